From an optimization exercise on the open Yosys and OpenROAD flow, aimed at small area, a short achievable clock period and few clock cycles per item; shortcuts taken in it are not production practice. RTL that was checked went through simulation tests only; none was proved equivalent to the original. The runs stand in the order in which they began. Some may have run side by side, so a run need not build on the results above it, and the first need not be the original design. Some runs may be left out. An edit can pass the tests and still lose a function that they never use. Function not checked in run 3: the RTL went through the layout flow alone. Power is estimated from default activity; no workload was simulated.

`config.mk`:
```
export PLATFORM = sky130hd
export DESIGN_NAME = normalized_iir_section_filter
export DESIGN_NICKNAME = normalized_iir_section_filter
export VERILOG_FILES = /design/flow/design.v
export SDC_FILE = /design/flow/constraint.sdc
export NUM_CORES = 4
export LEC_CHECK = 0
export CAP_MARGIN = 20
export CORE_MARGIN = 2
export CORE_UTILIZATION = 40
export SLEW_MARGIN = 20
```
`constraint.sdc`:
```
create_clock -name core_clock -period 9.0 [get_ports {clock}]
set_input_delay 1.8000 -clock core_clock [delete_from_list [all_inputs] [get_ports {clock}]]
set_output_delay 1.8000 -clock core_clock [all_outputs]
set_load 0.01 [all_outputs]
```
`design.v`:
```
`default_nettype none
package nisf_pkg;
   localparam int SAMPLE_W = 16;
   localparam int COEF_BITS_DEF      = 24;
   localparam int COEF_FRAC_BITS_DEF = 16;
   localparam int CSR_INDEX_BITS = 3;
   localparam logic [CSR_INDEX_BITS-1:0] REG_DEN_LEAD   = 3'd0;
   localparam logic [CSR_INDEX_BITS-1:0] REG_DEN_FIRST  = 3'd1;
   localparam logic [CSR_INDEX_BITS-1:0] REG_DEN_SECOND = 3'd2;
   localparam logic [CSR_INDEX_BITS-1:0] REG_NUM_NOW    = 3'd3;
   localparam logic [CSR_INDEX_BITS-1:0] REG_NUM_FIRST  = 3'd4;
   localparam logic [CSR_INDEX_BITS-1:0] REG_NUM_SECOND = 3'd5;
   localparam logic OP_FILTER = 1'b0;
   localparam logic OP_FLUSH  = 1'b1;
   localparam int TERM_BITS = 3;
   localparam logic [TERM_BITS-1:0] TERM_NUM_NOW    = 3'd0;
   localparam logic [TERM_BITS-1:0] TERM_NUM_FIRST  = 3'd1;
   localparam logic [TERM_BITS-1:0] TERM_NUM_SECOND = 3'd2;
   localparam logic [TERM_BITS-1:0] TERM_DEN_FIRST  = 3'd3;
   localparam logic [TERM_BITS-1:0] TERM_DEN_SECOND = 3'd4;
   localparam logic [TERM_BITS-1:0] TERM_LAST       = TERM_DEN_SECOND;
   typedef struct packed {
      logic                       opcode;
      logic signed [SAMPLE_W-1:0] sample_in;
   } req_type;
   typedef struct packed {
      logic signed [SAMPLE_W-1:0] sample_out;
      logic                       saturated;
      logic                       div_error;
   } rsp_type;
   typedef struct packed {
      logic                 load;       
      logic                 mul_en;     
      logic [TERM_BITS-1:0] term;
      logic                 acc_en;     
      logic                 div_init;   
      logic                 div_step;   
      logic                 commit;     
      logic                 flush;      
   } dp_cmd_type;
   typedef struct packed {
      logic div_zero;
   } dp_status_type;
endpackage
`default_nettype wire
`default_nettype none
import nisf_pkg::*;
module nisf_ctrl #(
   parameter int COEF_BITS = nisf_pkg::COEF_BITS_DEF
) (
   input  wire logic          clock,
   input  wire logic          reset,
   input  wire logic          req_valid,
   input  wire logic          req_opcode,
   output logic               req_stall,
   output logic               rsp_valid,
   input  wire logic          rsp_stall,
   output nisf_pkg::dp_cmd_type         cmd,
   input  wire nisf_pkg::dp_status_type status
);
   localparam int ACC_BITS  = ((COEF_BITS + SAMPLE_W + 3 > 64) ? 64 : (COEF_BITS + SAMPLE_W + 3));
   localparam int DIV_STEPS = (ACC_BITS + 1) / 2;
   localparam int CNT_BITS  = (DIV_STEPS > 8) ? $clog2(DIV_STEPS) : 3;
   localparam logic [2:0] S_IDLE = 3'd0;
   localparam logic [2:0] S_MUL  = 3'd1;
   localparam logic [2:0] S_MACC = 3'd2;
   localparam logic [2:0] S_DIVI = 3'd3;
   localparam logic [2:0] S_DIV  = 3'd4;
   localparam logic [2:0] S_DONE = 3'd5;
   logic [2:0]          state_ff, state_in;
   logic [CNT_BITS-1:0] cnt_ff, cnt_in;
   logic                rsp_valid_ff, rsp_valid_in;
   always_comb begin
      state_in = state_ff;
      cnt_in   = cnt_ff;
      cmd      = '0;
      case (state_ff)
         S_IDLE: begin
            if (req_valid) begin
               if (req_opcode == OP_FLUSH) begin
                  cmd.flush = 1'b1;
               end else begin
                  cmd.load = 1'b1;
                  cnt_in   = '0;
                  state_in = S_MUL;
               end
            end
         end
         S_MUL: begin
            cmd.mul_en = 1'b1;
            cmd.term   = cnt_ff[TERM_BITS-1:0];
            cmd.acc_en = (cnt_ff != '0);
            if (cnt_ff == CNT_BITS'(TERM_LAST)) begin
               state_in = S_MACC;
            end else begin
               cnt_in = cnt_ff + 1'b1;
            end
         end
         S_MACC: begin
            cmd.acc_en = 1'b1;
            state_in   = status.div_zero ? S_DONE : S_DIVI;
         end
         S_DIVI: begin
            cmd.div_init = 1'b1;
            cnt_in       = '0;
            state_in     = S_DIV;
         end
         S_DIV: begin
            cmd.div_step = 1'b1;
            if (cnt_ff == CNT_BITS'(DIV_STEPS - 1)) begin
               state_in = S_DONE;
            end else begin
               cnt_in = cnt_ff + 1'b1;
            end
         end
         S_DONE: begin
            if (!rsp_valid_ff || !rsp_stall) begin
               cmd.commit = 1'b1;
               state_in   = S_IDLE;
            end
         end
         default: begin
            state_in = S_IDLE;
         end
      endcase
   end
   assign rsp_valid_in = cmd.commit | (rsp_valid_ff & rsp_stall);
   always_ff @(posedge clock) begin
      if (reset) begin
         state_ff     <= S_IDLE;
         cnt_ff       <= '0;
         rsp_valid_ff <= 1'b0;
      end else begin
         state_ff     <= state_in;
         cnt_ff       <= cnt_in;
         rsp_valid_ff <= rsp_valid_in;
      end
   end
   assign req_stall = (state_ff != S_IDLE);
   assign rsp_valid = rsp_valid_ff;
endmodule
`default_nettype wire
`default_nettype none
import nisf_pkg::*;
module nisf_dp #(
   parameter int COEF_BITS      = nisf_pkg::COEF_BITS_DEF,
   parameter int COEF_FRAC_BITS = nisf_pkg::COEF_FRAC_BITS_DEF
) (
   input  wire logic                       clock,
   input  wire logic                       reset,
   input  wire logic                       csr_we,
   input  wire logic [nisf_pkg::CSR_INDEX_BITS-1:0]  csr_index,
   input  wire logic [COEF_BITS-1:0]       csr_wdata,
   input  wire logic signed [nisf_pkg::SAMPLE_W-1:0] sample_in,
   input  wire nisf_pkg::dp_cmd_type                 cmd,
   output nisf_pkg::dp_status_type                   status,
   output nisf_pkg::rsp_type                         rsp_data
);
   localparam int ACC_BITS  = ((COEF_BITS + SAMPLE_W + 3 > 64) ? 64 : (COEF_BITS + SAMPLE_W + 3));
   localparam int DIV_BITS  = 2 * ((ACC_BITS + 1) / 2);
   localparam int PROD_BITS = COEF_BITS + SAMPLE_W;
   localparam logic [COEF_BITS-1:0] COEF_ONE = COEF_BITS'(64'd1 << COEF_FRAC_BITS);
   localparam logic [DIV_BITS-1:0]  LIM_POS  = DIV_BITS'((64'd1 << (SAMPLE_W - 1)) - 64'd1);
   localparam logic [DIV_BITS-1:0]  LIM_NEG  = LIM_POS + 1'b1;
   logic signed [COEF_BITS-1:0] den_lead_ff, den_first_ff, den_second_ff;
   logic signed [COEF_BITS-1:0] num_now_ff, num_first_ff, num_second_ff;
   always_ff @(posedge clock) begin
      if (reset) begin
         den_lead_ff   <= COEF_ONE;
         den_first_ff  <= '0;
         den_second_ff <= '0;
         num_now_ff    <= COEF_ONE;
         num_first_ff  <= '0;
         num_second_ff <= '0;
      end else if (csr_we) begin
         case (csr_index)
            REG_DEN_LEAD:   den_lead_ff   <= csr_wdata;
            REG_DEN_FIRST:  den_first_ff  <= csr_wdata;
            REG_DEN_SECOND: den_second_ff <= csr_wdata;
            REG_NUM_NOW:    num_now_ff    <= csr_wdata;
            REG_NUM_FIRST:  num_first_ff  <= csr_wdata;
            REG_NUM_SECOND: num_second_ff <= csr_wdata;
            default: begin
            end
         endcase
      end
   end
   assign status.div_zero = (den_lead_ff == '0);
   logic signed [SAMPLE_W-1:0] x_ff;
   logic signed [SAMPLE_W-1:0] xh0_ff, xh1_ff, yh0_ff, yh1_ff;
   always_ff @(posedge clock) begin
      if (cmd.load) begin
         x_ff <= sample_in;
      end
   end
   logic signed [COEF_BITS-1:0] coef_sel;
   logic signed [SAMPLE_W-1:0]  opnd_sel;
   logic signed [PROD_BITS-1:0] prod_in, prod_ff;
   logic                        prod_sub_ff;
   always_comb begin
      case (cmd.term)
         TERM_NUM_NOW: begin
            coef_sel = num_now_ff;
            opnd_sel = x_ff;
         end
         TERM_NUM_FIRST: begin
            coef_sel = num_first_ff;
            opnd_sel = xh0_ff;
         end
         TERM_NUM_SECOND: begin
            coef_sel = num_second_ff;
            opnd_sel = xh1_ff;
         end
         TERM_DEN_FIRST: begin
            coef_sel = den_first_ff;
            opnd_sel = yh0_ff;
         end
         TERM_DEN_SECOND: begin
            coef_sel = den_second_ff;
            opnd_sel = yh1_ff;
         end
         default: begin
            coef_sel = '0;
            opnd_sel = '0;
         end
      endcase
   end
   assign prod_in = coef_sel * opnd_sel;
   always_ff @(posedge clock) begin
      if (cmd.mul_en) begin
         prod_ff     <= prod_in;
         prod_sub_ff <= (cmd.term == TERM_DEN_FIRST) || (cmd.term == TERM_DEN_SECOND);
      end
   end
   logic signed [ACC_BITS-1:0] acc_ff, prod_ext;
   assign prod_ext = ACC_BITS'(prod_ff);
   always_ff @(posedge clock) begin
      if (cmd.load) begin
         acc_ff <= '0;
      end else if (cmd.acc_en) begin
         acc_ff <= prod_sub_ff ? (acc_ff - prod_ext) : (acc_ff + prod_ext);
      end
   end
   logic [ACC_BITS-1:0]  acc_mag;
   logic [COEF_BITS-1:0] lead_mag;
   logic [COEF_BITS-1:0] rem_ff, rem_in, dsr_ff;
   logic [DIV_BITS-1:0]  quo_ff, quo_in;
   logic                 neg_ff;
   logic [COEF_BITS:0]   trial;
   logic                 ge;
   assign acc_mag  = acc_ff[ACC_BITS-1] ? ACC_BITS'(-acc_ff) : ACC_BITS'(acc_ff);
   assign lead_mag = den_lead_ff[COEF_BITS-1] ? COEF_BITS'(-den_lead_ff)
                                              : COEF_BITS'(den_lead_ff);
   always_comb begin
      rem_in = rem_ff;
      quo_in = quo_ff;
      trial  = '0;
      ge     = 1'b0;
      for (int i = 0; i < 2; i++) begin
         trial = {rem_in, quo_in[DIV_BITS-1]};
         ge    = (trial >= {1'b0, dsr_ff});
         if (ge) begin
            rem_in = COEF_BITS'(trial - {1'b0, dsr_ff});
         end else begin
            rem_in = trial[COEF_BITS-1:0];
         end
         quo_in = {quo_in[DIV_BITS-2:0], ge};
      end
   end
   always_ff @(posedge clock) begin
      if (cmd.div_init) begin
         rem_ff <= '0;
         quo_ff <= DIV_BITS'(acc_mag);
         dsr_ff <= lead_mag;
         neg_ff <= acc_ff[ACC_BITS-1] ^ den_lead_ff[COEF_BITS-1];
      end else if (cmd.div_step) begin
         rem_ff <= rem_in;
         quo_ff <= quo_in;
      end
   end
   logic                neg, sat;
   logic [DIV_BITS-1:0] lim;
   logic [SAMPLE_W-1:0] mag;
   nisf_pkg::rsp_type             res;
   assign neg = neg_ff && (quo_ff != '0);
   assign lim = neg ? LIM_NEG : LIM_POS;
   assign sat = (quo_ff > lim);
   assign mag = sat ? lim[SAMPLE_W-1:0] : quo_ff[SAMPLE_W-1:0];
   always_comb begin
      if (status.div_zero) begin
         res.sample_out = '0;
         res.saturated  = 1'b0;
         res.div_error  = 1'b1;
      end else begin
         res.sample_out = neg ? -mag : mag;
         res.saturated  = sat;
         res.div_error  = 1'b0;
      end
   end
   always_ff @(posedge clock) begin
      if (cmd.commit) begin
         rsp_data <= res;
      end
   end
   always_ff @(posedge clock) begin
      if (reset || cmd.flush) begin
         xh0_ff <= '0;
         xh1_ff <= '0;
         yh0_ff <= '0;
         yh1_ff <= '0;
      end else if (cmd.commit) begin
         xh1_ff <= xh0_ff;
         xh0_ff <= x_ff;
         yh1_ff <= yh0_ff;
         yh0_ff <= res.sample_out;
      end
   end
endmodule
`default_nettype wire
`default_nettype none
module normalized_iir_section_filter #(
   parameter int COEF_BITS      = nisf_pkg::COEF_BITS_DEF,
   parameter int COEF_FRAC_BITS = nisf_pkg::COEF_FRAC_BITS_DEF
) (
   input  wire logic                      clock,
   input  wire logic                      reset,
   input  wire logic                      req_valid,
   output logic                           req_stall,
   input  wire logic [16:0]                         req_data,    
   output logic                           rsp_valid,
   input  wire logic                      rsp_stall,
   output logic [17:0]                              rsp_data,    
   input  wire logic                      csr_we,
   input  wire logic [nisf_pkg::CSR_INDEX_BITS-1:0] csr_index,
   input  wire logic [COEF_BITS-1:0]      csr_wdata
);
   nisf_pkg::dp_cmd_type    cmd;
   nisf_pkg::dp_status_type status;
   nisf_ctrl #(
      .COEF_BITS (COEF_BITS)
   ) u_ctrl (
      .clock      (clock),
      .reset      (reset),
      .req_valid  (req_valid),
      .req_opcode (req_data[16]),
      .req_stall  (req_stall),
      .rsp_valid  (rsp_valid),
      .rsp_stall  (rsp_stall),
      .cmd        (cmd),
      .status     (status)
   );
   nisf_dp #(
      .COEF_BITS      (COEF_BITS),
      .COEF_FRAC_BITS (COEF_FRAC_BITS)
   ) u_dp (
      .clock     (clock),
      .reset     (reset),
      .csr_we    (csr_we),
      .csr_index (csr_index),
      .csr_wdata (csr_wdata),
      .sample_in (req_data[15:0]),
      .cmd       (cmd),
      .status    (status),
      .rsp_data  (rsp_data)
   );
endmodule
`default_nettype wire
```
`run.sh`:
```
#!/bin/bash
# synth_recipe.tcl (not shown) runs the flow's synth.tcl, then flattens the netlist and writes it again
# the make line also repeats each setting of config.mk as NAME=value (left out here)
make -C /OpenROAD-flow-scripts/flow DESIGN_CONFIG=/design/flow/config.mk WORK_HOME=/design/flow/orfs CLKGATE_MAP_FILE= SYNTH_SCRIPT=/design/flow/synth_recipe.tcl finish
```
==> results of run 1 <==
-- Yosys cell counts (41+ instances only) --
master	count
a21o_1	64
a21oi_1	374
clkbuf_1	194
dfxtp_1	285
edfxtp_1	143
fa_1	378
ha_1	210
inv_1	523
nand2_1	867
nand2b_1	45
nor2_1	350
nor3_1	41
o21ai_0	144
xnor2_1	146
xor2_1	78
-- worst max-delay path, delay by kind of cell (launching register included) --
| family | cells | cell delay, ns |
|---|---|---|
| buf+inv | 7 | 0.96 |
| simple gates | 7 | 1.09 |
| flops | 1 | 0.31 |
| compound gates | 9 | 2.28 |
| fa+ha+maj | 7 | 3.52 |
-- power by group through the flow --
stage	logic, mW	clock network [mW]	registers (mW)
detailed placement	5.27	0	2.64
global placement	5.24	0	2.64
finish	5.31	2.08	2.60
floorplan	4.07	0	2.53
global route	6.00	2.20	2.64
CTS	5.30	2.13	2.60
-- layout by cell type, fill, tap and decap left out, types with 11 or more instances in the layout --
master	netlist	final
ha_1	210	210
a31oi_1	16	16
clkbuf_1	194	14
a211oi_1	17	17
a21oi_1	374	373
o211ai_1	11	11
a221o_1	30	27
or4_1	13	13
a21o_1	64	64
nor4_1	29	25
mux2_2	11	11
nand2_1	867	866
o41ai_1	16	16
and3_1	22	19
xnor2_1	146	145
o21ai_0	144	144
a22oi_1	37	37
nor2b_1	20	19
o31ai_1	30	29
clkbuf_16	0	52
o21a_1	17	17
a222oi_1	12	12
mux2i_1	37	37
dfxtp_1	285	285
nor3_1	41	39
or2_2	15	15
clkdlybuf4s50_1	0	67
fa_1	378	378
or3_1	20	20
o21bai_1	21	21
nand4_1	20	20
nand2b_1	45	44
nand3_1	38	36
inv_1	523	521
edfxtp_1	143	143
xor2_1	78	78
a221oi_1	38	34
nor2_1	350	350
buf_4	0	79
-- worst paths after layout --
check,cells after the start,slack [ns],to,start
hold / removal,2,0.45,u_dp.xh1_ff[13],u_dp.xh1_ff[13]
hold reg to reg,2,0.45,u_dp.xh1_ff[13],u_dp.xh1_ff[13]
setup / recovery,30,0.54,u_dp.prod_ff[34],u_ctrl.state_ff[0]
setup reg to reg,30,0.54,u_dp.prod_ff[34],u_ctrl.state_ff[0]
-- kinds of logic (layout without fill, tap and decap cells) --
logic type,Yosys count,count (layout)
adder cells (fa/ha/maj),588,588
other,0,1
AND/OR/NAND/NOR,1525,1525
AO/OA/AOI/OAI,892,892
multiplexers,48,48
buffers and inverters,731,771
XOR/XNOR,224,224
flip-flops,428,428
-- area by class of cell --
cell class / count / area (um^2) / area share (%)
diodes: 1 / 2.50 / 0.00602
clock buffers: 71 / 1420 / 3.42
clock inverters: 22 / 268 / 0.644
inverters: 526 / 1980 / 4.76
multi-input cells: 3277 / 25000 / 60.0
flip-flops and latches: 428 / 10000 / 24.0
well taps: 1254 / 1570 / 3.77
repair buffers: 152 / 1380 / 3.33
-- routing by layer --
layer,vias to the layer above,part of all wire [%],global-route usage (%)
li1,14759,-,-
met1,14842,45,30.1
met2,853,46,35.8
met3,181,6.1,3.12
met4,0,3.2,6.99
met5,-,0,0
-- metrics by stage --
step	area, um^2	util (%)	worst slack (ns)
6_report	41600	44.6	0.540
2_1_floorplan	37600	-	0.00746
5_1_grt	41600	44.6	0.0825
3_3_place_gp	39800	42.8	0.466
3_5_place_dp	39800	42.8	0.305
4_1_cts	41500	44.6	0.233
==> impl_metrics.csv, run 1 <==
group,metric,value,unit
final_layout,drive_gt1_share,5.09,%
place,dp.cells,5637,
power_and_ir_drop,combPwrFrac,53.1,%
floorplanning,die_area,96400,um^2
power_and_ir_drop,swShare,42.9,%
route,vias_per_cell,5.35,
logic_synthesis,synth_comb_area_leader,"adder cells",
floorplanning,die_h,310,um
route,final_antenna_net_count,0,
clock_network,postCtsSetupBuffers,0,
clock_network,cts_sinks,428,
critical_path,path_common_cell,"fa_1",
sta,finalSetupViolCount,0,
critical_path,cp.arrival,8.79,ns
place,numPortBuffers,68,
floorplanning,rows,112,
final_layout,syn_to_final_growth,10.7,%
clock_network,htree_levels,2,
logic_synthesis,synth_largest_area_cell,"fa_1",
logic_synthesis,synth_warnings,2,
critical_path,cpPeakStageDelay,0.58,ns
logic_synthesis,synth-seq-area-share,26.6,%
logic_synthesis,synth_compound_area_share,15.1,%
sta,min_period_over_period,94.0,%
final_layout,fillers,9197,
clock_network,clockBufferDepth,3,
final_layout,fin_nets,5072,
worst_hold_path,min_path_type,"reg2reg",
final_layout,max_flop_register,"u_dp.quo_ff",
critical_path,cp_slowest_cell,"fa_1",
final_layout,fin_cells,5731,
sta,slew_violations,0,
critical_path,cp-start-kind,"flop",
logic_synthesis,ys_ff_latch,428,
logic_synthesis,synth_nets,5073,
sta,layout_min_cycle_time,8.46,ns
logic_synthesis,async_reset_ff_share,0,%
route,vias,30635,
logic_synthesis,netlist_area,37600,um^2
sta,whs,0.453,ns
sta,hold_viol_final,0,
logic_synthesis,synth-simple-area-share,17.3,%
global_routing,grt_antenna_before_repair,0,
route,drc,0,
clock_network,clkLatencyLatePin,0.61,ns
power_and_ir_drop,clkPwrFrac,20.8,%
clock_network,root_buffer,"clkbuf_16",
floorplanning,fp.coreArea,93200,um^2
logic_synthesis,synthAdderAreaFrac,27.1,%
critical_path,critPathKind,"reg2reg",
global_routing,grt_max_degree,102,
power_and_ir_drop,power_switching,4.29,mW
flow_run,cap_violations,0,
clock_network,cts_buffers,50,
route,dr.first_iter.drc_count,2529,
floorplanning,io_pins,69,
sta,skew,0.0273,ns
sta,tightest_slew,1.09,ns
power_and_ir_drop,seqPwrFrac,26.0,%
critical_path,crit_required,9.32,ns
power_and_ir_drop,max-vdd-ir-drop,0.159,mV
critical_path,crit_path_max_fanout,40,
global_routing,overflow,0,
logic_synthesis,synthMuxAreaShare,1.32,%
logic_synthesis,synth.distinct_cells,77,
floorplanning,die_w,310,um
final_layout,reg_top3,"u_dp.quo_ff (44), u_dp.acc_ff (43), u_dp.prod_ff (40)",
global_routing,track_usage,22.0,%
power_and_ir_drop,power_density,240,nW/um^2
route,drt_wl_total,104,mm
clock_network,cts_resized,0,
route,wl_per_cell,18.1,um
sta,max_freq,0.118,GHz
outcome,status,"no timing/DRC/antenna violations",
clock_network,clk_pin_slew,0.06,ns
clock_network,cts_tree,"built",
logic_synthesis,synth_xor_area_share,5.22,%
sta,rsz0062_at_grt,"false",
sta,slew_headroom,27.1,%
logic_synthesis,syn_area_per_cell,8.47,um^2
power_and_ir_drop,power,10.0,mW
logic_synthesis,synthTopCellsByArea,"fa_1 20%, dfxtp_1 15%, edfxtp_1 11%",
global_routing,grt_pass1_vias,30208,
place,place_congestion,0.898,
clock_network,postCtsHoldBufs,0,
global_routing,grt_first_pass_wirelength,168,mm
final_layout,largest_reg_flops,44,
logic_synthesis,synthCells,4436,
place,hpwlAfterDp,79.3,mm
logic_synthesis,synth_edf_count,143,
power_and_ir_drop,p_leak,18.0,nW
floorplanning,start_util,40.3,%
logic_synthesis,synth-main-ff-cell,"dfxtp_1",
logic_synthesis,synth_top_area_share,20.1,%
critical_path,worstSetupEndpointType,"flop",
sta,final.setup.tns,0,ns
route,firstDrtPassIters,6,
power_and_ir_drop,p_int,5.71,mW
Testbench counts, summed over its fixed seeds: cycles 95,744, items 3,072.
==> run 2, diff against run 1 <==
==> design.v (replaced) <==
`default_nettype none
package nisf_pkg;
   localparam int SAMPLE_W = 16;
   localparam int COEF_BITS_DEF      = 24;
   localparam int COEF_FRAC_BITS_DEF = 16;
   localparam int CSR_INDEX_BITS = 3;
   localparam logic [CSR_INDEX_BITS-1:0] REG_DEN_LEAD   = 3'd0;
   localparam logic [CSR_INDEX_BITS-1:0] REG_DEN_FIRST  = 3'd1;
   localparam logic [CSR_INDEX_BITS-1:0] REG_DEN_SECOND = 3'd2;
   localparam logic [CSR_INDEX_BITS-1:0] REG_NUM_NOW    = 3'd3;
   localparam logic [CSR_INDEX_BITS-1:0] REG_NUM_FIRST  = 3'd4;
   localparam logic [CSR_INDEX_BITS-1:0] REG_NUM_SECOND = 3'd5;
   localparam logic OP_FILTER = 1'b0;
   localparam logic OP_FLUSH  = 1'b1;
   localparam int TERM_BITS = 3;
   localparam logic [TERM_BITS-1:0] TERM_NUM_NOW    = 3'd0;
   localparam logic [TERM_BITS-1:0] TERM_NUM_FIRST  = 3'd1;
   localparam logic [TERM_BITS-1:0] TERM_NUM_SECOND = 3'd2;
   localparam logic [TERM_BITS-1:0] TERM_DEN_FIRST  = 3'd3;
   localparam logic [TERM_BITS-1:0] TERM_DEN_SECOND = 3'd4;
   localparam logic [TERM_BITS-1:0] TERM_LAST       = TERM_DEN_SECOND;
   typedef struct packed {
      logic                       opcode;
      logic signed [SAMPLE_W-1:0] sample_in;
   } req_type;
   typedef struct packed {
      logic signed [SAMPLE_W-1:0] sample_out;
      logic                       saturated;
      logic                       div_error;
   } rsp_type;
   typedef struct packed {
      logic                 load;       
      logic                 mul_en;     
      logic [TERM_BITS-1:0] term;
      logic                 acc_en;     
      logic                 div_init;   
      logic                 div_step;   
      logic                 commit;     
      logic                 flush;      
   } dp_cmd_type;
   typedef struct packed {
      logic div_zero;
   } dp_status_type;
endpackage
`default_nettype wire
`default_nettype none
module normalized_iir_section_filter #(
   parameter int COEF_BITS      = 24,
   parameter int COEF_FRAC_BITS = 16
) (
   input  wire logic        clock,
   input  wire logic        reset,
   input  wire logic        req_valid,
   output logic             req_stall,
   input  wire logic [16:0] req_data,    
   output logic             rsp_valid,
   input  wire logic        rsp_stall,
   output logic [17:0]      rsp_data,    
   input  wire logic        csr_we,
   input  wire logic [2:0]  csr_index,
   input  wire logic [23:0] csr_wdata
);
   localparam int W = 42;    
   localparam logic signed [63:0] KCH  = -(64'sd1 <<< 32) + (64'sd1 <<< 23) + (64'sd1 <<< 8);
   localparam logic signed [63:0] KCHL = KCH >>> 8;
   localparam logic [W-1:0] INIT4 = W'(64'sd4 * (KCH + KCHL));
   localparam logic [W-1:0] INIT5 = W'(64'sd5 * (KCH + KCHL));
   logic signed [23:0] c_a1, c_a2, c_a3, c_b1, c_b2, c_b3;
   always_ff @(posedge clock) begin
      if (reset) begin
         c_a1 <= 24'h010000;
         c_a2 <= '0;
         c_a3 <= '0;
         c_b1 <= 24'h010000;
         c_b2 <= '0;
         c_b3 <= '0;
      end else if (csr_we) begin
         case (csr_index)
            3'd0: c_a1 <= csr_wdata;
            3'd1: c_a2 <= csr_wdata;
            3'd2: c_a3 <= csr_wdata;
            3'd3: c_b1 <= csr_wdata;
            3'd4: c_b2 <= csr_wdata;
            3'd5: c_b3 <= csr_wdata;
            default: begin
            end
         endcase
      end
   end
   logic signed [26:0] nd1, nd3;
   logic               dz;
   always_ff @(posedge clock) begin
      nd1 <= c_a1[23] ? 27'(c_a1) : -(27'(c_a1));
      nd3 <= nd1 + (nd1 <<< 1);
      dz  <= (c_a1 == '0);
   end
   logic        xin_v, flush_pend;
   logic        pbusy, pdone, p_usem, p5, phl;
   logic [2:0]  pidx;
   logic [3:0]  lst;         
   logic        pend;        
   logic        mval, mz;    
   logic signed [15:0] xin, x0, x1, x2;
   logic signed [16:0] ny1, ny2;            
   assign req_stall = xin_v | flush_pend;
   wire take    = req_valid & ~req_stall;
   wire take_x  = take & ~req_data[16];
   wire take_fl = take & req_data[16];
   wire commit  = pend & ~rsp_valid;
   wire fire_l0 = pdone & (lst == 4'd0) & (~pend | ~rsp_valid);
   wire p_start = xin_v & ~pbusy & (~pdone | fire_l0);
   wire idle    = ~pbusy & ~pdone & (lst == 4'd0) & ~pend & ~xin_v;
   wire fl_do   = flush_pend & idle;
   wire inflt   = (lst != 4'd0) | pend | pdone;
   wire p_last  = pbusy & phl & (pidx == (p5 ? 3'd4 : 3'd3));
   always_ff @(posedge clock) begin
      if (reset) begin
         xin_v      <= 1'b0;
         flush_pend <= 1'b0;
         pbusy      <= 1'b0;
         pdone      <= 1'b0;
         lst        <= 4'd0;
         pend       <= 1'b0;
         mval       <= 1'b0;
         mz         <= 1'b1;
         rsp_valid  <= 1'b0;
      end else begin
         if (take_x) xin_v <= 1'b1;
         else if (p_start) xin_v <= 1'b0;
         if (take_fl) flush_pend <= 1'b1;
         else if (fl_do) flush_pend <= 1'b0;
         if (p_start) pbusy <= 1'b1;
         else if (p_last) pbusy <= 1'b0;
         if (p_last) pdone <= 1'b1;
         else if (fire_l0) pdone <= 1'b0;
         if (fire_l0) lst <= 4'd1;
         else if (lst == 4'd8) lst <= 4'd0;
         else if (lst != 4'd0) lst <= lst + 4'd1;
         if (lst == 4'd8) pend <= 1'b1;
         else if (commit) pend <= 1'b0;
         if (csr_we) mval <= 1'b0;
         else if (fire_l0) mval <= 1'b1;
         if (fl_do) mz <= 1'b1;
         else if (fire_l0) mz <= 1'b0;
         rsp_valid <= commit | (rsp_valid & rsp_stall);
      end
   end
   always_ff @(posedge clock) begin
      if (take_x) xin <= req_data[15:0];
   end
   always_ff @(posedge clock) begin
      if (reset || fl_do) begin
         x0 <= '0;
         x1 <= '0;
         x2 <= '0;
      end else if (p_start) begin
         x0 <= xin;
         x1 <= x0;
         x2 <= x1;
      end
   end
   always_ff @(posedge clock) begin
      if (p_start) begin
         pidx   <= 3'd0;
         phl    <= 1'b0;
         p_usem <= inflt | (~mz & mval);
         p5     <= ~inflt & ~mz & ~mval;
      end else if (pbusy) begin
         if (pidx == (p5 ? 3'd4 : 3'd3)) begin
            pidx <= 3'd0;
            phl  <= 1'b1;
         end else begin
            pidx <= pidx + 3'd1;
         end
      end
   end
   logic signed [23:0] pc_sel;
   logic signed [16:0] pv_sel;
   wire  [16:0]        nya = ((lst != 4'd0) | pend) ? ny1 : ny2;
   always_comb begin
      case (pidx)
         3'd0: begin pc_sel = c_b1; pv_sel = 17'(x0); end
         3'd1: begin pc_sel = c_b2; pv_sel = 17'(x1); end
         3'd2: begin pc_sel = c_b3; pv_sel = 17'(x2); end
         3'd3: begin pc_sel = c_a3; pv_sel = nya;     end
         default: begin pc_sel = c_a2; pv_sel = ny1;  end
      endcase
   end
   wire [8:0] v9 = pbusy ? (phl ? {1'b0, pv_sel[7:0]} : pv_sel[16:8]) : 9'd0;
   logic [W-1:0] pp [9];
   always_comb begin
      for (int j = 0; j < 9; j++) pp[j] = '0;
      for (int j = 0; j < 8; j++) begin
         pp[j][j +: 23] = {23{v9[j]}} & pc_sel[22:0];
         pp[j][j + 23]  = pbusy & ~(v9[j] & pc_sel[23]);
      end
      pp[8][8 +: 23] = {23{pbusy}} & ~({23{v9[8]}} & pc_sel[22:0]);
      pp[8][31]      = v9[8] & pc_sel[23];
   end
   logic [W-1:0] ps, pcy, ps_fb, pc_fb;
   wire p_first = pbusy & ~phl & (pidx == 3'd0);
   wire p_shift = pbusy & phl & (pidx == 3'd0);
   always_comb begin
      if (p_first) begin
         ps_fb = p5 ? INIT5 : INIT4;
         pc_fb = '0;
      end else if (p_shift) begin
         ps_fb = ps << 8;
         pc_fb = pcy << 8;
      end else begin
         ps_fb = ps;
         pc_fb = pcy;
      end
   end
   function automatic logic [2*W-1:0] csa(input logic [W-1:0] a, input logic [W-1:0] b,
                                          input logic [W-1:0] c);
      logic [W-1:0] s, k;
      s = a ^ b ^ c;
      k = (a & b) | (a & c) | (b & c);
      csa = {s, k << 1};
   endfunction
   logic [W-1:0] l1 [8];
   logic [W-1:0] l2 [6];
   logic [W-1:0] l3 [4];
   logic [W-1:0] l4 [3];
   logic [W-1:0] ps_n, pc_n;
   always_comb begin
      {l1[0], l1[1]} = csa(ps_fb, pc_fb, pp[0]);
      {l1[2], l1[3]} = csa(pp[1], pp[2], pp[3]);
      {l1[4], l1[5]} = csa(pp[4], pp[5], pp[6]);
      l1[6] = pp[7];
      l1[7] = pp[8];
      {l2[0], l2[1]} = csa(l1[0], l1[1], l1[2]);
      {l2[2], l2[3]} = csa(l1[3], l1[4], l1[5]);
      l2[4] = l1[6];
      l2[5] = l1[7];
      {l3[0], l3[1]} = csa(l2[0], l2[1], l2[2]);
      {l3[2], l3[3]} = csa(l2[3], l2[4], l2[5]);
      {l4[0], l4[1]} = csa(l3[0], l3[1], l3[2]);
      l4[2] = l3[3];
      {ps_n, pc_n} = csa(l4[0], l4[1], l4[2]);
   end
   always_ff @(posedge clock) begin
      ps  <= ps_n;
      pcy <= pc_n;
   end
   logic [25:0]        rr;        
   logic [15:0]        lq;        
   logic               inv1;      
   logic               pre_r, frc_r, negr;
   logic signed [40:0] mm;        
   wire [27:0]        t_op = {rr, lq[15:14]} ^ {28{inv1}};
   wire               zlo  = (lq[13:0] == 14'd0);
   wire               cin  = inv1 & zlo;
   wire signed [26:0] tu   = {1'b0, t_op[25:0]};
   wire signed [26:0] df1  = tu + nd1 + 27'(cin);
   wire signed [26:0] df2  = tu + (nd1 <<< 1) + 27'(cin);
   wire signed [26:0] df3  = tu + nd3 + 27'(cin);
   wire signed [26:0] df4  = tu + (nd1 <<< 2) + 27'(cin);
   wire [25:0]        df0  = t_op[25:0] + 26'(cin);
   wire               g1 = ~df1[26];
   wire               g2 = ~df2[26];
   wire               g3 = ~df3[26];
   wire               g4 = ~df4[26];
   wire [1:0]         dig = g3 ? 2'd3 : g2 ? 2'd2 : g1 ? 2'd1 : 2'd0;
   wire [25:0]        rnew = g3 ? df3[25:0] : g2 ? df2[25:0] : g1 ? df1[25:0] : df0;
   wire [13:0]        lo_abs = inv1 ? (14'd0 - lq[13:0]) : lq[13:0];
   function automatic logic [1:0] eff(input logic [1:0] d, input logic first,
                                      input logic zdiv, input logic frc, input logic ng);
      if (zdiv) eff = 2'd0;
      else if (frc && first) eff = ng ? 2'd2 : 2'd1;
      else if (frc) eff = ng ? 2'd0 : 2'd3;
      else eff = d;
   endfunction
   wire [1:0] e_d  = eff(lq[1:0], lst == 4'd2, dz, frc_r, negr);
   wire [1:0] e_l0 = eff(lq[1:0], 1'b0, dz, frc_r, negr);
   wire signed [40:0] a2x  = 41'(c_a2);
   wire signed [40:0] mm_n = ((lst == 4'd2) ? 41'sd0 : (mm <<< 2))
                             + (e_d[1] ? (a2x <<< 1) : 41'sd0) + (e_d[0] ? a2x : 41'sd0);
   wire          sb  = p_usem & ~negr;
   wire [W-1:0]  xm  = p_usem ? {mm, 1'b0} << 1 : '0;
   wire [W-1:0]  xt1 = (p_usem & e_l0[1]) ? W'(a2x <<< 1) : '0;
   wire [W-1:0]  xt0 = (p_usem & e_l0[0]) ? W'(a2x) : '0;
   wire [W-1:0]  acc = ps + pcy + (xm ^ {W{sb}}) + (xt1 ^ {W{sb}}) + (xt0 ^ {W{sb}})
                       + {{(W-2){1'b0}}, sb, sb};
   always_ff @(posedge clock) begin
      if (fire_l0) begin
         rr   <= acc[W-1:16];
         lq   <= acc[15:0];
         inv1 <= acc[W-1];
      end else if (lst != 4'd0) begin
         rr   <= rnew;
         lq   <= {(lst == 4'd1) ? lo_abs : lq[13:0], dig};
         inv1 <= 1'b0;
      end
      if (lst == 4'd1) begin
         pre_r <= (t_op[27:26] != 2'd0) | g4;
         frc_r <= (t_op[27:26] != 2'd0) | g4 | g2;
         negr  <= inv1 ^ c_a1[23];
      end
      if (reset || fl_do) begin
         mm <= '0;
      end else if (lst >= 4'd2) begin
         mm <= mm_n;
      end
   end
   logic [15:0] mag, yv;
   logic [16:0] nyv;
   logic        sat;
   always_comb begin
      mag = frc_r ? (negr ? 16'h8000 : 16'h7fff) : lq;
      yv  = negr ? (16'd0 - mag) : mag;
      nyv = negr ? {1'b0, mag} : (17'd0 - {1'b0, mag});
      sat = negr ? (pre_r | (lq[15] & (lq[14:0] != 15'd0))) : frc_r;
      if (dz) begin
         yv  = '0;
         nyv = '0;
         sat = 1'b0;
      end
   end
   always_ff @(posedge clock) begin
      if (commit) rsp_data <= {yv, sat, dz};
   end
   always_ff @(posedge clock) begin
      if (reset || fl_do) begin
         ny1 <= '0;
         ny2 <= '0;
      end else if (commit) begin
         ny1 <= nyv;
         ny2 <= ny1;
      end
   end
endmodule
`default_nettype wire
==> run 2 against run 1 <==
- still clean on timing, DRC and antenna
- worst setup slack better by 0.83 ns
- synthesized cell count rose by 18%
- global-route usage is 2.8 points higher
- clock skew up 0.0044 ns
- die area rose by 15%
- critical path type unchanged
- largest power group unchanged
- combinational power is 110% higher
- maximum frequency up 11%
==> impl_metrics.csv, run 2 <==
group,metric,value,unit
critical_path,cp-start-kind,"flop",
sta,hold_viol_final,0,
critical_path,cp.arrival,8.04,ns
sta,final.setup.tns,0,ns
logic_synthesis,synth_edf_count,82,
critical_path,crit_required,9.41,ns
logic_synthesis,synth_largest_area_cell,"dfxtp_1",
route,drc,0,
worst_hold_path,min_path_type,"reg2reg",
floorplanning,die_h,332,um
critical_path,worstSetupEndpointType,"flop",
route,dr_wl_met3,9.12,mm
sta,rsz0062_at_grt,"false",
floorplanning,die_w,332,um
final_layout,utilization,44.3,%
clock_network,cts_buffers,58,
final_layout,max_flop_register,"ps",
global_routing,grt_max_degree,100,
route,highest-signal-layer,"met5",
global_routing,track_usage,24.8,%
logic_synthesis,synthTopCellsByArea,"dfxtp_1 19%, fa_1 17%, ha_1 8.7%",
final_layout,largest_reg_flops,42,
logic_synthesis,synth.distinct_cells,89,
clock_network,clk_pin_slew,0.06,ns
final_layout,syn_to_final_growth,9.97,%
final_layout,fillers,10667,
sta,max_freq,0.131,GHz
place,numPortBuffers,68,
worst_hold_path,whs_path_depth,2,
global_routing,grt_first_pass_wirelength,215,mm
final_layout,mostFrequentLayoutCells,"807 x nand2_1, 548 x inv_1, 480 x a21oi_1, 416 x dfxtp_1, 394 x nor2_1",
final_layout,fin_nets,5895,
floorplanning,start_util,40.3,%
sta,skew,0.0316,ns
critical_path,critPathKind,"reg2reg",
sta,tightest_slew,1.11,ns
sta,min_period_over_period,84.7,%
logic_synthesis,synthCells,5214,
critical_path,reg2reg_slack,1.37,ns
critical_path,crit_path_max_fanout,67,
worst_hold_path,hp-start,"c_a3[21]",
route,met2_length,60.3,mm
route,vias,36427,
sta,slew_violations,0,
critical_path,path_cells,"buf_4 -> nand2b_1 -> buf_4 -> inv_1 -> xnor2_1 -> buf_4 -> inv_1 -> fa_1 -> inv_1 -> fa_1 -> inv_1 -> fa_1 -> inv_1 -> ha_1 -> a21o_1 -> a21o_1 -> a21oi_1 -> a21boi_0 -> a311oi_1 -> a221oi_2 -> o21ai_1 -> a221oi_1 -> mux2i_1 -> a221o_1",
clock_network,cts_tree,"built",
logic_synthesis,synth_warnings,6,
critical_path,r2r-start,"negr",
sta,slew_headroom,23.7,%
route,dr.first_iter.drc_count,2954,
flow_run,cap_violations,0,
sta,finalSetupViolCount,0,
sta,layout_min_cycle_time,7.63,ns
logic_synthesis,syn_area_per_cell,8.27,um^2
route,drt_wl_total,137,mm
route,wl_met1,62.3,mm
place,place_congestion,0.930,
clock_network,clkLatencyLatePin,0.70,ns
route,vias_per_cell,5.50,
clock_network,htree_levels,2,
route,wl_per_cell,20.7,um
floorplanning,rows,120,
clock_network,postCtsSetupBuffers,0,
logic_synthesis,netlist_area,43100,um^2
logic_synthesis,synth_nets,5935,
critical_path,reg2reg_to,"rr[25]",
final_layout,multiInputGateArea,29400,um^2
floorplanning,io_pins,69,
global_routing,grt_antenna_before_repair,2,
global_routing,grt_pass1_vias,35876,
clock_network,postCtsHoldBufs,0,
floorplanning,die_area,110000,um^2
global_routing,overflow,0,
logic_synthesis,ys_ff_latch,498,
worst_hold_path,min_to,"c_a3[21]",
route,firstDrtPassIters,6,
outcome,status,"no timing/DRC/antenna violations",
floorplanning,fp.coreArea,107000,um^2
clock_network,cts_resized,0,
critical_path,cp_slowest_cell,"fa_1",
logic_synthesis,synth-seq-area-share,25.0,%
power_and_ir_drop,p_leak,19.7,nW
final_layout,drive_gt1_share,4.64,%
route,final_antenna_net_count,0,
power_and_ir_drop,power_density,358,nW/um^2
logic_synthesis,synth_top_area_share,19.3,%
clock_network,cts_sinks,498,
clock_network,root_buffer,"clkbuf_16",
logic_synthesis,yosys-top-cells-count,"810 x nand2_1, 548 x inv_1, 480 x a21oi_1",
logic_synthesis,async_reset_ff_share,0,%
logic_synthesis,synth_most_common_cell,"nand2_1",
place,hpwlAfterDp,106,mm
final_layout,final_common_cell,"nand2_1",
final_layout,reg_top3,"ps (42), mm (40), pcy (37)",
final_layout,seq_area,10800,um^2
critical_path,path_common_cell,"inv_1",
critical_path,reg2reg_depth,24,
logic_synthesis,synth-main-ff-cell,"dfxtp_1",
critical_path,crit_start,"negr",
clock_network,clockBufferDepth,3,
critical_path,cpPeakStageDelay,0.64,ns
power_and_ir_drop,max-vdd-ir-drop,0.239,mV
[run 2: cell count changes in the layout (fill, tap and decap cells not counted), moves of 65 or more]
cell | previous run | this run
dfxtp_1 | 285 | 416
a21oi_1 | 373 | 480
ha_1 | 210 | 299
o21ai_0 | 144 | 218
xor2_1 | 78 | 149
nand3_1 | 36 | 101
[run 2: routing by layer]
layer | GRT usage [%] | vias to the layer above
met5 | 0 | -
met4 | 8.48 | 2
met3 | 3.62 | 231
met2 | 38.8 | 1162
met1 | 35.0 | 17641
li1 | - | 17391
[run 2: worst max path at each step]
stage / endpoint / slack (ns) / cells past startpoint
2_1_floorplan: rr[25] / 2.27 / 24
3_3_place_gp: rr[25] / 1.49 / 24
3_5_place_dp: rr[25] / 1.39 / 24
4_1_cts: rr[25] / 1.35 / 24
5_1_grt: rr[24] / 0.89 / 23
6_report: rr[25] / 1.37 / 24
[run 2: power breakdown]
group	total, mW	internal (mW)	switching (mW)
clock	2.58	1.51	1.07
combinational	11.3	4.14	7.13
sequential	3.13	2.74	0.393
[run 2: worst max-delay path: cells and delay by family, from the launching register on]
family,cells,cell delay (ns)
AND/OR/NAND/NOR,1,0.19
buffers and inverters,8,1.98
XOR/XNOR,1,0.50
multiplexers,1,0.16
AO/OA/AOI/OAI,9,2.26
adder cells (fa/ha/maj),4,1.90
flip-flops,1,0.34
[run 2: cell families after synthesis]
logic type	count (synthesis)	share of synthesized area, %
compound gates	1239	17.8
xor+xnor	348	7.07
fa+ha+maj	672	26.0
buf+inv	806	7.04
flops	498	25.0
mux	26	0.615
simple gates	1625	16.4
[run 2: final cells by class]
cell class / count / area share, %
clock buffers: 81 / 3.62
repair buffers: 154 / 2.81
clock inverters: 26 / 0.763
diodes: 1 / 0.00528
flip-flops and latches: 498 / 22.8
multi-input cells: 3910 / 62.0
inverters: 552 / 4.37
well taps: 1403 / 3.70
[run 2: stage by stage]
stage / worst slack, ns / power, mW / cell area (um^2) / instances / hold slack [ns]
floorplan: 2.27 / 10.9 / 43100 / 5214 / 0.365
global placement: 1.49 / 14.2 / 45300 / 6516 / 0.439
detailed placement: 1.39 / 14.3 / 45300 / 6516 / 0.446
CTS: 1.35 / 16.9 / 47400 / 6623 / 0.454
global route: 0.886 / 18.4 / 47400 / 6624 / 0.471
finish: 1.37 / 17.0 / 47400 / 6625 / 0.452
Testbench counts for the RTL of run 2, summed over its fixed seeds: cycles 28,928, items 3,072.
==> run 3, diff against run 2 <==
--- a/design.v
+++ b/design.v
@@ -175,26 +175,44 @@
       end
    end
-   logic signed [23:0] pc_sel;
-   logic signed [16:0] pv_sel;
-   wire  [16:0]        nya = ((lst != 4'd0) | pend) ? ny1 : ny2;
+   logic signed [23:0] op_c, nc_sel;
+   logic        [8:0]  op_v;
+   logic signed [16:0] nv_sel;
+   logic        [2:0]  n_idx;
+   logic               n_hl, n_on;
+   wire         [16:0] nya = ((lst != 4'd0) | pend) ? ny1 : ny2;
    always_comb begin
-      case (pidx)
-         3'd0: begin pc_sel = c_b1; pv_sel = 17'(x0); end
-         3'd1: begin pc_sel = c_b2; pv_sel = 17'(x1); end
-         3'd2: begin pc_sel = c_b3; pv_sel = 17'(x2); end
-         3'd3: begin pc_sel = c_a3; pv_sel = nya;     end
-         default: begin pc_sel = c_a2; pv_sel = ny1;  end
+      n_on  = 1'b1;
+      n_idx = pidx + 3'd1;
+      n_hl  = phl;
+      if (p_start) begin
+         n_idx = 3'd0;
+         n_hl  = 1'b0;
+      end else if (!pbusy || p_last) begin
+         n_on = 1'b0;
+      end else if (pidx == (p5 ? 3'd4 : 3'd3)) begin
+         n_idx = 3'd0;
+         n_hl  = 1'b1;
+      end
+      case (n_idx)
+         3'd0: begin nc_sel = c_b1; nv_sel = p_start ? 17'(xin) : 17'(x0); end
+         3'd1: begin nc_sel = c_b2; nv_sel = 17'(x1); end
+         3'd2: begin nc_sel = c_b3; nv_sel = 17'(x2); end
+         3'd3: begin nc_sel = c_a3; nv_sel = nya;     end
+         default: begin nc_sel = c_a2; nv_sel = ny1;  end
       endcase
    end
-   wire [8:0] v9 = pbusy ? (phl ? {1'b0, pv_sel[7:0]} : pv_sel[16:8]) : 9'd0;
+   always_ff @(posedge clock) begin
+      op_c <= nc_sel;
+      op_v <= n_on ? (n_hl ? {1'b0, nv_sel[7:0]} : nv_sel[16:8]) : 9'd0;
+   end
    logic [W-1:0] pp [9];
    always_comb begin
       for (int j = 0; j < 9; j++) pp[j] = '0;
       for (int j = 0; j < 8; j++) begin
-         pp[j][j +: 23] = {23{v9[j]}} & pc_sel[22:0];
-         pp[j][j + 23]  = pbusy & ~(v9[j] & pc_sel[23]);
+         pp[j][j +: 23] = {23{op_v[j]}} & op_c[22:0];
+         pp[j][j + 23]  = pbusy & ~(op_v[j] & op_c[23]);
       end
-      pp[8][8 +: 23] = {23{pbusy}} & ~({23{v9[8]}} & pc_sel[22:0]);
-      pp[8][31]      = v9[8] & pc_sel[23];
+      pp[8][8 +: 23] = {23{pbusy}} & ~({23{op_v[8]}} & op_c[22:0]);
+      pp[8][31]      = op_v[8] & op_c[23];
    end
    logic [W-1:0] ps, pcy, ps_fb, pc_fb;
@@ -249,5 +267,4 @@
    logic               inv1;      
    logic               pre_r, frc_r, negr;
-   logic signed [40:0] mm;        
    wire [27:0]        t_op = {rr, lq[15:14]} ^ {28{inv1}};
    wire               zlo  = (lq[13:0] == 14'd0);
@@ -273,15 +290,33 @@
       else eff = d;
    endfunction
-   wire [1:0] e_d  = eff(lq[1:0], lst == 4'd2, dz, frc_r, negr);
-   wire [1:0] e_l0 = eff(lq[1:0], 1'b0, dz, frc_r, negr);
-   wire signed [40:0] a2x  = 41'(c_a2);
-   wire signed [40:0] mm_n = ((lst == 4'd2) ? 41'sd0 : (mm <<< 2))
-                             + (e_d[1] ? (a2x <<< 1) : 41'sd0) + (e_d[0] ? a2x : 41'sd0);
-   wire          sb  = p_usem & ~negr;
-   wire [W-1:0]  xm  = p_usem ? {mm, 1'b0} << 1 : '0;
-   wire [W-1:0]  xt1 = (p_usem & e_l0[1]) ? W'(a2x <<< 1) : '0;
-   wire [W-1:0]  xt0 = (p_usem & e_l0[0]) ? W'(a2x) : '0;
-   wire [W-1:0]  acc = ps + pcy + (xm ^ {W{sb}}) + (xt1 ^ {W{sb}}) + (xt0 ^ {W{sb}})
-                       + {{(W-2){1'b0}}, sb, sb};
+   logic signed [25:0] a2x3;
+   always_ff @(posedge clock) begin
+      a2x3 <= 26'(c_a2) + (26'(c_a2) <<< 1);
+   end
+   function automatic logic [W-1:0] a2mul(input logic [1:0] e, input logic signed [23:0] a,
+                                          input logic signed [25:0] a3);
+      case (e)
+         2'd0:    a2mul = '0;
+         2'd1:    a2mul = W'(a);
+         2'd2:    a2mul = W'(a) << 1;
+         default: a2mul = W'(a3);
+      endcase
+   endfunction
+   logic [W-1:0] mm;
+   logic [1:0]   e0r;
+   wire  [1:0]   e_d  = eff(lq[1:0], lst == 4'd2, dz, frc_r, negr);
+   wire          posy = ~negr;
+   wire  [W-1:0] sgnm = {W{posy}};
+   wire  [W-1:0] mm_n = ((lst == 4'd2) ? {W{1'b0}} : (mm << 2))
+                        + (a2mul(e_d, c_a2, a2x3) ^ sgnm) + {{(W-1){1'b0}}, posy};
+   wire [W-1:0] xm  = p_usem ? (mm << 2) : '0;
+   wire [W-1:0] xe  = p_usem ? (a2mul(e0r, c_a2, a2x3) ^ sgnm) : '0;
+   wire         xci = p_usem & ~negr;
+   logic [W-1:0] s1, c1, s2, c2;
+   always_comb begin
+      {s1, c1} = csa(ps, pcy, xm);
+      {s2, c2} = csa(s1, c1 | {{(W-1){1'b0}}, xci}, xe);
+   end
+   wire [W-1:0] acc = s2 + c2;
    always_ff @(posedge clock) begin
       if (fire_l0) begin
@@ -304,4 +339,5 @@
          mm <= mm_n;
       end
+      if (lst == 4'd8) e0r <= eff(dig, 1'b0, dz, frc_r, negr);
    end
    logic [15:0] mag, yv;
--- a/config.mk
+++ b/config.mk
@@ -9,3 +9,4 @@
 export CORE_MARGIN = 2
 export CORE_UTILIZATION = 40
+export SETUP_SLACK_MARGIN = 5
 export SLEW_MARGIN = 20
==> run 3 against run 2 <==
- utilization grew 3.8 points
- maximum frequency rose by 59%
- non-clock buffer count up 173
- flip-flop and latch count up 61
==> impl_metrics.csv, run 3 <==
group,metric,value,unit
outcome,status,"no timing/DRC/antenna violations",
route,firstDrtPassIters,6,
sta,finalSetupViolCount,0,
critical_path,crit_path_max_fanout,7,
clock_network,cts_buffers,59,
final_layout,fillers,10128,
logic_synthesis,syn_area_per_cell,8.44,um^2
floorplanning,die_area,111000,um^2
floorplanning,io_pins,69,
worst_hold_path,min_path_type,"reg2reg",
sta,layout_min_cycle_time,4.80,ns
route,drt_wl_total,148,mm
logic_synthesis,synth_nets,5802,
critical_path,cp-start-kind,"flop",
clock_network,htree_levels,2,
place,place_congestion,0.923,
power_and_ir_drop,seqPwrFrac,25.5,%
power_and_ir_drop,combPwrFrac,55.1,%
logic_synthesis,synth_edf_count,84,
clock_network,clk_pin_slew,0.07,ns
floorplanning,die_w,333,um
sta,tightest_slew,1.08,ns
power_and_ir_drop,max-vdd-ir-drop,0.201,mV
route,vias,38125,
place,hpwlAfterDp,104,mm
floorplanning,start_util,40.4,%
power_and_ir_drop,power_density,264,nW/um^2
global_routing,grt_max_degree,85,
critical_path,crit_required,9.53,ns
clock_network,postCtsHoldBufs,0,
logic_synthesis,synth-seq-area-share,27.8,%
critical_path,path_common_cell,"buf_6",
sta,skew,0.0638,ns
route,vias_per_cell,5.68,
clock_network,clockBufferDepth,3,
logic_synthesis,synth-main-ff-cell,"dfxtp_1",
global_routing,grt_pass1_vias,36827,
sta,max_freq,0.209,GHz
floorplanning,fp.coreArea,107000,um^2
logic_synthesis,synth_most_common_cell,"nand2_1",
critical_path,cp.arrival,5.32,ns
floorplanning,rows,120,
final_layout,largest_reg_flops,42,
power_and_ir_drop,power_switching,6.13,mW
sta,min_period_over_period,53.3,%
power_and_ir_drop,p_leak,21.2,nW
critical_path,cpPeakStageDelay,0.51,ns
floorplanning,die_h,333,um
logic_synthesis,synthCells,5135,
clock_network,clkLatencyLatePin,0.68,ns
final_layout,drive_gt1_share,14.3,%
final_layout,max_flop_register,"ps",
logic_synthesis,synth_largest_area_cell,"dfxtp_1",
place,numPortBuffers,68,
global_routing,grt_antenna_before_repair,8,
route,dr.first_iter.drc_count,3611,
clock_network,cts_tree,"built",
route,wl_per_cell,22.0,um
final_layout,mostFrequentLayoutCells,"874 x nand2_1, 492 x a21oi_1, 456 x dfxtp_1, 294 x nor2_1, 293 x ha_1",
logic_synthesis,synth.distinct_cells,92,
global_routing,overflow,0,
logic_synthesis,yosys-top-cells-count,"880 x nand2_1, 554 x a21oi_1, 475 x dfxtp_1",
final_layout,syn_to_final_growth,19.2,%
critical_path,critPathKind,"reg2reg",
power_and_ir_drop,clkPwrFrac,19.5,%
final_layout,final_common_cell,"nand2_1",
power_and_ir_drop,p_int,7.53,mW
power_and_ir_drop,power,13.7,mW
global_routing,grt_first_pass_wirelength,224,mm
logic_synthesis,synth_warnings,6,
clock_network,root_buffer,"clkbuf_16",
sta,slew_violations,0,
sta,hold_viol_final,0,
final_layout,fin_nets,5927,
route,drc,0,
sta,slew_headroom,27.9,%
clock_network,cts_sinks,559,
logic_synthesis,netlist_area,43400,um^2
sta,final.setup.tns,0,ns
logic_synthesis,synthTopCellsByArea,"dfxtp_1 22%, fa_1 14%, ha_1 9.4%",
sta,rsz0062_at_grt,"true",
global_routing,track_usage,25.8,%
flow_run,cap_violations,0,
critical_path,cp_slowest_cell,"or4b_4",
power_and_ir_drop,swShare,44.9,%
critical_path,worstSetupEndpointType,"flop",
logic_synthesis,async_reset_ff_share,0,%
final_layout,reg_top3,"ps (42), mm (40), pcy (37)",
logic_synthesis,ys_ff_latch,559,
critical_path,path_cells,"buf_6 -> or4b_4 -> a31oi_4 -> buf_6 -> buf_6 -> a21oi_2 -> a21oi_1 -> nor2_1 -> xnor2_1 -> ha_2 -> buf_6 -> nand3_2 -> nor2_2 -> and2_1 -> o21a_1 -> a41o_2 -> o21ai_4 -> a21oi_4 -> a211oi_4 -> o21bai_2 -> a21bo_2 -> a2111oi_4",
logic_synthesis,synth_top_area_share,21.9,%
route,final_antenna_net_count,0,
run 3: stage by stage:
stage	std cells	util [%]	hold WS, ns	setup slack [ns]	area [um^2]
5_1_grt	6712	48.1	0.433	4.05	51700
4_1_cts	6643	46.7	0.421	4.23	50200
3_5_place_dp	6390	42.4	0.432	2.73	45500
3_3_place_gp	6390	42.4	0.426	2.75	45500
6_report	6713	48.1	0.418	4.20	51700
2_1_floorplan	5135	-	0.377	4.42	43700
run 3: final cells by class:
cell class / instances / area [um^2] / share of cell area, %
Multi-Input combinational cell: 4014 / 31100 / 60.1
Timing Repair Buffer: 327 / 3520 / 6.82
Clock inverter: 27 / 322 / 0.622
Inverter: 299 / 1150 / 2.22
Tap cell: 1403 / 1760 / 3.40
Antenna cell: 1 / 2.50 / 0.00484
Sequential cell: 559 / 12100 / 23.4
Clock buffer: 83 / 1770 / 3.43
run 3: per-layer routing:
| layer | vias up | part of all wire, % | GRT usage (%) |
|---|---|---|---|
| li1 | 17836 | - | - |
| met1 | 18536 | 44 | 35.9 |
| met2 | 1431 | 44 | 39.7 |
| met3 | 316 | 7.2 | 3.90 |
| met4 | 6 | 5.0 | 11.6 |
| met5 | - | 0.029 | 0 |
run 3: final timing paths:
check                from      to  slack (ns)  cells past startpoint
setup / recovery     negr  mm[39]        4.20                     22
hold / removal    c_a1[0]  nd1[0]        0.42                      0
setup reg to reg     negr  mm[39]        4.20                     22
hold reg to reg   c_a1[0]  nd1[0]        0.42                      0
run 3: power by group through the flow:
stage | Sequential, mW | Clock [mW] | Combinational [mW]
global route | 3.51 | 2.79 | 8.23
global placement | 3.51 | 0 | 6.43
CTS | 3.46 | 2.69 | 7.07
detailed placement | 3.51 | 0 | 6.46
floorplan | 3.17 | 0 | 4.76
finish | 3.48 | 2.66 | 7.52
run 3: worst max-delay path, delay by kind of cell, from the launching register on:
family          cells  cell delay [ns]
compound gates     11             2.27
simple gates        5             0.82
buf+inv             4             0.57
flops               1             0.42
fa+ha+maj           1             0.35
xor+xnor            1             0.22
run 3: cell families (layout without fill, tap and decap cells):
group,after synthesis,in the layout,synth area share (%)
other,0,1,0
AOI/OAI and AO/OA,1228,1232,17.6
xor gates and xnor gates,333,335,6.74
and+or+nand+nor,1761,1763,18.4
adders and majority gates,618,618,22.9
buffers and inverters,570,736,5.00
DFF,559,559,27.8
muxes,66,66,1.60
run 3: timing repair:
item	4_1_cts	5_1_grt
setup buffers	121	62
pin swaps	171	141
cloned	22	7
endpoints found under the setup margin	176	135
resized for setup	261	213
==> run 4, diff against run 3 <==
--- a/design.v
+++ b/design.v
@@ -62,8 +62,8 @@
 );
    localparam int W = 42;    
-   localparam logic signed [63:0] KCH  = -(64'sd1 <<< 32) + (64'sd1 <<< 23) + (64'sd1 <<< 8);
-   localparam logic signed [63:0] KCHL = KCH >>> 8;
-   localparam logic [W-1:0] INIT4 = W'(64'sd4 * (KCH + KCHL));
-   localparam logic [W-1:0] INIT5 = W'(64'sd5 * (KCH + KCHL));
+   localparam logic signed [63:0] KHI = -(64'sd341 <<< 25);
+   localparam logic signed [63:0] KLO = -(64'sd85 <<< 17);
+   localparam logic [W-1:0] INIT4 = W'(64'sd4 * (KHI + KLO));
+   localparam logic [W-1:0] INIT5 = W'(64'sd5 * (KHI + KLO));
    logic signed [23:0] c_a1, c_a2, c_a3, c_b1, c_b2, c_b3;
    always_ff @(posedge clock) begin
@@ -176,5 +176,4 @@
    end
    logic signed [23:0] op_c, nc_sel;
-   logic        [8:0]  op_v;
    logic signed [16:0] nv_sel;
    logic        [2:0]  n_idx;
@@ -202,17 +201,46 @@
       endcase
    end
+   logic [4:0] op_one, op_two, op_neg, n_one, n_two, n_neg;
+   logic       op_on, op_on4, op_x16, n_x16;
+   logic [18:0] bx;
+   int          kb;
+   always_comb begin
+      bx = {nv_sel[16], nv_sel, 1'b0};
+      n_one = '0;
+      n_two = '0;
+      n_neg = '0;
+      n_x16 = 1'b0;
+      for (int j = 0; j < 5; j++) begin
+         kb = n_hl ? 2*j : 2*j + 8;
+         if (n_on && (!n_hl || j < 4)) begin
+            n_one[j] = bx[kb+1] ^ bx[kb];
+            n_two[j] = (bx[kb+2] & ~bx[kb+1] & ~bx[kb])
+                     | (~bx[kb+2] & bx[kb+1] & bx[kb]);
+            n_neg[j] = bx[kb+2] & ~(bx[kb+1] & bx[kb]);
+         end
+      end
+      n_x16 = n_on & n_hl & bx[18] & ~(bx[17] & bx[16]);
+   end
    always_ff @(posedge clock) begin
-      op_c <= nc_sel;
-      op_v <= n_on ? (n_hl ? {1'b0, nv_sel[7:0]} : nv_sel[16:8]) : 9'd0;
+      op_c   <= nc_sel;
+      op_one <= n_one;
+      op_two <= n_two;
+      op_neg <= n_neg;
+      op_on  <= n_on;
+      op_on4 <= n_on & ~n_hl;
+      op_x16 <= n_x16;
    end
-   logic [W-1:0] pp [9];
+   logic [W-1:0] pp [5];
+   logic [25:0]  bm;
    always_comb begin
-      for (int j = 0; j < 9; j++) pp[j] = '0;
-      for (int j = 0; j < 8; j++) begin
-         pp[j][j +: 23] = {23{op_v[j]}} & op_c[22:0];
-         pp[j][j + 23]  = pbusy & ~(op_v[j] & op_c[23]);
+      for (int j = 0; j < 5; j++) pp[j] = '0;
+      for (int j = 0; j < 5; j++) begin
+         bm = ({26{op_one[j]}} & {op_c[23], op_c[23], op_c}) | ({26{op_two[j]}} & {op_c[23], op_c, 1'b0});
+         bm = bm ^ {26{op_neg[j]}};
+         pp[j][2*j +: 25] = bm[24:0];
+         pp[j][2*j + 25]  = ((j < 4) ? op_on : op_on4) & ~bm[25];
       end
-      pp[8][8 +: 23] = {23{pbusy}} & ~({23{op_v[8]}} & op_c[22:0]);
-      pp[8][31]      = op_v[8] & op_c[23];
+      for (int j = 0; j < 4; j++) pp[j+1][2*j] = op_neg[j];
+      pp[4][16] = pp[4][16] | op_x16;
    end
    logic [W-1:0] ps, pcy, ps_fb, pc_fb;
@@ -238,24 +266,12 @@
       csa = {s, k << 1};
    endfunction
-   logic [W-1:0] l1 [8];
-   logic [W-1:0] l2 [6];
-   logic [W-1:0] l3 [4];
-   logic [W-1:0] l4 [3];
+   logic [W-1:0] ta, tb, td, te, tf, tg, th, ti;
    logic [W-1:0] ps_n, pc_n;
    always_comb begin
-      {l1[0], l1[1]} = csa(ps_fb, pc_fb, pp[0]);
-      {l1[2], l1[3]} = csa(pp[1], pp[2], pp[3]);
-      {l1[4], l1[5]} = csa(pp[4], pp[5], pp[6]);
-      l1[6] = pp[7];
-      l1[7] = pp[8];
-      {l2[0], l2[1]} = csa(l1[0], l1[1], l1[2]);
-      {l2[2], l2[3]} = csa(l1[3], l1[4], l1[5]);
-      l2[4] = l1[6];
-      l2[5] = l1[7];
-      {l3[0], l3[1]} = csa(l2[0], l2[1], l2[2]);
-      {l3[2], l3[3]} = csa(l2[3], l2[4], l2[5]);
-      {l4[0], l4[1]} = csa(l3[0], l3[1], l3[2]);
-      l4[2] = l3[3];
-      {ps_n, pc_n} = csa(l4[0], l4[1], l4[2]);
+      {ta, tb} = csa(ps_fb, pc_fb, pp[0]);
+      {td, te} = csa(pp[1], pp[2], pp[3]);
+      {tf, tg} = csa(ta, tb, td);
+      {th, ti} = csa(tf, tg, te);
+      {ps_n, pc_n} = csa(th, ti, pp[4]);
    end
    always_ff @(posedge clock) begin
@@ -283,11 +299,4 @@
    wire [25:0]        rnew = g3 ? df3[25:0] : g2 ? df2[25:0] : g1 ? df1[25:0] : df0;
    wire [13:0]        lo_abs = inv1 ? (14'd0 - lq[13:0]) : lq[13:0];
-   function automatic logic [1:0] eff(input logic [1:0] d, input logic first,
-                                      input logic zdiv, input logic frc, input logic ng);
-      if (zdiv) eff = 2'd0;
-      else if (frc && first) eff = ng ? 2'd2 : 2'd1;
-      else if (frc) eff = ng ? 2'd0 : 2'd3;
-      else eff = d;
-   endfunction
    logic signed [25:0] a2x3;
    always_ff @(posedge clock) begin
@@ -304,12 +313,14 @@
    endfunction
    logic [W-1:0] mm;
-   logic [1:0]   e0r;
-   wire  [1:0]   e_d  = eff(lq[1:0], lst == 4'd2, dz, frc_r, negr);
+   logic [1:0]   e_q, fc_r;
+   logic         fo_r;
+   wire          pre_n = (t_op[27:26] != 2'd0) | g4;
+   wire          neg_n = inv1 ^ c_a1[23];
    wire          posy = ~negr;
    wire  [W-1:0] sgnm = {W{posy}};
    wire  [W-1:0] mm_n = ((lst == 4'd2) ? {W{1'b0}} : (mm << 2))
-                        + (a2mul(e_d, c_a2, a2x3) ^ sgnm) + {{(W-1){1'b0}}, posy};
+                        + (a2mul(e_q, c_a2, a2x3) ^ sgnm) + {{(W-1){1'b0}}, posy};
    wire [W-1:0] xm  = p_usem ? (mm << 2) : '0;
-   wire [W-1:0] xe  = p_usem ? (a2mul(e0r, c_a2, a2x3) ^ sgnm) : '0;
+   wire [W-1:0] xe  = p_usem ? (a2mul(e_q, c_a2, a2x3) ^ sgnm) : '0;
    wire         xci = p_usem & ~negr;
    logic [W-1:0] s1, c1, s2, c2;
@@ -330,7 +341,7 @@
       end
       if (lst == 4'd1) begin
-         pre_r <= (t_op[27:26] != 2'd0) | g4;
-         frc_r <= (t_op[27:26] != 2'd0) | g4 | g2;
-         negr  <= inv1 ^ c_a1[23];
+         pre_r <= pre_n;
+         frc_r <= pre_n | g2;
+         negr  <= neg_n;
       end
       if (reset || fl_do) begin
@@ -339,5 +350,11 @@
          mm <= mm_n;
       end
-      if (lst == 4'd8) e0r <= eff(dig, 1'b0, dz, frc_r, negr);
+      if (lst == 4'd1) begin
+         e_q  <= dz ? 2'd0 : (pre_n | g2) ? (neg_n ? 2'd2 : 2'd1) : dig;
+         fo_r <= dz | pre_n | g2;
+         fc_r <= (dz | neg_n) ? 2'd0 : 2'd3;
+      end else if (lst != 4'd0) begin
+         e_q  <= fo_r ? fc_r : dig;
+      end
    end
    logic [15:0] mag, yv;
==> run 4 against run 3 <==
- total power increased by 36%
- synthesized cell count shrank 2.8%
- cell count fell by 3.7%
==> impl_metrics.csv, run 4 <==
group,metric,value,unit
sta,rsz0062_at_grt,"true",
floorplanning,die_w,329,um
floorplanning,die_area,108000,um^2
final_layout,fin_nets,5579,
final_layout,fillers,10002,
logic_synthesis,synth_most_common_cell,"nand2_1",
critical_path,critPathKind,"reg2reg",
flow_run,cap_violations,0,
power_and_ir_drop,power_density,377,nW/um^2
global_routing,track_usage,24.3,%
clock_network,cts_buffers,72,
floorplanning,io_pins,69,
power_and_ir_drop,p_int,9.82,mW
critical_path,crit_required,9.41,ns
final_layout,mostFrequentLayoutCells,"768 x nand2_1, 524 x a21oi_1, 484 x dfxtp_1, 268 x ha_1, 259 x nor2_1",
critical_path,reg2reg_to,"rr[0]",
clock_network,cts_tree,"built",
logic_synthesis,netlist_area,42200,um^2
power_and_ir_drop,seqPwrFrac,20.4,%
sta,hold_viol_final,0,
logic_synthesis,synthCells,4989,
floorplanning,die_h,329,um
floorplanning,fp.coreArea,105000,um^2
sta,skew,0.0465,ns
place,hpwlAfterDp,98.2,mm
floorplanning,rows,119,
power_and_ir_drop,clkPwrFrac,16.1,%
route,drt_wl_total,134,mm
worst_hold_path,hp-start,"x0[7]",
sta,slew_violations,0,
final_layout,reg_top3,"ps (42), mm (40), pcy (39)",
power_and_ir_drop,max-vdd-ir-drop,0.259,mV
worst_hold_path,min_to,"x1[7]",
route,vias_per_cell,5.63,
global_routing,grt_antenna_before_repair,1,
clock_network,clockBufferDepth,3,
floorplanning,start_util,40.2,%
power_and_ir_drop,combPwrFrac,63.5,%
outcome,status,"no timing/DRC/antenna violations",
power_and_ir_drop,power_switching,8.75,mW
final_layout,final_common_cell,"nand2_1",
sta,max_freq,0.199,GHz
logic_synthesis,syn_area_per_cell,8.46,um^2
route,vias,36398,
logic_synthesis,synth-main-ff-cell,"dfxtp_1",
logic_synthesis,synth_largest_area_cell,"dfxtp_1",
critical_path,worstSetupEndpointType,"flop",
sta,min_period_over_period,55.9,%
place,place_congestion,0.919,
global_routing,grt_first_pass_wirelength,205,mm
critical_path,reg2reg_slack,3.97,ns
global_routing,grt_pass1_vias,34546,
route,wl_per_cell,20.8,um
global_routing,overflow,0,
logic_synthesis,synth-seq-area-share,29.2,%
logic_synthesis,async_reset_ff_share,0,%
route,final_antenna_net_count,0,
clock_network,cts_sinks,572,
route,firstDrtPassIters,6,
worst_hold_path,min_path_type,"reg2reg",
logic_synthesis,synthTopCellsByArea,"dfxtp_1 23%, fa_1 10%, ha_1 8.9%",
clock_network,clkLatencyLatePin,0.67,ns
place,post-place-ws,3.09,ns
critical_path,r2r-start,"lq[4]",
critical_path,cp.arrival,5.44,ns
logic_synthesis,synth_top_area_share,23.0,%
place,numPortBuffers,68,
final_layout,largest_reg_flops,42,
sta,final.setup.tns,0,ns
logic_synthesis,synth_warnings,2,
critical_path,reg2reg_depth,23,
power_and_ir_drop,swShare,47.1,%
route,dr.first_iter.drc_count,3330,
logic_synthesis,synth_nets,5554,
critical_path,crit_path_max_fanout,21,
clock_network,clk_pin_slew,0.06,ns
power_and_ir_drop,p_leak,19.6,nW
final_layout,max_flop_register,"ps",
sta,finalSetupViolCount,0,
logic_synthesis,yosys-top-cells-count,"777 x nand2_1, 541 x a21oi_1, 486 x dfxtp_1",
sta,slew_headroom,26.4,%
final_layout,drive_gt1_share,10.9,%
worst_hold_path,whs_path_depth,2,
sta,tightest_slew,1.10,ns
route,drc,0,
critical_path,cp-start-kind,"flop",
clock_network,htree_levels,3,
global_routing,grt_max_degree,110,
clock_network,root_buffer,"clkbuf_16",
final_layout,syn_to_final_growth,16.7,%
logic_synthesis,synth_edf_count,86,
logic_synthesis,ys_ff_latch,572,
sta,layout_min_cycle_time,5.03,ns
sta,layout_setup_ws,3.97,ns
logic_synthesis,synth.distinct_cells,94,
## run 4: cell types whose count changed in the layout (fill, tap and decap cells not counted), moves of 43 or more
| cell | before | now |
|---|---|---|
| xor2_1 | 120 | 192 |
| a22oi_1 | 39 | 132 |
| and2_1 | 160 | 80 |
| fa_1 | 250 | 207 |
| nand2_1 | 874 | 768 |
| buf_4 | 178 | 124 |
## run 4: critical path: stages, from the launching register on
cell and delay [ns]:
edfxtp_1 0.43, nor4_4 0.31, nor2b_4 0.20, nor2b_4 0.16, nand2_2 0.07, nor2_4 0.13, and3_4 0.23, fa_2 0.22
inv_2 0.04, fa_2 0.33, nand2b_4 0.16, a21oi_4 0.13, o41a_1 0.23, a221o_1 0.27, nand4_4 0.12, a211oi_4 0.38
buf_4 0.19, or4b_4 0.12, o311ai_4 0.10, buf_12 0.20, or2_4 0.29, mux2i_1 0.16, a211oi_1 0.09, a21o_1 0.17
## run 4: metrics by stage
step	hold slack [ns]	cell area, um^2	total power, mW	util (%)	instances
2_1_floorplan	0.377	42600	11.1	-	4989
3_5_place_dp	0.443	44200	13.7	42.1	6210
3_3_place_gp	0.437	44200	13.7	42.1	6209
6_report	0.453	49300	18.6	46.9	6466
5_1_grt	0.465	49300	19.9	46.9	6463
4_1_cts	0.454	48500	18.0	46.2	6430
## run 4: worst max-delay path by stage
stage / startpoint / to / slack [ns] / cells past startpoint
2_1_floorplan: lq[3] / rr[18] / 4.35 / 23
3_3_place_gp: lq[2] / rr[17] / 2.89 / 21
3_5_place_dp: lq[2] / rr[22] / 3.09 / 21
4_1_cts: lq[4] / rr[0] / 4.01 / 23
5_1_grt: lq[4] / rr[0] / 3.75 / 23
6_report: lq[4] / rr[0] / 3.97 / 23
## run 4: area by class of cell
type	count	area, um^2	share of cell area (%)
inverter	242	925	1.88
antenna	3	7.51	0.0152
clock inverter	44	483	0.980
timing repair buffer	238	2450	4.98
sequential	572	12300	25.0
clock buffer	88	1950	3.96
tap	1391	1740	3.53
multi-input combinational	3888	29400	59.7
## run 4: cell families (layout without fill, tap and decap cells)
group	count (synthesis)	count (layout)	share of synthesized area [%]
flip-flops	572	572	29.2
multiplexers	59	59	1.47
AO/OA/AOI/OAI	1374	1374	20.4
other	1	4	0.00888
buffers and inverters	532	612	4.86
AND/OR/NAND/NOR	1498	1499	15.9
XOR/XNOR	437	439	9.08
adder cells (fa/ha/maj)	516	516	19.1
## run 4: metal layers
metal	global-route usage [%]	routed length [um]	vias to the layer above	share of wire [%]
met5	0	0	-	0
met4	6.37	3330	0	2.5
met3	3.31	8720	196	6.5
met1	35.2	62300	17615	46
li1	-	-	17398	-
met2	37.8	60000	1189	45
## run 4: power by group through the flow
stage          clock (mW)  combinational [mW]  sequential [mW]
3_5_place_dp            0                9.93             3.81
5_1_grt              3.15                12.9             3.82
2_1_floorplan           0                7.68             3.45
3_3_place_gp            0                9.85             3.81
4_1_cts              3.04                11.2             3.76
6_report             2.99                11.8             3.78
## run 4: what timing repair did
item / in CTS / in global routing
gates resized for setup: 188 / 89
endpoints found under the setup margin: 146 / 104
hold buffers: 0 / 0
setup buffers: 79 / 28
pin swaps: 96 / 50
cloned: 9 / 3
Testbench counts for the RTL of run 4, summed over its fixed seeds: cycles 28,928, items 3,072.
==> run 5, diff against run 4 <==
--- a/config.mk
+++ b/config.mk
@@ -8,5 +8,5 @@
 export CAP_MARGIN = 20
 export CORE_MARGIN = 2
-export CORE_UTILIZATION = 40
+export CORE_UTILIZATION = 60
 export SETUP_SLACK_MARGIN = 5
 export SLEW_MARGIN = 20
==> run 5 against run 4 <==
- still clean
- first-iteration DRC count rose by 20%
- non-clock buffer count rose by 28
- maximum frequency fell by 0.79%
- flip-flop and latch count did not move
- routed wire length rose by 3.8%
- cell count fell by 6.7%
- global-route usage rose by 13 points
- clock skew fell by 0.021 ns
- critical path type unchanged
- critical endpoint is now rr[25]
==> impl_metrics.csv, run 5 <==
group,metric,value,unit
outcome,status,"no timing/DRC/antenna violations",
logic_synthesis,synth_top_area_share,23.0,%
worst_hold_path,min_path_type,"reg2reg",
clock_network,cts_sinks,572,
global_routing,grt_first_pass_wirelength,210,mm
floorplanning,die_h,269,um
clock_network,cts_buffers,69,
logic_synthesis,synth_compound_area_share,20.4,%
critical_path,worstSetupEndpointType,"flop",
route,wl_per_cell,23.1,um
logic_synthesis,synthAdderAreaFrac,19.1,%
power_and_ir_drop,max-vdd-ir-drop,0.334,mV
critical_path,path_cells,"buf_12 -> nor2b_4 -> buf_6 -> buf_6 -> a22oi_2 -> xnor2_2 -> and2_4 -> ha_4 -> ha_4 -> fa_2 -> a21o_1 -> a221oi_4 -> o21ai_2 -> a21boi_2 -> o22ai_2 -> a31o_4 -> a211o_1 -> a31oi_2 -> o21ai_2 -> xnor2_1 -> nor2_1 -> or3_1",
logic_synthesis,synth_nets,5554,
route,firstDrtPassIters,8,
logic_synthesis,synth_most_common_cell,"nand2_1",
logic_synthesis,synth-seq-area-share,29.2,%
floorplanning,io_pins,69,
route,dr.first_iter.drc_count,4009,
floorplanning,die_area,72500,um^2
clock_network,clockBufferDepth,3,
logic_synthesis,syn_area_per_cell,8.46,um^2
logic_synthesis,synth-main-ff-cell,"dfxtp_1",
sta,min_period_over_period,56.4,%
final_layout,drive_gt1_share,11.4,%
logic_synthesis,netlist_area,42200,um^2
worst_hold_path,hp-start,"x0[14]",
route,drt_wl_total,139,mm
floorplanning,die_w,269,um
critical_path,critPathKind,"reg2reg",
final_layout,max_flop_register,"ps",
critical_path,crit_required,9.37,ns
sta,layout_min_cycle_time,5.07,ns
global_routing,grt_pass1_vias,35241,
sta,slew_violations,0,
place,post-place-ws,3.11,ns
logic_synthesis,synth_xor_area_share,9.08,%
clock_network,cts_tree,"built",
place,hpwlAfterDp,100,mm
clock_network,htree_levels,3,
logic_synthesis,synthMuxAreaShare,1.47,%
power_and_ir_drop,power,18.9,mW
sta,final.setup.tns,0,ns
critical_path,reg2reg_slack,3.93,ns
route,vias_per_cell,6.24,
final_layout,reg_top3,"ps (42), mm (40), pcy (39)",
critical_path,cp_slowest_cell,"edfxtp_1",
sta,hold_viol_final,0,
critical_path,cpPeakStageDelay,0.48,ns
sta,tightest_slew,1.19,ns
global_routing,track_usage,37.0,%
clock_network,clkLatencyLatePin,0.65,ns
global_routing,grt_antenna_before_repair,2,
global_routing,grt_max_degree,110,
clock_network,clk_pin_slew,0.06,ns
logic_synthesis,synth_comb_area_leader,"compound AO/OA/AOI/OAI gates",
sta,whs,0.450,ns
clock_network,root_buffer,"clkbuf_16",
final_layout,utilization,69.8,%
flow_run,cap_violations,0,
logic_synthesis,synth.distinct_cells,94,
critical_path,cp-start-kind,"flop",
critical_path,reg2reg_to,"rr[25]",
floorplanning,fp.coreArea,69900,um^2
final_layout,mostFrequentLayoutCells,"770 x nand2_1, 509 x a21oi_1, 483 x dfxtp_1, 273 x ha_1, 260 x nor2_1",
floorplanning,start_util,60.4,%
critical_path,cp.arrival,5.44,ns
final_layout,largest_reg_flops,42,
sta,slew_headroom,20.8,%
sta,max_freq,0.197,GHz
logic_synthesis,synth-simple-area-share,15.9,%
place,numPortBuffers,68,
critical_path,reg2reg_depth,22,
power_and_ir_drop,p_leak,19.7,nW
route,vias,37657,
global_routing,overflow,0,
critical_path,crit_path_max_fanout,7,
sta,skew,0.0254,ns
logic_synthesis,synth_largest_area_cell,"dfxtp_1",
sta,rsz0062_at_grt,"true",
final_layout,syn_to_final_growth,15.6,%
worst_hold_path,whs_path_depth,2,
place,place_congestion,0.963,
logic_synthesis,yosys-top-cells-count,"777 x nand2_1, 541 x a21oi_1, 486 x dfxtp_1",
sta,layout_setup_ws,3.93,ns
route,final_antenna_net_count,0,
final_layout,diodes,0,
final_layout,fin_nets,5605,
worst_hold_path,min_to,"x1[14]",
floorplanning,rows,97,
logic_synthesis,synth_warnings,2,
sta,finalSetupViolCount,0,
logic_synthesis,synthTopCellsByArea,"dfxtp_1 23%, fa_1 10%, ha_1 8.9%",
critical_path,r2r-start,"e_q[0]",
logic_synthesis,synthCells,4989,
final_layout,final_common_cell,"nand2_1",
power_and_ir_drop,power_density,388,nW/um^2
logic_synthesis,synth_edf_count,86,
logic_synthesis,ys_ff_latch,572,
route,drc,0,
logic_synthesis,async_reset_ff_share,0,%
## run 5: cell type report
type	instances	area, um^2
Multi-Input combinational cell	3889	29300
Fill cell	5675	21100
Sequential cell	572	12300
Timing Repair Buffer	266	2660
Clock buffer	98	2030
Tap cell	940	1180
Inverter	242	908
Clock inverter	29	382
## run 5: worst max-delay path, delay by kind of cell (launching register included)
family | cells | cell delay (ns)
and+or+nand+nor | 4 | 0.73
adders and majority gates | 3 | 0.70
xor gates and xnor gates | 2 | 0.31
buffers and inverters | 3 | 0.44
AOI/OAI and AO/OA | 10 | 2.11
DFF | 1 | 0.48
## run 5: repair_timing
item	4_1_cts	5_1_grt
endpoints found under the setup margin	118	160
cloned	8	8
setup buffers	61	70
pin swaps	56	121
gates resized for setup	134	133
hold buffers	0	0
## run 5: how the worst max path moves through the flow
stage / slack [ns] / to / startpoint / depth (start not counted)
after CTS: 3.95 / rr[4] / lq[4] / 23
after detailed placement: 3.11 / rr[22] / lq[2] / 22
after floorplan: 4.35 / rr[18] / lq[3] / 23
after global placement: 3.29 / rr[22] / lq[2] / 22
after global routing: 3.78 / rr[25] / e_q[0] / 22
final: 3.93 / rr[25] / e_q[0] / 22
## run 5: per-stage QoR
step / cell area (um^2) / cells
after detailed placement: 43700 / 5762
final: 48800 / 6036
after global placement: 43700 / 5761
after global routing: 48800 / 6036
after floorplan: 42600 / 4989
after CTS: 47400 / 5958
## run 5: logic make-up after synthesis
| logic type | Yosys count |
|---|---|
| adder cells (fa/ha/maj) | 516 |
| multiplexers | 59 |
| buffers and inverters | 532 |
| AO/OA/AOI/OAI | 1374 |
| XOR/XNOR | 437 |
| AND/OR/NAND/NOR | 1498 |
| other | 1 |
| flip-flops | 572 |
## run 5: layer usage
metal,vias to the layer above,share of wire (%),global-route usage [%]
li1,17442,-,-
met1,18214,43,52.2
met2,1677,45,57.2
met3,320,8.7,6.48
met4,4,4.0,12.7
met5,-,0.019,0
## run 5: report_power, final
part	switching, mW	internal [mW]	leakage [nW]	total [mW]
Clock	1.23	1.72	1.17	2.95
Sequential	0.683	3.19	4.74	3.87
Combinational	7.02	5.11	13.8	12.1
Total	8.93	10.0	19.7	18.9
==> run 6, diff against run 5 <==
--- a/design.v
+++ b/design.v
@@ -66,8 +66,11 @@
    localparam logic [W-1:0] INIT4 = W'(64'sd4 * (KHI + KLO));
    localparam logic [W-1:0] INIT5 = W'(64'sd5 * (KHI + KLO));
-   logic signed [23:0] c_a1, c_a2, c_a3, c_b1, c_b2, c_b3;
+   logic signed [23:0] c_a2, c_a3, c_b1, c_b2, c_b3;
+   logic signed [24:0] a1n;    
+   logic               a1s;    
    always_ff @(posedge clock) begin
       if (reset) begin
-         c_a1 <= 24'h010000;
+         a1n  <= -25'sd65536;
+         a1s  <= 1'b0;
          c_a2 <= '0;
          c_a3 <= '0;
@@ -77,5 +80,8 @@
       end else if (csr_we) begin
          case (csr_index)
-            3'd0: c_a1 <= csr_wdata;
+            3'd0: begin
+               a1s <= csr_wdata[23];
+               a1n <= csr_wdata[23] ? 25'(signed'(csr_wdata)) : -(25'(signed'(csr_wdata)));
+            end
             3'd1: c_a2 <= csr_wdata;
             3'd2: c_a3 <= csr_wdata;
@@ -88,10 +94,10 @@
       end
    end
-   logic signed [26:0] nd1, nd3;
+   logic signed [26:0] nd3;
+   wire  signed [26:0] nd1 = 27'(a1n);
    logic               dz;
    always_ff @(posedge clock) begin
-      nd1 <= c_a1[23] ? 27'(c_a1) : -(27'(c_a1));
       nd3 <= nd1 + (nd1 <<< 1);
-      dz  <= (c_a1 == '0);
+      dz  <= (a1n == '0);
    end
    logic        xin_v, flush_pend;
@@ -102,5 +108,6 @@
    logic        mval, mz;    
    logic signed [15:0] xin, x0, x1, x2;
-   logic signed [16:0] ny1, ny2;            
+   logic signed [15:0] yh2;                 
+   wire  signed [15:0] yh1 = rsp_data[17:2];    
    assign req_stall = xin_v | flush_pend;
    wire take    = req_valid & ~req_stall;
@@ -110,5 +117,5 @@
    wire fire_l0 = pdone & (lst == 4'd0) & (~pend | ~rsp_valid);
    wire p_start = xin_v & ~pbusy & (~pdone | fire_l0);
-   wire idle    = ~pbusy & ~pdone & (lst == 4'd0) & ~pend & ~xin_v;
+   wire idle    = ~pbusy & ~pdone & (lst == 4'd0) & ~pend & ~xin_v & ~rsp_valid;
    wire fl_do   = flush_pend & idle;
    wire inflt   = (lst != 4'd0) | pend | pdone;
@@ -179,5 +186,6 @@
    logic        [2:0]  n_idx;
    logic               n_hl, n_on;
-   wire         [16:0] nya = ((lst != 4'd0) | pend) ? ny1 : ny2;
+   wire  signed [15:0] ya = ((lst != 4'd0) | pend) ? yh1 : yh2;
+   logic               n_sub;
    always_comb begin
       n_on  = 1'b1;
@@ -194,9 +202,9 @@
       end
       case (n_idx)
-         3'd0: begin nc_sel = c_b1; nv_sel = p_start ? 17'(xin) : 17'(x0); end
-         3'd1: begin nc_sel = c_b2; nv_sel = 17'(x1); end
-         3'd2: begin nc_sel = c_b3; nv_sel = 17'(x2); end
-         3'd3: begin nc_sel = c_a3; nv_sel = nya;     end
-         default: begin nc_sel = c_a2; nv_sel = ny1;  end
+         3'd0: begin nc_sel = c_b1; nv_sel = p_start ? 17'(xin) : 17'(x0); n_sub = 1'b0; end
+         3'd1: begin nc_sel = c_b2; nv_sel = 17'(x1); n_sub = 1'b0; end
+         3'd2: begin nc_sel = c_b3; nv_sel = 17'(x2); n_sub = 1'b0; end
+         3'd3: begin nc_sel = c_a3; nv_sel = 17'(ya);  n_sub = 1'b1; end
+         default: begin nc_sel = c_a2; nv_sel = 17'(yh1); n_sub = 1'b1; end
       endcase
    end
@@ -217,8 +225,8 @@
             n_two[j] = (bx[kb+2] & ~bx[kb+1] & ~bx[kb])
                      | (~bx[kb+2] & bx[kb+1] & bx[kb]);
-            n_neg[j] = bx[kb+2] & ~(bx[kb+1] & bx[kb]);
+            n_neg[j] = (bx[kb+2] & ~(bx[kb+1] & bx[kb])) ^ (n_sub & (n_one[j] | n_two[j]));
          end
       end
-      n_x16 = n_on & n_hl & bx[18] & ~(bx[17] & bx[16]);
+      n_x16 = n_on & n_hl & (bx[17] ^ bx[16]) & (bx[17] ^ n_sub);
    end
    always_ff @(posedge clock) begin
@@ -284,6 +292,5 @@
    logic               pre_r, frc_r, negr;
    wire [27:0]        t_op = {rr, lq[15:14]} ^ {28{inv1}};
-   wire               zlo  = (lq[13:0] == 14'd0);
-   wire               cin  = inv1 & zlo;
+   logic              cin;       
    wire signed [26:0] tu   = {1'b0, t_op[25:0]};
    wire signed [26:0] df1  = tu + nd1 + 27'(cin);
@@ -316,5 +323,5 @@
    logic         fo_r;
    wire          pre_n = (t_op[27:26] != 2'd0) | g4;
-   wire          neg_n = inv1 ^ c_a1[23];
+   wire          neg_n = inv1 ^ a1s;
    wire          posy = ~negr;
    wire  [W-1:0] sgnm = {W{posy}};
@@ -322,5 +329,5 @@
                         + (a2mul(e_q, c_a2, a2x3) ^ sgnm) + {{(W-1){1'b0}}, posy};
    wire [W-1:0] xm  = p_usem ? (mm << 2) : '0;
-   wire [W-1:0] xe  = p_usem ? (a2mul(e_q, c_a2, a2x3) ^ sgnm) : '0;
+   wire [W-1:0] xe  = a2mul(e_q & {2{p_usem}}, c_a2, a2x3) ^ (sgnm & {W{p_usem}});
    wire         xci = p_usem & ~negr;
    logic [W-1:0] s1, c1, s2, c2;
@@ -335,8 +342,10 @@
          lq   <= acc[15:0];
          inv1 <= acc[W-1];
+         cin  <= acc[W-1] & (acc[13:0] == 14'd0);
       end else if (lst != 4'd0) begin
          rr   <= rnew;
          lq   <= {(lst == 4'd1) ? lo_abs : lq[13:0], dig};
          inv1 <= 1'b0;
+         cin  <= 1'b0;
       end
       if (lst == 4'd1) begin
@@ -359,27 +368,21 @@
    end
    logic [15:0] mag, yv;
-   logic [16:0] nyv;
    logic        sat;
    always_comb begin
       mag = frc_r ? (negr ? 16'h8000 : 16'h7fff) : lq;
       yv  = negr ? (16'd0 - mag) : mag;
-      nyv = negr ? {1'b0, mag} : (17'd0 - {1'b0, mag});
       sat = negr ? (pre_r | (lq[15] & (lq[14:0] != 15'd0))) : frc_r;
       if (dz) begin
          yv  = '0;
-         nyv = '0;
          sat = 1'b0;
       end
    end
    always_ff @(posedge clock) begin
-      if (commit) rsp_data <= {yv, sat, dz};
-   end
-   always_ff @(posedge clock) begin
       if (reset || fl_do) begin
-         ny1 <= '0;
-         ny2 <= '0;
+         rsp_data <= '0;
+         yh2      <= '0;
       end else if (commit) begin
-         ny1 <= nyv;
-         ny2 <= ny1;
+         rsp_data <= {yv, sat, dz};
+         yh2      <= yh1;
       end
    end
--- a/config.mk
+++ b/config.mk
@@ -8,5 +8,5 @@
 export CAP_MARGIN = 20
 export CORE_MARGIN = 2
-export CORE_UTILIZATION = 60
+export CORE_UTILIZATION = 40
 export SETUP_SLACK_MARGIN = 5
 export SLEW_MARGIN = 20
==> run 6 against run 5 <==
- still clean
- sequential share of layout area fell by 2.2 points
- routed wire length rose by 1.4%
- synthesized area fell by 1.8%
- sequential power fell by 9.3%
- utilization fell by 22 points
- global-route usage fell by 11 points
- hold slack got worse by 0.0092 ns
- count of clock-buffer cells in the layout fell by 3
- critical path depth fell by 2
- clock power fell by 3%
- non-clock buffer count rose by 20
- first-iteration DRC count fell by 18%
- critical endpoint unchanged
- largest power group unchanged
- highest routed layer is now met4
==> impl_metrics.csv, run 6 <==
group,metric,value,unit
clock_network,cts_tree,"built",
logic_synthesis,synth_top_area_share,22.2,%
route,drt_wl_total,141,mm
sta,hold_viol_final,0,
route,firstDrtPassIters,6,
clock_network,cts_buffers,67,
worst_hold_path,hp-start,"x0[14]",
clock_network,root_buffer,"clkbuf_16",
floorplanning,rows,118,
critical_path,cpPeakStageDelay,0.55,ns
logic_synthesis,synthTopCellsByArea,"dfxtp_1 22%, fa_1 10%, ha_1 9.4%",
global_routing,grt_antenna_before_repair,1,
place,place_congestion,0.949,
sta,layout_min_cycle_time,4.91,ns
critical_path,cp_slowest_cell,"fa_1",
worst_hold_path,whs_path_depth,2,
logic_synthesis,synthCells,4974,
global_routing,track_usage,25.6,%
sta,min_period_over_period,54.5,%
critical_path,reg2reg_to,"rr[25]",
critical_path,path_common_cell,"buf_6",
power_and_ir_drop,max-vdd-ir-drop,0.250,mV
sta,whs,0.441,ns
logic_synthesis,synth_most_common_cell,"nand2_1",
power_and_ir_drop,power_density,353,nW/um^2
final_layout,final_common_cell,"nand2_1",
critical_path,crit_path_max_fanout,5,
global_routing,grt_max_degree,97,
outcome,status,"no timing/DRC/antenna violations",
final_layout,fin_nets,5615,
power_and_ir_drop,p_leak,19.6,nW
sta,rsz0062_at_grt,"true",
logic_synthesis,ys_ff_latch,529,
critical_path,worstSetupEndpointType,"flop",
critical_path,r2r-start,"e_q[1]",
logic_synthesis,synth-seq-area-share,27.2,%
critical_path,critical-path-top-delay-family,"compound AO/OA/AOI/OAI gates",
logic_synthesis,async_reset_ff_share,0,%
final_layout,syn_to_final_growth,18.4,%
critical_path,crit_required,9.40,ns
critical_path,critPathBufInv,4,
place,hpwlAfterDp,101,mm
floorplanning,start_util,40.2,%
final_layout,stdcell_area,49100,um^2
final_layout,utilization,47.6,%
sta,skew,0.0585,ns
final_layout,mostFrequentLayoutCells,"676 x nand2_1, 449 x dfxtp_1, 448 x a21oi_1, 295 x nor2_1, 284 x ha_1",
place,place_area,43600,um^2
logic_synthesis,synth.distinct_cells,101,
route,vias,37126,
critical_path,reg2reg_slack,4.09,ns
sta,final.setup.tns,0,ns
clock_network,htree_levels,3,
logic_synthesis,yosys-top-cells-count,"683 x nand2_1, 489 x a21oi_1, 460 x dfxtp_1",
clock_network,clk_pin_slew,0.06,ns
global_routing,overflow,0,
floorplanning,die_area,106000,um^2
sta,finalSetupViolCount,0,
worst_hold_path,min_path_type,"reg2reg",
floorplanning,io_pins,69,
logic_synthesis,netlist_area,41400,um^2
route,final_antenna_net_count,0,
route,wl_per_cell,21.8,um
logic_synthesis,synth_largest_area_cell,"dfxtp_1",
critical_path,reg2reg_depth,20,
route,drc,0,
place,numPortBuffers,68,
clock_network,cts_sinks,529,
logic_synthesis,syn_area_per_cell,8.33,um^2
sta,tightest_slew,1.10,ns
clock_network,clockBufferDepth,3,
critical_path,critPathKind,"reg2reg",
logic_synthesis,synth-main-ff-cell,"dfxtp_1",
global_routing,grt_first_pass_wirelength,212,mm
sta,max_freq,0.204,GHz
final_layout,fillers,9887,
floorplanning,die_w,326,um
sta,slew_violations,0,
critical_path,cp-start-kind,"flop",
final_layout,largest_reg_flops,42,
critical_path,cp.arrival,5.31,ns
critical_path,crit_start,"e_q[1]",
final_layout,max_flop_register,"ps",
floorplanning,fp.coreArea,103000,um^2
route,vias_per_cell,5.73,
critical_path,path_cells,"buf_6 -> buf_6 -> nor2b_4 -> clkbuf_16 -> a21oi_2 -> xnor2_2 -> nand2_1 -> fa_1 -> inv_1 -> ha_4 -> nand4b_1 -> nand3_2 -> a31oi_4 -> o311a_1 -> o31a_1 -> o31ai_4 -> a31o_2 -> mux2i_2 -> o311ai_4 -> a311o_1",
flow_run,cap_violations,0,
final_layout,drive_gt1_share,12.5,%
final_layout,diodes,0,
logic_synthesis,synth_edf_count,69,
logic_synthesis,synth_warnings,2,
global_routing,grt_pass1_vias,35016,
sta,slew_headroom,26.2,%
logic_synthesis,synth_nets,5548,
route,dr.first_iter.drc_count,3269,
floorplanning,die_h,326,um
worst_hold_path,min_to,"x1[14]",
clock_network,clkLatencyLatePin,0.68,ns
final_layout,reg_top3,"ps (42), mm (40), pcy (39)",
## run 6: changes by cell type after synthesis, sizes merged, moves of 28 or more
| cell | previous run | this run |
|---|---|---|
| a21oi | 542 | 490 |
| inv | 240 | 270 |
| mux2i | 34 | 68 |
| nand2 | 777 | 683 |
| nand3 | 63 | 91 |
| nor2 | 269 | 313 |
| xor2 | 200 | 168 |
## run 6: logic make-up (layout without fill, tap and decap cells)
family / count (synthesis) / in the layout / share of synthesized area [%]
and+or+nand+nor: 1539 / 1545 / 17.1
AOI/OAI and AO/OA: 1348 / 1348 / 20.7
buffers and inverters: 568 / 684 / 5.27
DFF: 529 / 529 / 27.2
adders and majority gates: 525 / 525 / 19.7
xor gates and xnor gates: 390 / 390 / 8.24
muxes: 74 / 74 / 1.84
other: 1 / 1 / 0.00905
## run 6: how the worst max path moves through the flow
stage	end	slack, ns	depth (start not counted)
final	rr[25]	4.09	20
after global placement	rr[24]	3.39	19
after global routing	rr[25]	3.95	19
after floorplan	rr[25]	4.58	20
after detailed placement	rr[24]	3.31	19
after CTS	rr[25]	4.14	20
## run 6: through the flow
stage          worst slack [ns]  std cells  total power [mW]
6_report                   4.09       6476              17.4
3_3_place_gp               3.39       6182              12.8
5_1_grt                    3.95       6476              18.6
4_1_cts                    4.14       6407              16.7
3_5_place_dp               3.31       6182              12.9
2_1_floorplan              4.58       4974              10.4
## run 6: what timing repair did
| action | in CTS | in global routing |
|---|---|---|
| cloned | 11 | 5 |
| hold endpoints to repair | 0 | 0 |
| resized for setup | 185 | 153 |
| endpoints found under the setup margin | 152 | 100 |
| pin swaps | 71 | 83 |
| hold buffers | 0 | 0 |
| setup buffers | 90 | 63 |
## run 6: area by class of cell
class / instances / area, um^2 / share of cell area, %
flip-flops and latches: 529 / 11300 / 23.0
inverters: 271 / 1040 / 2.11
repair inverters: 3 / 20.0 / 0.0408
repair buffers: 286 / 2750 / 5.59
multi-input cells: 3883 / 29900 / 61.0
clock buffers: 95 / 1910 / 3.89
clock inverters: 29 / 433 / 0.882
well taps: 1380 / 1730 / 3.52
## run 6: per-layer routing
metal / vias to the layer above / global-route usage (%) / wire [um] / part of all wire [%]
met4: 0 / 8.95 / 5300 / 3.7
li1: 17487 / - / - / -
met2: 1436 / 39.2 / 62200 / 44
met5: - / 0 / 0 / 0
met1: 17973 / 36.0 / 62400 / 44
met3: 230 / 4.76 / 11500 / 8.1
## run 6: power breakdown
| group | switching, mW | internal (mW) | leakage, nW |
|---|---|---|---|
| Sequential | 0.599 | 2.91 | 4.37 |
| Combinational | 6.46 | 4.53 | 14.1 |
| Clock | 1.20 | 1.66 | 1.14 |
## run 6: worst reg2reg max path, cell delays in order, from the launching register on
cell       delay, ns
edfxtp_1        0.37
buf_6           0.15
buf_6           0.13
nor2b_4         0.22
clkbuf_16       0.20
a21oi_2         0.07
xnor2_2         0.21
nand2_1         0.11
fa_1            0.55
inv_1           0.07
ha_4            0.29
nand4b_1        0.15
nand3_2         0.14
a31oi_4         0.14
o311a_1         0.36
o31a_1          0.33
o31ai_4         0.22
a31o_2          0.23
mux2i_2         0.26
o311ai_4        0.14
a311o_1         0.34
Testbench counts for the RTL of run 6, summed over its fixed seeds: cycles 28,928, items 3,072.
==> run 7, diff against run 6 <==
--- a/config.mk
+++ b/config.mk
@@ -6,4 +6,5 @@
 export NUM_CORES = 4
 export LEC_CHECK = 0
+export ABC_AREA = 1
 export CAP_MARGIN = 20
 export CORE_MARGIN = 2
==> run 7 against run 6 <==
- sequential share of layout area fell by 0.71 points
- die area rose by 2.9%
- synthesized cell count rose by 15%
- design area rose by 3.1%
- register-to-register slack improved by 0.63 ns
- maximum frequency rose by 15%
- routed wire length rose by 10%
- worst setup slack improved by 0.63 ns
- non-clock buffer count fell by 24
- critical path depth fell by 1
- largest power group unchanged
==> impl_metrics.csv, run 7 <==
group,metric,value,unit
outcome,status,"no timing/DRC/antenna violations",
power_and_ir_drop,p_leak,22.2,nW
final_layout,fin_cells,7298,
clock_network,cts_sinks,529,
sta,layout_min_cycle_time,4.28,ns
floorplanning,start_util,40.4,%
logic_synthesis,synth_xor_area_share,7.84,%
final_layout,drive_gt1_share,12.8,%
route,drt_wl_total,156,mm
logic_synthesis,synth-simple-area-share,17.4,%
global_routing,grt_antenna_before_repair,1,
route,vias_per_cell,5.49,
clock_network,htree_levels,2,
floorplanning,fp.coreArea,106000,um^2
clock_network,cts_tree,"built",
critical_path,reg2reg_depth,19,
logic_synthesis,synthMuxAreaShare,0.0235,%
logic_synthesis,synthTopCellsByArea,"dfxtp_1 22%, fa_1 10%, ha_1 9.2%",
clock_network,clockBufferDepth,3,
logic_synthesis,synth.distinct_cells,75,
power_and_ir_drop,max-vdd-ir-drop,0.183,mV
worst_hold_path,hp-start,"c_a2[0]",
critical_path,r2r-start,"e_q[0]",
logic_synthesis,synth_warnings,2,
clock_network,clk_pin_slew,0.06,ns
logic_synthesis,synth_comb_area_leader,"compound AO/OA/AOI/OAI gates",
final_layout,fin_nets,6427,
critical_path,crit_path_max_fanout,7,
final_layout,largest_reg_flops,42,
logic_synthesis,ys_ff_latch,529,
route,vias,40072,
logic_synthesis,yosys-top-cells-count,"932 x nand2_1, 780 x inv_1, 578 x a21oi_1",
place,place_area,44500,um^2
sta,tightest_slew,1.10,ns
logic_synthesis,synth-seq-area-share,26.4,%
route,dr.first_iter.drc_count,3585,
place,place_congestion,0.991,
final_layout,max_flop_register,"ps",
sta,final.setup.tns,0,ns
logic_synthesis,synth_most_common_cell,"nand2_1",
global_routing,grt_pass1_vias,38167,
critical_path,cp-start-kind,"flop",
place,hpwlAfterDp,119,mm
logic_synthesis,synthAdderAreaFrac,19.2,%
logic_synthesis,synth_top_area_share,21.6,%
place,dp.cells,7013,
floorplanning,die_area,109000,um^2
sta,skew,0.0413,ns
logic_synthesis,synth-main-ff-cell,"dfxtp_1",
final_layout,syn_to_final_growth,18.7,%
critical_path,critPathKind,"reg2reg",
route,drc,0,
sta,finalSetupViolCount,0,
worst_hold_path,min_path_type,"reg2reg",
place,numPortBuffers,68,
floorplanning,die_h,331,um
global_routing,grt_max_degree,121,
logic_synthesis,synth_largest_area_cell,"dfxtp_1",
floorplanning,io_pins,69,
global_routing,grt_first_pass_wirelength,233,mm
clock_network,clkLatencyLatePin,0.67,ns
sta,hold_viol_final,0,
logic_synthesis,synthCells,5720,
power_and_ir_drop,power_density,366,nW/um^2
logic_synthesis,netlist_area,42700,um^2
clock_network,postCtsHoldBufs,0,
worst_hold_path,whs_path_depth,0,
route,firstDrtPassIters,6,
sta,max_freq,0.234,GHz
global_routing,overflow,0,
clock_network,root_buffer,"clkbuf_16",
final_layout,stdcell_area,50600,um^2
sta,whs,0.444,ns
floorplanning,die_w,331,um
final_layout,final_common_cell,"nand2_1",
global_routing,track_usage,27.9,%
clock_network,cts_buffers,61,
critical_path,crit_start,"e_q[0]",
critical_path,worstSetupEndpointType,"flop",
logic_synthesis,synth_compound_area_share,19.7,%
final_layout,fillers,10493,
floorplanning,rows,119,
final_layout,seq_area,11300,um^2
route,wl_per_cell,21.4,um
final_layout,mostFrequentLayoutCells,"901 x nand2_1, 740 x inv_1, 535 x a21oi_1, 458 x dfxtp_1, 417 x nor2_1",
sta,slew_headroom,26.5,%
logic_synthesis,synth_nets,6294,
logic_synthesis,async_reset_ff_share,0,%
sta,rsz0062_at_grt,"true",
final_layout,multiInputGateArea,29600,um^2
flow_run,cap_violations,0,
logic_synthesis,syn_area_per_cell,7.46,um^2
sta,slew_violations,0,
logic_synthesis,synth_edf_count,69,
route,final_antenna_net_count,0,
critical_path,cp.arrival,4.70,ns
critical_path,crit_required,9.42,ns
final_layout,reg_top3,"ps (42), mm (40), pcy (39)",
sta,min_period_over_period,47.5,%
run 7: cell count changes after synthesis, moves of 74 or more:
cell	change
a21oi_1	+89
xnor2_1	-120
nor2_1	+152
xor2_1	+99
o21ai_0	+234
nand3_1	+74
nand2_1	+249
o22ai_1	+129
nor2b_1	-75
clkbuf_1	-101
inv_1	+512
and2_1	-82
run 7: report_power, final:
group          switching, mW  total (mW)  internal, mW
sequential             0.471        3.35          2.88
combinational           7.74        12.5          4.81
clock                   1.12        2.64          1.52
run 7: final cells by class:
type                            count  share of cell area, %
Antenna cell                        1                0.00494
Clock buffer                       79                   3.45
Clock inverter                     37                  0.757
Inverter                          837                   6.34
Multi-Input combinational cell   4158                   58.6
Sequential cell                   529                   22.3
Tap cell                         1391                   3.44
Timing Repair Buffer              262                   5.07
Timing Repair inverter              4                 0.0593
run 7: per-stage QoR:
stage                     total power, mW  worst slack, ns  utilization, %
after floorplan                      10.3             5.00               -
after global placement               13.3             3.22            42.2
after detailed placement             13.3             3.12            42.2
after CTS                            17.6             4.86            46.6
after global routing                 20.0             4.62            47.9
final                                18.5             4.72            47.9
run 7: per-layer routing:
metal / up-vias / GRT usage (%) / wire, um
li1: 19274 / - / -
met1: 19056 / 38.4 / 69000
met2: 1483 / 44.5 / 69600
met3: 259 / 4.18 / 10800
met4: 0 / 10.1 / 6490
met5: - / 0 / 0
run 7: kinds of logic after synthesis:
family                   count (synthesis)
multiplexers                             1
buffers and inverters                 1038
adder cells (fa/ha/maj)                525
AND/OR/NAND/NOR                       1760
AO/OA/AOI/OAI                         1490
XOR/XNOR                               376
flip-flops                             529
other                                    1
run 7: final timing paths:
kind / end / slack, ns
setup / recovery: rr[23] / 4.72
hold / removal: a2x3[0] / 0.44
setup reg to reg: rr[23] / 4.72
hold reg to reg: a2x3[0] / 0.44
run 7: timing repair:
action | in CTS | in global routing
hold endpoints to repair | 0 | 0
setup buffers | 85 | 67
cloned | 13 | 3
endpoints found under the setup margin | 127 | 157
gates resized for setup | 353 | 214
pin swaps | 85 | 112
run 7: critical path, stage by stage, from the launching register on:
cell	delay, ns
edfxtp_1	0.49
buf_6	0.18
nand2_8	0.09
buf_12	0.14
clkbuf_16	0.15
o221ai_2	0.17
xor2_2	0.34
inv_2	0.08
nor2_4	0.13
fa_1	0.47
ha_4	0.31
nand2_1	0.11
nor2_2	0.12
inv_1	0.10
nor3_4	0.25
nand3_1	0.10
o211ai_1	0.45
a21oi_1	0.12
o21ai_1	0.13
o21ai_1	0.08
==> run 8, diff against run 7 <==
--- a/design.v
+++ b/design.v
@@ -183,4 +183,5 @@
    end
    logic signed [23:0] op_c, nc_sel;
+   logic        [4:0]  op_sel;
    logic signed [16:0] nv_sel;
    logic        [2:0]  n_idx;
@@ -231,5 +232,5 @@
    end
    always_ff @(posedge clock) begin
-      op_c   <= nc_sel;
+      op_sel <= n_on ? (5'd1 << n_idx) : 5'd0;
       op_one <= n_one;
       op_two <= n_two;
@@ -239,4 +240,6 @@
       op_x16 <= n_x16;
    end
+   assign op_c = ({24{op_sel[0]}} & c_b1) | ({24{op_sel[1]}} & c_b2) | ({24{op_sel[2]}} & c_b3)
+               | ({24{op_sel[3]}} & c_a3) | ({24{op_sel[4]}} & c_a2);
    logic [W-1:0] pp [5];
    logic [25:0]  bm;
==> run 8 against run 7 <==
- still clean on timing, DRC and antenna
- critical path depth increased by 2
- worst setup slack got worse by 0.031 ns
- flip-flop and latch count down 19
- first-iteration DRC count rose by 0.81%
- cell count grew 1.5%
- die area shrank 0.56%
- synthesized cell count grew 0.68%
- global-route usage increased by 0.81 points
- register-to-register slack got worse by 0.03 ns
- largest power group unchanged
==> impl_metrics.csv, run 8 <==
group,metric,value,unit
clock_network,clockBufferDepth,3,
place,post-place-ws,3.47,ns
global_routing,overflow,0,
final_layout,fin_nets,6543,
place,hpwlAfterDp,120,mm
sta,tightest_slew,1.32,ns
final_layout,final_common_cell,"nand2_1",
floorplanning,die_w,330,um
route,drc,0,
power_and_ir_drop,power_density,310,nW/um^2
power_and_ir_drop,combPwrFrac,64.3,%
logic_synthesis,synth_comb_area_leader,"compound AO/OA/AOI/OAI gates",
critical_path,critPathKind,"reg2reg",
final_layout,largest_reg_flops,42,
clock_network,clkLatencyLatePin,0.74,ns
power_and_ir_drop,p_int,8.30,mW
global_routing,busiest_layer,"met2",
logic_synthesis,synth-simple-area-share,18.1,%
floorplanning,fp.coreArea,105000,um^2
sta,finalSetupViolCount,0,
worst_hold_path,min_path_type,"reg2reg",
logic_synthesis,async_reset_ff_share,0,%
power_and_ir_drop,power_switching,7.88,mW
final_layout,max_flop_register,"ps",
logic_synthesis,syn_area_per_cell,7.36,um^2
route,vias_per_cell,5.54,
logic_synthesis,netlist_area,42400,um^2
global_routing,met1_usage,37.6,%
critical_path,crit_path_max_fanout,6,
critical_path,crit_required,9.42,ns
power_and_ir_drop,max-vdd-ir-drop,0.261,mV
power_and_ir_drop,p_leak,22.5,nW
floorplanning,start_util,40.3,%
logic_synthesis,yosys-top-cells-count,"905 x nand2_1, 805 x inv_1, 546 x nor2_1",
power_and_ir_drop,seqPwrFrac,18.8,%
logic_synthesis,synth_compound_area_share,19.3,%
sta,slew_headroom,11.9,%
final_layout,reg_top3,"ps (42), mm (40), pcy (39)",
clock_network,cts_sinks,510,
place,numPortBuffers,68,
place,place_congestion,0.961,
critical_path,cp-start-kind,"flop",
logic_synthesis,synth_edf_count,69,
logic_synthesis,synthMuxAreaShare,0.0708,%
sta,slew_violations,0,
global_routing,grt_antenna_before_repair,1,
global_routing,met2_usage,47.5,%
outcome,status,"no timing/DRC/antenna violations",
flow_run,cap_violations,0,
logic_synthesis,synth_warnings,2,
route,final_antenna_net_count,0,
power_and_ir_drop,swShare,48.7,%
floorplanning,die_h,330,um
logic_synthesis,synthTopCellsByArea,"dfxtp_1 21%, fa_1 10%, ha_1 9.2%",
logic_synthesis,synth_top_area_share,20.8,%
clock_network,cts_tree,"built",
logic_synthesis,synth.distinct_cells,69,
final_layout,mostFrequentLayoutCells,"868 x nand2_1, 739 x inv_1, 498 x nor2_1, 486 x a21oi_1, 437 x dfxtp_1",
final_layout,syn_to_final_growth,23.1,%
sta,layout_setup_ws,4.69,ns
clock_network,cts_buffers,60,
sta,min_period_over_period,47.9,%
place,place_area,44600,um^2
sta,layout_min_cycle_time,4.31,ns
logic_synthesis,synth_xor_area_share,8.07,%
route,firstDrtPassIters,6,
sta,max_freq,0.232,GHz
floorplanning,rows,119,
logic_synthesis,synthCells,5759,
clock_network,htree_levels,2,
route,dr.first_iter.drc_count,3614,
final_layout,stdcell_area,52200,um^2
global_routing,grt_pass1_vias,39140,
logic_synthesis,synth-seq-area-share,25.7,%
sta,rsz0062_at_grt,"true",
global_routing,grt_max_degree,114,
power_and_ir_drop,power,16.2,mW
clock_network,clk_pin_slew,0.06,ns
route,drt_wl_total,162,mm
global_routing,track_usage,28.7,%
floorplanning,io_pins,69,
route,vias,41089,
critical_path,worstSetupEndpointType,"flop",
global_routing,grt_first_pass_wirelength,239,mm
logic_synthesis,synth-main-ff-cell,"dfxtp_1",
sta,final.setup.tns,0,ns
sta,hold_viol_final,0,
logic_synthesis,synth_most_common_cell,"nand2_1",
route,wl_per_cell,21.8,um
logic_synthesis,synth_nets,6334,
power_and_ir_drop,clkPwrFrac,16.9,%
clock_network,root_buffer,"clkbuf_16",
final_layout,drive_gt1_share,16.0,%
critical_path,cp.arrival,4.73,ns
floorplanning,die_area,109000,um^2
global_routing,grt_use_met3,3.71,%
logic_synthesis,synth_largest_area_cell,"dfxtp_1",
logic_synthesis,synthAdderAreaFrac,19.3,%
logic_synthesis,ys_ff_latch,510,
sta,skew,0.0893,ns
## run 8: changes by cell type in the layout (fill, tap and decap cells not counted), sizes merged, moves of 11 or more
cell / before / now
buf: 187 / 281
nor2: 477 / 557
a22oi: 60 / 0
a21oi: 579 / 536
nand2: 955 / 914
clkinv: 59 / 31
o211ai: 38 / 65
a221oi: 1 / 26
xor2: 274 / 297
nand3: 171 / 191
nand4: 47 / 67
dfxtp: 460 / 441
o21ai: 483 / 494
## run 8: routing by layer
metal  share of wire [%]  vias to the layer above
met4                 5.2                        2
met1                  42                    19649
met3                 6.4                      353
met5              0.0080                        -
met2                  46                     1513
li1                    -                    19572
## run 8: power groups by stage
stage / clock network [mW] / logic [mW] / registers, mW
4_1_cts: 2.77 / 9.14 / 3.01
2_1_floorplan: 0 / 5.91 / 2.89
3_5_place_dp: 0 / 8.23 / 3.06
5_1_grt: 2.86 / 11.4 / 3.05
3_3_place_gp: 0 / 8.15 / 3.06
6_report: 2.73 / 10.4 / 3.04
## run 8: layout make-up
class | count | area [um^2]
Sequential cell | 510 | 10900
Timing Repair Buffer | 358 | 3510
Fill cell | 10154 | 53100
Inverter | 829 | 3210
Multi-Input combinational cell | 4206 | 30600
Clock inverter | 25 | 355
Antenna cell | 2 | 5.00
Clock buffer | 87 | 1870
Timing Repair inverter | 3 | 22.5
Tap cell | 1391 | 1740
## run 8: metrics by stage
| step | utilization [%] | std cells | hold WS (ns) |
|---|---|---|---|
| floorplan | - | 5759 | 0.377 |
| global placement | 42.4 | 7067 | 0.438 |
| detailed placement | 42.4 | 7067 | 0.443 |
| CTS | 47.1 | 7300 | 0.454 |
| global route | 49.6 | 7409 | 0.478 |
| finish | 49.6 | 7411 | 0.449 |
## run 8: cells by family (layout without fill, tap and decap cells)
kind of cell	Yosys count	count (layout)
mux	3	3
fa+ha+maj	526	526
simple gates	1839	1840
flops	510	510
compound gates	1446	1447
buf+inv	1045	1302
xor+xnor	389	389
other cells	1	3
## run 8: path summary, 6_finish.rpt
path | from | endpoint | slack (ns) | cells after the start
hold reg to reg | x0[0] | x1[0] | 0.45 | 2
setup / recovery | p_usem | rr[18] | 4.69 | 21
hold / removal | x0[0] | x1[0] | 0.45 | 2
setup reg to reg | p_usem | rr[18] | 4.69 | 21
## run 8: timing repair
action,CTS,global route
endpoints found under the setup margin,199,288
setup buffers,110,101
hold buffers,0,0
cloned,11,8
pin swaps,96,194
resized for setup,352,402
## run 8: worst max-delay path, cell delays in order (launching register included)
cell and delay (ns):
edfxtp_1 0.50, buf_6 0.20, bufbuf_16 0.27, nand2_2 0.06, inv_2 0.04, fa_1 0.48, fa_1 0.58, ha_4 0.25
a21oi_1 0.13, inv_1 0.13, a21oi_1 0.18, o21ai_2 0.10, a21oi_2 0.13, nor2_1 0.07, nor2_2 0.13, o21bai_2 0.08
nand2_1 0.07, nand2_2 0.06, a21o_1 0.17, or2_4 0.24, nand2_4 0.06, nand2_1 0.05
Testbench counts for the RTL of run 8, summed over its fixed seeds: cycles 28,928, items 3,072.
==> run 9, diff against run 8 <==
--- a/config.mk
+++ b/config.mk
@@ -10,4 +10,4 @@
 export CORE_MARGIN = 2
 export CORE_UTILIZATION = 40
-export SETUP_SLACK_MARGIN = 5
+export SETUP_SLACK_MARGIN = 4.5
 export SLEW_MARGIN = 20
==> run 9 against run 8 <==
- sequential power about the same
- synthesized area is the same
- via count shrank 2.7%
- design area is 7.7% lower
==> impl_metrics.csv, run 9 <==
group,metric,value,unit
power_and_ir_drop,swShare,49.1,%
global_routing,grt_first_pass_wirelength,231,mm
logic_synthesis,synth_xor_area_share,8.07,%
outcome,status,"no timing/DRC/antenna violations",
route,firstDrtPassIters,6,
sta,finalSetupViolCount,0,
floorplanning,die_h,330,um
place,hpwlAfterDp,119,mm
sta,slew_violations,0,
sta,slew_headroom,28.4,%
route,wl_per_cell,21.2,um
logic_synthesis,synthCells,5759,
logic_synthesis,synth_nets,6334,
route,drc,0,
critical_path,crit_path_max_fanout,8,
sta,layout_min_cycle_time,4.52,ns
final_layout,reg_top3,"ps (42), mm (40), pcy (39)",
floorplanning,fp.coreArea,105000,um^2
place,place_congestion,0.979,
final_layout,stdcell_area,48200,um^2
critical_path,cp.arrival,4.89,ns
logic_synthesis,synth.distinct_cells,69,
floorplanning,die_w,330,um
global_routing,track_usage,27.6,%
power_and_ir_drop,clkPwrFrac,18.9,%
route,final_antenna_net_count,0,
clock_network,clockBufferDepth,3,
route,dr.first_iter.drc_count,3683,
power_and_ir_drop,p_int,7.43,mW
logic_synthesis,synth_edf_count,69,
logic_synthesis,synth_warnings,2,
clock_network,root_buffer,"clkbuf_16",
logic_synthesis,synthAdderAreaFrac,19.3,%
power_and_ir_drop,seqPwrFrac,20.7,%
clock_network,htree_levels,3,
floorplanning,die_area,109000,um^2
floorplanning,start_util,40.3,%
power_and_ir_drop,max-vdd-ir-drop,0.194,mV
critical_path,worstSetupEndpointType,"flop",
floorplanning,rows,119,
logic_synthesis,synth_top_area_share,20.8,%
final_layout,max_flop_register,"ps",
power_and_ir_drop,power_density,303,nW/um^2
final_layout,fin_nets,6383,
final_layout,mostFrequentLayoutCells,"895 x nand2_1, 795 x inv_1, 530 x nor2_1, 515 x a21oi_1, 454 x o21ai_0",
critical_path,reg2reg_to,"rr[18]",
worst_hold_path,hp-start,"x0[5]",
critical_path,critPathKind,"reg2reg",
global_routing,grt_antenna_before_repair,1,
power_and_ir_drop,p_leak,21.3,nW
final_layout,drive_gt1_share,7.24,%
sta,rsz0062_at_grt,"true",
sta,final.setup.tns,0,ns
final_layout,utilization,45.8,%
place,post-place-ws,3.48,ns
power_and_ir_drop,power_switching,7.16,mW
sta,min_period_over_period,50.2,%
clock_network,clkLatencyLatePin,0.66,ns
final_layout,final_common_cell,"nand2_1",
logic_synthesis,synth-seq-area-share,25.7,%
logic_synthesis,synth-main-ff-cell,"dfxtp_1",
worst_hold_path,whs_path_depth,2,
clock_network,cts_sinks,510,
clock_network,cts_tree,"built",
sta,whs,0.448,ns
global_routing,overflow,0,
logic_synthesis,synth_comb_area_leader,"compound AO/OA/AOI/OAI gates",
floorplanning,io_pins,69,
logic_synthesis,netlist_area,42400,um^2
critical_path,reg2reg_slack,4.48,ns
route,drt_wl_total,154,mm
critical_path,cp-start-kind,"flop",
logic_synthesis,synthTopCellsByArea,"dfxtp_1 21%, fa_1 10%, ha_1 9.2%",
sta,max_freq,0.221,GHz
sta,skew,0.0551,ns
sta,hold_viol_final,0,
place,place_area,44500,um^2
logic_synthesis,yosys-top-cells-count,"905 x nand2_1, 805 x inv_1, 546 x nor2_1",
logic_synthesis,async_reset_ff_share,0,%
final_layout,diodes,0,
critical_path,reg2reg_depth,25,
route,vias,40000,
logic_synthesis,ys_ff_latch,510,
logic_synthesis,synthMuxAreaShare,0.0708,%
global_routing,grt_max_degree,132,
logic_synthesis,synth-simple-area-share,18.1,%
clock_network,cts_buffers,66,
route,vias_per_cell,5.52,
final_layout,largest_reg_flops,42,
logic_synthesis,synth_compound_area_share,19.3,%
critical_path,r2r-start,"e_q[0]",
sta,layout_setup_ws,4.48,ns
final_layout,syn_to_final_growth,13.6,%
power_and_ir_drop,combPwrFrac,60.4,%
logic_synthesis,syn_area_per_cell,7.36,um^2
logic_synthesis,synth_largest_area_cell,"dfxtp_1",
clock_network,clk_pin_slew,0.06,ns
critical_path,crit_required,9.37,ns
place,numPortBuffers,68,
global_routing,grt_pass1_vias,38293,
logic_synthesis,synth_most_common_cell,"nand2_1",
sta,tightest_slew,1.07,ns
clock_network,postCtsHoldBufs,0,
worst_hold_path,min_to,"x1[5]",
worst_hold_path,min_path_type,"reg2reg",
flow_run,cap_violations,0,
==> run 9: what timing repair did <==
item	in CTS	in global routing
setup endpoints to repair	66	134
setup buffers	32	25
resized for setup	59	144
cloned	1	3
pin swaps	8	28
==> run 9: through the flow <==
stage	power, mW	cells
finish	14.6	7249
global route	15.8	7249
CTS	14.2	7220
detailed placement	11.2	7069
global placement	11.1	7069
floorplan	8.75	5759
==> run 9: power by group through the flow <==
stage	combinational [mW]	clock, mW	sequential [mW]
floorplan	5.86	0	2.89
global placement	8.08	0	3.06
detailed placement	8.16	0	3.06
CTS	8.36	2.79	3.01
global route	9.86	2.88	3.04
finish	8.81	2.75	3.02
==> run 9: layout make-up <==
type / count / area (um^2)
Clock buffer: 94 / 1880
Fill cell: 10649 / 57100
Inverter: 829 / 3160
Clock inverter: 24 / 389
Sequential cell: 510 / 10900
Timing Repair Buffer: 196 / 1820
Timing Repair inverter: 1 / 7.51
Multi-Input combinational cell: 4204 / 28300
Tap cell: 1391 / 1740
==> run 9: logic make-up after synthesis <==
kind of cell,after synthesis
and+or+nand+nor,1839
buffers and inverters,1045
xor gates and xnor gates,389
DFF,510
muxes,3
other,1
AOI/OAI and AO/OA,1446
adders and majority gates,526
==> run 9: metal layers <==
layer	routed length, um	global-route usage, %
met4	6970	11.6
met5	0	0
met2	71500	45.9
met3	9310	3.76
met1	65700	36.0
==> run 9: worst max-delay path, cell delays in order (launching register included) <==
cell and delay, ns:
edfxtp_1 0.52, clkinvlp_4 0.20, buf_4 0.17, nor2_4 0.13, inv_2 0.09, o22ai_2 0.12, a21oi_1 0.08, xor2_1 0.21
nand2_1 0.12, fa_1 0.54, inv_1 0.10, ha_4 0.29, a21oi_1 0.16, inv_1 0.10, nor2_2 0.11, o21ai_1 0.10
a21oi_2 0.16, nor2_1 0.07, nor2_2 0.16, o21bai_2 0.10, nand2_1 0.07, nand2_1 0.09, a21o_1 0.19, or2_2 0.27
nand2_1 0.07, nand2_1 0.04
==> run 9: how the worst max path moves through the flow <==
stage / to / from
6_report: rr[18] / e_q[0]
5_1_grt: rr[18] / e_q[0]
3_5_place_dp: rr[23] / e_q[1]
4_1_cts: rr[23] / e_q[0]
2_1_floorplan: rr[18] / negr
3_3_place_gp: rr[23] / e_q[1]
==> run 10, diff against run 9 <==
--- a/design.v
+++ b/design.v
@@ -309,14 +309,20 @@
    wire [25:0]        rnew = g3 ? df3[25:0] : g2 ? df2[25:0] : g1 ? df1[25:0] : df0;
    wire [13:0]        lo_abs = inv1 ? (14'd0 - lq[13:0]) : lq[13:0];
-   logic signed [25:0] a2x3;
+   logic signed [23:0] a2s;
+   logic signed [25:0] a3s;
    always_ff @(posedge clock) begin
-      a2x3 <= 26'(c_a2) + (26'(c_a2) <<< 1);
+      if (lst == 4'd1) begin
+         a2s <= c_a2 ^ {24{~neg_n}};
+         a3s <= (26'(c_a2) + (26'(c_a2) <<< 1)) ^ {26{~neg_n}};
+      end
    end
    function automatic logic [W-1:0] a2mul(input logic [1:0] e, input logic signed [23:0] a,
-                                          input logic signed [25:0] a3);
+                                          input logic signed [25:0] a3, input logic lsb);
+      logic [W-1:0] ax;
+      ax = W'(a);
       case (e)
          2'd0:    a2mul = '0;
-         2'd1:    a2mul = W'(a);
-         2'd2:    a2mul = W'(a) << 1;
+         2'd1:    a2mul = ax;
+         2'd2:    a2mul = {ax[W-2:0], lsb};
          default: a2mul = W'(a3);
       endcase
@@ -328,10 +334,10 @@
    wire          neg_n = inv1 ^ a1s;
    wire          posy = ~negr;
-   wire  [W-1:0] sgnm = {W{posy}};
+   wire          e_nz = (e_q != 2'd0);
    wire  [W-1:0] mm_n = ((lst == 4'd2) ? {W{1'b0}} : (mm << 2))
-                        + (a2mul(e_q, c_a2, a2x3) ^ sgnm) + {{(W-1){1'b0}}, posy};
+                        + a2mul(e_q, a2s, a3s, posy) + {{(W-1){1'b0}}, posy & e_nz};
    wire [W-1:0] xm  = p_usem ? (mm << 2) : '0;
-   wire [W-1:0] xe  = a2mul(e_q & {2{p_usem}}, c_a2, a2x3) ^ (sgnm & {W{p_usem}});
-   wire         xci = p_usem & ~negr;
+   wire [W-1:0] xe  = a2mul(e_q & {2{p_usem}}, a2s, a3s, posy);
+   wire         xci = p_usem & posy & e_nz;
    logic [W-1:0] s1, c1, s2, c2;
    always_comb begin
@@ -345,5 +351,5 @@
          lq   <= acc[15:0];
          inv1 <= acc[W-1];
-         cin  <= acc[W-1] & (acc[13:0] == 14'd0);
+         cin  <= acc[W-1] & (((s2[13:0] ^ c2[13:0]) ^ {s2[12:0] | c2[12:0], 1'b0}) == 14'd0);
       end else if (lst != 4'd0) begin
          rr   <= rnew;
--- a/config.mk
+++ b/config.mk
@@ -10,4 +10,4 @@
 export CORE_MARGIN = 2
 export CORE_UTILIZATION = 40
-export SETUP_SLACK_MARGIN = 4.5
+export SETUP_SLACK_MARGIN = 5
 export SLEW_MARGIN = 20
==> run 10 against run 9 <==
- critical path depth decreased by 3
- largest cell class unchanged
- routed wire length increased by 4.6%
- non-clock buffer count increased by 45
- sequential power increased by 15%
- clock power increased by 5%
- largest power group unchanged
- hold slack improved by 0.0029 ns
==> impl_metrics.csv, run 10 <==
group,metric,value,unit
global_routing,grt_max_degree,78,
global_routing,track_usage,28.2,%
place,place_area,45700,um^2
route,drt_wl_total,161,mm
floorplanning,io_pins,69,
clock_network,cts_sinks,532,
floorplanning,fp.coreArea,108000,um^2
clock_network,htree_levels,3,
route,wl_per_cell,21.8,um
outcome,status,"no timing/DRC/antenna violations",
clock_network,root_buffer,"clkbuf_16",
critical_path,crit_path_end,"rr[23]",
sta,layout_min_cycle_time,4.06,ns
logic_synthesis,synth_nets,6383,
clock_network,clockBufferDepth,3,
logic_synthesis,synthTopCellsByArea,"dfxtp_1 19%, fa_1 9.9%, ha_1 9.4%",
logic_synthesis,syn_area_per_cell,7.50,um^2
clock_network,clkLatencyLatePin,0.68,ns
worst_hold_path,min_path_type,"reg2reg",
power_and_ir_drop,max-vdd-ir-drop,0.296,mV
final_layout,stdcell_area,50600,um^2
logic_synthesis,synth_largest_area_cell,"dfxtp_1",
logic_synthesis,yosys-top-cells-count,"978 x nand2_1, 796 x inv_1, 564 x a21oi_1",
critical_path,path_depth,22,
critical_path,critPathBufInv,3,
place,numPortBuffers,68,
critical_path,reg2reg_depth,22,
critical_path,reg2reg_to,"rr[23]",
power_and_ir_drop,power_density,363,nW/um^2
critical_path,cp_slowest_cell,"fa_2",
sta,hold_viol_final,0,
place,place_congestion,0.992,
critical_path,path_cells,"buf_6 -> buf_12 -> nand2_1 -> inv_2 -> fa_2 -> fa_2 -> ha_4 -> nand2_4 -> nor2_4 -> a21oi_4 -> o21ai_2 -> nand2_1 -> nand2_2 -> nand3_2 -> nand2_2 -> nand2_1 -> o211ai_1 -> nand2_1 -> nand2_1 -> nand2_1 -> nand3_1 -> nand2_1",
power_and_ir_drop,power_switching,9.25,mW
floorplanning,die_h,334,um
critical_path,crit_path_max_fanout,6,
final_layout,diodes,0,
sta,final.setup.tns,0,ns
final_layout,max_flop_register,"ps",
place,hpwlAfterDp,123,mm
critical_path,critPathKind,"reg2reg",
clock_network,cts_buffers,68,
critical_path,cp-start-kind,"flop",
final_layout,multiInputGateArea,29100,um^2
route,final_antenna_net_count,0,
final_layout,mostFrequentLayoutCells,"947 x nand2_1, 772 x inv_1, 538 x a21oi_1, 432 x o21ai_0, 427 x nor2_1",
critical_path,crit_required,9.39,ns
logic_synthesis,synth_top_area_share,19.1,%
power_and_ir_drop,p_int,9.10,mW
global_routing,grt_pass1_vias,38869,
critical_path,reg2reg_slack,4.94,ns
critical_path,critical-path-top-delay-family,"adder cells",
route,dr.first_iter.drc_count,3606,
critical_path,cpPeakStageDelay,0.60,ns
logic_synthesis,synth.distinct_cells,71,
sta,tightest_slew,1.11,ns
critical_path,path_common_cell,"nand2_1",
place,dp.cells,7131,
route,drc,0,
critical_path,cp.arrival,4.45,ns
final_layout,fin_nets,6483,
logic_synthesis,ys_ff_latch,532,
final_layout,syn_to_final_growth,16.3,%
critical_path,worstSetupEndpointType,"flop",
power_and_ir_drop,seqPwrFrac,19.0,%
logic_synthesis,synth_warnings,2,
flow_run,cap_violations,0,
power_and_ir_drop,clkPwrFrac,15.7,%
sta,rsz0062_at_grt,"true",
power_and_ir_drop,swShare,50.4,%
floorplanning,die_w,334,um
global_routing,overflow,0,
clock_network,cts_tree,"built",
logic_synthesis,synthCells,5795,
power_and_ir_drop,combPwrFrac,65.4,%
final_layout,final_common_cell,"nand2_1",
floorplanning,die_area,111000,um^2
route,firstDrtPassIters,6,
logic_synthesis,synth-seq-area-share,27.2,%
final_layout,fillers,10760,
sta,slew_violations,0,
clock_network,clk_pin_slew,0.06,ns
logic_synthesis,async_reset_ff_share,0,%
logic_synthesis,synth-main-ff-cell,"dfxtp_1",
final_layout,reg_top3,"ps (42), mm (40), pcy (39)",
route,vias,40797,
logic_synthesis,netlist_area,43500,um^2
power_and_ir_drop,p_leak,22.4,nW
final_layout,largest_reg_flops,42,
final_layout,seq_area,11800,um^2
logic_synthesis,synth_edf_count,117,
route,vias_per_cell,5.55,
final_layout,drive_gt1_share,9.79,%
sta,max_freq,0.246,GHz
final_layout,fin_cells,7350,
sta,slew_headroom,26.1,%
sta,skew,0.0454,ns
global_routing,grt_antenna_before_repair,2,
sta,finalSetupViolCount,0,
global_routing,grt_first_pass_wirelength,240,mm
critical_path,r2r-start,"p_usem",
critical_path,crit_start,"p_usem",
floorplanning,rows,120,
sta,min_period_over_period,45.1,%
logic_synthesis,synth_most_common_cell,"nand2_1",
floorplanning,start_util,40.5,%
[run 10: area by class of cell]
type,count,share of cell area (%)
multi-input cells,4232,57.5
clock buffers,91,3.70
well taps,1403,3.47
clock inverters,31,0.925
repair inverters,3,0.0445
inverters,817,6.21
flip-flops and latches,532,23.4
repair buffers,241,4.77
[run 10: through the flow]
stage / setup WS [ns] / hold WS, ns / total power, mW / utilization, %
final: 4.94 / 0.451 / 18.3 / 47.1
after global routing: 4.77 / 0.472 / 19.8 / 47.1
after CTS: 4.91 / 0.447 / 17.3 / 45.5
after detailed placement: 3.38 / 0.438 / 13.9 / 42.5
after global placement: 3.50 / 0.435 / 13.8 / 42.5
after floorplan: 5.00 / 0.425 / 10.6 / -
[run 10: repair_timing]
action	CTS	global route
pin swaps	15	86
setup endpoints to repair	135	152
setup buffers	18	67
hold endpoints to repair	0	0
resized for setup	144	243
hold buffers	0	0
gates cloned	8	4
[run 10: kinds of logic after synthesis]
logic type / Yosys count / share of synthesized area (%)
simple gates: 1838 / 17.7
compound gates: 1472 / 19.1
xor+xnor: 381 / 7.71
buf+inv: 1032 / 9.15
fa+ha+maj: 539 / 19.2
other cells: 1 / 0.00862
flops: 532 / 27.2
[run 10: worst min-delay path by stage]
stage	endpoint	from	slack (ns)	cells after the start
floorplan	x1[6]	x0[6]	0.42	2
global placement	x1[3]	x0[3]	0.43	2
detailed placement	x1[3]	x0[3]	0.44	2
CTS	x1[3]	x0[3]	0.45	2
global route	x1[10]	x0[10]	0.47	2
finish	x1[1]	x0[1]	0.45	2
[run 10: tightest hold or removal path, delay by kind of cell (launching register included)]
kind	cells	cell delay, ns
compound gates	1	0.05
flops	1	0.29
buf+inv	1	0.06
[run 10: per-layer routing]
layer / up-vias / share of wire (%) / GRT usage [%]
met1: 19487 / 44 / 38.4
met3: 308 / 7.2 / 4.58
li1: 19573 / - / -
met2: 1429 / 45 / 44.8
met4: 0 / 4.3 / 10.7
met5: - / 0 / 0
[run 10: power by group through the flow]
stage	logic [mW]	clock network (mW)	registers, mW
after detailed placement	10.4	0	3.49
after global placement	10.3	0	3.49
after global routing	13.3	3.02	3.49
final	12.0	2.88	3.48
after floorplan	7.41	0	3.22
after CTS	10.9	2.93	3.44
Testbench counts for the RTL of run 10, summed over its fixed seeds: cycles 28,928, items 3,072.
==> run 11, diff against run 10 <==
--- a/config.mk
+++ b/config.mk
@@ -10,4 +10,4 @@
 export CORE_MARGIN = 2
 export CORE_UTILIZATION = 40
-export SETUP_SLACK_MARGIN = 5
+export SETUP_SLACK_MARGIN = 4.5
 export SLEW_MARGIN = 20
==> run 11 against run 10 <==
- flip-flop and latch count did not move
- utilization fell by 1.8 points
- critical path type unchanged
- clock skew increased by 0.019 ns
- via count fell by 0.92%
- largest power group unchanged
- synthesized cell count unchanged
- critical endpoint is now ps[15]
- total power is 5.6% lower
- highest routed layer is now met5
==> impl_metrics.csv, run 11 <==
group,metric,value,unit
critical_path,critPathKind,"reg2reg",
critical_path,cp_slowest_cell,"fa_1",
global_routing,overflow,0,
logic_synthesis,synth_edf_count,117,
logic_synthesis,syn_area_per_cell,7.50,um^2
sta,layout_setup_ws,4.73,ns
worst_hold_path,min_path_type,"reg2reg",
sta,rsz0062_at_grt,"true",
critical_path,cp-start-kind,"flop",
sta,hold_viol_final,0,
logic_synthesis,ys_ff_latch,532,
route,vias,40420,
sta,final.setup.tns,0,ns
power_and_ir_drop,power_density,356,nW/um^2
clock_network,cts_sinks,532,
floorplanning,die_h,334,um
route,final_antenna_net_count,0,
clock_network,cts_buffers,69,
power_and_ir_drop,power,17.3,mW
place,dp.cells,7126,
critical_path,worstSetupEndpointType,"flop",
final_layout,final_common_cell,"nand2_1",
logic_synthesis,synth_nets,6383,
power_and_ir_drop,p_leak,21.8,nW
final_layout,utilization,45.3,%
clock_network,htree_levels,3,
critical_path,path_cells,"inv_2 -> ha_1 -> nand3_1 -> buf_6 -> clkinv_1 -> buf_4 -> o21ai_0 -> fa_1 -> inv_1 -> fa_1 -> fa_1 -> inv_1 -> fa_1",
logic_synthesis,synth_xor_area_share,7.71,%
logic_synthesis,synth_compound_area_share,19.1,%
clock_network,clk_pin_slew,0.06,ns
place,hpwlAfterDp,123,mm
sta,slew_violations,0,
floorplanning,die_area,111000,um^2
flow_run,cap_violations,0,
final_layout,fin_nets,6396,
clock_network,clkLatencyLatePin,0.67,ns
logic_synthesis,netlist_area,43500,um^2
floorplanning,die_w,334,um
route,drt_wl_total,158,mm
logic_synthesis,synthAdderAreaFrac,19.2,%
final_layout,fillers,11002,
clock_network,root_buffer,"clkbuf_16",
sta,slew_headroom,25.7,%
sta,whs,0.451,ns
route,dr.first_iter.drc_count,3830,
global_routing,grt_antenna_before_repair,4,
logic_synthesis,synth_most_common_cell,"nand2_1",
sta,skew,0.0643,ns
logic_synthesis,synth_warnings,2,
route,vias_per_cell,5.56,
global_routing,track_usage,28.0,%
route,wl_per_cell,21.7,um
place,place_congestion,0.986,
final_layout,stdcell_area,48700,um^2
sta,min_period_over_period,47.5,%
final_layout,drive_gt1_share,5.58,%
sta,finalSetupViolCount,0,
logic_synthesis,async_reset_ff_share,0,%
logic_synthesis,synth.distinct_cells,71,
logic_synthesis,synthMuxAreaShare,0,%
floorplanning,io_pins,69,
clock_network,clockBufferDepth,3,
final_layout,reg_top3,"ps (42), mm (40), pcy (39)",
outcome,status,"no timing/DRC/antenna violations",
critical_path,critical-path-top-delay-family,"adder cells",
critical_path,cp.arrival,4.82,ns
logic_synthesis,synthCells,5795,
global_routing,grt_first_pass_wirelength,238,mm
critical_path,crit_required,9.54,ns
logic_synthesis,synth_top_area_share,19.1,%
sta,max_freq,0.234,GHz
critical_path,path_common_cell,"fa_1",
logic_synthesis,synth-seq-area-share,27.2,%
final_layout,max_flop_register,"ps",
final_layout,diodes,0,
critical_path,critPathBufInv,6,
final_layout,syn_to_final_growth,11.9,%
logic_synthesis,synth-main-ff-cell,"dfxtp_1",
logic_synthesis,synth_largest_area_cell,"dfxtp_1",
logic_synthesis,synthTopCellsByArea,"dfxtp_1 19%, fa_1 9.9%, ha_1 9.4%",
place,place_area,45600,um^2
clock_network,cts_tree,"built",
place,numPortBuffers,68,
global_routing,grt_pass1_vias,38266,
final_layout,mostFrequentLayoutCells,"970 x nand2_1, 792 x inv_1, 557 x a21oi_1, 453 x o21ai_0, 449 x nor2_1",
logic_synthesis,synth_comb_area_leader,"adder cells",
final_layout,largest_reg_flops,42,
place,post-place-ws,3.33,ns
sta,layout_min_cycle_time,4.27,ns
logic_synthesis,synth-simple-area-share,17.7,%
sta,tightest_slew,1.11,ns
route,drc,0,
floorplanning,rows,120,
logic_synthesis,yosys-top-cells-count,"978 x nand2_1, 796 x inv_1, 564 x a21oi_1",
clock_network,postCtsHoldBufs,0,
global_routing,grt_max_degree,110,
critical_path,crit_path_max_fanout,52,
power_and_ir_drop,max-vdd-ir-drop,0.267,mV
route,firstDrtPassIters,6,
floorplanning,start_util,40.5,%
floorplanning,fp.coreArea,108000,um^2
critical_path,cpPeakStageDelay,0.59,ns
final_layout,fin_cells,7267,
==> run 11: cell counts after synthesis <==
No cell type changed its count.
==> run 11: layout make-up <==
type	count	area, um^2	share of cell area [%]
Clock buffer	87	1880	3.85
Clock inverter	40	722	1.48
Inverter	817	3100	6.37
Multi-Input combinational cell	4232	28000	57.5
Sequential cell	532	11800	24.3
Tap cell	1403	1760	3.61
Timing Repair Buffer	154	1410	2.90
Timing Repair inverter	2	15.0	0.0309
==> run 11: kinds of logic (layout without fill, tap and decap cells) <==
family / after synthesis / after routing
AND/OR/NAND/NOR: 1838 / 1839
AO/OA/AOI/OAI: 1472 / 1472
buffers and inverters: 1032 / 1100
adder cells (fa/ha/maj): 539 / 539
flip-flops: 532 / 532
XOR/XNOR: 381 / 381
other: 1 / 1
==> run 11: power breakdown <==
group          internal (mW)  switching (mW)
combinational           3.63            7.07
clock                   1.92            1.24
sequential              3.00           0.453
total                   8.55            8.76
==> run 11: repair_timing <==
item,in CTS,in global routing
endpoints found under the setup margin,91,70
setup buffers,5,6
gates resized for setup,26,64
pin swaps,0,3
cloned,2,1
==> run 11: final timing paths <==
kind | slack (ns) | startpoint | cells past startpoint | end
setup / recovery | 4.73 | pidx[0] | 13 | ps[15]
hold reg to reg | 0.45 | x0[3] | 2 | x1[3]
hold / removal | 0.45 | x0[3] | 2 | x1[3]
setup reg to reg | 4.73 | pidx[0] | 13 | ps[15]
==> run 11: worst register-to-register path, stage by stage, from the launching register on <==
cell,delay [ns]
dfxtp_1,0.34
inv_2,0.12
ha_1,0.16
nand3_1,0.10
buf_6,0.24
clkinv_1,0.11
buf_4,0.50
o21ai_0,0.33
fa_1,0.59
inv_1,0.07
fa_1,0.52
fa_1,0.55
inv_1,0.06
fa_1,0.47
==> run 11: per-layer routing <==
metal  GRT usage (%)  up-vias  wire length, um  part of all wire (%)
met1            38.6    19363            70100                    44
met2            44.3     1425            70600                    45
met3            3.88      258            10900                   6.9
met5               0        -               13                0.0082
met4            10.7        2             6430                   4.1
li1                -    19372                -                     -
==> run 12, diff against run 11 <==
--- a/design.v
+++ b/design.v
@@ -335,12 +335,12 @@
    wire          posy = ~negr;
    wire          e_nz = (e_q != 2'd0);
-   wire  [W-1:0] mm_n = ((lst == 4'd2) ? {W{1'b0}} : (mm << 2))
-                        + a2mul(e_q, a2s, a3s, posy) + {{(W-1){1'b0}}, posy & e_nz};
-   wire [W-1:0] xm  = p_usem ? (mm << 2) : '0;
-   wire [W-1:0] xe  = a2mul(e_q & {2{p_usem}}, a2s, a3s, posy);
-   wire         xci = p_usem & posy & e_nz;
+   wire          dm  = (lst >= 4'd2);
+   wire          xon = dm | p_usem;
+   wire [W-1:0]  xm  = ((dm && lst != 4'd2) || (!dm && p_usem)) ? (mm << 2) : '0;
+   wire [W-1:0]  xe  = a2mul(e_q & {2{xon}}, a2s, a3s, posy);
+   wire          xci = xon & posy & e_nz;
    logic [W-1:0] s1, c1, s2, c2;
    always_comb begin
-      {s1, c1} = csa(ps, pcy, xm);
+      {s1, c1} = csa(ps & {W{~dm}}, pcy & {W{~dm}}, xm);
       {s2, c2} = csa(s1, c1 | {{(W-1){1'b0}}, xci}, xe);
    end
@@ -366,5 +366,5 @@
          mm <= '0;
       end else if (lst >= 4'd2) begin
-         mm <= mm_n;
+         mm <= acc;
       end
       if (lst == 4'd1) begin
--- a/config.mk
+++ b/config.mk
@@ -10,4 +10,4 @@
 export CORE_MARGIN = 2
 export CORE_UTILIZATION = 40
-export SETUP_SLACK_MARGIN = 4.5
+export SETUP_SLACK_MARGIN = 5
 export SLEW_MARGIN = 20
==> run 12 against run 11 <==
- still clean
- synthesized area is 4.8% lower
- first-iteration DRC count decreased by 17%
- combinational power shrank 6%
- design area grew 2.8%
- critical path depth rose by 13
- sequential power is 9.0% lower
- routed wire length is 6.8% lower
- hold slack worse by 0.0087 ns
- largest cell class unchanged
- largest power group unchanged
==> impl_metrics.csv, run 12 <==
group,metric,value,unit
critical_path,cp-start-kind,"flop",
power_and_ir_drop,power,15.9,mW
final_layout,stdcell_area,50000,um^2
sta,final.setup.tns,0,ns
clock_network,clockBufferDepth,3,
logic_synthesis,synth.distinct_cells,73,
sta,rsz0062_at_grt,"true",
sta,hold_viol_final,0,
logic_synthesis,syn_area_per_cell,7.70,um^2
critical_path,r2r-start,"lst[0]",
logic_synthesis,synth_most_common_cell,"nand2_1",
critical_path,worstSetupEndpointType,"flop",
clock_network,cts_tree,"built",
route,drt_wl_total,147,mm
floorplanning,die_h,326,um
route,wl_per_cell,21.1,um
logic_synthesis,synth_warnings,2,
global_routing,grt_first_pass_wirelength,221,mm
global_routing,grt_pass1_vias,36931,
floorplanning,die_area,106000,um^2
logic_synthesis,async_reset_ff_share,0,%
outcome,status,"no timing/DRC/antenna violations",
critical_path,critPathKind,"reg2reg",
final_layout,fillers,10056,
final_layout,fin_cells,6986,
final_layout,final_common_cell,"nand2_1",
logic_synthesis,synth-seq-area-share,28.5,%
critical_path,crit_path_end,"rr[17]",
critical_path,reg2reg_slack,4.27,ns
place,place_area,43600,um^2
logic_synthesis,synth_nets,5924,
route,vias_per_cell,5.48,
critical_path,crit_required,9.37,ns
sta,layout_min_cycle_time,4.73,ns
final_layout,seq_area,11800,um^2
route,firstDrtPassIters,6,
critical_path,reg2reg_depth,26,
global_routing,met1_usage,35.0,%
logic_synthesis,synth_top_area_share,20.1,%
final_layout,reg_top3,"ps (42), mm (40), pcy (39)",
logic_synthesis,synth_edf_count,117,
final_layout,utilization,48.5,%
logic_synthesis,synth_largest_area_cell,"dfxtp_1",
global_routing,overflow,0,
sta,max_freq,0.211,GHz
place,numPortBuffers,68,
power_and_ir_drop,max-vdd-ir-drop,0.214,mV
global_routing,grt_use_met3,3.59,%
power_and_ir_drop,power_density,318,nW/um^2
floorplanning,rows,118,
sta,slew_headroom,25.2,%
worst_hold_path,min_path_type,"reg2reg",
global_routing,track_usage,26.7,%
clock_network,htree_levels,3,
clock_network,cts_buffers,66,
clock_network,clk_pin_slew,0.06,ns
route,vias,38268,
clock_network,clkLatencyLatePin,0.64,ns
floorplanning,die_w,326,um
critical_path,cp.arrival,5.10,ns
global_routing,met2_usage,44.3,%
sta,skew,0.0428,ns
logic_synthesis,ys_ff_latch,532,
final_layout,mostFrequentLayoutCells,"867 x nand2_1, 648 x inv_1, 471 x a21oi_1, 405 x dfxtp_1, 379 x o21ai_0",
global_routing,grt_max_degree,122,
final_layout,multiInputGateArea,28300,um^2
flow_run,cap_violations,0,
critical_path,reg2reg_to,"rr[17]",
place,place_congestion,0.966,
clock_network,root_buffer,"clkbuf_16",
sta,min_period_over_period,52.6,%
final_layout,fin_nets,6100,
logic_synthesis,synth-main-ff-cell,"dfxtp_1",
sta,tightest_slew,1.12,ns
place,hpwlAfterDp,108,mm
final_layout,max_flop_register,"ps",
sta,slew_violations,0,
power_and_ir_drop,p_leak,21.6,nW
final_layout,syn_to_final_growth,20.8,%
critical_path,crit_path_max_fanout,8,
final_layout,drive_gt1_share,14.5,%
global_routing,busiest_layer,"met2",
place,dp.cells,6668,
floorplanning,fp.coreArea,103000,um^2
critical_path,crit_start,"lst[0]",
logic_synthesis,synthCells,5375,
final_layout,largest_reg_flops,42,
route,final_antenna_net_count,0,
logic_synthesis,yosys-top-cells-count,"908 x nand2_1, 676 x inv_1, 514 x a21oi_1",
logic_synthesis,netlist_area,41400,um^2
global_routing,grt_antenna_before_repair,1,
route,drc,0,
floorplanning,start_util,40.2,%
clock_network,cts_sinks,532,
sta,finalSetupViolCount,0,
floorplanning,io_pins,69,
route,dr.first_iter.drc_count,3174,
logic_synthesis,synthTopCellsByArea,"dfxtp_1 20%, fa_1 10%, ha_1 8.6%",
-- run 12: changes by cell type after synthesis, moves of 11 or more --
| cell | delta |
|---|---|
| a21oi_1 | -50 |
| clkbuf_1 | +18 |
| ha_1 | -39 |
| inv_1 | -120 |
| nand2_1 | -70 |
| nor2_1 | -58 |
| o21a_1 | -11 |
| o21ai_0 | -42 |
| o221ai_1 | -13 |
-- run 12: what timing repair did --
action	CTS	global route
pin swaps	93	84
cloned	10	9
gates resized for setup	306	225
setup buffers	97	79
endpoints found under the setup margin	150	195
endpoints found under the hold margin	0	0
hold buffers	0	0
-- run 12: area by class of cell --
cell class / instances / area share (%)
multi-input cells: 3925 / 56.7
flip-flops and latches: 532 / 23.7
repair buffers: 321 / 6.30
inverters: 699 / 5.46
clock buffers: 91 / 3.74
well taps: 1380 / 3.45
clock inverters: 30 / 0.595
repair inverters: 6 / 0.105
diodes: 2 / 0.0100
-- run 12: worst max-delay path: stages, from the launching register on --
cell       delay [ns]
dfxtp_4          0.35
inv_4            0.04
ha_4             0.15
nor3_4           0.23
bufinv_16        0.20
or2_4            0.29
nand2_8          0.19
buf_4            0.16
nor2_2           0.04
fa_1             0.46
fa_1             0.57
ha_4             0.24
a21oi_1          0.13
inv_1            0.08
a31oi_2          0.17
nand2_1          0.11
nand3_1          0.10
o211ai_1         0.10
buf_4            0.17
a21oi_4          0.13
o21bai_2         0.11
nand2_1          0.11
nand2_1          0.06
nand2_1          0.07
nand2_2          0.06
nand2_1          0.06
nand2_1          0.05
-- run 12: logic make-up (layout without fill, tap and decap cells) --
kind of cell               count (synthesis)  after routing  share of synthesized area, %
AOI/OAI and AO/OA                       1335           1335                          18.2
xor gates and xnor gates                 377            377                          8.11
buffers and inverters                    920           1147                          8.61
adders and majority gates                500            500                          19.0
other                                      1              3                       0.00906
and+or+nand+nor                         1710           1712                          17.6
DFF                                      532            532                          28.5
-- run 12: how the worst min path moves through the flow --
stage	from	endpoint	slack, ns	cells after the start
6_report	x0[5]	x1[5]	0.44	2
5_1_grt	x0[14]	x1[14]	0.46	2
4_1_cts	x0[5]	x1[5]	0.44	2
3_5_place_dp	x0[6]	x1[6]	0.44	2
3_3_place_gp	x0[5]	x1[5]	0.44	2
2_1_floorplan	x0[10]	x1[10]	0.42	2
-- run 12: per-layer routing --
| metal | share of wire (%) | up-vias |
|---|---|---|
| li1 | - | 18298 |
| met1 | 42 | 18376 |
| met2 | 46 | 1284 |
| met3 | 6.0 | 310 |
| met4 | 5.0 | 0 |
| met5 | 0 | - |
-- run 12: per-stage QoR --
stage	setup WS, ns	hold WS, ns
floorplan	4.81	0.425
global placement	3.34	0.436
detailed placement	3.24	0.437
CTS	4.38	0.442
global route	4.14	0.456
finish	4.27	0.442
-- run 12: power by group --
group          switching [mW]  internal [mW]
combinational            6.17           3.94
sequential              0.275           2.86
clock                    1.13           1.53
total                    7.57           8.33
Testbench counts for the RTL of run 12, summed over its fixed seeds: cycles 28,928, items 3,072.
==> run 13, diff against run 12 <==
--- a/config.mk
+++ b/config.mk
@@ -9,5 +9,5 @@
 export CAP_MARGIN = 20
 export CORE_MARGIN = 2
-export CORE_UTILIZATION = 40
+export CORE_UTILIZATION = 50
 export SETUP_SLACK_MARGIN = 5
 export SLEW_MARGIN = 20
==> run 13 against run 12 <==
- critical endpoint is now cin
- synthesized cell count unchanged
- via count increased by 3.2%
- first-iteration DRC count increased by 40%
- critical path depth decreased by 6
- clock skew increased by 0.0079 ns
- clock power increased by 3%
- total power increased by 3.9%
- count of clock-buffer cells in the layout increased by 1
- utilization increased by 14 points
- hold slack improved by 0.0011 ns
- die area decreased by 20%
==> impl_metrics.csv, run 13 <==
group,metric,value,unit
final_layout,largest_reg_flops,42,
clock_network,htree_levels,3,
critical_path,crit_path_max_fanout,7,
floorplanning,die_w,292,um
clock_network,root_buffer,"clkbuf_16",
logic_synthesis,synth_most_common_cell,"nand2_1",
global_routing,track_usage,33.8,%
worst_hold_path,whs_path_depth,2,
critical_path,critical-path-top-delay-family,"simple AND/OR/NAND/NOR gates",
sta,slew_violations,0,
critical_path,cp-start-kind,"flop",
final_layout,multiInputGateArea,28900,um^2
logic_synthesis,netlist_area,41400,um^2
place,place_congestion,1.03,
clock_network,cts_sinks,532,
critical_path,reg2reg_depth,20,
logic_synthesis,synth_largest_area_cell,"dfxtp_1",
final_layout,fin_cells,6735,
sta,min_period_over_period,52.8,%
worst_hold_path,hp-start,"x0[2]",
logic_synthesis,syn_area_per_cell,7.70,um^2
route,vias_per_cell,5.86,
clock_network,clk_pin_slew,0.06,ns
place,numPortBuffers,68,
floorplanning,rows,105,
sta,hold_viol_final,0,
logic_synthesis,async_reset_ff_share,0,%
final_layout,max_flop_register,"ps",
route,firstDrtPassIters,6,
critical_path,cpPeakStageDelay,0.47,ns
place,hpwlAfterDp,107,mm
place,dp.cells,6354,
floorplanning,die_h,292,um
sta,rsz0062_at_grt,"true",
sta,finalSetupViolCount,0,
sta,tightest_slew,1.19,ns
critical_path,r2r-start,"lst[3]",
final_layout,seq_area,11900,um^2
logic_synthesis,synth_nets,5924,
logic_synthesis,ys_ff_latch,532,
worst_hold_path,min_path_type,"reg2reg",
flow_run,cap_violations,0,
final_layout,fillers,7314,
route,drc,0,
logic_synthesis,synthTopCellsByArea,"dfxtp_1 20%, fa_1 10%, ha_1 8.6%",
clock_network,clockBufferDepth,3,
final_layout,fin_nets,6160,
floorplanning,fp.coreArea,82000,um^2
global_routing,grt_max_degree,88,
final_layout,final_common_cell,"nand2_1",
critical_path,worstSetupEndpointType,"flop",
power_and_ir_drop,power_density,323,nW/um^2
floorplanning,io_pins,69,
critical_path,cp_slowest_cell,"fa_2",
logic_synthesis,yosys-top-cells-count,"908 x nand2_1, 676 x inv_1, 514 x a21oi_1",
clock_network,cts_buffers,66,
sta,max_freq,0.210,GHz
route,drt_wl_total,153,mm
final_layout,diodes,0,
critical_path,cp.arrival,5.25,ns
route,wl_per_cell,22.7,um
final_layout,reg_top3,"ps (42), mm (40), pcy (39)",
logic_synthesis,synthCells,5375,
critical_path,critPathKind,"reg2reg",
clock_network,cts_tree,"built",
critical_path,critPathBufInv,6,
global_routing,grt_pass1_vias,37101,
final_layout,syn_to_final_growth,23.5,%
final_layout,drive_gt1_share,17.0,%
global_routing,overflow,0,
logic_synthesis,synth-main-ff-cell,"dfxtp_1",
logic_synthesis,synth_top_area_share,20.1,%
critical_path,reg2reg_to,"cin",
clock_network,postCtsHoldBufs,0,
global_routing,grt_antenna_before_repair,1,
clock_network,clkLatencyLatePin,0.66,ns
final_layout,mostFrequentLayoutCells,"857 x nand2_1, 623 x inv_1, 470 x a21oi_1, 403 x dfxtp_1, 381 x o21ai_0",
sta,final.setup.tns,0,ns
route,dr.first_iter.drc_count,4436,
critical_path,crit_required,9.50,ns
critical_path,reg2reg_slack,4.25,ns
power_and_ir_drop,max-vdd-ir-drop,0.215,mV
global_routing,grt_first_pass_wirelength,222,mm
floorplanning,die_area,85100,um^2
logic_synthesis,synth.distinct_cells,73,
critical_path,crit_start,"lst[3]",
sta,slew_headroom,20.5,%
logic_synthesis,synth_warnings,2,
logic_synthesis,synth-seq-area-share,28.5,%
outcome,status,"no timing/DRC/antenna violations",
sta,layout_min_cycle_time,4.75,ns
logic_synthesis,synth_edf_count,117,
power_and_ir_drop,p_leak,22.2,nW
route,vias,39475,
route,final_antenna_net_count,0,
worst_hold_path,min_to,"x1[2]",
sta,skew,0.0507,ns
critical_path,path_cells,"nor2_4 -> inv_2 -> nor3_4 -> buf_12 -> inv_6 -> or2_4 -> nand2_8 -> inv_16 -> nand2_1 -> fa_1 -> inv_1 -> fa_2 -> ha_4 -> buf_6 -> o22ai_1 -> a221oi_1 -> o2111ai_1 -> a211oi_1 -> nand4_1 -> nor2_1",
floorplanning,start_util,50.5,%
## run 13: metrics by stage
stage | instance area (um^2) | util, % | hold WS (ns) | worst slack, ns | total power [mW]
finish | 51100 | 62.4 | 0.443 | 4.25 | 16.5
global route | 51100 | 62.4 | 0.470 | 4.05 | 17.6
floorplan | 41700 | - | 0.425 | 4.81 | 8.78
CTS | 48200 | 58.8 | 0.446 | 4.42 | 15.5
global placement | 43200 | 52.7 | 0.440 | 3.53 | 11.1
detailed placement | 43200 | 52.7 | 0.441 | 3.50 | 11.1
## run 13: logic make-up after synthesis
logic type,count (synthesis),synth area share (%)
xor gates and xnor gates,377,8.11
other,1,0.00906
and+or+nand+nor,1710,17.6
AOI/OAI and AO/OA,1335,18.2
DFF,532,28.5
buffers and inverters,920,8.61
adders and majority gates,500,19.0
## run 13: how the worst max path moves through the flow
stage	endpoint	depth (start not counted)
after floorplan	rr[20]	28
after global placement	rr[15]	24
after detailed placement	rr[15]	24
after CTS	rr[17]	29
after global routing	cin	31
final	cin	20
## run 13: tightest hold or removal path: stages (launching register included)
cell and delay (ns):
dfxtp_1 0.29, inv_1 0.06, a21oi_1 0.05
## run 13: routing by layer
metal	vias to the layer above	global-route usage (%)	routed length [um]
met5	-	0	0
met4	0	12.6	6870
met3	373	5.32	14400
met2	1838	50.1	64000
met1	18874	49.5	67400
li1	18390	-	-
## run 13: cell type report
cell class,instances,share of cell area (%)
Multi-Input combinational cell,3925,56.5
Sequential cell,532,23.2
Timing Repair Buffer,382,7.85
Inverter,699,5.34
Clock buffer,92,3.66
Tap cell,1070,2.62
Clock inverter,30,0.771
Timing Repair inverter,5,0.0783
## run 13: timing repair
item,CTS,global route
gates resized for setup,355,356
endpoints found under the setup margin,280,141
setup buffers,105,130
gates cloned,10,14
pin swaps,111,180
## run 13: report_power, final
part	switching, mW	total (mW)	internal [mW]
clock	1.18	2.76	1.58
sequential	0.332	3.19	2.86
combinational	6.43	10.6	4.14
total	7.94	16.5	8.58
==> run 14, diff against run 13 <==
--- a/design.v
+++ b/design.v
@@ -101,5 +101,5 @@
       dz  <= (a1n == '0);
    end
-   logic        xin_v, flush_pend;
+   logic        stall_r, flush_pend;
    logic        pbusy, pdone, p_usem, p5, phl;
    logic [2:0]  pidx;
@@ -107,8 +107,8 @@
    logic        pend;        
    logic        mval, mz;    
-   logic signed [15:0] xin, x0, x1, x2;
+   logic signed [15:0] x0, x1, x2;
    logic signed [15:0] yh2;                 
    wire  signed [15:0] yh1 = rsp_data[17:2];    
-   assign req_stall = xin_v | flush_pend;
+   assign req_stall = stall_r;
    wire take    = req_valid & ~req_stall;
    wire take_x  = take & ~req_data[16];
@@ -116,12 +116,19 @@
    wire commit  = pend & ~rsp_valid;
    wire fire_l0 = pdone & (lst == 4'd0) & (~pend | ~rsp_valid);
-   wire p_start = xin_v & ~pbusy & (~pdone | fire_l0);
-   wire idle    = ~pbusy & ~pdone & (lst == 4'd0) & ~pend & ~xin_v & ~rsp_valid;
+   wire p_start = take_x;
+   wire idle    = ~pbusy & ~pdone & (lst == 4'd0) & ~pend & ~rsp_valid;
    wire fl_do   = flush_pend & idle;
    wire inflt   = (lst != 4'd0) | pend | pdone;
    wire p_last  = pbusy & phl & (pidx == (p5 ? 3'd4 : 3'd3));
+   wire       fp_n    = take_fl | (flush_pend & ~fl_do);
+   wire       pbusy_n = p_start | (pbusy & ~p_last);
+   wire       pdone_n = p_last | (pdone & ~fire_l0);
+   wire [3:0] lst_n   = fire_l0 ? 4'd1 : (lst == 4'd8) ? 4'd0 : (lst != 4'd0) ? lst + 4'd1 : 4'd0;
+   wire       pend_n  = (lst == 4'd8) | (pend & ~commit);
+   wire       rspv_n  = commit | (rsp_valid & rsp_stall);
+   wire       rdy_n   = ~fp_n & ~pbusy_n & (~pdone_n | ((lst_n == 4'd0) & (~pend_n | ~rspv_n)));
    always_ff @(posedge clock) begin
       if (reset) begin
-         xin_v      <= 1'b0;
+         stall_r    <= 1'b0;
          flush_pend <= 1'b0;
          pbusy      <= 1'b0;
@@ -133,28 +140,18 @@
          rsp_valid  <= 1'b0;
       end else begin
-         if (take_x) xin_v <= 1'b1;
-         else if (p_start) xin_v <= 1'b0;
-         if (take_fl) flush_pend <= 1'b1;
-         else if (fl_do) flush_pend <= 1'b0;
-         if (p_start) pbusy <= 1'b1;
-         else if (p_last) pbusy <= 1'b0;
-         if (p_last) pdone <= 1'b1;
-         else if (fire_l0) pdone <= 1'b0;
-         if (fire_l0) lst <= 4'd1;
-         else if (lst == 4'd8) lst <= 4'd0;
-         else if (lst != 4'd0) lst <= lst + 4'd1;
-         if (lst == 4'd8) pend <= 1'b1;
-         else if (commit) pend <= 1'b0;
+         stall_r    <= ~rdy_n;
+         flush_pend <= fp_n;
+         pbusy      <= pbusy_n;
+         pdone      <= pdone_n;
+         lst        <= lst_n;
+         pend       <= pend_n;
          if (csr_we) mval <= 1'b0;
          else if (fire_l0) mval <= 1'b1;
          if (fl_do) mz <= 1'b1;
          else if (fire_l0) mz <= 1'b0;
-         rsp_valid <= commit | (rsp_valid & rsp_stall);
+         rsp_valid  <= rspv_n;
       end
    end
    always_ff @(posedge clock) begin
-      if (take_x) xin <= req_data[15:0];
-   end
-   always_ff @(posedge clock) begin
       if (reset || fl_do) begin
          x0 <= '0;
@@ -162,5 +159,5 @@
          x2 <= '0;
       end else if (p_start) begin
-         x0 <= xin;
+         x0 <= req_data[15:0];
          x1 <= x0;
          x2 <= x1;
@@ -203,5 +200,5 @@
       end
       case (n_idx)
-         3'd0: begin nc_sel = c_b1; nv_sel = p_start ? 17'(xin) : 17'(x0); n_sub = 1'b0; end
+         3'd0: begin nc_sel = c_b1; nv_sel = p_start ? 17'(signed'(req_data[15:0])) : 17'(x0); n_sub = 1'b0; end
          3'd1: begin nc_sel = c_b2; nv_sel = 17'(x1); n_sub = 1'b0; end
          3'd2: begin nc_sel = c_b3; nv_sel = 17'(x2); n_sub = 1'b0; end
@@ -335,7 +332,18 @@
    wire          posy = ~negr;
    wire          e_nz = (e_q != 2'd0);
-   wire          dm  = (lst >= 4'd2);
-   wire          xon = dm | p_usem;
-   wire [W-1:0]  xm  = ((dm && lst != 4'd2) || (!dm && p_usem)) ? (mm << 2) : '0;
+   logic         dm, xmon, xon;
+   wire          usem_n = p_start ? (inflt | (~mz & mval)) : p_usem;
+   always_ff @(posedge clock) begin
+      if (reset) begin
+         dm   <= 1'b0;
+         xmon <= 1'b0;
+         xon  <= 1'b0;
+      end else begin
+         dm   <= (lst_n >= 4'd2);
+         xmon <= (lst_n >= 4'd3) | ((lst_n < 4'd2) & usem_n);
+         xon  <= (lst_n >= 4'd2) | usem_n;
+      end
+   end
+   wire [W-1:0]  xm  = xmon ? (mm << 2) : '0;
    wire [W-1:0]  xe  = a2mul(e_q & {2{xon}}, a2s, a3s, posy);
    wire          xci = xon & posy & e_nz;
@@ -365,5 +373,5 @@
       if (reset || fl_do) begin
          mm <= '0;
-      end else if (lst >= 4'd2) begin
+      end else if (dm) begin
          mm <= acc;
       end
--- a/config.mk
+++ b/config.mk
@@ -9,5 +9,5 @@
 export CAP_MARGIN = 20
 export CORE_MARGIN = 2
-export CORE_UTILIZATION = 50
+export CORE_UTILIZATION = 40
 export SETUP_SLACK_MARGIN = 5
 export SLEW_MARGIN = 20
==> run 14 against run 13 <==
- still clean
- design area is 1.1% higher
- clock power is 3% lower
- die area is 25% higher
- sequential share of layout area is 1.1 points lower
- global-route usage is 6.7 points lower
- via count hardly changed
- synthesized area hardly changed
- flip-flop and latch count is 13 lower
- worst setup slack better by 0.58 ns
- combinational power is 12% higher
- largest cell class unchanged
- highest routed layer is now met5
==> impl_metrics.csv, run 14 <==
group,metric,value,unit
critical_path,crit_path_max_fanout,16,
sta,slew_violations,0,
clock_network,cts_buffers,61,
clock_network,clkLatencyLatePin,0.70,ns
floorplanning,fp.coreArea,103000,um^2
floorplanning,io_pins,69,
sta,layout_setup_ws,4.83,ns
place,hpwlAfterDp,109,mm
clock_network,root_buffer,"clkbuf_16",
critical_path,cp-start-kind,"flop",
final_layout,fin_nets,6298,
logic_synthesis,yosys-top-cells-count,"1,005 x nand2_1, 760 x inv_1, 535 x nor2_1",
route,vias_per_cell,5.49,
logic_synthesis,synth-main-ff-cell,"dfxtp_1",
sta,whs,0.456,ns
sta,rsz0062_at_grt,"true",
logic_synthesis,synth_warnings,2,
place,post-place-ws,3.68,ns
floorplanning,die_h,326,um
logic_synthesis,async_reset_ff_share,0,%
logic_synthesis,synthCells,5536,
power_and_ir_drop,max-vdd-ir-drop,0.201,mV
worst_hold_path,min_path_type,"reg2reg",
sta,max_freq,0.240,GHz
route,drc,0,
route,drt_wl_total,153,mm
flow_run,cap_violations,0,
final_layout,max_flop_register,"ps",
global_routing,grt_antenna_before_repair,2,
final_layout,final_common_cell,"nand2_1",
final_layout,reg_top3,"ps (42), mm (40), pcy (39)",
logic_synthesis,synth-seq-area-share,27.5,%
power_and_ir_drop,p_leak,22.6,nW
sta,final.setup.tns,0,ns
final_layout,syn_to_final_growth,24.9,%
power_and_ir_drop,power,17.8,mW
global_routing,grt_pass1_vias,37185,
logic_synthesis,synthTopCellsByArea,"dfxtp_1 20%, fa_1 10%, nand2_1 9.1%",
global_routing,overflow,0,
sta,slew_headroom,6.56,%
logic_synthesis,syn_area_per_cell,7.48,um^2
final_layout,mostFrequentLayoutCells,"965 x nand2_1, 693 x inv_1, 492 x nor2_1, 414 x dfxtp_1, 383 x o21ai_0",
sta,min_period_over_period,46.3,%
sta,finalSetupViolCount,0,
clock_network,htree_levels,2,
outcome,status,"no timing/DRC/antenna violations",
final_layout,fillers,10055,
logic_synthesis,netlist_area,41400,um^2
clock_network,clockBufferDepth,3,
place,place_congestion,0.972,
sta,layout_min_cycle_time,4.17,ns
logic_synthesis,synth_top_area_share,20.3,%
power_and_ir_drop,power_density,344,nW/um^2
final_layout,drive_gt1_share,17.0,%
floorplanning,die_area,106000,um^2
clock_network,cts_tree,"built",
floorplanning,die_w,326,um
logic_synthesis,synth_nets,6084,
route,final_antenna_net_count,0,
route,firstDrtPassIters,6,
floorplanning,start_util,40.2,%
clock_network,postCtsHoldBufs,0,
critical_path,worstSetupEndpointType,"flop",
final_layout,largest_reg_flops,42,
place,numPortBuffers,68,
logic_synthesis,synth.distinct_cells,65,
route,vias,39451,
global_routing,grt_max_degree,101,
logic_synthesis,ys_ff_latch,519,
global_routing,track_usage,27.1,%
logic_synthesis,synth_edf_count,100,
floorplanning,rows,118,
clock_network,clk_pin_slew,0.06,ns
critical_path,crit_required,9.39,ns
sta,skew,0.0691,ns
logic_synthesis,synth_most_common_cell,"nand2_1",
critical_path,critPathKind,"reg2reg",
sta,tightest_slew,1.40,ns
route,wl_per_cell,21.3,um
critical_path,cp.arrival,4.56,ns
global_routing,grt_first_pass_wirelength,224,mm
clock_network,cts_sinks,519,
logic_synthesis,synth_largest_area_cell,"dfxtp_1",
route,dr.first_iter.drc_count,3757,
sta,hold_viol_final,0,
## run 14: changes by cell type after synthesis, sizes merged, moves of 11 or more
cell / delta
nor2: +132
nand2: +91
a21oi: -88
inv: +83
nand3: -49
nand4: -19
edfxtp: -17
xor2: +16
o21ai: -14
buf: +12
a31oi: -11
o21a: +11
## run 14: power by group
| group | switching, mW | internal (mW) |
|---|---|---|
| registers | 0.357 | 2.86 |
| logic | 7.30 | 4.61 |
| clock network | 1.12 | 1.55 |
## run 14: what timing repair did
item,CTS,global route
setup buffers,94,111
setup endpoints to repair,251,212
pin swaps,76,200
resized for setup,331,460
gates cloned,17,17
## run 14: path summary, 6_finish.rpt
kind / start / endpoint / slack [ns] / depth (start not counted)
worst max-delay path: dm / rr[14] / 4.83 / 19
worst min-delay path: x0[8] / x1[8] / 0.46 / 2
worst max register to register: dm / rr[14] / 4.83 / 19
worst min register to register: x0[8] / x1[8] / 0.46 / 2
## run 14: metrics by stage
stage          cell area (um^2)  utilization [%]  cells
3_5_place_dp              43500             42.2   6826
4_1_cts                   48300             46.9   7052
3_3_place_gp              43500             42.2   6826
2_1_floorplan             41500                -   5536
5_1_grt                   51700             50.2   7182
6_report                  51700             50.2   7187
## run 14: cell families after synthesis
| logic type | count (synthesis) | synth area share (%) |
|---|---|---|
| muxes | 2 | 0.0484 |
| AOI/OAI and AO/OA | 1239 | 17.0 |
| buffers and inverters | 1007 | 9.43 |
| DFF | 519 | 27.5 |
| and+or+nand+nor | 1872 | 18.6 |
| other | 1 | 0.00906 |
| adders and majority gates | 499 | 19.0 |
| xor gates and xnor gates | 397 | 8.47 |
## run 14: worst max-delay path, cell delays in order, from the launching register on
cell        delay, ns
dfxtp_4          0.50
clkinvlp_4       0.18
buf_12           0.17
buf_12           0.15
nand2_1          0.09
fa_1             0.43
inv_1            0.08
fa_2             0.47
ha_4             0.34
nand2_1          0.14
nor2_2           0.14
inv_1            0.10
o21ai_2          0.18
a21oi_2          0.06
o21ai_2          0.22
a21oi_2          0.10
o21ai_2          0.17
xnor2_2          0.14
or2_0            0.13
nand2_1          0.06
## run 14: area by class of cell
type	count	area [um^2]	area share [%]
multi-input cells	4012	29300	56.7
flip-flops and latches	519	11400	22.1
repair buffers	367	4030	7.78
inverters	784	3020	5.84
clock buffers	90	1810	3.50
well taps	1380	1730	3.34
clock inverters	25	347	0.670
repair inverters	5	35.0	0.0677
diodes	5	12.5	0.0242
## run 14: layer usage
layer  part of all wire (%)  wire length, um  vias to the layer above  global-route usage [%]
li1                       -                -                    18556                       -
met1                     44            67100                    18926                    39.2
met2                     44            66700                     1672                    42.1
met3                    8.9            13600                      295                    3.64
met4                    3.6             5440                        2                    7.77
met5                 0.0085               13                        -                       0
Testbench counts for the RTL of run 14, summed over its fixed seeds: cycles 28,864, items 3,072.
==> run 15, diff against run 14 <==
--- a/design.v
+++ b/design.v
@@ -332,23 +332,12 @@
    wire          posy = ~negr;
    wire          e_nz = (e_q != 2'd0);
-   logic         dm, xmon, xon;
-   wire          usem_n = p_start ? (inflt | (~mz & mval)) : p_usem;
-   always_ff @(posedge clock) begin
-      if (reset) begin
-         dm   <= 1'b0;
-         xmon <= 1'b0;
-         xon  <= 1'b0;
-      end else begin
-         dm   <= (lst_n >= 4'd2);
-         xmon <= (lst_n >= 4'd3) | ((lst_n < 4'd2) & usem_n);
-         xon  <= (lst_n >= 4'd2) | usem_n;
-      end
-   end
-   wire [W-1:0]  xm  = xmon ? (mm << 2) : '0;
-   wire [W-1:0]  xe  = a2mul(e_q & {2{xon}}, a2s, a3s, posy);
-   wire          xci = xon & posy & e_nz;
+   wire  [W-1:0] mm_n = ((lst == 4'd2) ? {W{1'b0}} : (mm << 2))
+                        + a2mul(e_q, a2s, a3s, posy) + {{(W-1){1'b0}}, posy & e_nz};
+   wire [W-1:0] xm  = p_usem ? (mm << 2) : '0;
+   wire [W-1:0] xe  = a2mul(e_q & {2{p_usem}}, a2s, a3s, posy);
+   wire         xci = p_usem & posy & e_nz;
    logic [W-1:0] s1, c1, s2, c2;
    always_comb begin
-      {s1, c1} = csa(ps & {W{~dm}}, pcy & {W{~dm}}, xm);
+      {s1, c1} = csa(ps, pcy, xm);
       {s2, c2} = csa(s1, c1 | {{(W-1){1'b0}}, xci}, xe);
    end
@@ -373,6 +362,6 @@
       if (reset || fl_do) begin
          mm <= '0;
-      end else if (dm) begin
-         mm <= acc;
+      end else if (lst >= 4'd2) begin
+         mm <= mm_n;
       end
       if (lst == 4'd1) begin
==> run 15 against run 14 <==
- flip-flop and latch count fell by 3
- first-iteration DRC count rose by 8.0%
- register-to-register slack gained 0.07 ns
- sequential share of layout area decreased by 0.33 points
- clock skew fell by 0.0069 ns
- critical path type unchanged
- largest cell class unchanged
- highest routed layer unchanged
==> impl_metrics.csv, run 15 <==
group,metric,value,unit
clock_network,clockBufferDepth,3,
critical_path,cp.arrival,4.66,ns
global_routing,overflow,0,
logic_synthesis,synth_edf_count,101,
place,hpwlAfterDp,122,mm
outcome,status,"no timing/DRC/antenna violations",
global_routing,grt_antenna_before_repair,5,
route,dr.first_iter.drc_count,4056,
power_and_ir_drop,max-vdd-ir-drop,0.196,mV
final_layout,final_common_cell,"nand2_1",
logic_synthesis,async_reset_ff_share,0,%
sta,rsz0062_at_grt,"true",
route,firstDrtPassIters,8,
final_layout,reg_top3,"ps (42), mm (40), pcy (39)",
floorplanning,rows,120,
sta,layout_setup_ws,4.90,ns
logic_synthesis,yosys-top-cells-count,"1,018 x nand2_1, 874 x inv_1, 547 x a21oi_1",
clock_network,htree_levels,2,
route,vias,41539,
floorplanning,die_h,333,um
power_and_ir_drop,power_switching,9.32,mW
power_and_ir_drop,power,18.6,mW
floorplanning,die_area,111000,um^2
route,dr_wl_met3,12.5,mm
logic_synthesis,netlist_area,43400,um^2
critical_path,cp-start-kind,"flop",
clock_network,clkLatencyLatePin,0.70,ns
final_layout,stdcell_area,52300,um^2
floorplanning,start_util,40.4,%
global_routing,track_usage,28.2,%
sta,whs,0.461,ns
power_and_ir_drop,p_leak,23.0,nW
power_and_ir_drop,power_density,355,nW/um^2
clock_network,cts_tree,"built",
flow_run,cap_violations,0,
critical_path,crit_required,9.55,ns
final_layout,largest_reg_flops,42,
sta,finalSetupViolCount,0,
logic_synthesis,synth_top_area_share,19.1,%
clock_network,cts_sinks,516,
logic_synthesis,synth-main-ff-cell,"dfxtp_1",
logic_synthesis,ys_ff_latch,516,
clock_network,cts_buffers,61,
logic_synthesis,synth_most_common_cell,"nand2_1",
global_routing,grt_max_degree,98,
final_layout,max_flop_register,"ps",
place,numPortBuffers,68,
power_and_ir_drop,combPwrFrac,67.1,%
route,final_antenna_net_count,0,
place,place_congestion,0.986,
power_and_ir_drop,seqPwrFrac,18.2,%
route,highest-signal-layer,"met5",
route,wl_per_cell,21.9,um
worst_hold_path,whs_path_depth,2,
sta,skew,0.0621,ns
critical_path,critPathKind,"reg2reg",
sta,slew_headroom,21.1,%
sta,final.setup.tns,0,ns
logic_synthesis,synth_warnings,2,
place,place_area,45500,um^2
logic_synthesis,synth_nets,6441,
floorplanning,io_pins,69,
clock_network,root_buffer,"clkbuf_16",
route,met2_length,72.7,mm
sta,layout_min_cycle_time,4.10,ns
logic_synthesis,synthCells,5853,
clock_network,clk_pin_slew,0.06,ns
sta,slew_violations,0,
worst_hold_path,min_path_type,"reg2reg",
final_layout,mostFrequentLayoutCells,"987 x nand2_1, 832 x inv_1, 514 x a21oi_1, 457 x nor2_1, 411 x dfxtp_1",
power_and_ir_drop,clkPwrFrac,14.7,%
critical_path,crit_path_max_fanout,12,
logic_synthesis,synthTopCellsByArea,"dfxtp_1 19%, fa_1 9.9%, ha_1 9.4%",
power_and_ir_drop,swShare,50.2,%
sta,tightest_slew,1.18,ns
logic_synthesis,syn_area_per_cell,7.42,um^2
route,drc,0,
final_layout,fin_nets,6619,
logic_synthesis,synth-seq-area-share,26.1,%
floorplanning,fp.coreArea,107000,um^2
sta,max_freq,0.244,GHz
final_layout,drive_gt1_share,12.6,%
global_routing,grt_pass1_vias,39058,
final_layout,syn_to_final_growth,20.3,%
sta,hold_viol_final,0,
power_and_ir_drop,p_int,9.25,mW
floorplanning,die_w,333,um
route,drt_wl_total,164,mm
critical_path,reg2reg_depth,8,
logic_synthesis,synth.distinct_cells,69,
logic_synthesis,synth_largest_area_cell,"dfxtp_1",
global_routing,grt_first_pass_wirelength,241,mm
critical_path,worstSetupEndpointType,"flop",
place,post-place-ws,3.82,ns
sta,min_period_over_period,45.6,%
route,vias_per_cell,5.55,
route,wl_met1,71.4,mm
## run 15: cell types whose count changed after synthesis, sizes merged, moves of 20 or more
cell	delta
a21oi	+120
nand3	+24
inv	+116
o221ai	+20
nor2	-49
ha	+40
## run 15: layout make-up
type                            instances  area (um^2)
Fill cell                           10639        55100
Multi-Input combinational cell       4228        30100
Sequential cell                       516        11400
Inverter                              898         3470
Timing Repair Buffer                  319         3370
Clock buffer                           86         1830
Tap cell                             1403         1760
Clock inverter                         27          372
Timing Repair inverter                  7         48.8
Antenna cell                            2         5.00
## run 15: worst max-delay path, stage by stage, from the launching register on
cell	delay [ns]
dfxtp_1	0.53
clkinvlp_2	0.77
o22ai_1	0.44
xor2_1	0.26
fa_1	0.44
fa_1	0.48
fa_1	0.51
inv_1	0.06
fa_1	0.46
## run 15: cell families after synthesis
logic type                 count (synthesis)  synth area share [%]
AOI/OAI and AO/OA                       1433                  18.9
xor gates and xnor gates                 387                  8.08
adders and majority gates                539                  19.2
buffers and inverters                   1112                  9.88
DFF                                      516                  26.1
muxes                                     13                 0.300
other                                      1               0.00864
and+or+nand+nor                         1852                  17.5
## run 15: worst paths after layout
check	from	end	slack, ns
max	op_two[1]	ps[19]	4.90
min	c_b1[13]	c_b1[13]	0.46
max reg2reg	op_two[1]	ps[19]	4.90
min reg2reg	c_b1[13]	c_b1[13]	0.46
## run 15: what timing repair did
| action | 4_1_cts | 5_1_grt |
|---|---|---|
| setup buffers | 100 | 83 |
| endpoints found under the setup margin | 148 | 155 |
| pin swaps | 50 | 148 |
| resized for setup | 212 | 303 |
| hold buffers | 0 | 0 |
| gates cloned | 9 | 18 |
## run 15: layer usage
layer,GRT usage (%),vias up
met1,38.8,19799
met4,10.9,2
li1,-,19752
met5,0,-
met2,44.4,1644
met3,4.17,342
## run 15: stage by stage
stage,instances,utilization [%]
after global placement,7161,42.4
after global routing,7485,48.7
final,7486,48.7
after floorplan,5853,-
after detailed placement,7161,42.4
after CTS,7383,46.5
## run 15: power by group through the flow
stage	sequential, mW	combinational [mW]	clock [mW]
floorplan	3.13	7.52	0
global placement	3.38	10.3	0
detailed placement	3.38	10.4	0
CTS	3.33	11.2	2.77
global route	3.39	13.7	2.86
finish	3.38	12.5	2.73
Testbench counts for the RTL of run 15, summed over its fixed seeds: cycles 28,864, items 3,072.
==> run 16, diff against run 15 <==
--- a/config.mk
+++ b/config.mk
@@ -10,4 +10,5 @@
 export CORE_MARGIN = 2
 export CORE_UTILIZATION = 40
+export PLACE_DENSITY = 0.8
 export SETUP_SLACK_MARGIN = 5
 export SLEW_MARGIN = 20
==> run 16 against run 15 <==
- worst setup slack worse by 0.074 ns
- synthesized cell count stayed put
- die area stayed put
- combinational power hardly changed
- register-to-register slack worse by 0.07 ns
- routed wire length is 5.9% lower
- hold slack worse by 0.0025 ns
- maximum frequency is 1.8% lower
- design area is 1.5% lower
- count of clock-buffer cells in the layout is 2 lower
- critical path type unchanged
==> impl_metrics.csv, run 16 <==
group,metric,value,unit
route,drc,0,
sta,max_freq,0.239,GHz
logic_synthesis,synthCells,5853,
place,dp.cells,7156,
power_and_ir_drop,swShare,50.7,%
logic_synthesis,async_reset_ff_share,0,%
floorplanning,die_h,333,um
route,vias_per_cell,5.70,
critical_path,critical-path-top-delay-family,"compound AO/OA/AOI/OAI gates",
critical_path,path_cells,"buf_6 -> nor2_4 -> clkinvlp_4 -> buf_6 -> o221ai_4 -> nand2_1 -> inv_1 -> fa_2 -> ha_4 -> a21oi_4 -> a21boi_4 -> o21ai_4 -> buf_4 -> o21ai_0 -> o31ai_1",
logic_synthesis,synth_largest_area_cell,"dfxtp_1",
critical_path,crit_path_max_fanout,6,
power_and_ir_drop,p_int,8.96,mW
place,numPortBuffers,68,
logic_synthesis,synth-seq-area-share,26.1,%
power_and_ir_drop,power_switching,9.22,mW
critical_path,worstSetupEndpointType,"flop",
critical_path,cp.arrival,4.51,ns
power_and_ir_drop,p_leak,22.8,nW
sta,finalSetupViolCount,0,
route,dr.first_iter.drc_count,5256,
final_layout,syn_to_final_growth,18.5,%
sta,skew,0.0894,ns
power_and_ir_drop,power_density,353,nW/um^2
final_layout,largest_reg_flops,42,
route,final_antenna_net_count,0,
logic_synthesis,synthTopCellsByArea,"dfxtp_1 19%, fa_1 9.9%, ha_1 9.4%",
final_layout,fin_nets,6600,
logic_synthesis,syn_area_per_cell,7.42,um^2
clock_network,htree_levels,2,
final_layout,mostFrequentLayoutCells,"992 x nand2_1, 841 x inv_1, 518 x a21oi_1, 464 x nor2_1, 412 x dfxtp_1",
logic_synthesis,netlist_area,43400,um^2
floorplanning,die_area,111000,um^2
global_routing,overflow,0,
logic_synthesis,ys_ff_latch,516,
place,place_congestion,1.05,
final_layout,fillers,10031,
logic_synthesis,yosys-top-cells-count,"1,018 x nand2_1, 874 x inv_1, 547 x a21oi_1",
clock_network,clk_pin_slew,0.07,ns
final_layout,diodes,0,
sta,tightest_slew,1.13,ns
logic_synthesis,synth_warnings,2,
flow_run,cap_violations,0,
logic_synthesis,synth_most_common_cell,"nand2_1",
power_and_ir_drop,clkPwrFrac,13.8,%
clock_network,cts_tree,"built",
clock_network,cts_sinks,516,
logic_synthesis,synth_nets,6441,
final_layout,final_common_cell,"nand2_1",
final_layout,reg_top3,"ps (42), mm (40), pcy (39)",
global_routing,grt_max_degree,143,
worst_hold_path,min_path_type,"reg2reg",
logic_synthesis,synth-main-ff-cell,"dfxtp_1",
power_and_ir_drop,seqPwrFrac,18.4,%
place,hpwlAfterDp,113,mm
route,firstDrtPassIters,7,
floorplanning,start_util,40.4,%
sta,hold_viol_final,0,
final_layout,drive_gt1_share,11.1,%
sta,layout_min_cycle_time,4.18,ns
outcome,status,"no timing/DRC/antenna violations",
critical_path,cpPeakStageDelay,0.60,ns
critical_path,path_common_cell,"buf_6",
global_routing,grt_pass1_vias,39991,
final_layout,fin_cells,7465,
route,wl_per_cell,20.6,um
clock_network,clkLatencyLatePin,0.71,ns
logic_synthesis,synth_edf_count,101,
clock_network,root_buffer,"clkbuf_16",
global_routing,grt_first_pass_wirelength,231,mm
route,drt_wl_total,154,mm
logic_synthesis,synth.distinct_cells,69,
clock_network,clockBufferDepth,3,
critical_path,cp_slowest_cell,"o21ai_0",
floorplanning,rows,120,
logic_synthesis,synth_top_area_share,19.1,%
critical_path,cp-start-kind,"flop",
floorplanning,io_pins,69,
power_and_ir_drop,combPwrFrac,67.8,%
floorplanning,die_w,333,um
global_routing,track_usage,26.3,%
sta,min_period_over_period,46.4,%
critical_path,critPathBufInv,5,
floorplanning,fp.coreArea,107000,um^2
final_layout,max_flop_register,"ps",
critical_path,crit_required,9.34,ns
critical_path,critPathKind,"reg2reg",
sta,rsz0062_at_grt,"true",
power_and_ir_drop,max-vdd-ir-drop,0.250,mV
sta,final.setup.tns,0,ns
sta,slew_headroom,24.8,%
route,vias,42570,
sta,slew_violations,0,
global_routing,grt_antenna_before_repair,0,
clock_network,cts_buffers,59,
## run 16: changes by cell type in the layout (fill, tap and decap cells not counted), moves of 8 or more
| cell | previous run | this run |
|---|---|---|
| inv_1 | 832 | 841 |
| clkinvlp_4 | 24 | 13 |
| o22ai_2 | 28 | 9 |
| o22ai_1 | 120 | 142 |
| nand3_2 | 19 | 11 |
| clkinv_2 | 8 | 17 |
## run 16: stage by stage
step	util (%)	power [mW]	worst slack [ns]	instance area (um^2)	hold slack (ns)
2_1_floorplan	-	10.7	4.99	43500	0.430
3_3_place_gp	42.3	13.3	3.92	45400	0.442
3_5_place_dp	42.3	13.6	3.88	45400	0.451
4_1_cts	46.0	16.9	4.96	49300	0.460
5_1_grt	47.9	19.5	4.79	51400	0.473
6_report	47.9	18.2	4.82	51400	0.459
## run 16: worst min-delay path, stage by stage (launching register included)
cell,delay (ns)
dfxtp_1,0.31
nand2_1,0.06
a21oi_1,0.05
## run 16: path summary, 6_finish.rpt
check	from	to	slack, ns	depth (start not counted)
worst max-delay path	e_q[1]	lq[9]	4.82	15
worst min-delay path	x0[14]	x1[14]	0.46	2
worst max register to register	e_q[1]	lq[9]	4.82	15
worst min register to register	x0[14]	x1[14]	0.46	2
## run 16: timing repair
| item | 4_1_cts | 5_1_grt |
|---|---|---|
| setup endpoints to repair | 136 | 201 |
| hold buffers | 0 | 0 |
| setup buffers | 71 | 109 |
| cloned | 9 | 9 |
| pin swaps | 38 | 91 |
| gates resized for setup | 189 | 224 |
## run 16: cell families (layout without fill, tap and decap cells)
family	Yosys count	count (layout)	synth area share, %
buffers and inverters	1112	1318	9.88
AO/OA/AOI/OAI	1433	1433	18.9
flip-flops	516	516	26.1
AND/OR/NAND/NOR	1852	1855	17.5
multiplexers	13	13	0.300
other	1	1	0.00864
adder cells (fa/ha/maj)	539	539	19.2
XOR/XNOR	387	387	8.08
## run 16: layout make-up
| type | count | area (um^2) | share of cell area (%) |
|---|---|---|---|
| inverter | 898 | 3440 | 6.69 |
| multi-input combinational | 4228 | 29700 | 57.7 |
| clock inverter | 27 | 278 | 0.540 |
| sequential | 516 | 11300 | 22.1 |
| timing repair buffer | 306 | 3190 | 6.19 |
| timing repair inverter | 3 | 22.5 | 0.0438 |
| clock buffer | 84 | 1730 | 3.37 |
| tap | 1403 | 1760 | 3.41 |
## run 16: power groups by stage
stage          sequential (mW)  combinational [mW]  clock [mW]
6_report                  3.35                12.3        2.50
5_1_grt                   3.36                13.5        2.62
4_1_cts                   3.29                11.1        2.52
3_5_place_dp              3.34                10.3           0
3_3_place_gp              3.33                10.0           0
2_1_floorplan             3.13                7.52           0
## run 16: layer usage
| metal | GRT usage (%) | up-vias | share of wire [%] |
|---|---|---|---|
| li1 | - | 19656 | - |
| met1 | 35.4 | 20178 | 40 |
| met2 | 41.0 | 2284 | 44 |
| met3 | 5.15 | 452 | 11 |
| met4 | 11.6 | 0 | 5.1 |
| met5 | 0 | - | 0 |
==> run 17, diff against run 16 <==
--- a/config.mk
+++ b/config.mk
@@ -10,5 +10,5 @@
 export CORE_MARGIN = 2
 export CORE_UTILIZATION = 40
-export PLACE_DENSITY = 0.8
 export SETUP_SLACK_MARGIN = 5
 export SLEW_MARGIN = 20
+export TNS_END_PERCENT = 10
==> run 17 against run 16 <==
- cell count fell by 1.1%
- utilization fell by 1.4 points
- clock skew fell by 0.038 ns
- first-iteration DRC count fell by 27%
- critical path type unchanged
- largest power group unchanged
- highest routed layer is now met5
==> impl_metrics.csv, run 17 <==
group,metric,value,unit
final_layout,mostFrequentLayoutCells,"1,000 x nand2_1, 855 x inv_1, 527 x a21oi_1, 463 x nor2_1",
route,vias,40724,
clock_network,cts_buffers,68,
floorplanning,io_pins,69,
floorplanning,start_util,40.4,%
critical_path,crit_path_max_fanout,5,
sta,finalSetupViolCount,0,
flow_run,cap_violations,0,
clock_network,postCtsHoldBufs,0,
global_routing,grt_antenna_before_repair,5,
final_layout,largest_reg_flops,42,
critical_path,path_cells,"buf_6 -> clkbuf_16 -> nand2_2 -> inv_2 -> fa_1 -> fa_1 -> ha_4 -> a21oi_4 -> nand2_2 -> a21boi_2 -> o21ai_2 -> a21oi_2 -> o21bai_2 -> nand3_1 -> nand2_2 -> nand2_1 -> nand2_1 -> or2_4 -> nand3_4 -> nand2_2",
floorplanning,fp.coreArea,107000,um^2
logic_synthesis,synthCells,5853,
route,vias_per_cell,5.51,
logic_synthesis,yosys-top-cells-count,"1,018 x nand2_1, 874 x inv_1, 547 x a21oi_1",
place,dp.cells,7172,
logic_synthesis,syn_area_per_cell,7.42,um^2
worst_hold_path,hp-start,"c_b1[13]",
critical_path,critical-path-top-delay-family,"adder cells",
critical_path,r2r-start,"p_usem",
critical_path,cp_slowest_cell,"fa_1",
sta,tightest_slew,1.13,ns
sta,min_period_over_period,45.7,%
outcome,status,"no timing/DRC/antenna violations",
place,hpwlAfterDp,119,mm
logic_synthesis,synth.distinct_cells,69,
logic_synthesis,synth_edf_count,101,
worst_hold_path,min_path_type,"reg2reg",
critical_path,cp-start-kind,"flop",
logic_synthesis,synth_nets,6441,
place,numPortBuffers,68,
logic_synthesis,synth_largest_area_cell,"dfxtp_1",
floorplanning,die_area,111000,um^2
route,dr.first_iter.drc_count,3823,
logic_synthesis,ys_ff_latch,516,
place,place_congestion,1.03,
sta,max_freq,0.243,GHz
logic_synthesis,netlist_area,43400,um^2
critical_path,cpPeakStageDelay,0.60,ns
logic_synthesis,synth_top_area_share,19.1,%
final_layout,reg_top3,"ps (42), mm (40), pcy (39)",
power_and_ir_drop,power_density,357,nW/um^2
clock_network,cts_tree,"built",
critical_path,path_common_cell,"nand2_2",
sta,skew,0.0517,ns
route,firstDrtPassIters,8,
clock_network,root_buffer,"clkbuf_16",
final_layout,max_flop_register,"ps",
route,wl_per_cell,21.2,um
route,drc,0,
power_and_ir_drop,p_leak,22.2,nW
clock_network,clockBufferDepth,3,
sta,layout_min_cycle_time,4.11,ns
sta,hold_viol_final,0,
critical_path,critPathBufInv,3,
sta,rsz0062_at_grt,"true",
global_routing,grt_pass1_vias,38664,
final_layout,fillers,10802,
critical_path,worstSetupEndpointType,"flop",
global_routing,grt_first_pass_wirelength,236,mm
final_layout,fin_nets,6516,
final_layout,fin_cells,7386,
logic_synthesis,synth-main-ff-cell,"dfxtp_1",
critical_path,critPathKind,"reg2reg",
floorplanning,die_h,333,um
global_routing,grt_max_degree,106,
clock_network,clkLatencyLatePin,0.66,ns
global_routing,overflow,0,
route,final_antenna_net_count,0,
final_layout,syn_to_final_growth,15.0,%
sta,slew_headroom,24.6,%
floorplanning,rows,120,
logic_synthesis,synthTopCellsByArea,"dfxtp_1 19%, fa_1 9.9%, ha_1 9.4%",
power_and_ir_drop,max-vdd-ir-drop,0.271,mV
global_routing,track_usage,27.5,%
logic_synthesis,async_reset_ff_share,0,%
sta,slew_violations,0,
floorplanning,die_w,333,um
critical_path,cp.arrival,4.48,ns
sta,final.setup.tns,0,ns
logic_synthesis,synth_most_common_cell,"nand2_1",
power_and_ir_drop,power,17.8,mW
final_layout,final_common_cell,"nand2_1",
clock_network,clk_pin_slew,0.06,ns
clock_network,htree_levels,3,
logic_synthesis,synth-seq-area-share,26.1,%
critical_path,crit_start,"p_usem",
critical_path,crit_required,9.37,ns
final_layout,drive_gt1_share,8.63,%
logic_synthesis,synth_warnings,2,
route,drt_wl_total,157,mm
clock_network,cts_sinks,516,
run 17: where the power goes:
group	internal (mW)	switching (mW)	leakage, nW
Clock	1.66	1.17	1.14
Sequential	2.90	0.453	4.31
Combinational	4.24	7.39	16.8
Total	8.80	9.01	22.2
run 17: kinds of logic after synthesis:
logic type / count (synthesis) / share of synthesized area (%)
flops: 516 / 26.1
mux: 13 / 0.300
simple gates: 1852 / 17.5
compound gates: 1433 / 18.9
other cells: 1 / 0.00864
buf+inv: 1112 / 9.88
xor+xnor: 387 / 8.08
fa+ha+maj: 539 / 19.2
run 17: area by class of cell:
type                       instances  area, um^2  area share, %
antenna                            1        2.50        0.00501
timing repair buffer             215        2130           4.26
clock buffer                      87        1860           3.73
clock inverter                    37         443          0.887
inverter                         898        3430           6.87
sequential                       516       11400           22.7
multi-input combinational       4226       28900           57.9
timing repair inverter             3        23.8         0.0476
tap                             1403        1760           3.52
run 17: worst paths after layout:
kind | slack (ns) | cells after the start | end
hold / removal | 0.46 | 2 | c_b1[13]
setup reg to reg | 4.89 | 20 | rr[25]
hold reg to reg | 0.46 | 2 | c_b1[13]
setup / recovery | 4.89 | 20 | rr[25]
run 17: metrics by stage:
| stage | cell area [um^2] | worst slack, ns | hold WS (ns) | util, % |
|---|---|---|---|---|
| after global placement | 45500 | 4.01 | 0.448 | 42.3 |
| final | 49900 | 4.89 | 0.461 | 46.5 |
| after global routing | 49900 | 4.75 | 0.477 | 46.5 |
| after detailed placement | 45500 | 3.92 | 0.450 | 42.3 |
| after floorplan | 43400 | 4.82 | 0.430 | - |
| after CTS | 49000 | 4.92 | 0.461 | 45.7 |
run 17: worst min-delay path, delay by kind of cell, from the launching register on:
family / cells / cell delay (ns)
flip-flops: 1 / 0.29
buffers and inverters: 1 / 0.06
AO/OA/AOI/OAI: 1 / 0.06
run 17: routing by layer:
metal	share of wire, %	vias to the layer above	GRT usage [%]
li1	-	19503	-
met1	44	19378	37.8
met2	44	1541	43.0
met3	7.9	296	4.94
met4	4.1	6	10.3
met5	0.024	-	0
run 17: timing repair:
| action | CTS | global route |
|---|---|---|
| setup endpoints to repair | 129 | 182 |
| resized for setup | 162 | 117 |
| setup buffers | 43 | 32 |
| pin swaps | 27 | 27 |
| cloned | 8 | 6 |
==> run 18, diff against run 17 <==
--- a/config.mk
+++ b/config.mk
@@ -12,3 +12,3 @@
 export SETUP_SLACK_MARGIN = 5
 export SLEW_MARGIN = 20
-export TNS_END_PERCENT = 10
+export TNS_END_PERCENT = 0
==> run 18 against run 17 <==
- still clean on timing, DRC and antenna
- synthesized area unchanged
- via count increased by 0.14%
- hold slack barely moved
- largest power group unchanged
==> impl_metrics.csv, run 18 <==
group,metric,value,unit
outcome,status,"no timing/DRC/antenna violations",
clock_network,htree_levels,3,
final_layout,drive_gt1_share,8.33,%
logic_synthesis,yosys-top-cells-count,"1,018 x nand2_1, 874 x inv_1, 547 x a21oi_1",
sta,slew_headroom,27.5,%
floorplanning,die_w,333,um
logic_synthesis,synth_most_common_cell,"nand2_1",
critical_path,cp_slowest_cell,"edfxtp_1",
final_layout,fillers,10803,
critical_path,crit_required,9.34,ns
logic_synthesis,syn_area_per_cell,7.42,um^2
sta,slew_violations,0,
worst_hold_path,min_path_type,"reg2reg",
final_layout,final_common_cell,"nand2_1",
critical_path,reg2reg_depth,20,
critical_path,path_cells,"buf_6 -> nor2_4 -> clkinv_8 -> buf_8 -> o221ai_4 -> nand2_1 -> inv_1 -> fa_1 -> ha_4 -> a21oi_4 -> nand2_2 -> a21boi_4 -> o21ai_4 -> a21oi_2 -> buf_4 -> buf_4 -> o21ai_4 -> a21oi_1 -> xor2_1 -> o22ai_1",
sta,final.setup.tns,0,ns
final_layout,mostFrequentLayoutCells,"1,004 x nand2_1, 858 x inv_1, 532 x a21oi_1, 466 x nor2_1, 410 x o21ai_0",
route,final_antenna_net_count,0,
global_routing,track_usage,27.4,%
clock_network,clockBufferDepth,3,
logic_synthesis,synth_nets,6441,
floorplanning,die_area,111000,um^2
route,wl_per_cell,21.2,um
logic_synthesis,synth_top_area_share,19.1,%
route,firstDrtPassIters,6,
logic_synthesis,synth_largest_area_cell,"dfxtp_1",
power_and_ir_drop,power_density,357,nW/um^2
floorplanning,fp.coreArea,107000,um^2
critical_path,reg2reg_to,"rr[13]",
sta,min_period_over_period,46.2,%
sta,skew,0.0526,ns
clock_network,clk_pin_slew,0.06,ns
clock_network,cts_tree,"built",
global_routing,grt_max_degree,106,
critical_path,worstSetupEndpointType,"flop",
worst_hold_path,hp-start,"c_b1[13]",
logic_synthesis,synth_edf_count,101,
global_routing,grt_pass1_vias,38524,
sta,layout_min_cycle_time,4.16,ns
sta,max_freq,0.240,GHz
logic_synthesis,netlist_area,43400,um^2
logic_synthesis,synth-seq-area-share,26.1,%
worst_hold_path,whs_path_depth,2,
sta,tightest_slew,1.08,ns
global_routing,overflow,0,
critical_path,crit_path_max_fanout,8,
clock_network,cts_buffers,68,
logic_synthesis,async_reset_ff_share,0,%
sta,hold_viol_final,0,
logic_synthesis,synth.distinct_cells,69,
final_layout,largest_reg_flops,42,
global_routing,grt_first_pass_wirelength,235,mm
place,hpwlAfterDp,119,mm
final_layout,max_flop_register,"ps",
floorplanning,io_pins,69,
power_and_ir_drop,p_leak,22.2,nW
final_layout,syn_to_final_growth,14.8,%
global_routing,grt_use_met3,4.73,%
final_layout,reg_top3,"ps (42), mm (40), pcy (39)",
critical_path,cpPeakStageDelay,0.47,ns
sta,rsz0062_at_grt,"true",
logic_synthesis,synthTopCellsByArea,"dfxtp_1 19%, fa_1 9.9%, ha_1 9.4%",
worst_hold_path,min_to,"c_b1[13]",
floorplanning,start_util,40.4,%
route,drt_wl_total,157,mm
place,place_area,45500,um^2
critical_path,cp.arrival,4.51,ns
flow_run,cap_violations,0,
critical_path,critPathKind,"reg2reg",
clock_network,root_buffer,"clkbuf_16",
place,numPortBuffers,68,
global_routing,met1_usage,37.8,%
clock_network,clkLatencyLatePin,0.66,ns
global_routing,busiest_layer,"met2",
floorplanning,rows,120,
global_routing,met2_usage,43.0,%
global_routing,grt_antenna_before_repair,2,
critical_path,r2r-start,"e_q[0]",
place,place_congestion,1.03,
logic_synthesis,synthCells,5853,
route,vias_per_cell,5.52,
floorplanning,die_h,333,um
route,dr.first_iter.drc_count,3766,
critical_path,reg2reg_slack,4.84,ns
final_layout,stdcell_area,49900,um^2
critical_path,cp-start-kind,"flop",
logic_synthesis,synth_warnings,2,
clock_network,cts_sinks,516,
power_and_ir_drop,max-vdd-ir-drop,0.263,mV
route,vias,40779,
logic_synthesis,synth-main-ff-cell,"dfxtp_1",
logic_synthesis,ys_ff_latch,516,
sta,finalSetupViolCount,0,
final_layout,fin_nets,6521,
final_layout,diodes,0,
route,drc,0,
[run 18: cell counts after synthesis]
Identical to the previous run, type by type.
[run 18: through the flow]
stage	setup slack, ns	power (mW)	util, %	hold slack, ns	cells
6_report	4.84	17.8	46.4	0.461	7390
5_1_grt	4.69	19.2	46.4	0.477	7390
4_1_cts	4.91	17.0	45.5	0.461	7339
3_5_place_dp	3.92	13.7	42.3	0.450	7172
3_3_place_gp	4.01	13.7	42.3	0.448	7172
2_1_floorplan	4.82	10.7	-	0.430	5853
[run 18: cells by family (layout without fill, tap and decap cells)]
kind of cell / Yosys count / in the layout / share of synthesized area (%)
xor+xnor: 387 / 388 / 8.08
flops: 516 / 516 / 26.1
buf+inv: 1112 / 1245 / 9.88
simple gates: 1852 / 1852 / 17.5
mux: 13 / 13 / 0.300
compound gates: 1433 / 1433 / 18.9
other cells: 1 / 1 / 0.00864
fa+ha+maj: 539 / 539 / 19.2
[run 18: worst max-delay path: cells and delay by family, from the launching register on]
family | cells | cell delay [ns]
xor gates and xnor gates | 1 | 0.22
adders and majority gates | 2 | 0.74
DFF | 1 | 0.47
and+or+nand+nor | 3 | 0.38
AOI/OAI and AO/OA | 8 | 1.21
buffers and inverters | 6 | 0.79
[run 18: how the worst max path moves through the flow]
stage	from	to	slack, ns	cells after the start
final	e_q[0]	rr[13]	4.84	20
after global routing	e_q[0]	cin	4.69	22
after CTS	e_q[0]	rr[25]	4.91	23
after detailed placement	e_q[1]	rr[25]	3.92	22
after global placement	req_data[16]	op_neg[4]	4.01	17
after floorplan	e_q[0]	rr[25]	4.82	17
[run 18: cell type report]
cell class	count	area (um^2)	share of cell area, %
clock buffer	87	1860	3.74
sequential	516	11400	22.8
timing repair inverter	2	15.0	0.0301
inverter	898	3430	6.88
timing repair buffer	221	2190	4.40
multi-input combinational	4226	28800	57.8
tap	1403	1760	3.52
clock inverter	37	443	0.888
[run 18: power breakdown]
group | total [mW] | switching (mW) | internal, mW
registers | 3.35 | 0.447 | 2.90
logic | 11.6 | 7.38 | 4.26
clock network | 2.83 | 1.17 | 1.66
[run 18: timing repair]
action	in CTS	in global routing
gates cloned	8	4
gates resized for setup	132	121
endpoints found under the setup margin	129	186
pin swaps	13	42
setup buffers	35	47
hold buffers	0	0
[run 18: routing by layer]
| layer | routed length [um] | part of all wire [%] | vias to the layer above |
|---|---|---|---|
| met5 | 16 | 0.010 | - |
| met2 | 69200 | 44 | 1610 |
| met3 | 12700 | 8.1 | 279 |
| met4 | 6110 | 3.9 | 2 |
| met1 | 68600 | 44 | 19367 |
| li1 | - | - | 19521 |
==> run 19, diff against run 18 <==
--- a/config.mk
+++ b/config.mk
@@ -12,3 +12,3 @@
 export SETUP_SLACK_MARGIN = 5
 export SLEW_MARGIN = 20
-export TNS_END_PERCENT = 0
+export TNS_END_PERCENT = 5
==> run 19 against run 18 <==
- critical endpoint is now ps[20]
- largest cell class unchanged
- still clean on timing, DRC and antenna
- synthesized area is the same
- worst setup slack gained 0.040 ns
- combinational power is essentially flat
- count of clock-buffer cells in the layout is the same
==> impl_metrics.csv, run 19 <==
group,metric,value,unit
outcome,status,"no timing/DRC/antenna violations",
power_and_ir_drop,swShare,50.5,%
route,wl_per_cell,21.2,um
clock_network,cts_sinks,516,
global_routing,grt_antenna_before_repair,3,
flow_run,cap_violations,0,
critical_path,worstSetupEndpointType,"flop",
logic_synthesis,synth_largest_area_cell,"dfxtp_1",
place,dp.cells,7172,
power_and_ir_drop,power_switching,8.99,mW
final_layout,seq_area,11400,um^2
worst_hold_path,min_path_type,"reg2reg",
logic_synthesis,ys_ff_latch,516,
clock_network,clkLatencyLatePin,0.66,ns
sta,slew_headroom,24.3,%
route,dr.first_iter.drc_count,3803,
final_layout,stdcell_area,49800,um^2
floorplanning,die_area,111000,um^2
place,place_congestion,1.03,
critical_path,cp_slowest_cell,"fa_1",
sta,rsz0062_at_grt,"true",
floorplanning,rows,120,
clock_network,htree_levels,3,
final_layout,largest_reg_flops,42,
route,final_antenna_net_count,0,
floorplanning,die_w,333,um
route,drt_wl_total,156,mm
final_layout,mostFrequentLayoutCells,"1,001 x nand2_1, 855 x inv_1, 528 x a21oi_1, 463 x nor2_1, 411 x o21ai_0",
clock_network,clockBufferDepth,3,
clock_network,clk_pin_slew,0.05,ns
route,drc,0,
critical_path,cpPeakStageDelay,0.61,ns
power_and_ir_drop,combPwrFrac,65.3,%
power_and_ir_drop,power,17.8,mW
power_and_ir_drop,max-vdd-ir-drop,0.261,mV
clock_network,cts_tree,"built",
sta,layout_min_cycle_time,4.12,ns
final_layout,fin_nets,6504,
logic_synthesis,netlist_area,43400,um^2
final_layout,fin_cells,7374,
floorplanning,start_util,40.4,%
critical_path,path_cells,"inv_2 -> ha_1 -> nand3_2 -> buf_12 -> nor2_1 -> buf_6 -> clkinvlp_4 -> buf_12 -> o221ai_1 -> fa_1 -> inv_1 -> fa_1 -> fa_1 -> inv_1 -> fa_1",
sta,min_period_over_period,45.8,%
critical_path,cp-start-kind,"flop",
global_routing,grt_pass1_vias,38614,
floorplanning,io_pins,69,
sta,skew,0.0499,ns
sta,slew_violations,0,
critical_path,crit_path_max_fanout,25,
sta,max_freq,0.243,GHz
place,post-place-ws,3.92,ns
logic_synthesis,synth_top_area_share,19.1,%
logic_synthesis,yosys-top-cells-count,"1,018 x nand2_1, 874 x inv_1, 547 x a21oi_1",
critical_path,path_common_cell,"fa_1",
global_routing,grt_first_pass_wirelength,235,mm
clock_network,cts_buffers,68,
sta,final.setup.tns,0,ns
logic_synthesis,synth_nets,6441,
sta,hold_viol_final,0,
logic_synthesis,synth-main-ff-cell,"dfxtp_1",
critical_path,critical-path-top-delay-family,"adder cells",
final_layout,max_flop_register,"ps",
logic_synthesis,synth_most_common_cell,"nand2_1",
power_and_ir_drop,p_leak,22.1,nW
route,firstDrtPassIters,7,
critical_path,critPathBufInv,7,
floorplanning,fp.coreArea,107000,um^2
sta,tightest_slew,1.13,ns
global_routing,overflow,0,
logic_synthesis,async_reset_ff_share,0,%
global_routing,grt_max_degree,106,
critical_path,cp.arrival,4.62,ns
critical_path,crit_required,9.50,ns
place,hpwlAfterDp,119,mm
logic_synthesis,synth_edf_count,101,
route,vias_per_cell,5.51,
critical_path,critPathKind,"reg2reg",
final_layout,syn_to_final_growth,14.8,%
logic_synthesis,synthCells,5853,
sta,finalSetupViolCount,0,
sta,layout_setup_ws,4.88,ns
final_layout,fillers,10810,
route,vias,40614,
logic_synthesis,syn_area_per_cell,7.42,um^2
logic_synthesis,synth-seq-area-share,26.1,%
floorplanning,die_h,333,um
final_layout,drive_gt1_share,8.34,%
logic_synthesis,synth.distinct_cells,69,
power_and_ir_drop,p_int,8.81,mW
final_layout,reg_top3,"ps (42), mm (40), pcy (39)",
place,place_area,45500,um^2
place,numPortBuffers,68,
power_and_ir_drop,clkPwrFrac,15.9,%
final_layout,final_common_cell,"nand2_1",
power_and_ir_drop,power_density,357,nW/um^2
global_routing,track_usage,27.5,%
power_and_ir_drop,seqPwrFrac,18.8,%
final_layout,multiInputGateArea,28900,um^2
logic_synthesis,synth_warnings,2,
clock_network,root_buffer,"clkbuf_16",
logic_synthesis,synthTopCellsByArea,"dfxtp_1 19%, fa_1 9.9%, ha_1 9.4%",
[run 19: cells by family after synthesis]
group	share of synthesized area [%]
adders and majority gates	19.2
AOI/OAI and AO/OA	18.9
buffers and inverters	9.88
other	0.00864
muxes	0.300
and+or+nand+nor	17.5
xor gates and xnor gates	8.08
DFF	26.1
[run 19: layer usage]
layer	vias up	global-route usage, %	part of all wire [%]
li1	19494	-	-
met3	262	4.94	7.7
met4	2	10.0	4.1
met1	19449	37.8	44
met2	1407	43.0	44
met5	-	0	0.0045
[run 19: cell type report]
cell class	count	area share [%]
Multi-Input combinational cell	4226	58.1
Sequential cell	516	22.8
Inverter	898	6.87
Timing Repair Buffer	204	4.09
Clock buffer	87	3.74
Tap cell	1403	3.52
Clock inverter	37	0.889
Timing Repair inverter	2	0.0301
Antenna cell	1	0.00502
[run 19: final timing paths]
| path | slack (ns) | from | to | cells after the start |
|---|---|---|---|---|
| min | 0.46 | c_b1[13] | c_b1[13] | 2 |
| max reg2reg | 4.88 | pidx[0] | ps[20] | 15 |
| min reg2reg | 0.46 | c_b1[13] | c_b1[13] | 2 |
| max | 4.88 | pidx[0] | ps[20] | 15 |
[run 19: timing repair]
item,CTS,global route
hold endpoints to repair,0,0
gates resized for setup,157,115
gates cloned,8,4
setup buffers,40,25
hold buffers,0,0
setup endpoints to repair,129,182
pin swaps,26,26
[run 19: worst min-delay path, delay by kind of cell, from the launching register on]
kind | cells | cell delay, ns
AOI/OAI and AO/OA | 1 | 0.06
buffers and inverters | 1 | 0.06
DFF | 1 | 0.29
[run 19: stage by stage]
stage	util (%)	hold slack, ns
finish	46.4	0.461
global route	46.4	0.477
floorplan	-	0.430
global placement	42.3	0.448
detailed placement	42.3	0.450
CTS	45.6	0.461
[run 19: power groups by stage]
| stage | sequential, mW | combinational, mW | clock (mW) |
|---|---|---|---|
| 4_1_cts | 3.33 | 10.9 | 2.89 |
| 6_report | 3.35 | 11.6 | 2.83 |
| 3_3_place_gp | 3.37 | 10.3 | 0 |
| 5_1_grt | 3.37 | 12.9 | 2.97 |
| 2_1_floorplan | 3.13 | 7.52 | 0 |
| 3_5_place_dp | 3.37 | 10.3 | 0 |

==> port drivers added, routing unchanged <==
The results above use ideal ports. As a check the final layouts listed here were re-extracted and re-timed, cells and wires unchanged.
Step 1 sets driving cells, clkbuf_16 on the clock port and buf_2 on the other inputs (assumed; they add their load-dependent delay and slew).
Step 2 moves the port delays by t, midway between the first and last clock arrival at a register: inputs arrive t later, outputs are due t later. That takes back most of the time a late clock gives input paths.
Three values: no drivers, after step 1, after step 2; two values: the first two.
run | shift t [ns] | setup slack, ns | worst setup path after step 2
run 1 | 0.667 | 0.540 / 0.540 / 0.540 | register to register
run 2 | 0.747 | 1.373 / 1.373 / 1.373 | register to register
run 3 | 0.731 | 4.204 / 4.204 / 4.204 | register to register
run 4 | 0.724 | 3.968 / 3.968 / 3.968 | register to register
run 5 | 0.705 | 3.928 / 3.928 / 3.928 | register to register
run 6 | 0.722 | 4.092 / 4.092 / 4.092 | register to register
run 7 | 0.728 | 4.722 / 4.722 / 4.501 | input to register
run 8 | 0.772 | 4.691 / 4.691 / 4.549 | input to register
run 9 | 0.715 | 4.484 / 4.484 / 4.314 | input to register
run 10 | 0.727 | 4.943 / 4.943 / 4.535 | input to register
run 11 | 0.719 | 4.726 / 4.726 / 4.198 | input to register
run 12 | 0.693 | 4.268 / 4.268 / 4.268 | register to register
run 13 | 0.707 | 4.247 / 4.247 / 4.247 | register to register
run 14 | 0.738 | 4.829 / 4.829 / 4.499 | input to register
run 15 | 0.740 | 4.895 / 4.895 / 4.472 | input to register
run 16 | 0.738 | 4.821 / 4.821 / 4.440 | input to register
run 17 | 0.708 | 4.891 / 4.891 / 4.312 | input to register
run 18 | 0.709 | 4.839 / 4.839 / 4.300 | input to register
run 19 | 0.706 | 4.880 / 4.880 / 4.305 | input to register
After both steps setup and hold are still met in every run listed. For run 17, which loses most, drivers alone change the setup slack by 0.000 ns; drivers and shift together by -0.579 ns.
